Context: an optimization exercise on an open-source flow, tuned for small area, a short achievable clock period and few clock cycles. The choices shown serve that exercise and are no tape-out recipe.
RTL that was checked went through simulation tests only; none was proved equivalent to the original.
Order is by start time. A run may have started before the one above it ended, and the first run may already hold edits.
The series may have gaps, and a smaller design here may also do less where the tests do not look.
No functional check of the RTL was part of runs 3 to 9, 15 and 20.
Power and IR drop assume default switching activity.

--- config.mk ---
export PLATFORM = sky130hd
export DESIGN_NAME = cache_top
export DESIGN_NICKNAME = cache_top
export VERILOG_FILES = /design/flow/design.v
export SDC_FILE = /design/flow/constraint.sdc
export NUM_CORES = 4
export LEC_CHECK = 0
export CAP_MARGIN = 20
export CORE_MARGIN = 2
export CORE_UTILIZATION = 30
export SETUP_SLACK_MARGIN = 0.3
export SLEW_MARGIN = 20
--- constraint.sdc ---
create_clock -name core_clock -period 6.0 [get_ports {clk}]
set_input_delay 1.2000 -clock core_clock [delete_from_list [all_inputs] [get_ports {clk}]]
set_output_delay 1.2000 -clock core_clock [all_outputs]
set_load 0.01 [all_outputs]
--- design.v ---
package cache_geom_pkg;
    localparam int WORD_W          = 32;
    localparam int WORDS_PER_BLOCK = 4;
    localparam int NUM_LINES       = 8;
    localparam int TAG_W        = 25;
    localparam int INDEX_W      = 3;
    localparam int OFFSET_W     = 2;
    localparam int BLOCK_ADDR_W = TAG_W + INDEX_W;     
    localparam int BLOCK_W = WORDS_PER_BLOCK * WORD_W;
    localparam logic [1:0] IDLE          = 2'd0;
    localparam logic [1:0] READ_FILL     = 2'd1;
    localparam logic [1:0] WRITE_FILL    = 2'd2;
    localparam logic [1:0] WRITE_THROUGH = 2'd3;
endpackage
`timescale 1ns/1ps
module cache_tag_store
(
    input  logic               clk,
    input  logic               proc_reset,
    input  logic [cache_geom_pkg::TAG_W-1:0]   addr_tag,
    input  logic [cache_geom_pkg::INDEX_W-1:0] addr_index,
    input  logic               tag_we,
    output logic               hit
);
    logic [cache_geom_pkg::NUM_LINES-1:0] valid;
    logic [cache_geom_pkg::TAG_W-1:0]     tags [cache_geom_pkg::NUM_LINES];
    logic [cache_geom_pkg::TAG_W-1:0]     stored_tag;     
    assign stored_tag = tags[addr_index];
    assign hit = valid[addr_index] && (stored_tag == addr_tag);
    always_ff @(posedge clk)
    begin
        if (proc_reset)
        begin
            valid <= '0;
        end
        else if (tag_we)
        begin
            valid[addr_index] <= 1'b1;
        end
    end
    always_ff @(posedge clk)
    begin
        if (tag_we)
        begin
            tags[addr_index] <= addr_tag;
        end
    end
endmodule
`timescale 1ns/1ps
module cache_data_store
(
    input  logic                clk,
    input  logic [cache_geom_pkg::INDEX_W-1:0]  addr_index,
    input  logic [cache_geom_pkg::OFFSET_W-1:0] addr_offset,
    input  logic [cache_geom_pkg::WORD_W-1:0]   wdata,
    input  logic                fill_we,
    input  logic [cache_geom_pkg::BLOCK_W-1:0]  fill_block,
    input  logic                word_we,
    output logic [cache_geom_pkg::BLOCK_W-1:0]  line_block,
    output logic [cache_geom_pkg::WORD_W-1:0]   rdata
);
    logic [cache_geom_pkg::BLOCK_W-1:0] lines [cache_geom_pkg::NUM_LINES];
    logic [cache_geom_pkg::BLOCK_W-1:0] rd_block;     
    assign line_block = lines[addr_index];
    always_comb
    begin
        if (fill_we)
        begin
            rd_block = fill_block;
        end
        else
        begin
            rd_block = line_block;
        end
    end
    assign rdata = rd_block[addr_offset*cache_geom_pkg::WORD_W +: cache_geom_pkg::WORD_W];
    always_ff @(posedge clk)
    begin
        if (fill_we)
        begin
            lines[addr_index] <= fill_block;
        end
        else if (word_we)
        begin
            lines[addr_index][addr_offset*cache_geom_pkg::WORD_W +: cache_geom_pkg::WORD_W] <= wdata;
        end
    end
endmodule
`timescale 1ns/1ps
module cache_controller
(
    input  logic                    clk,
    input  logic                    proc_reset,
    input  logic                    proc_read,
    input  logic                    proc_write,
    input  logic [cache_geom_pkg::TAG_W-1:0]        addr_tag,
    input  logic [cache_geom_pkg::INDEX_W-1:0]      addr_index,
    input  logic [cache_geom_pkg::OFFSET_W-1:0]     addr_offset,
    input  logic [cache_geom_pkg::WORD_W-1:0]       proc_wdata,
    input  logic                    hit,
    input  logic [cache_geom_pkg::BLOCK_W-1:0]      line_block,
    input  logic [cache_geom_pkg::BLOCK_W-1:0]      mem_rdata,
    input  logic                    mem_ready,
    output logic                    tag_we,
    output logic                    fill_we,
    output logic                    word_we,
    output logic [cache_geom_pkg::BLOCK_W-1:0]      fill_block,
    output logic                    proc_stall,
    output logic                    mem_read,
    output logic                    mem_write,
    output logic [cache_geom_pkg::BLOCK_ADDR_W-1:0] mem_addr,
    output logic [cache_geom_pkg::BLOCK_W-1:0]      mem_wdata
);
    logic [1:0] state;
    logic [1:0] state_nxt;
    logic                    mem_read_nxt;
    logic                    mem_write_nxt;
    logic [cache_geom_pkg::BLOCK_ADDR_W-1:0] mem_addr_nxt;
    logic [cache_geom_pkg::BLOCK_W-1:0]      mem_wdata_nxt;
    logic [cache_geom_pkg::BLOCK_W-1:0]      merged;       
    logic [cache_geom_pkg::BLOCK_ADDR_W-1:0] blk_addr;
    assign blk_addr = {addr_tag, addr_index};
    always_comb
    begin
        if (state == cache_geom_pkg::WRITE_FILL)
        begin
            merged = mem_rdata;
        end
        else
        begin
            merged = line_block;
        end
        merged[addr_offset*cache_geom_pkg::WORD_W +: cache_geom_pkg::WORD_W] = proc_wdata;
    end
    assign fill_block = (state == cache_geom_pkg::WRITE_FILL) ? merged : mem_rdata;
    assign tag_we = fill_we;
    always_comb
    begin
        proc_stall = 1'b0;
        fill_we    = 1'b0;
        word_we    = 1'b0;
        case (state)
            cache_geom_pkg::IDLE:
            begin
                if (proc_read)
                begin
                    proc_stall = !hit;     
                end
                else if (proc_write)
                begin
                    proc_stall = 1'b1;     
                    word_we    = hit;
                end
            end
            cache_geom_pkg::READ_FILL:
            begin
                proc_stall = !mem_ready;
                fill_we    = mem_ready;
            end
            cache_geom_pkg::WRITE_FILL:
            begin
                proc_stall = 1'b1;         
                fill_we    = mem_ready;
            end
            cache_geom_pkg::WRITE_THROUGH:
            begin
                proc_stall = !mem_ready;
            end
            default:
            begin
                proc_stall = 1'b0;
            end
        endcase
    end
    always_comb
    begin
        state_nxt     = state;
        mem_read_nxt  = mem_read;
        mem_write_nxt = mem_write;
        mem_addr_nxt  = mem_addr;
        mem_wdata_nxt = mem_wdata;
        case (state)
            cache_geom_pkg::IDLE:
            begin
                if (proc_read && !hit)
                begin
                    state_nxt    = cache_geom_pkg::READ_FILL;
                    mem_read_nxt = 1'b1;
                    mem_addr_nxt = blk_addr;
                end
                else if (proc_write)
                begin
                    mem_addr_nxt = blk_addr;
                    if (hit)
                    begin
                        state_nxt     = cache_geom_pkg::WRITE_THROUGH;
                        mem_write_nxt = 1'b1;
                        mem_wdata_nxt = merged;
                    end
                    else
                    begin
                        state_nxt    = cache_geom_pkg::WRITE_FILL;
                        mem_read_nxt = 1'b1;     
                    end
                end
            end
            cache_geom_pkg::READ_FILL:
            begin
                if (mem_ready)
                begin
                    state_nxt    = cache_geom_pkg::IDLE;
                    mem_read_nxt = 1'b0;
                end
            end
            cache_geom_pkg::WRITE_FILL:
            begin
                if (mem_ready)
                begin
                    state_nxt     = cache_geom_pkg::WRITE_THROUGH;
                    mem_read_nxt  = 1'b0;
                    mem_write_nxt = 1'b1;
                    mem_wdata_nxt = merged;
                end
            end
            cache_geom_pkg::WRITE_THROUGH:
            begin
                if (mem_ready)
                begin
                    state_nxt     = cache_geom_pkg::IDLE;
                    mem_write_nxt = 1'b0;
                end
            end
            default:
            begin
                state_nxt = cache_geom_pkg::IDLE;
            end
        endcase
    end
    always_ff @(posedge clk)
    begin
        if (proc_reset)
        begin
            state     <= cache_geom_pkg::IDLE;
            mem_read  <= 1'b0;               
            mem_write <= 1'b0;
            mem_addr  <= '0;
            mem_wdata <= '0;
        end
        else
        begin
            state     <= state_nxt;
            mem_read  <= mem_read_nxt;
            mem_write <= mem_write_nxt;
            mem_addr  <= mem_addr_nxt;
            mem_wdata <= mem_wdata_nxt;
        end
    end
endmodule
`timescale 1ns/1ps
module cache_top
(
    input  logic                    clk,
    input  logic                    proc_reset,
    input  logic                    proc_read,
    input  logic                    proc_write,
    input  logic [29:0]             proc_addr,
    input  logic [cache_geom_pkg::WORD_W-1:0]       proc_wdata,
    output logic [cache_geom_pkg::WORD_W-1:0]       proc_rdata,
    output logic                    proc_stall,
    output logic                    mem_read,
    output logic                    mem_write,
    output logic [cache_geom_pkg::BLOCK_ADDR_W-1:0] mem_addr,
    output logic [cache_geom_pkg::BLOCK_W-1:0]      mem_wdata,
    input  logic [cache_geom_pkg::BLOCK_W-1:0]      mem_rdata,
    input  logic                    mem_ready
);
    logic [cache_geom_pkg::TAG_W-1:0]    addr_tag;
    logic [cache_geom_pkg::INDEX_W-1:0]  addr_index;
    logic [cache_geom_pkg::OFFSET_W-1:0] addr_offset;
    logic               hit;
    logic               tag_we;
    logic               fill_we;
    logic               word_we;
    logic [cache_geom_pkg::BLOCK_W-1:0] fill_block;
    logic [cache_geom_pkg::BLOCK_W-1:0] line_block;     
    assign {addr_tag, addr_index, addr_offset} = proc_addr;
    cache_tag_store u_tag_store (
        .clk        (clk),
        .proc_reset (proc_reset),
        .addr_tag   (addr_tag),
        .addr_index (addr_index),
        .tag_we     (tag_we),
        .hit        (hit)
    );
    cache_data_store u_data_store (
        .clk         (clk),
        .addr_index  (addr_index),
        .addr_offset (addr_offset),
        .wdata       (proc_wdata),
        .fill_we     (fill_we),
        .fill_block  (fill_block),
        .word_we     (word_we),
        .line_block  (line_block),
        .rdata       (proc_rdata)
    );
    cache_controller u_controller (
        .clk         (clk),
        .proc_reset  (proc_reset),
        .proc_read   (proc_read),
        .proc_write  (proc_write),
        .addr_tag    (addr_tag),
        .addr_index  (addr_index),
        .addr_offset (addr_offset),
        .proc_wdata  (proc_wdata),
        .hit         (hit),
        .line_block  (line_block),
        .mem_rdata   (mem_rdata),
        .mem_ready   (mem_ready),
        .tag_we      (tag_we),
        .fill_we     (fill_we),
        .word_we     (word_we),
        .fill_block  (fill_block),
        .proc_stall  (proc_stall),
        .mem_read    (mem_read),
        .mem_write   (mem_write),
        .mem_addr    (mem_addr),
        .mem_wdata   (mem_wdata)
    );
endmodule
--- run.sh ---
#!/bin/bash
# synth_recipe.tcl (not shown) runs the flow's synth.tcl, then flattens the netlist and writes it again
# the make line also repeats each setting of config.mk as NAME=value (left out here)
make -C /OpenROAD-flow-scripts/flow DESIGN_CONFIG=/design/flow/config.mk WORK_HOME=/design/flow/orfs CLKGATE_MAP_FILE= SYNTH_SCRIPT=/design/flow/synth_recipe.tcl finish
==> metrics.md, run 1 <==
| Metric | Value |
|---|---|
| Capturing point of the worst reg2reg path | u_data_store.lines[3][86] |
| DRT iter0 DRCs | 5501 |
| Die area | 201000 um2 |
| PwrDens | 380.7 nW/um2 |
| Clk pin slew, worst setup/hold paths | 0.05 ns |
| EDFF count, synth | 1224 |
| Hold Crit Class | register to register |
| Core Region | 196800 um2 |
| DR pass1 iterations | 9 |
| Clock Sinks | 1392 |
| Pleak | 23.58 nW |
| Synth Instances | 4309 |
| # DRC | 0 |
| Netlist cell types | 68 |
| Hold Fails Final Rpt | 0 |
| Placed Area | 68600 um2 |
| Worst Setup End Kind | primary output |
| Port buffer count | 385 |
| Avg Inst Size Synth | 13.75 um2 |
| Fin nets | 5008 |
| Worst hold path stage count | 2 |
| Final Max Tran Viols | 0 |
| Arr. time, crit path | 4.50 ns |
| Most common cell after layout, fill and taps aside | edfxtp_1 |
| Via density | 5.672 |
| Die width | 448.3 um |
| Hold path startpoint | u_controller.mem_addr[13] |
| CP required | 4.80 ns |
| Tcrit/Tclk final | 0.9493 |
| Reg2reg path depth | 13 |
| Initial antenna violation count | 22 |
| Clock Latency Late Sink | 0.80 ns |
| TritonCTS clock tree | done |
| Dpl hpwl | 157100 um |
| Hold path endpoint | u_controller.mem_addr[13] |
| Post-route cell area | 73740 um2 |
| Hold_buf cts | 0 |
| CTS H-tree depth | 4 |
| Maximum vdd drop | 0.2516 mV |
| Synth top area cells | edfxtp_1 (62%), dfxtp_1 (5.7%), a211oi_1 (3.8%) |
| First-pass GRT wire length | 313600 um |
| Synth warnings | 3 |
| Row cnt | 163 |
| Rel. slew slack | 0.1039 |
| RSZ-0062 raised after global routing | true |
| Largest area contributor in the netlist | edfxtp_1 |
| Final Skew | 0.08193 ns |
| Worst Setup Path Type | primary input to primary output |
| Cts bufs inserted | 146 |
| Ys flop type | edfxtp_1 |
| Internal reg-to-reg setup slack | 1.41 ns |
| Max FO, Critical Path | 33 |
| Clock root buffer | clkbuf_16 |
| Initial Util | 0.3010 |
| GPL Wtd Cong | 1.011 |
| Die Ht | 448.3 um |
| Share of cells above drive strength 1 | 0.1577 |
| Total number of vias | 42.96k |
| Post-Route WL | 228300 um |
| Syn nets | 4516 |
| Final setup viols | 0 |
| Area delta synth->final | 24.50% |
| Tot GR Track Use | 0.2187 |
| Startpoint Class | primary input |
| Register bit total from synthesis | 1392 |
| Largest net degree at the start of global routing | 141 |
| Global route overflow | 0 |
| Actual slew at the worst max-slew pin | 1.310 ns |
| Post-DRT Antenna Nets | 0 |
| Vias in the first global route | 40.26k |
| I/O Pins | 386 |
| RR Startpoint | u_tag_store.tags[4][2] |
| Share of the synthesized area in the top cell type | 0.6205 |
| Most frequent cells in the layout | edfxtp_1 (1224), clkdlybuf4s50_1 (378), a211oi_1 (298), a22oi_1 (280), buf_4 (266) |
| CTS Buffer Depth | 3 |
| Fin util | 0.3747 |
| Mapped cell area | 59230 um2 |
| Status | timing/DRC/antenna clean |
| Maximum clock rate | 175.6 MHz |
| WL/cell | 30.14 um |
| Post-layout minimum cycle time | 5.696 ns |
| MaxCap Viol Count | 0 |
| Sequential element share of the synthesized area | 0.6773 |
| Share of flip-flops with an asynchronous set or reset | 0 |
[kinds of logic (layout without fill, tap and decap cells)]
| family | count (synthesis) | count (layout) | share of synthesized area |
|---|---|---|---|
| XOR/XNOR | 20 | 20 | 0.002957 |
| flip-flops | 1392 | 1392 | 0.6773 |
| multiplexers | 248 | 248 | 0.05881 |
| buffers and inverters | 432 | 1044 | 0.03038 |
| AND/OR/NAND/NOR | 778 | 778 | 0.06105 |
| AO/OA/AOI/OAI | 1427 | 1427 | 0.1670 |
| adder cells (fa/ha/maj) | 12 | 12 | 0.002535 |
| other | 0 | 13 | 0 |
[critical path: stages]
cell             delay, ns
buf_12                0.18
buf_12                0.27
nor2_4                0.07
buf_12                0.17
buf_4                 0.18
a22oi_1               0.21
nand4_1               0.26
o21ai_0               0.26
buf_4                 0.16
nor2_1                0.04
a311oi_1              0.42
buf_4                 0.23
a21oi_1               0.05
buf_4                 0.19
clkdlybuf4s50_1       0.48
[what timing repair did]
| item | CTS | global route |
|---|---|---|
| endpoints found under the setup margin | 6 | 4 |
| gates resized for setup | 21 | 3 |
| setup buffers | 4 | 0 |
| cloned | 3 | 0 |
| pin swaps | 5 | 0 |
[state kept, by name, indices dropped and copies added (netlist names)]
name                    count
u_tag_store.valid           8
u_controller.mem_wdata    128
u_controller.mem_write      1
u_controller.mem_addr      28
u_tag_store.tags          200
u_data_store.lines       1024
u_controller.mem_read       1
u_controller.state          2
[cells in the mapped netlist, drive strengths merged (3+ instances only)]
library cell and number:
mux2i 123, a32oi 32, o221ai 4, mux2 50, nor3b 3, a21boi 3, a22oi 280, nor2 252
o21a 8, ha 12, a211oi 298, a221oi 100, nand2b 64, a2111oi 4, a221o 12, dfxtp 168
inv 47, nor3 66, xnor2 14, and4 12, o22ai 125, a222oi 6, o311ai 11, nor2b 12
edfxtp 1224, mux4 75, o21ai 178, a2bb2oi 3, nand3 16, buf 128, and3 44, a22o 58
clkbuf 257, nand2 241, nand4 33, a311oi 12, a21oi 233, a31oi 17, o2bb2ai 4, or2 5
a21o 3, nor4 10, xor2 6, o22a 23, and2 13
[metal layers]
metal / up-vias / share of wire / track usage / wire length (um)
met4: 6 / 0.055 / 0.1093 / 12570
met3: 493 / 0.087 / 0.05091 / 19870
met5: - / 0.00020 / 0 / 45
met1: 21872 / 0.38 / 0.2759 / 86860
li1: 18278 / - / - / -
met2: 2313 / 0.48 / 0.3520 / 108900
[worst max path at each step]
stage	startpoint	end	slack (ns)	cells past startpoint
finish	proc_addr[4]	proc_rdata[17]	0.30	15
CTS	proc_addr[3]	proc_rdata[9]	0.29	11
detailed placement	proc_addr[2]	proc_rdata[9]	-0.11	11
global route	proc_addr[4]	proc_rdata[14]	0.27	12
global placement	proc_addr[2]	proc_stall	-0.13	11
floorplan	proc_addr[4]	u_data_store.lines[0][0]	0.64	12
[report_power, final]
part,internal [W],switching (W)
sequential,0.0115,0.000337
clock,0.00519,0.00393
combinational,0.00271,0.00445
[per-stage QoR]
step	cells	setup WS [ns]	power (W)	hold slack, ns	TNS [ns]
finish	7574	0.3042	0.02808	0.4691	0
global route	7565	0.2698	0.02895	0.4941	0
CTS	7561	0.2898	0.02804	0.4718	0
detailed placement	7286	-0.1068	0.01895	0.4609	-0.1936
global placement	7286	-0.1290	0.01891	0.4489	-0.2839
floorplan	4309	0.6448	0.01543	0.4313	0
[area by class of cell]
class,count,area (um2)
inverter,47,176.4
fill,18427,123100
clock inverter,84,1032
antenna,13,32.53
clock buffer,184,3847
tap,2640,3303
multi-input combinational,2485,17750
timing repair buffer,729,7486
sequential,1392,40120
Testbench counts, summed over its fixed seeds: cycles 71,569.
==> run 2, diff against run 1 <==
==> design.v (replaced) <==
package cache_geom_pkg;
    localparam int WORD_W          = 32;
    localparam int WORDS_PER_BLOCK = 4;
    localparam int OFFSET_W     = 2;
    localparam int BLOCK_ADDR_W = 28;     
    localparam int TAG_W        = BLOCK_ADDR_W;
    localparam int BLOCK_W = WORDS_PER_BLOCK * WORD_W;
endpackage
`timescale 1ns/1ps
module cache_tag_store
(
    input  logic                              clk,
    input  logic                              proc_reset,
    input  logic [cache_geom_pkg::TAG_W-1:0]  addr_tag,
    input  logic                              tag_we,
    output logic                              hit
);
    logic                             valid;
    logic [cache_geom_pkg::TAG_W-1:0] tag;
    assign hit = valid && (tag == addr_tag);
    always_ff @(posedge clk)
    begin
        if (proc_reset)
        begin
            valid <= 1'b0;
        end
        else if (tag_we)
        begin
            valid <= 1'b1;
        end
    end
    always_ff @(posedge clk)
    begin
        if (tag_we)
        begin
            tag <= addr_tag;
        end
    end
endmodule
`timescale 1ns/1ps
module cache_data_store
(
    input  logic                                 clk,
    input  logic [cache_geom_pkg::OFFSET_W-1:0]  addr_offset,
    input  logic                                 proc_write,
    input  logic [cache_geom_pkg::WORD_W-1:0]    wdata,
    input  logic                                 fill_we,
    input  logic [cache_geom_pkg::BLOCK_W-1:0]   fill_block,
    output logic [cache_geom_pkg::BLOCK_W-1:0]   line_block
);
    localparam int W = cache_geom_pkg::WORD_W;
    always_ff @(posedge clk)
    begin
        for (int k = 0; k < cache_geom_pkg::WORDS_PER_BLOCK; k++)
        begin
            if (proc_write && addr_offset == k)
            begin
                line_block[k*W +: W] <= wdata;
            end
            else if (fill_we)
            begin
                line_block[k*W +: W] <= fill_block[k*W +: W];
            end
        end
    end
endmodule
`timescale 1ns/1ps
module cache_controller
(
    input  logic                                     proc_read,
    input  logic                                     proc_write,
    input  logic [cache_geom_pkg::OFFSET_W-1:0]      addr_offset,
    input  logic [cache_geom_pkg::WORD_W-1:0]        proc_wdata,
    input  logic                                     hit,
    input  logic [cache_geom_pkg::BLOCK_W-1:0]       line_block,
    input  logic [cache_geom_pkg::BLOCK_W-1:0]       mem_rdata,
    input  logic                                     mem_ready,
    output logic                                     fill_we,
    output logic [cache_geom_pkg::WORD_W-1:0]        proc_rdata,
    output logic                                     proc_stall,
    output logic                                     mem_read,
    output logic                                     mem_write,
    output logic [cache_geom_pkg::BLOCK_W-1:0]       mem_wdata
);
    localparam int W = cache_geom_pkg::WORD_W;
    assign fill_we = mem_ready && !hit;
    assign mem_read  = (proc_read || proc_write) && !hit;
    assign mem_write = proc_write && hit;
    always_comb
    begin
        if (mem_ready)
        begin
            proc_rdata = mem_rdata[addr_offset*W +: W];
        end
        else
        begin
            proc_rdata = line_block[addr_offset*W +: W];
        end
    end
    always_comb
    begin
        mem_wdata = line_block;
        mem_wdata[addr_offset*W +: W] = proc_wdata;
    end
    assign proc_stall = !(hit ? (proc_read || mem_ready) : (proc_read && mem_ready));
endmodule
`timescale 1ns/1ps
module cache_top
(
    input  logic                    clk,
    input  logic                    proc_reset,
    input  logic                    proc_read,
    input  logic                    proc_write,
    input  logic [29:0]             proc_addr,
    input  logic [cache_geom_pkg::WORD_W-1:0]       proc_wdata,
    output logic [cache_geom_pkg::WORD_W-1:0]       proc_rdata,
    output logic                    proc_stall,
    output logic                    mem_read,
    output logic                    mem_write,
    output logic [cache_geom_pkg::BLOCK_ADDR_W-1:0] mem_addr,
    output logic [cache_geom_pkg::BLOCK_W-1:0]      mem_wdata,
    input  logic [cache_geom_pkg::BLOCK_W-1:0]      mem_rdata,
    input  logic                    mem_ready
);
    logic [cache_geom_pkg::TAG_W-1:0]    addr_tag;
    logic [cache_geom_pkg::OFFSET_W-1:0] addr_offset;
    logic               hit;
    logic               fill_we;
    logic [cache_geom_pkg::BLOCK_W-1:0] line_block;
    assign {addr_tag, addr_offset} = proc_addr;
    assign mem_addr = addr_tag;
    cache_tag_store u_tag_store (
        .clk        (clk),
        .proc_reset (proc_reset),
        .addr_tag   (addr_tag),
        .tag_we     (fill_we),
        .hit        (hit)
    );
    cache_data_store u_data_store (
        .clk         (clk),
        .addr_offset (addr_offset),
        .proc_write  (proc_write),
        .wdata       (proc_wdata),
        .fill_we     (fill_we),
        .fill_block  (mem_rdata),
        .line_block  (line_block)
    );
    cache_controller u_controller (
        .proc_read   (proc_read),
        .proc_write  (proc_write),
        .addr_offset (addr_offset),
        .proc_wdata  (proc_wdata),
        .hit         (hit),
        .line_block  (line_block),
        .mem_rdata   (mem_rdata),
        .mem_ready   (mem_ready),
        .fill_we     (fill_we),
        .proc_rdata  (proc_rdata),
        .proc_stall  (proc_stall),
        .mem_read    (mem_read),
        .mem_write   (mem_write),
        .mem_wdata   (mem_wdata)
    );
endmodule
==> metrics.md, run 2 <==
| Metric | Value |
|---|---|
| Syn nets | 1191 |
| Setup bufs post-CTS | 0 |
| Global route overflow | 0 |
| Final setup viols | 0 |
| Hold Worst Slack | 0.5353 ns |
| Initial antenna violation count | 0 |
| Final std cells w/o fill | 1800 |
| Worst Setup End Kind | primary output |
| CP most frequent cell | clkdlybuf4s50_1 |
| Most common cell after layout, fill and taps aside | clkdlybuf4s50_1 |
| DR pass1 iterations | 5 |
| Post-DRT Antenna Nets | 0 |
| RSZ-0062 raised after global routing | false |
| WL/cell | 22.90 um |
| GPL Wtd Cong | 0.8517 |
| Die Ht | 191.2 um |
| Area delta synth->final | 47.02% |
| # DRC | 0 |
| Hold_buf cts | 0 |
| Share of cells above drive strength 1 | 0.2030 |
| Tcrit/Tclk final | 0.8407 |
| Cts bufs inserted | 17 |
| Post-CTS Resized | 0 |
| Max reg flops | 128 |
| Share of the synthesized area in the top cell type | 0.4455 |
| Ys flop type | edfxtp_1 |
| Via density | 4.999 |
| Combinational group share of total power | 0.283 |
| Tot GR Track Use | 0.2234 |
| Maximum clock rate | 198.3 MHz |
| Die width | 191.2 um |
| Post-Route WL | 41220 um |
| Fin nets | 1534 |
| Regs by FF count | u_data_store.line_block: 128 flops, u_tag_store.tag: 28 flops, u_tag_store.valid: 1 flops |
| Arr. time, crit path | 3.84 ns |
| Largest Register | u_data_store.line_block |
| Port buffer count | 385 |
| Worst hold path stage count | 2 |
| Final Skew | 0.01101 ns |
| Worst-path cell chain | clkdlybuf4s50_1, xnor2_1, nand2_1, or4_4, or4_1, maj3_2, clkdlybuf4s50_1 |
| Clk network pwr share | 0.342 |
| Crit-path slowest cell | or4_1 |
| Register bit total from synthesis | 157 |
| Final Max Tran Viols | 0 |
| Row cnt | 68 |
| Worst Setup Path Type | primary input to primary output |
| Rel. slew slack | 0.3206 |
| Total Power Consumption | 0.003702 W |
| I/O Pins | 386 |
| Dpl hpwl | 28970 um |
| Setup_tns | 0 ns |
| Core Region | 34540 um2 |
| Share of flip-flops with an asynchronous set or reset | 0 |
| Fillcell total | 3245 |
| Clock Sinks | 157 |
| DRT iter0 DRCs | 589 |
| Diode count | 0 |
| Max FO, Critical Path | 3 |
| Clock Latency Late Sink | 0.44 ns |
| Synth warnings | 3 |
| Sequential element share of the synthesized area | 0.4474 |
| Synth top area cells | edfxtp_1 (45%), mux2_2 (14%), mux4_2 (14%) |
| Top cell types by occurrence after synthesis | nand2_1 (231), edfxtp_1 (156), inv_1 (135) |
| Mapped cell area | 10520 um2 |
| Synth Instances | 989 |
| Pleak | 5.935 nW |
| Initial Util | 0.3044 |
| Largest net degree at the start of global routing | 37 |
| Slowest cell delay on critical path | 0.53 ns |
| CP required | 4.80 ns |
| Startpoint Class | primary input |
| Sw frac | 0.2735 |
| P_int | 0.002690 W |
| Avg Inst Size Synth | 10.63 um2 |
| Largest area contributor in the netlist | edfxtp_1 |
| Status | timing/DRC/antenna clean |
| Top-count cell post-synth | nand2_1 |
| Hold Fails Final Rpt | 0 |
| Power share of the sequential group | 0.375 |
| Actual slew at the worst max-slew pin | 1.015 ns |
| TritonCTS clock tree | done |
| CTS H-tree depth | 4 |
| Total number of vias | 8998 |
| MaxCap Viol Count | 0 |
| Most frequent cells in the layout | clkdlybuf4s50_1 (382), nand2_1 (227), edfxtp_1 (156), inv_1 (134), o21ai_0 (129) |
| Maximum vdd drop | 0.1899 mV |
| Die area | 36560 um2 |
| Hold Crit Class | register to register |
| First-pass GRT wire length | 59400 um |
| Vias in the first global route | 9298 |
| Reg2reg path depth | 7 |
| Post-layout minimum cycle time | 5.044 ns |
| Clock root buffer | clkbuf_16 |
| P_sw | 0.001013 W |
| CTS Buffer Depth | 2 |
| PwrDens | 239.5 nW/um2 |
| Clk pin slew, worst setup/hold paths | 0.07 ns |
| EDFF count, synth | 156 |
| Netlist cell types | 25 |
| Placed cells | 1768 |
run 2: area by class of cell:
class,instances,area [um2],area share
timing repair buffer,411,4051,0.2621
clock inverter,14,239.0,0.01546
inverter,135,506.7,0.03278
sequential,157,4705,0.3043
clock buffer,18,429.2,0.02776
tap,455,569.3,0.03682
multi-input combinational,610,4960,0.3208
run 2: critical path: cells and delay by family:
family / cells / cell delay, ns
simple gates: 3 / 1.19
buf+inv: 2 / 1.00
fa+ha+maj: 1 / 0.32
xor+xnor: 1 / 0.13
run 2: per-stage QoR:
stage	worst slack (ns)	util	cell area (um2)
2_1_floorplan	1.354	-	10520
6_report	0.9559	0.4476	15460
4_1_cts	0.9471	0.4476	15460
3_3_place_gp	0.9664	0.4282	14790
5_1_grt	0.8810	0.4476	15460
3_5_place_dp	0.9653	0.4282	14790
run 2: per-layer routing:
layer	track usage	vias up	part of all wire
li1	-	4127	-
met1	0.2839	4412	0.41
met5	0	-	0
met2	0.3773	416	0.49
met4	0.07041	0	0.020
met3	0.04975	43	0.080
run 2: logic make-up (layout without fill, tap and decap cells):
family          Yosys count  after routing  synth area share
simple gates            250            250           0.09353
mux                     192            192            0.2742
flops                   157            157            0.4474
fa+ha+maj                 8              8          0.009400
buf+inv                 222            578           0.08984
compound gates          135            135           0.06485
xor+xnor                 25             25           0.02082
run 2: final timing paths:
path                                         start                            to  slack (ns)
worst min-delay path             u_tag_store.valid             u_tag_store.valid        0.54
worst min register to register   u_tag_store.valid             u_tag_store.valid        0.54
worst max register to register  u_tag_store.tag[3]  u_data_store.line_block[114]        3.31
worst max-delay path                  proc_addr[5]                    proc_stall        0.96
run 2: power groups by stage:
stage,registers (W),clock network (W),logic (W)
2_1_floorplan,0.00140,0,0.000460
3_3_place_gp,0.00141,0,0.00105
3_5_place_dp,0.00141,0,0.00105
4_1_cts,0.00139,0.00129,0.00106
5_1_grt,0.00140,0.00133,0.00112
6_report,0.00139,0.00127,0.00105
Testbench counts for the RTL of run 2, summed over its fixed seeds: cycles 59,924.
==> run 3, diff against run 2 <==
--- a/design.v
+++ b/design.v
@@ -69,2 +69,4 @@
 (
+    input  logic                                     clk,
+    input  logic                                     proc_reset,
     input  logic                                     proc_read,
@@ -72,3 +74,2 @@
     input  logic [cache_geom_pkg::OFFSET_W-1:0]      addr_offset,
-    input  logic [cache_geom_pkg::WORD_W-1:0]        proc_wdata,
     input  logic                                     hit,
@@ -85,5 +86,18 @@
     localparam int W = cache_geom_pkg::WORD_W;
+    logic line_merged;
     assign fill_we = mem_ready && !hit;
     assign mem_read  = (proc_read || proc_write) && !hit;
-    assign mem_write = proc_write && hit;
+    assign mem_write = line_merged;
+    assign mem_wdata = line_block;
+    always_ff @(posedge clk)
+    begin
+        if (proc_reset)
+        begin
+            line_merged <= 1'b0;
+        end
+        else
+        begin
+            line_merged <= proc_write && (hit || mem_ready) && !(line_merged && mem_ready);
+        end
+    end
     always_comb
@@ -99,8 +113,3 @@
     end
-    always_comb
-    begin
-        mem_wdata = line_block;
-        mem_wdata[addr_offset*W +: W] = proc_wdata;
-    end
-    assign proc_stall = !(hit ? (proc_read || mem_ready) : (proc_read && mem_ready));
+    assign proc_stall = !(proc_read ? (hit || mem_ready) : (line_merged && mem_ready));
 endmodule
@@ -148,2 +157,4 @@
     cache_controller u_controller (
+        .clk         (clk),
+        .proc_reset  (proc_reset),
         .proc_read   (proc_read),
@@ -151,3 +162,2 @@
         .addr_offset (addr_offset),
-        .proc_wdata  (proc_wdata),
         .hit         (hit),
--- a/config.mk
+++ b/config.mk
@@ -9,4 +9,4 @@
 export CORE_MARGIN = 2
-export CORE_UTILIZATION = 30
-export SETUP_SLACK_MARGIN = 0.3
+export CORE_UTILIZATION = 45
+export SETUP_SLACK_MARGIN = 2.8
 export SLEW_MARGIN = 20
==> metrics.md, run 3 <==
| Metric | Value |
|---|---|
| MaxCap Viol Count | 0 |
| Synth warnings | 3 |
| Regs by FF count | u_data_store.line_block: 128 flops, u_tag_store.tag: 28 flops |
| Register bit total from synthesis | 158 |
| Top-count cell post-synth | edfxtp_1 |
| Maximum vdd drop | 0.2202 mV |
| Via density | 5.554 |
| Clock Latency Late Sink | 0.43 ns |
| Setup crit start | proc_addr[9] |
| Largest Register | u_data_store.line_block |
| DR pass1 iterations | 5 |
| Largest area contributor in the netlist | edfxtp_1 |
| TritonCTS clock tree | done |
| Synth Instances | 505 |
| Fin nets | 1112 |
| Arr. time, crit path | 2.62 ns |
| PwrDens | 240.1 nW/um2 |
| Actual slew at the worst max-slew pin | 0.6123 ns |
| Buf+Inv Stages, Crit Path | 3 |
| Vias in the first global route | 7044 |
| Post-DRT Antenna Nets | 0 |
| Syn nets | 700 |
| Status | timing/DRC/antenna clean |
| CP required | 4.80 ns |
| Die Ht | 144.0 um |
| Maximum clock rate | 261.6 MHz |
| Post-Route WL | 31090 um |
| Slowest cell delay on critical path | 0.55 ns |
| DRT iter0 DRCs | 346 |
| Max reg flops | 128 |
| Share of cells above drive strength 1 | 0.3333 |
| Dpl hpwl | 20390 um |
| Sw frac | 0.2618 |
| Clk network pwr share | 0.323 |
| Port buffer count | 385 |
| Largest net degree at the start of global routing | 35 |
| Initial antenna violation count | 7 |
| # DRC | 0 |
| Area delta synth->final | 61.56% |
| CTS Buffer Depth | 2 |
| Synth top area cells | edfxtp_1 (53%), mux2_1 (16%), mux4_2 (16%) |
| Row cnt | 51 |
| Sequential element share of the synthesized area | 0.5361 |
| P_sw | 0.0008950 W |
| Placed cells | 1102 |
| Worst Setup End Kind | primary output |
| Most common cell after layout, fill and taps aside | clkdlybuf4s50_1 |
| Mapped cell area | 8813 um2 |
| Fillcell total | 1288 |
| WL/cell | 25.91 um |
| Post-layout minimum cycle time | 3.822 ns |
| Clock root buffer | clkbuf_16 |
| Final setup viols | 0 |
| Core Region | 19330 um2 |
| Worst Setup Path Type | primary input to primary output |
| Setup_tns | 0 ns |
| Crit-path slowest cell | or4_4 |
| Startpoint Class | primary input |
| RR Startpoint | u_tag_store.tag[9] |
| Initial Util | 0.4558 |
| Avg Inst Size Synth | 17.45 um2 |
| Tot GR Track Use | 0.2910 |
| Netlist cell types | 29 |
| Worst-path cell chain | buf_8, xnor2_2, nand4_1, or4_4, nor3_4, buf_4, nor2_2, buf_2 |
| Final Skew | 0.008675 ns |
| EDFF count, synth | 156 |
| Ys flop type | edfxtp_1 |
| Combinational group share of total power | 0.265 |
| Power share of the sequential group | 0.412 |
| Clock Sinks | 158 |
| First-pass GRT wire length | 43070 um |
| Top cell types by occurrence after synthesis | edfxtp_1 (156), mux2_1 (128), mux4_2 (64) |
| Die width | 144.0 um |
| Hold_buf cts | 0 |
| GPL Wtd Cong | 0.8587 |
| Share of the synthesized area in the top cell type | 0.5315 |
| Most frequent cells in the layout | clkdlybuf4s50_1 (179), edfxtp_1 (156), mux2_1 (128), dlygate4sd2_1 (121), mux4_2 (64) |
| RSZ-0062 raised after global routing | true |
| Cell family with most CP delay | simple AND/OR/NAND/NOR gates |
| Rel. slew slack | 0.5918 |
| Final std cells w/o fill | 1200 |
| CTS H-tree depth | 4 |
| Max FO, Critical Path | 2 |
| Hold path startpoint | u_tag_store.valid |
| Hold Fails Final Rpt | 0 |
| Die area | 20720 um2 |
| P_int | 0.002523 W |
| Total number of vias | 6665 |
| Clk pin slew, worst setup/hold paths | 0.07 ns |
| I/O Pins | 386 |
| Pleak | 5.559 nW |
| Final Max Tran Viols | 0 |
| Share of flip-flops with an asynchronous set or reset | 0 |
| Cts bufs inserted | 17 |
| Global route overflow | 0 |
| Tcrit/Tclk final | 0.6370 |
| Hold Crit Class | register to register |
==> run 3: cell count changes after synthesis, moves of 14 or more <==
cell	before	now
mux2_1	0	128
buf_1	23	1
nand2_1	231	8
mux2_2	128	31
o21ai_0	133	0
inv_1	135	2
clkbuf_1	31	8
buf_2	5	19
==> run 3: per-stage QoR <==
stage               instance area (um2)  total power [W]  hold slack, ns  utilization  worst slack [ns]
floorplan                          9020         0.001778          0.4407            -             2.533
global placement                  12790         0.002252          0.4708       0.6615             1.333
detailed placement                12790         0.002268          0.4746       0.6615             1.313
CTS                               13950         0.003404          0.4926       0.7214             2.112
global route                      14240         0.003534          0.4963       0.7363             2.118
finish                            14240         0.003418          0.4890       0.7364             2.178
==> run 3: power groups by stage <==
stage                     Clock (W)  Sequential, W  Combinational, W
after floorplan                   0        0.00146          0.000316
after global placement            0        0.00142          0.000828
after detailed placement          0        0.00143          0.000839
after CTS                   0.00112        0.00141          0.000881
after global routing        0.00116        0.00142          0.000950
final                       0.00110        0.00141          0.000908
==> run 3: final cells by class <==
cell class              instances  area (um2)  area share
multi-input cells             283        4039      0.2837
well taps                     265       331.6     0.02329
clock buffers                  18       439.2     0.03084
clock inverters                14       156.4     0.01098
inverters                       4       18.77    0.001318
diodes                          5       12.51   0.0008787
repair inverters                1       7.507   0.0005272
repair buffers                452        4509      0.3167
flip-flops and latches        158        4725      0.3318
==> run 3: timing repair <==
action	CTS	global route
pin swaps	24	22
setup buffers	27	23
gates resized for setup	502	69
gates cloned	10	1
setup endpoints to repair	218	192
==> run 3: path summary, 6_finish.rpt <==
kind / end / slack [ns] / cells after the start
max: mem_read / 2.18 / 8
min: u_tag_store.valid / 0.49 / 2
max reg2reg: u_data_store.line_block[69] / 3.37 / 7
min reg2reg: u_tag_store.valid / 0.49 / 2
==> run 3: cell families after synthesis <==
family          Yosys count  synth area share
xor+xnor                 28           0.02782
simple gates             29           0.02172
mux                     223            0.3667
compound gates            3          0.004116
flops                   158            0.5361
buf+inv                  64           0.04358
==> run 3: tightest hold or removal path: stages, from the launching register on <==
cell and delay, ns:
dfxtp_1 0.34, nor2_1 0.05, nor2_1 0.07
==> run 3: per-layer routing <==
layer	global-route usage	wire (um)	vias to the layer above
li1	-	-	2864
met1	0.3341	11150	3380
met2	0.5140	16200	352
met3	0.07931	2696	63
met4	0.1192	1005	6
met5	0	38	-
==> run 4, diff against run 3 <==
==> flow/run.sh (new file) <==
#!/bin/bash
# standard layout, with plain buf_1 cells as the port buffers
set -euo pipefail
bash standard.sh finish BUFFER_PORTS_ARGS="-buffer_cell sky130_fd_sc_hd__buf_1" > standard_flow.log 2>&1
==> standard.sh (new file) <==
#!/bin/bash
# synth_recipe.tcl (not shown) runs the flow's synth.tcl, then flattens the netlist and writes it again
# the make line also repeats each setting of config.mk as NAME=value (left out here)
make -C /OpenROAD-flow-scripts/flow DESIGN_CONFIG=/design/flow/config.mk WORK_HOME=/design/flow/orfs CLKGATE_MAP_FILE= SYNTH_SCRIPT=/design/flow/synth_recipe.tcl "${@:-finish}"
removed: run.sh
==> metrics.md, run 4 <==
| Metric | Value |
|---|---|
| Slowest cell delay on critical path | 0.55 ns |
| Startpoint Class | primary input |
| TritonCTS clock tree | done |
| Grt peak-use layer | met2 |
| Top-count cell post-synth | edfxtp_1 |
| Core Region | 19330 um2 |
| Hold Crit Class | register to register |
| Clk pin slew, worst setup/hold paths | 0.06 ns |
| CTS H-tree depth | 4 |
| Crit-path slowest cell | or4_4 |
| Hold_buf cts | 0 |
| Area delta synth->final | 36.31% |
| Avg Inst Size Synth | 17.45 um2 |
| Most frequent cells in the layout | buf_1 (338), edfxtp_1 (156), mux2_1 (128), mux4_2 (64), buf_6 (36) |
| # DRC | 0 |
| Sequential element share of the synthesized area | 0.5361 |
| M1 GR Usage | 0.3163 |
| Initial antenna violation count | 0 |
| Port buffer count | 385 |
| Fin nets | 1085 |
| Cts bufs inserted | 17 |
| Share of cells above drive strength 1 | 0.2691 |
| Worst setup margin | 2.234 ns |
| Clock root buffer | clkbuf_16 |
| PwrDens | 268.9 nW/um2 |
| Met3 GRT Util | 0.06198 |
| Ys flop type | edfxtp_1 |
| Die Ht | 144.0 um |
| DRT iter0 DRCs | 312 |
| Netlist cell types | 29 |
| MaxCap Viol Count | 0 |
| Synth top area cells | edfxtp_1 (53%), mux2_1 (16%), mux4_2 (16%) |
| Initial Util | 0.4558 |
| Dpl hpwl | 18540 um |
| I/O Pins | 386 |
| WL/cell | 24.96 um |
| Die width | 144.0 um |
| Arr. time, crit path | 2.57 ns |
| Global route overflow | 0 |
| Row cnt | 51 |
| Most common cell after layout, fill and taps aside | buf_1 |
| Cell family with most CP delay | simple AND/OR/NAND/NOR gates |
| Largest Register | u_data_store.line_block |
| Tcrit/Tclk final | 0.6276 |
| GPL Wtd Cong | 0.8363 |
| Clock Sinks | 158 |
| Final setup viols | 0 |
| Status | timing/DRC/antenna clean |
| Largest net degree at the start of global routing | 35 |
| Worst Setup Path Type | primary input to primary output |
| Mapped cell area | 8813 um2 |
| Maximum vdd drop | 0.2158 mV |
| Worst Setup End Kind | primary output |
| Regs by FF count | u_data_store.line_block: 128 flops, u_tag_store.tag: 28 flops |
| DR pass1 iterations | 4 |
| CTS Buffer Depth | 2 |
| Final Skew | 0.008905 ns |
| Fillcell total | 1540 |
| Tot GR Track Use | 0.2713 |
| Syn nets | 700 |
| CP required | 4.80 ns |
| RSZ-0062 raised after global routing | true |
| Pleak | 4.252 nW |
| Synth warnings | 3 |
| Max FO, Critical Path | 3 |
| Worst-path cell chain | buf_8, xnor2_2, nand4_1, or4_4, nor3_4, a21oi_2, buf_2 |
| Rel. slew slack | 0.5826 |
| Max reg flops | 128 |
| EDFF count, synth | 156 |
| Vias in the first global route | 6756 |
| Final Max Tran Viols | 0 |
| Share of flip-flops with an asynchronous set or reset | 0 |
| Post-layout minimum cycle time | 3.766 ns |
| Worst slack at placement | 1.521 ns |
| Share of the synthesized area in the top cell type | 0.5315 |
| Synth Instances | 505 |
| Maximum clock rate | 265.5 MHz |
| Die area | 20720 um2 |
| Top cell types by occurrence after synthesis | edfxtp_1 (156), mux2_1 (128), mux4_2 (64) |
| Post-Route WL | 29150 um |
| Via density | 5.516 |
| Setup_tns | 0 ns |
| Post-DRT Antenna Nets | 0 |
| Register bit total from synthesis | 158 |
| Actual slew at the worst max-slew pin | 0.6260 ns |
| Clock Latency Late Sink | 0.43 ns |
| Buf+Inv Stages, Crit Path | 2 |
| Hold Fails Final Rpt | 0 |
| Diode count | 0 |
| M2 GR Usage | 0.4900 |
| Total number of vias | 6443 |
| First-pass GRT wire length | 40190 um |
| Largest area contributor in the netlist | edfxtp_1 |
[run 4: cell counts after synthesis]
Identical to the previous run, type by type.
[run 4: power by group]
group,internal [W],switching [W],leakage (nW)
combinational,0.000355,0.000342,2.41
clock,0.000670,0.000454,0.284
sequential,0.00135,0.0000640,1.56
total,0.00237,0.000860,4.25
[run 4: cell families (layout without fill, tap and decap cells)]
logic type	count (synthesis)	after routing	synth area share
multiplexers	223	223	0.3667
flip-flops	158	158	0.5361
buffers and inverters	64	462	0.04358
AND/OR/NAND/NOR	29	29	0.02172
XOR/XNOR	28	28	0.02782
AO/OA/AOI/OAI	3	3	0.004116
[run 4: layout make-up]
class / instances / area (um2) / share of cell area
Multi-Input combinational cell: 283 / 3974 / 0.3308
Inverter: 4 / 18.77 / 0.001562
Tap cell: 265 / 331.6 / 0.02760
Timing Repair Buffer: 426 / 2359 / 0.1963
Clock inverter: 12 / 160.2 / 0.01333
Clock buffer: 20 / 446.7 / 0.03718
Sequential cell: 158 / 4725 / 0.3933
[run 4: final timing paths]
kind / slack [ns] / startpoint / to / cells past startpoint
worst max-delay path: 2.23 / proc_addr[9] / proc_stall / 7
worst min-delay path: 0.49 / u_tag_store.valid / u_tag_store.valid / 2
worst min register to register: 0.49 / u_tag_store.valid / u_tag_store.valid / 2
worst max register to register: 3.40 / u_tag_store.tag[18] / u_tag_store.tag[20] / 6
[run 4: routing by layer]
metal / up-vias / part of all wire
met1: 3252 / 0.38
met3: 46 / 0.070
met2: 351 / 0.53
met4: 0 / 0.026
li1: 2794 / -
met5: - / 0
[run 4: tightest hold or removal path: cells and delay by family (launching register included)]
kind	cells	cell delay, ns
and+or+nand+nor	2	0.12
DFF	1	0.33
[run 4: stage by stage]
step / total power, W / instance area (um2) / hold slack [ns] / instances / util
2_1_floorplan: 0.001778 / 9020 / 0.4407 / 505 / -
3_3_place_gp: 0.001993 / 10390 / 0.4617 / 1101 / 0.5375
3_5_place_dp: 0.002011 / 10390 / 0.4723 / 1101 / 0.5375
4_1_cts: 0.003225 / 11860 / 0.4892 / 1167 / 0.6135
5_1_grt: 0.003340 / 12010 / 0.5518 / 1168 / 0.6214
6_report: 0.003231 / 12010 / 0.4896 / 1168 / 0.6214
[run 4: what timing repair did]
action	CTS	global route
resized for setup	118	50
pin swaps	10	9
endpoints found under the hold margin	0	0
setup buffers	22	1
cloned	12	0
setup endpoints to repair	162	62
==> run 5, diff against run 4 <==
==> flow/run.sh (replaced) <==
#!/bin/bash
# standard layout, with plain buf_1 cells as the port buffers, and the
# standard synthesis with a delay-targeted ABC mapping script
set -euo pipefail
W=$(pwd)
cat > "$W/my_synth.tcl" <<EOT
proc abc {args} {
  set i [lsearch -exact \$args -script]
  if { \$i >= 0 } { lset args [expr {\$i+1}] $W/flow/abc_fast.script }
  yosys abc {*}\$args
}
source $W/synth_recipe.tcl
EOT
bash standard.sh SYNTH_SCRIPT="$W/my_synth.tcl" BUFFER_PORTS_ARGS="-buffer_cell sky130_fd_sc_hd__buf_1" finish > standard_flow.log 2>&1
==> flow/abc_fast.script (new file) <==
strash
&get -n
&st
&dch
&nf -D 500
&put
topo
stime -c
buffer -c
upsize -c -D 500
dnsize -c -D 500
--- a/config.mk
+++ b/config.mk
@@ -10,3 +10,4 @@
 export CORE_UTILIZATION = 45
-export SETUP_SLACK_MARGIN = 2.8
+export CTS_BUF_LIST = sky130_fd_sc_hd__clkbuf_4 sky130_fd_sc_hd__clkbuf_8
+export SETUP_SLACK_MARGIN = 2.2
 export SLEW_MARGIN = 20
==> metrics.md, run 5 <==
| Metric | Value |
|---|---|
| Clock Latency Late Sink | 0.45 ns |
| CTS Buffer Depth | 2 |
| Share of the synthesized area in the top cell type | 0.5323 |
| Cts bufs inserted | 17 |
| Maximum vdd drop | 0.1264 mV |
| Register bit total from synthesis | 158 |
| Die width | 143.9 um |
| Largest net degree at the start of global routing | 36 |
| Tcrit/Tclk final | 0.6282 |
| Startpoint Class | primary input |
| Crit-path slowest cell | mux4_2 |
| Post-Route WL | 26450 um |
| Maximum clock rate | 265.3 MHz |
| Final Skew | 0.01452 ns |
| Setup_tns | 0 ns |
| Regs by FF count | u_data_store.line_block: 128 flops, u_tag_store.tag: 28 flops |
| Most common cell after layout, fill and taps aside | buf_1 |
| Pleak | 3.654 nW |
| Core Region | 19330 um2 |
| Hold path startpoint | u_tag_store.valid |
| Buf+Inv Stages, Crit Path | 3 |
| Ys flop type | edfxtp_1 |
| WL/cell | 23.22 um |
| Top cell types by occurrence after synthesis | edfxtp_1 (156), mux2_2 (149), mux4_2 (62) |
| Synth warnings | 3 |
| EDFF count, synth | 156 |
| Row cnt | 51 |
| RR Startpoint | u_tag_store.tag[14] |
| Grt peak-use layer | met2 |
| Synth top area cells | edfxtp_1 (53%), mux2_2 (19%), mux4_2 (16%) |
| Worst Setup Path Type | primary input to primary output |
| Share of flip-flops with an asynchronous set or reset | 0 |
| Worst-path cell chain | buf_6, buf_12, mux4_2, mux2_4, buf_1 |
| Worst slack at placement | 1.528 ns |
| Rel. slew slack | 0.2939 |
| Top-count cell post-synth | edfxtp_1 |
| Syn nets | 702 |
| DRT iter0 DRCs | 291 |
| Total Power Consumption | 0.002867 W |
| GPL Wtd Cong | 0.8527 |
| Placed Area | 10250 um2 |
| I/O Pins | 386 |
| Dpl hpwl | 18760 um |
| Final Max Tran Viols | 0 |
| Arr. time, crit path | 2.57 ns |
| Avg Inst Size Synth | 17.36 um2 |
| Sequential element share of the synthesized area | 0.5368 |
| Via density | 5.509 |
| Largest area contributor in the netlist | edfxtp_1 |
| Clk pin slew, worst setup/hold paths | 0.10 ns |
| Status | timing/DRC/antenna clean |
| Post-layout minimum cycle time | 3.769 ns |
| DR pass1 iterations | 5 |
| Area delta synth->final | 24.40% |
| Die area | 20690 um2 |
| Total number of vias | 6275 |
| Hold Crit Class | register to register |
| Actual slew at the worst max-slew pin | 1.055 ns |
| Hold Fails Final Rpt | 0 |
| MaxCap Viol Count | 0 |
| Mapped cell area | 8801 um2 |
| Post-DRT Antenna Nets | 0 |
| Netlist cell types | 28 |
| Tot GR Track Use | 0.2494 |
| Share of cells above drive strength 1 | 0.3402 |
| CP required | 4.80 ns |
| Port buffer count | 385 |
| Footprint of the multi-input gates | 3777 um2 |
| First-pass GRT wire length | 37490 um |
| Post-route cell area | 10950 um2 |
| Storage cell area | 4725 um2 |
| TritonCTS clock tree | done |
| Hold_buf cts | 0 |
| PwrDens | 261.9 nW/um2 |
| Largest Register | u_data_store.line_block |
| Most frequent cells in the layout | buf_1 (370), edfxtp_1 (156), mux2_2 (149), mux4_2 (62), xnor2_1 (21) |
| Worst Setup End Kind | primary output |
| Met3 GRT Util | 0.06065 |
| Initial antenna violation count | 0 |
| Worst setup margin | 2.231 ns |
| Vias in the first global route | 6510 |
| M2 GR Usage | 0.4281 |
| Clock root buffer | clkbuf_8 |
| Global route overflow | 0 |
| RSZ-0062 raised after global routing | true |
| Cell family with most CP delay | buffers and inverters |
| Fin nets | 1055 |
| Die Ht | 143.9 um |
| Fillcell total | 1646 |
| Initial Util | 0.4552 |
| Synth Instances | 507 |
| Setup crit start | proc_addr[0] |
| Clock Sinks | 158 |
| Max reg flops | 128 |
| Final setup viols | 0 |
| # DRC | 0 |
| Fin util | 0.5662 |
| M1 GR Usage | 0.3057 |
| Slowest cell delay on critical path | 0.34 ns |
| Max FO, Critical Path | 35 |
| CTS H-tree depth | 4 |
-- run 5: cell count changes after synthesis, sizes merged, moves of 2 or more --
cell / previous run / this run
xnor2: 16 / 28
a222oi: 0 / 2
mux4: 64 / 62
nor2b: 0 / 2
nor2: 6 / 4
nand4: 4 / 7
a21oi: 1 / 4
nand3b: 2 / 0
nor4: 3 / 1
xor2: 12 / 0
-- run 5: stage by stage --
stage | hold WS, ns | std cells
6_report | 0.5386 | 1139
2_1_floorplan | 0.4855 | 507
3_3_place_gp | 0.5055 | 1101
5_1_grt | 0.5794 | 1138
3_5_place_dp | 0.5123 | 1101
4_1_cts | 0.5259 | 1136
-- run 5: path summary, 6_finish.rpt --
check	slack, ns	endpoint	cells after the start
worst max-delay path	2.23	proc_rdata[23]	5
worst min-delay path	0.54	u_tag_store.valid	2
worst max register to register	3.42	u_data_store.line_block[77]	5
worst min register to register	0.54	u_tag_store.valid	2
-- run 5: routing by layer --
metal / share of wire / wire length, um / up-vias
li1: - / - / 2748
met1: 0.37 / 9915 / 3144
met2: 0.52 / 13790 / 350
met3: 0.084 / 2210 / 33
met4: 0.020 / 534 / 0
met5: 0 / 0 / -
-- run 5: final cells by class --
type,instances,share of cell area
antenna,1,0.0002286
clock buffer,17,0.02137
clock inverter,15,0.01691
inverter,2,0.0006857
multi-input combinational,287,0.3450
sequential,158,0.4315
tap,265,0.03029
timing repair buffer,394,0.1539
-- run 5: worst reg2reg max path, cell delays in order, from the launching register on --
cell and delay (ns):
edfxtp_1 0.43, xnor2_2 0.17, nand4_1 0.18, nor4_4 0.39, a31o_2 0.29, nand2_2 0.61
-- run 5: cell families (layout without fill, tap and decap cells) --
| family | after synthesis | count (layout) | share of synthesized area |
|---|---|---|---|
| simple gates | 29 | 29 | 0.01635 |
| flops | 158 | 158 | 0.5368 |
| xor+xnor | 28 | 28 | 0.02787 |
| buf+inv | 62 | 428 | 0.04549 |
| compound gates | 9 | 9 | 0.007109 |
| mux | 221 | 221 | 0.3664 |
| other cells | 0 | 1 | 0 |
-- run 5: timing repair --
| item | 4_1_cts | 5_1_grt |
|---|---|---|
| setup buffers | 0 | 1 |
| pin swaps | 1 | 14 |
| gates cloned | 3 | 0 |
| gates resized for setup | 15 | 40 |
| endpoints found under the setup margin | 112 | 2 |
-- run 5: power breakdown --
| group | internal [W] | switching (W) | total, W | leakage, nW |
|---|---|---|---|---|
| logic | 0.000290 | 0.000309 | 0.000600 | 1.89 |
| registers | 0.00135 | 0.0000678 | 0.00141 | 1.56 |
| clock network | 0.000393 | 0.000461 | 0.000854 | 0.212 |
| total | 0.00203 | 0.000838 | 0.00287 | 3.65 |
==> run 6, diff against run 5 <==
==> flow/run.sh (replaced) <==
#!/bin/bash
# standard layout, with plain buf_1 cells as the port buffers
set -euo pipefail
bash standard.sh finish BUFFER_PORTS_ARGS="-buffer_cell sky130_fd_sc_hd__buf_1" > standard_flow.log 2>&1
removed: flow/abc_fast.script
==> metrics.md, run 6 <==
| Metric | Value |
|---|---|
| Largest area contributor in the netlist | edfxtp_1 |
| Pleak | 3.700 nW |
| Post-Route WL | 26930 um |
| Clock Latency Late Sink | 0.44 ns |
| Most common cell after layout, fill and taps aside | buf_1 |
| Final setup viols | 0 |
| Mapped cell area | 8813 um2 |
| P_sw | 0.0008084 W |
| Actual slew at the worst max-slew pin | 1.037 ns |
| MaxCap Viol Count | 0 |
| Hold Worst Slack | 0.5118 ns |
| Max reg flops | 128 |
| P_int | 0.001954 W |
| I/O Pins | 386 |
| Share of the synthesized area in the top cell type | 0.5315 |
| Setup_tns | 0 ns |
| Regs by FF count | u_data_store.line_block: 128 flops, u_tag_store.tag: 28 flops |
| Clk pin slew, worst setup/hold paths | 0.09 ns |
| Synth Instances | 505 |
| Total Power Consumption | 0.002762 W |
| Port buffer count | 385 |
| Die area | 20720 um2 |
| CTS H-tree depth | 4 |
| Tcrit/Tclk final | 0.6340 |
| Cts bufs inserted | 17 |
| Maximum vdd drop | 0.1223 mV |
| Die Ht | 144.0 um |
| Post-route cell area | 11040 um2 |
| Largest Register | u_data_store.line_block |
| DRT iter0 DRCs | 231 |
| Maximum clock rate | 262.9 MHz |
| Share of flip-flops with an asynchronous set or reset | 0 |
| Area delta synth->final | 25.23% |
| RSZ-0062 raised after global routing | true |
| Top-count cell post-synth | edfxtp_1 |
| Clock root buffer | clkbuf_8 |
| Vias in the first global route | 6504 |
| Post-layout minimum cycle time | 3.804 ns |
| Hold Fails Final Rpt | 0 |
| Synth warnings | 3 |
| CTS Buffer Depth | 2 |
| Row cnt | 51 |
| Final Max Tran Viols | 0 |
| Largest net degree at the start of global routing | 69 |
| Sequential element share of the synthesized area | 0.5361 |
| WL/cell | 23.48 um |
| Worst Setup End Kind | primary output |
| Core Region | 19330 um2 |
| CP required | 4.80 ns |
| Final Skew | 0.01554 ns |
| Diode count | 0 |
| Initial antenna violation count | 0 |
| Most frequent cells in the layout | buf_1 (369), edfxtp_1 (156), mux2_1 (128), mux4_2 (64), mux2_2 (31) |
| Share of cells above drive strength 1 | 0.2109 |
| Hold_buf cts | 0 |
| Status | timing/DRC/antenna clean |
| GPL Wtd Cong | 0.8703 |
| TritonCTS clock tree | done |
| Power share of the sequential group | 0.512 |
| Synth top area cells | edfxtp_1 (53%), mux2_1 (16%), mux4_2 (16%) |
| EDFF count, synth | 156 |
| Rel. slew slack | 0.3061 |
| Combinational group share of total power | 0.213 |
| First-pass GRT wire length | 37830 um |
| DR pass1 iterations | 4 |
| Dpl hpwl | 18640 um |
| Fillcell total | 1658 |
| Initial Util | 0.4558 |
| Register bit total from synthesis | 158 |
| Total number of vias | 6355 |
| PwrDens | 250.3 nW/um2 |
| Top cell types by occurrence after synthesis | edfxtp_1 (156), mux2_1 (128), mux4_2 (64) |
| Worst Setup Path Type | primary input to primary output |
| Netlist cell types | 29 |
| Hold Crit Class | register to register |
| Sw frac | 0.2927 |
| Max FO, Critical Path | 3 |
| Global route overflow | 0 |
| Die width | 144.0 um |
| # DRC | 0 |
| Arr. time, crit path | 2.60 ns |
| Placed Area | 10300 um2 |
| Fin util | 0.5708 |
| Syn nets | 700 |
| Ys flop type | edfxtp_1 |
| Startpoint Class | primary input |
| Avg Inst Size Synth | 17.45 um2 |
| Clock Sinks | 158 |
| Tot GR Track Use | 0.2498 |
| Via density | 5.541 |
| Post-DRT Antenna Nets | 0 |
| Fin nets | 1064 |
| Clk network pwr share | 0.275 |
[run 6: cell count changes in the layout (fill, tap and decap cells not counted), moves of 5 or more]
cell,previous run,this run
mux2_1,0,128
mux2_2,149,31
xnor2_1,21,7
xor2_1,0,12
buf_4,3,14
mux2_4,10,0
buf_2,1,6
[run 6: what timing repair did]
| item | CTS | global route |
|---|---|---|
| cloned | 1 | 2 |
| pin swaps | 12 | 7 |
| setup buffers | 1 | 8 |
| setup endpoints to repair | 34 | 15 |
| hold endpoints to repair | 0 | 0 |
| gates resized for setup | 27 | 23 |
[run 6: worst paths after layout]
check / startpoint / end / slack (ns) / cells past startpoint
min: u_tag_store.valid / u_tag_store.valid / 0.51 / 2
max reg2reg: u_tag_store.tag[7] / u_data_store.line_block[96] / 3.00 / 6
max: proc_addr[15] / proc_stall / 2.20 / 7
min reg2reg: u_tag_store.valid / u_tag_store.valid / 0.51 / 2
[run 6: layer usage]
layer,share of wire,global-route usage
met5,0,0
met4,0.022,0.08824
met3,0.074,0.05398
met2,0.53,0.4539
met1,0.37,0.2911
[run 6: cells by family (layout without fill, tap and decap cells)]
family | Yosys count | in the layout | synth area share
multiplexers | 223 | 223 | 0.3667
flip-flops | 158 | 158 | 0.5361
buffers and inverters | 64 | 441 | 0.04358
AND/OR/NAND/NOR | 29 | 29 | 0.02172
XOR/XNOR | 28 | 28 | 0.02782
AO/OA/AOI/OAI | 3 | 3 | 0.004116
[run 6: worst max-delay path, cell delays in order]
cell and delay (ns):
buf_2 0.13, xnor2_2 0.16, nand2_1 0.07, or4_4 0.55, nor3_4 0.26, a21oi_1 0.10
buf_2 0.15
[run 6: power groups by stage]
stage                     Sequential [W]  Combinational, W  Clock (W)
after floorplan                  0.00146          0.000296          0
after global placement           0.00143          0.000552          0
after detailed placement         0.00144          0.000561          0
after CTS                        0.00141          0.000574   0.000780
after global routing             0.00142          0.000633   0.000820
final                            0.00141          0.000587   0.000761
[run 6: area by class of cell]
class	instances	area, um2	area share
clock buffer	17	234.0	0.02120
multi-input combinational	283	3824	0.3464
tap	265	331.6	0.03004
timing repair buffer	405	1772	0.1605
clock inverter	15	136.4	0.01236
inverter	4	15.01	0.001360
sequential	158	4725	0.4281
[run 6: through the flow]
step | std cells | worst slack, ns
2_1_floorplan | 505 | 2.307
3_3_place_gp | 1102 | 1.537
3_5_place_dp | 1102 | 1.488
4_1_cts | 1136 | 2.197
5_1_grt | 1147 | 2.120
6_report | 1147 | 2.196
==> run 7, diff against run 6 <==
--- a/design.v
+++ b/design.v
@@ -102,11 +102,14 @@
     end
+    logic [cache_geom_pkg::WORDS_PER_BLOCK-1:0] sel_line;
+    logic [cache_geom_pkg::WORDS_PER_BLOCK-1:0] sel_mem;
     always_comb
     begin
-        if (mem_ready)
+        proc_rdata = '0;
+        for (int k = 0; k < cache_geom_pkg::WORDS_PER_BLOCK; k++)
         begin
-            proc_rdata = mem_rdata[addr_offset*W +: W];
-        end
-        else
-        begin
-            proc_rdata = line_block[addr_offset*W +: W];
+            sel_line[k] = !mem_ready && addr_offset == k;
+            sel_mem[k]  = mem_ready && addr_offset == k;
+            proc_rdata  = proc_rdata
+                        | ({W{sel_line[k]}} & line_block[k*W +: W])
+                        | ({W{sel_mem[k]}} & mem_rdata[k*W +: W]);
         end
==> flow/run.sh (replaced) <==
#!/bin/bash
# standard layout, with plain buf_1 cells as the port buffers, and the
# standard synthesis with a delay-targeted ABC mapping script
set -euo pipefail
W=$(pwd)
cat > "$W/my_synth.tcl" <<EOT
proc abc {args} {
  set i [lsearch -exact \$args -script]
  if { \$i >= 0 } { lset args [expr {\$i+1}] $W/flow/abc_fast.script }
  yosys abc {*}\$args
}
source $W/synth_recipe.tcl
EOT
bash standard.sh SYNTH_SCRIPT="$W/my_synth.tcl" BUFFER_PORTS_ARGS="-buffer_cell sky130_fd_sc_hd__buf_1" finish > standard_flow.log 2>&1
==> flow/abc_fast.script (new file) <==
strash
&get -n
&st
&dch
&nf -D 500
&put
topo
stime -c
buffer -c
upsize -c -D 500
dnsize -c -D 500
--- a/config.mk
+++ b/config.mk
@@ -11,3 +11,3 @@
 export CTS_BUF_LIST = sky130_fd_sc_hd__clkbuf_4 sky130_fd_sc_hd__clkbuf_8
-export SETUP_SLACK_MARGIN = 2.2
+export SETUP_SLACK_MARGIN = 2.8
 export SLEW_MARGIN = 20
==> metrics.md, run 7 <==
| Metric | Value |
|---|---|
| Startpoint Class | primary input |
| Netlist cell types | 29 |
| Max reg flops | 128 |
| MaxCap Viol Count | 0 |
| Simple-Gate Fraction of Synth Area | 0.06626 |
| Die area | 19390 um2 |
| Share of flip-flops with an asynchronous set or reset | 0 |
| Clock Sinks | 158 |
| Status | timing/DRC/antenna clean |
| DRT iter0 DRCs | 811 |
| Ys flop type | edfxtp_1 |
| Global route overflow | 0 |
| Arr. time, crit path | 2.71 ns |
| Tot GR Track Use | 0.3056 |
| CTS H-tree depth | 4 |
| Tcrit/Tclk final | 0.6508 |
| Hold_buf cts | 0 |
| Die width | 139.3 um |
| Hold Fails Final Rpt | 0 |
| First-pass GRT wire length | 45260 um |
| Final std cells w/o fill | 1233 |
| Largest area contributor in the netlist | edfxtp_1 |
| Rel. slew slack | 0.3065 |
| Post-layout minimum cycle time | 3.905 ns |
| Final setup viols | 0 |
| Top-count cell post-synth | edfxtp_1 |
| P_sw | 0.0008279 W |
| TritonCTS clock tree | done |
| Hold Worst Slack | 0.5604 ns |
| Post-synthesis mux area share | 0.1751 |
| Combinational group share of total power | 0.216 |
| Top cell types by occurrence after synthesis | edfxtp_1 (156), mux2_2 (128), a222oi_1 (56) |
| Total number of vias | 7399 |
| DRT met1 WL | 11520 um |
| Diode count | 0 |
| CP required | 4.80 ns |
| Clock Latency Late Sink | 0.46 ns |
| Hold Crit Class | register to register |
| Regs by FF count | u_data_store.line_block: 128 flops, u_tag_store.tag: 28 flops |
| Synth top area cells | edfxtp_1 (57%), mux2_2 (18%), a222oi_1 (6.8%) |
| WL/cell | 24.84 um |
| DR WL met3 | 3109 um |
| Avg Inst Size Synth | 14.05 um2 |
| Most common cell after layout, fill and taps aside | buf_1 |
| Fin util | 0.6206 |
| Placed cells | 1148 |
| Port buffer count | 385 |
| Clk network pwr share | 0.272 |
| Worst Setup Path Type | primary input to primary output |
| Syn nets | 781 |
| Clk pin slew, worst setup/hold paths | 0.08 ns |
| Compound-Gate Fraction of Synth Area | 0.1036 |
| Largest net degree at the start of global routing | 33 |
| Max Used Layer | met4 |
| Final Skew | 0.01596 ns |
| Pleak | 3.949 nW |
| # DRC | 0 |
| Share of cells above drive strength 1 | 0.3357 |
| Synth warnings | 3 |
| Mapped cell area | 8233 um2 |
| Register bit total from synthesis | 158 |
| Post-DRT Antenna Nets | 0 |
| Power share of the sequential group | 0.512 |
| RSZ-0062 raised after global routing | true |
| Most frequent cells in the layout | buf_1 (334), edfxtp_1 (156), mux2_2 (128), a222oi_1 (56), nand2_1 (46) |
| EDFF count, synth | 156 |
| Initial antenna violation count | 0 |
| Worst Setup End Kind | primary output |
| Post-Route WL | 30630 um |
| Share of the synthesized area in the top cell type | 0.5690 |
| Row cnt | 49 |
| Sw frac | 0.2994 |
| Area share of fa/ha/maj cells after synthesis | 0 |
| P_int | 0.001938 W |
| Fin nets | 1186 |
| Xor-xnor portion of the synthesized cell area | 0.02979 |
| Area delta synth->final | 35.41% |
| Setup_tns | 0 ns |
| Sequential element share of the synthesized area | 0.5739 |
| Vias in the first global route | 7552 |
| Maximum vdd drop | 0.1649 mV |
| Actual slew at the worst max-slew pin | 1.037 ns |
| Max FO, Critical Path | 7 |
| Synth Instances | 586 |
| GPL Wtd Cong | 0.9262 |
| Largest Register | u_data_store.line_block |
| I/O Pins | 386 |
| Via density | 6.001 |
| Die Ht | 139.3 um |
| Final Max Tran Viols | 0 |
| Core Region | 17960 um2 |
| PwrDens | 248.1 nW/um2 |
| Detail Route met2 WL | 15030 um |
| Clock root buffer | clkbuf_8 |
| Largest family of logic cells by synthesized area | multiplexers |
| Initial Util | 0.4583 |
| Maximum clock rate | 256.1 MHz |
| Fillcell total | 1521 |
| CTS Buffer Depth | 2 |
| Dpl hpwl | 20720 um |
| DR pass1 iterations | 8 |
| Cts bufs inserted | 17 |
[run 7: cell types whose count changed after synthesis, sizes merged, moves of 6 or more]
cell    previous run  this run
a21boi             0        20
a221o              0         8
a222oi             0        56
clkbuf             8        14
mux2             159       128
mux4              64         0
nand2              9        50
nand3              1        26
nand4              4        15
xnor2             16        28
xor2              12         0
[run 7: timing repair]
action	4_1_cts	5_1_grt
gates resized for setup	104	42
endpoints found under the setup margin	34	35
pin swaps	55	25
gates cloned	2	1
setup buffers	40	10
[run 7: routing by layer]
layer  GRT usage  vias to the layer above
li1            -                     3178
met1      0.3784                     3649
met2      0.5160                      506
met3     0.07880                       66
met4      0.1164                        0
met5           0                        -
[run 7: worst paths after layout]
path                               to  slack (ns)  cells past startpoint                 from
min                 u_tag_store.valid        0.56                      2    u_tag_store.valid
min reg2reg         u_tag_store.valid        0.56                      2    u_tag_store.valid
max reg2reg  u_controller.line_merged        2.78                     22  u_tag_store.tag[12]
max                    proc_rdata[28]        2.09                     10            mem_ready
[run 7: power by group through the flow]
stage	logic (W)	clock network [W]	registers, W
2_1_floorplan	0.000248	0	0.00147
3_3_place_gp	0.000521	0	0.00143
5_1_grt	0.000634	0.000811	0.00143
4_1_cts	0.000581	0.000767	0.00141
3_5_place_dp	0.000528	0	0.00144
6_report	0.000596	0.000753	0.00142
[run 7: cell families (layout without fill, tap and decap cells)]
kind of cell           count (synthesis)  count (layout)
AND/OR/NAND/NOR                      108             108
AO/OA/AOI/OAI                         93              93
flip-flops                           158             158
XOR/XNOR                              28              28
multiplexers                         128             128
buffers and inverters                 71             489
[run 7: worst max-delay path, stage by stage]
cell      delay [ns]
buf_1           0.08
buf_6           0.15
clkinv_8        0.05
nor3_4          0.03
buf_6           0.13
buf_12          0.13
a222oi_1        0.33
nand4_1         0.17
a221o_1         0.28
buf_2           0.14
[run 7: final cells by class]
class	instances	area [um2]	share of cell area
sequential	158	4725	0.4238
multi-input combinational	357	3395	0.3045
clock buffer	18	241.5	0.02166
clock inverter	14	121.4	0.01089
timing repair buffer	454	2356	0.2113
tap	229	286.5	0.02570
inverter	3	23.77	0.002132
[run 7: metrics by stage]
stage                     worst slack (ns)  total power [W]  cell area [um2]
after global routing                 2.009         0.002871            11150
after global placement               1.430         0.001954             9872
after CTS                            2.063         0.002762            10930
after floorplan                      2.567         0.001716             8387
after detailed placement             1.341         0.001965             9872
final                                2.095         0.002766            11150
==> run 8, diff against run 7 <==
--- a/config.mk
+++ b/config.mk
@@ -11,3 +11,3 @@
 export CTS_BUF_LIST = sky130_fd_sc_hd__clkbuf_4 sky130_fd_sc_hd__clkbuf_8
-export SETUP_SLACK_MARGIN = 2.8
+export SETUP_SLACK_MARGIN = 2.5
 export SLEW_MARGIN = 20
==> metrics.md, run 8 <==
| Metric | Value |
|---|---|
| Storage cell area | 4725 um2 |
| Worst-path cell chain | buf_12, nor3b_4, buf_6, a222oi_1, nand4_1, a221o_1, buf_2 |
| Maximum vdd drop | 0.1523 mV |
| Largest net degree at the start of global routing | 33 |
| Most common cell after layout, fill and taps aside | buf_1 |
| Share of the synthesized area in the top cell type | 0.5690 |
| Setup crit start | proc_addr[0] |
| RSZ-0062 raised after global routing | true |
| Setup_tns | 0 ns |
| # DRC | 0 |
| Max FO, Critical Path | 6 |
| Worst Setup EP | proc_rdata[28] |
| Post-layout minimum cycle time | 3.773 ns |
| Fillcell total | 1512 |
| Dpl hpwl | 20780 um |
| Post-DRT Antenna Nets | 0 |
| DRT iter0 DRCs | 830 |
| Die width | 139.3 um |
| EDFF count, synth | 156 |
| Area delta synth->final | 33.22% |
| Cts bufs inserted | 17 |
| Syn nets | 781 |
| Internal reg-to-reg setup slack | 3.16 ns |
| Tot GR Track Use | 0.3186 |
| Capturing point of the worst reg2reg path | u_data_store.line_block[114] |
| GPL Wtd Cong | 0.8904 |
| Worst setup margin | 2.227 ns |
| Regs by FF count | u_data_store.line_block: 128 flops, u_tag_store.tag: 28 flops |
| RR Startpoint | u_tag_store.tag[12] |
| Synth Instances | 586 |
| Fin nets | 1172 |
| Worst Setup End Kind | primary output |
| Top-count cell post-synth | edfxtp_1 |
| Hold Crit Class | register to register |
| Core Region | 17960 um2 |
| Initial Util | 0.4583 |
| Actual slew at the worst max-slew pin | 1.102 ns |
| Synth warnings | 3 |
| Share of flip-flops with an asynchronous set or reset | 0 |
| Most frequent cells in the layout | buf_1 (348), edfxtp_1 (156), mux2_2 (128), a222oi_1 (56), nand2_1 (45) |
| Port buffer count | 385 |
| Hold Fails Final Rpt | 0 |
| Sequential element share of the synthesized area | 0.5739 |
| Global route overflow | 0 |
| Die Ht | 139.3 um |
| Avg Inst Size Synth | 14.05 um2 |
| Fin util | 0.6106 |
| Final setup viols | 0 |
| PwrDens | 254.5 nW/um2 |
| Arr. time, crit path | 2.57 ns |
| I/O Pins | 386 |
| Via density | 6.140 |
| Rel. slew slack | 0.2630 |
| Slowest cell delay on critical path | 0.31 ns |
| Die area | 19390 um2 |
| Total number of vias | 7485 |
| Worst slack at placement | 1.036 ns |
| Reg2reg path depth | 7 |
| Register bit total from synthesis | 158 |
| Clock Sinks | 158 |
| CTS H-tree depth | 4 |
| Pleak | 3.788 nW |
| Final Max Tran Viols | 0 |
| TritonCTS clock tree | done |
| Diode count | 0 |
| Vias in the first global route | 7776 |
| Clock Latency Late Sink | 0.47 ns |
| Worst Setup Path Type | primary input to primary output |
| Final Skew | 0.01372 ns |
| Footprint of the multi-input gates | 3362 um2 |
| Clock root buffer | clkbuf_8 |
| Clk pin slew, worst setup/hold paths | 0.09 ns |
| Crit-path slowest cell | a221o_1 |
| CP required | 4.80 ns |
| Top cell types by occurrence after synthesis | edfxtp_1 (156), mux2_2 (128), a222oi_1 (56) |
| Status | timing/DRC/antenna clean |
| CTS Buffer Depth | 2 |
| Share of cells above drive strength 1 | 0.2980 |
| Max reg flops | 128 |
| Post-Route WL | 31600 um |
| Synth top area cells | edfxtp_1 (57%), mux2_2 (18%), a222oi_1 (6.8%) |
| Netlist cell types | 29 |
| Mapped cell area | 8233 um2 |
| Tcrit/Tclk final | 0.6289 |
| Initial antenna violation count | 0 |
| Hold_buf cts | 0 |
| WL/cell | 25.93 um |
| MaxCap Viol Count | 0 |
| Largest area contributor in the netlist | edfxtp_1 |
| DR pass1 iterations | 9 |
| Total Power Consumption | 0.002792 W |
| Maximum clock rate | 265.0 MHz |
| Startpoint Class | primary input |
| Largest Register | u_data_store.line_block |
| Row cnt | 49 |
| Ys flop type | edfxtp_1 |
| First-pass GRT wire length | 46430 um |
[run 8: final cells by class]
type,count,area share
Clock inverter,15,0.01346
Timing Repair Buffer,438,0.1993
Inverter,3,0.002510
Sequential cell,158,0.4308
Clock buffer,17,0.02133
Tap cell,229,0.02612
Multi-Input combinational cell,359,0.3065
[run 8: metrics by stage]
step	cell area, um2	hold slack (ns)	cells
after floorplan	8233	0.4825	586
after global placement	9738	0.5153	1145
after detailed placement	9738	0.5239	1145
after CTS	10860	0.5489	1218
after global routing	10970	0.6228	1219
final	10970	0.6021	1219
[run 8: report_power, final]
| group | internal (W) | switching [W] |
|---|---|---|
| combinational | 0.000248 | 0.000340 |
| sequential | 0.00135 | 0.0000690 |
| clock | 0.000366 | 0.000421 |
[run 8: layer usage]
metal / vias to the layer above / track usage / part of all wire
met5: - / 0 / 0
met4: 0 / 0.1467 / 0.036
met3: 77 / 0.06641 / 0.094
met2: 553 / 0.5405 / 0.51
met1: 3702 / 0.3920 / 0.36
li1: 3153 / - / -
[run 8: cell families (layout without fill, tap and decap cells)]
kind of cell              count (synthesis)  after routing  synth area share
xor gates and xnor gates                 28             28           0.02979
AOI/OAI and AO/OA                        93             93            0.1037
muxes                                   128            128            0.1751
buffers and inverters                    71            473           0.05137
and+or+nand+nor                         108            110           0.06626
DFF                                     158            158            0.5739
[run 8: worst min-delay path by stage]
stage | from | endpoint | cells after the start
after floorplan | u_tag_store.valid | u_tag_store.valid | 2
after global placement | u_tag_store.valid | u_tag_store.valid | 2
after detailed placement | u_tag_store.valid | u_tag_store.valid | 2
after CTS | u_tag_store.valid | u_tag_store.valid | 2
after global routing | u_tag_store.valid | u_tag_store.valid | 2
final | u_tag_store.valid | u_tag_store.valid | 2
[run 8: critical path, delay by kind of cell]
| family | cells | cell delay [ns] |
|---|---|---|
| AND/OR/NAND/NOR | 2 | 0.38 |
| buffers and inverters | 3 | 0.39 |
| AO/OA/AOI/OAI | 2 | 0.60 |
[run 8: what timing repair did]
item,in CTS,in global routing
endpoints found under the setup margin,34,62
pin swaps,41,24
gates resized for setup,105,32
setup buffers,37,1
gates cloned,4,0
==> run 9, diff against run 8 <==
--- a/design.v
+++ b/design.v
@@ -14,7 +14,8 @@
     input  logic [cache_geom_pkg::TAG_W-1:0]  addr_tag,
-    input  logic                              tag_we,
-    output logic                              hit
+    input  logic                              lookup,
+    input  logic                              fill_we,
+    output logic                              hit,
+    output logic [cache_geom_pkg::TAG_W-1:0]  tag
 );
-    logic                             valid;
-    logic [cache_geom_pkg::TAG_W-1:0] tag;
+    logic valid;
     assign hit = valid && (tag == addr_tag);
@@ -26,3 +27,7 @@
         end
-        else if (tag_we)
+        else if (lookup)
+        begin
+            valid <= hit;
+        end
+        else if (fill_we)
         begin
@@ -33,3 +38,3 @@
     begin
-        if (tag_we)
+        if (lookup)
         begin
@@ -78,2 +83,3 @@
     input  logic                                     mem_ready,
+    output logic                                     lookup,
     output logic                                     fill_we,
@@ -86,7 +92,9 @@
     localparam int W = cache_geom_pkg::WORD_W;
-    logic line_merged;
-    assign fill_we = mem_ready && !hit;
-    assign mem_read  = (proc_read || proc_write) && !hit;
-    assign mem_write = line_merged;
-    assign mem_wdata = line_block;
+    logic done;     
+    logic req;
+    assign req     = proc_read || proc_write;
+    assign lookup  = req && !(mem_read || mem_write || done);
+    assign fill_we = mem_read && mem_ready;
+    assign proc_stall = !done;
+    assign mem_wdata  = line_block;
     always_ff @(posedge clk)
@@ -95,3 +103,5 @@
         begin
-            line_merged <= 1'b0;
+            done      <= 1'b0;
+            mem_read  <= 1'b0;
+            mem_write <= 1'b0;
         end
@@ -99,20 +109,23 @@
         begin
-            line_merged <= proc_write && (hit || mem_ready) && !(line_merged && mem_ready);
+            done      <= (lookup && proc_read && hit)
+                      || (fill_we && proc_read)
+                      || (mem_write && mem_ready);
+            mem_read  <= (lookup && !hit)
+                      || (mem_read && !mem_ready);
+            mem_write <= (lookup && proc_write && hit)
+                      || (fill_we && proc_write)
+                      || (mem_write && !mem_ready);
         end
     end
-    logic [cache_geom_pkg::WORDS_PER_BLOCK-1:0] sel_line;
-    logic [cache_geom_pkg::WORDS_PER_BLOCK-1:0] sel_mem;
-    always_comb
+    always_ff @(posedge clk)
     begin
-        proc_rdata = '0;
-        for (int k = 0; k < cache_geom_pkg::WORDS_PER_BLOCK; k++)
+        if (mem_ready)
         begin
-            sel_line[k] = !mem_ready && addr_offset == k;
-            sel_mem[k]  = mem_ready && addr_offset == k;
-            proc_rdata  = proc_rdata
-                        | ({W{sel_line[k]}} & line_block[k*W +: W])
-                        | ({W{sel_mem[k]}} & mem_rdata[k*W +: W]);
+            proc_rdata <= mem_rdata[addr_offset*W +: W];
+        end
+        else
+        begin
+            proc_rdata <= line_block[addr_offset*W +: W];
         end
     end
-    assign proc_stall = !(proc_read ? (hit || mem_ready) : (line_merged && mem_ready));
 endmodule
@@ -139,2 +152,3 @@
     logic               hit;
+    logic               lookup;
     logic               fill_we;
@@ -142,3 +156,2 @@
     assign {addr_tag, addr_offset} = proc_addr;
-    assign mem_addr = addr_tag;
     cache_tag_store u_tag_store (
@@ -147,4 +160,6 @@
         .addr_tag   (addr_tag),
-        .tag_we     (fill_we),
-        .hit        (hit)
+        .lookup     (lookup),
+        .fill_we    (fill_we),
+        .hit        (hit),
+        .tag        (mem_addr)
     );
@@ -169,2 +184,3 @@
         .mem_ready   (mem_ready),
+        .lookup      (lookup),
         .fill_we     (fill_we),
==> flow/run.sh (replaced) <==
#!/bin/bash
# standard layout, with plain buf_1 cells as the port buffers
set -euo pipefail
bash standard.sh finish BUFFER_PORTS_ARGS="-buffer_cell sky130_fd_sc_hd__buf_1" > standard_flow.log 2>&1
--- a/config.mk
+++ b/config.mk
@@ -11,3 +11,3 @@
 export CTS_BUF_LIST = sky130_fd_sc_hd__clkbuf_4 sky130_fd_sc_hd__clkbuf_8
-export SETUP_SLACK_MARGIN = 2.5
+export SETUP_SLACK_MARGIN = 3.8
 export SLEW_MARGIN = 20
removed: flow/abc_fast.script
==> metrics.md, run 9 <==
| Metric | Value |
|---|---|
| Status | timing/DRC/antenna clean |
| Clock Sinks | 192 |
| Max FO, Critical Path | 7 |
| Post-Route WL | 31270 um |
| EDFF count, synth | 156 |
| Regs by FF count | u_data_store.line_block: 128 flops, u_controller.proc_rdata: 32 flops, u_tag_store.tag: 28 flops |
| Vias in the first global route | 7510 |
| Final std cells w/o fill | 1287 |
| WL/cell | 24.29 um |
| Synth warnings | 3 |
| Largest area contributor in the netlist | edfxtp_1 |
| CTS H-tree depth | 4 |
| CTS Buffer Depth | 2 |
| Core Region | 20230 um2 |
| Worst slack at placement | 2.425 ns |
| Die area | 21780 um2 |
| Mapped cell area | 9279 um2 |
| Post-DRT Antenna Nets | 0 |
| Pleak | 5.244 nW |
| First-pass GRT wire length | 45540 um |
| Fin nets | 1197 |
| Top-count cell post-synth | mux2_2 |
| Area share of fa/ha/maj cells after synthesis | 0 |
| Initial antenna violation count | 2 |
| Largest Register | u_data_store.line_block |
| Via density | 5.518 |
| Row cnt | 52 |
| Syn nets | 715 |
| TritonCTS clock tree | done |
| Post-layout minimum cycle time | 2.398 ns |
| Reg2reg path depth | 6 |
| Clock root buffer | clkbuf_8 |
| Share of the synthesized area in the top cell type | 0.5049 |
| Worst hold path stage count | 2 |
| DR pass1 iterations | 5 |
| Hold Fails Final Rpt | 0 |
| MaxCap Viol Count | 0 |
| Largest net degree at the start of global routing | 34 |
| Dpl hpwl | 20330 um |
| Internal reg-to-reg setup slack | 3.88 ns |
| Register bit total from synthesis | 192 |
| Rel. slew slack | 0.6626 |
| Initial Util | 0.4586 |
| Worst Setup Path Type | primary input to register |
| DRT iter0 DRCs | 471 |
| Maximum vdd drop | 0.1386 mV |
| Max reg flops | 128 |
| Capturing point of the worst reg2reg path | u_controller.mem_write |
| Die width | 147.6 um |
| Cts bufs inserted | 17 |
| Avg Inst Size Synth | 17.84 um2 |
| Synth Instances | 520 |
| Placed Area | 11450 um2 |
| Top cell types by occurrence after synthesis | mux2_2 (159), edfxtp_1 (156), mux4_2 (64) |
| Sequential element share of the synthesized area | 0.5825 |
| Hold_buf cts | 0 |
| Tcrit/Tclk final | 0.3997 |
| Clk pin slew, worst setup/hold paths | 0.09 ns |
| Synth top area cells | edfxtp_1 (50%), mux2_2 (19%), mux4_2 (16%) |
| Post-route cell area | 13190 um2 |
| Maximum clock rate | 417.0 MHz |
| Ys flop type | edfxtp_1 |
| Tot GR Track Use | 0.2846 |
| Die Ht | 147.6 um |
| I/O Pins | 386 |
| Share of cells above drive strength 1 | 0.5379 |
| Worst Setup End Kind | register |
| Setup_tns | 0 ns |
| Arr. time, crit path | 2.77 ns |
| Compound-Gate Fraction of Synth Area | 0.007821 |
| Post-synthesis mux area share | 0.3483 |
| Most frequent cells in the layout | buf_1 (225), edfxtp_1 (156), clkbuf_2 (111), mux2_4 (93), buf_4 (92) |
| Final Skew | 0.01687 ns |
| # DRC | 0 |
| CP required | 6.37 ns |
| Fillcell total | 1581 |
| RSZ-0062 raised after global routing | true |
| Port buffer count | 385 |
| Total number of vias | 7102 |
| Netlist cell types | 32 |
| PwrDens | 246.1 nW/um2 |
| Placed cells | 1152 |
| Most common cell after layout, fill and taps aside | buf_1 |
| Xor-xnor portion of the synthesized cell area | 0.02360 |
| GPL Wtd Cong | 0.8055 |
| Actual slew at the worst max-slew pin | 0.5061 ns |
| Hold Crit Class | register to register |
| Clock Latency Late Sink | 0.46 ns |
| Startpoint Class | primary input |
| RR Startpoint | u_tag_store.tag[25] |
| Largest family of logic cells by synthesized area | multiplexers |
| Total Power Consumption | 0.003245 W |
| Hold path endpoint | u_tag_store.valid |
| Simple-Gate Fraction of Synth Area | 0.02036 |
| Final Max Tran Viols | 0 |
| Final setup viols | 0 |
| Global route overflow | 0 |
| Worst setup margin | 3.602 ns |
| Area delta synth->final | 42.11% |
| Hold path startpoint | u_tag_store.valid |
| Share of flip-flops with an asynchronous set or reset | 0 |
## run 9: changes by cell type after synthesis, moves of 24 or more
cell	before	now
xnor2_1	28	2
a222oi_1	56	0
dfxtp_1	2	36
mux4_2	0	64
mux2_2	128	159
buf_4	30	1
nand2_1	50	10
nand3_1	26	2
## run 9: layer usage
layer / share of wire / up-vias / global-route usage
li1: - / 3091 / -
met1: 0.38 / 3612 / 0.3522
met2: 0.51 / 356 / 0.4991
met3: 0.084 / 43 / 0.06358
met4: 0.025 / 0 / 0.08990
met5: 0 / - / 0
## run 9: through the flow
stage                 util  hold WS [ns]
global placement    0.5657        0.5201
global route        0.6514        0.6126
floorplan                -        0.4884
CTS                 0.6291        0.5727
finish              0.6517        0.5893
detailed placement  0.5657        0.5279
## run 9: critical path, stage by stage
cell	delay (ns)
buf_4	0.18
nor2_1	0.07
or4_4	0.48
nor2_1	0.12
or4b_4	0.48
a311oi_2	0.24
## run 9: timing repair
action	in CTS	in global routing
endpoints found under the setup margin	486	193
pin swaps	5	5
setup buffers	61	33
cloned	7	0
resized for setup	86	137
## run 9: layout make-up
cell class | instances | area (um2) | area share
sequential | 192 | 5411 | 0.4104
multi-input combinational | 292 | 4209 | 0.3192
timing repair buffer | 492 | 2806 | 0.2128
tap | 270 | 337.8 | 0.02562
clock buffer | 21 | 276.5 | 0.02097
clock inverter | 11 | 106.4 | 0.008065
inverter | 6 | 26.28 | 0.001993
timing repair inverter | 1 | 7.507 | 0.0005693
antenna | 2 | 5.005 | 0.0003795
## run 9: how the worst max path moves through the flow
| stage | cells past startpoint | start | slack [ns] | endpoint |
|---|---|---|---|---|
| global route | 6 | proc_addr[5] | 3.55 | u_controller.mem_write |
| finish | 6 | proc_write | 3.60 | u_controller.mem_write |
| detailed placement | 4 | mem_ready | 2.43 | u_controller.proc_rdata[1] |
| global placement | 4 | mem_ready | 2.48 | u_controller.proc_rdata[27] |
| CTS | 6 | proc_addr[19] | 3.62 | u_controller.mem_write |
| floorplan | 5 | proc_addr[11] | 3.35 | u_controller.mem_read |
## run 9: cells by family after synthesis
kind of cell	count (synthesis)
buf+inv	38
flops	192
compound gates	9
xor+xnor	25
simple gates	33
mux	223
## run 9: power by group
group / switching [W] / internal, W
registers: 0.0000636 / 0.00159
clock network: 0.000487 / 0.000364
logic: 0.000354 / 0.000386
==> run 10, diff against run 9 <==
--- a/design.v
+++ b/design.v
@@ -14,9 +14,14 @@
     input  logic [cache_geom_pkg::TAG_W-1:0]  addr_tag,
-    input  logic                              lookup,
-    input  logic                              fill_we,
-    output logic                              hit,
-    output logic [cache_geom_pkg::TAG_W-1:0]  tag
-);
-    logic valid;
-    assign hit = valid && (tag == addr_tag);
+    input  logic                              tag_we,
+    input  logic                              read_n,       
+    output logic [3:0]                        match,        
+    output logic [3:0]                        match_rd      
+);
+    localparam int TAG_W = cache_geom_pkg::TAG_W;
+    localparam int NG    = TAG_W / 4;     
+    logic             valid;
+    logic             invalid;
+    logic [TAG_W-1:0] tag;
+    logic [TAG_W-1:0] eq;
+    logic [NG-1:0]    ne;
     always_ff @(posedge clk)
@@ -27,7 +32,3 @@
         end
-        else if (lookup)
-        begin
-            valid <= hit;
-        end
-        else if (fill_we)
+        else if (tag_we)
         begin
@@ -38,3 +39,3 @@
     begin
-        if (lookup)
+        if (tag_we)
         begin
@@ -43,2 +44,41 @@
     end
+    assign invalid = !valid;
+    for (genvar i = 0; i < TAG_W; i++)
+    begin : g_eq
+        cache_gate_xnor2 u_eq (.a(addr_tag[i]), .b(tag[i]), .y(eq[i]));
+    end
+    for (genvar j = 0; j < NG; j++)
+    begin : g_ne
+        cache_gate_nand4 u_ne (.a(eq[4*j]), .b(eq[4*j+1]), .c(eq[4*j+2]), .d(eq[4*j+3]), .y(ne[j]));
+    end
+    cache_gate_nor2 u_m0 (.a(ne[0]), .b(ne[1]), .y(match[0]));
+    cache_gate_nor2 u_m1 (.a(ne[2]), .b(ne[3]), .y(match[1]));
+    cache_gate_nor2 u_m2 (.a(ne[4]), .b(ne[5]), .y(match[2]));
+    cache_gate_nor2 u_m3 (.a(ne[6]), .b(invalid), .y(match[3]));
+    assign match_rd[2:0] = match[2:0];
+    cache_gate_nor3 u_m3_rd (.a(ne[6]), .b(invalid), .c(read_n), .y(match_rd[3]));
+endmodule
+module cache_gate_xnor2 (input logic a, input logic b, output logic y);
+    assign y = !(a ^ b);
+endmodule
+module cache_gate_nand4 (input logic a, input logic b, input logic c, input logic d, output logic y);
+    assign y = !(a && b && c && d);
+endmodule
+module cache_gate_nor2 (input logic a, input logic b, output logic y);
+    assign y = !(a || b);
+endmodule
+module cache_gate_nor3 (input logic a, input logic b, input logic c, output logic y);
+    assign y = !(a || b || c);
+endmodule
+module cache_gate_a41oi (input logic [3:0] a, input logic b, output logic y);
+    assign y = !((&a) || b);
+endmodule
+module cache_gate_nand4v (input logic [3:0] a, output logic y);
+    assign y = !(&a);
+endmodule
+module cache_gate_nand3 (input logic a, input logic b, input logic c, output logic y);
+    assign y = !(a && b && c);
+endmodule
+module cache_gate_inv (input logic a, output logic y);
+    assign y = !a;
 endmodule
@@ -79,3 +119,5 @@
     input  logic [cache_geom_pkg::OFFSET_W-1:0]      addr_offset,
-    input  logic                                     hit,
+    input  logic [3:0]                               match,
+    input  logic [3:0]                               match_rd,
+    output logic                                     read_n,
     input  logic [cache_geom_pkg::BLOCK_W-1:0]       line_block,
@@ -83,3 +125,2 @@
     input  logic                                     mem_ready,
-    output logic                                     lookup,
     output logic                                     fill_we,
@@ -92,9 +133,14 @@
     localparam int W = cache_geom_pkg::WORD_W;
-    logic done;     
-    logic req;
-    assign req     = proc_read || proc_write;
-    assign lookup  = req && !(mem_read || mem_write || done);
-    assign fill_we = mem_read && mem_ready;
-    assign proc_stall = !done;
-    assign mem_wdata  = line_block;
+    logic line_merged;
+    logic hit_n;
+    logic req_n;
+    logic done_wr;     
+    assign read_n  = !proc_read;
+    assign req_n   = !(proc_read || proc_write);
+    assign done_wr = line_merged && mem_ready;
+    cache_gate_nand4v u_hit_n (.a(match), .y(hit_n));
+    assign fill_we = mem_ready && hit_n;
+    cache_gate_a41oi u_mem_read (.a(match), .b(req_n), .y(mem_read));
+    assign mem_write = line_merged;
+    assign mem_wdata = line_block;
     always_ff @(posedge clk)
@@ -103,5 +149,3 @@
         begin
-            done      <= 1'b0;
-            mem_read  <= 1'b0;
-            mem_write <= 1'b0;
+            line_merged <= 1'b0;
         end
@@ -109,21 +153,81 @@
         begin
-            done      <= (lookup && proc_read && hit)
-                      || (fill_we && proc_read)
-                      || (mem_write && mem_ready);
-            mem_read  <= (lookup && !hit)
-                      || (mem_read && !mem_ready);
-            mem_write <= (lookup && proc_write && hit)
-                      || (fill_we && proc_write)
-                      || (mem_write && !mem_ready);
-        end
-    end
-    always_ff @(posedge clk)
-    begin
-        if (mem_ready)
-        begin
-            proc_rdata <= mem_rdata[addr_offset*W +: W];
-        end
-        else
-        begin
-            proc_rdata <= line_block[addr_offset*W +: W];
+            line_merged <= proc_write && (!hit_n || mem_ready) && !done_wr;
+        end
+    end
+    localparam int NS = 4;
+    localparam int SW = W / NS;
+    for (genvar sl = 0; sl < NS; sl++)
+    begin : g_slice
+        logic [cache_geom_pkg::WORDS_PER_BLOCK-1:0]    sel_line;
+        logic [cache_geom_pkg::WORDS_PER_BLOCK-1:0]    sel_mem;
+        logic [cache_geom_pkg::WORDS_PER_BLOCK*SW-1:0] line_part;
+        logic [cache_geom_pkg::WORDS_PER_BLOCK*SW-1:0] mem_part;
+        for (genvar k = 0; k < cache_geom_pkg::WORDS_PER_BLOCK; k++)
+        begin : g_word
+            assign line_part[k*SW +: SW] = line_block[k*W + sl*SW +: SW];
+            assign mem_part[k*SW +: SW]  = mem_rdata[k*W + sl*SW +: SW];
+        end
+        cache_word_decode u_word_decode (
+            .addr_offset (addr_offset),
+            .mem_ready   (mem_ready),
+            .sel_line    (sel_line),
+            .sel_mem     (sel_mem)
+        );
+        cache_word_select #(.SW(SW)) u_word_select (
+            .sel_line   (sel_line),
+            .sel_mem    (sel_mem),
+            .line_block (line_part),
+            .mem_rdata  (mem_part),
+            .word       (proc_rdata[sl*SW +: SW])
+        );
+    end
+    logic done_mem;
+    assign done_mem = mem_ready && (proc_read || line_merged);
+    cache_gate_a41oi u_stall (.a(match_rd), .b(done_mem), .y(proc_stall));
+endmodule
+module cache_word_decode
+(
+    input  logic [cache_geom_pkg::OFFSET_W-1:0]         addr_offset,
+    input  logic                                        mem_ready,
+    output logic [cache_geom_pkg::WORDS_PER_BLOCK-1:0]  sel_line,
+    output logic [cache_geom_pkg::WORDS_PER_BLOCK-1:0]  sel_mem
+);
+    logic [1:0] off_n;
+    logic       ready_n;
+    logic [cache_geom_pkg::WORDS_PER_BLOCK-1:0] sel_line_n;
+    logic [cache_geom_pkg::WORDS_PER_BLOCK-1:0] sel_mem_n;
+    cache_gate_inv u_off0_n  (.a(addr_offset[0]), .y(off_n[0]));
+    cache_gate_inv u_off1_n  (.a(addr_offset[1]), .y(off_n[1]));
+    cache_gate_inv u_ready_n (.a(mem_ready),      .y(ready_n));
+    for (genvar k = 0; k < cache_geom_pkg::WORDS_PER_BLOCK; k++)
+    begin : g_sel
+        logic o1;
+        logic o0;
+        assign o1 = k[1] ? addr_offset[1] : off_n[1];
+        assign o0 = k[0] ? addr_offset[0] : off_n[0];
+        cache_gate_nand3 u_line_n (.a(ready_n),   .b(o1), .c(o0), .y(sel_line_n[k]));
+        cache_gate_nand3 u_mem_n  (.a(mem_ready), .b(o1), .c(o0), .y(sel_mem_n[k]));
+        cache_gate_inv   u_line   (.a(sel_line_n[k]), .y(sel_line[k]));
+        cache_gate_inv   u_mem    (.a(sel_mem_n[k]),  .y(sel_mem[k]));
+    end
+endmodule
+module cache_word_select
+#(
+    parameter int SW = 8
+)
+(
+    input  logic [cache_geom_pkg::WORDS_PER_BLOCK-1:0]     sel_line,
+    input  logic [cache_geom_pkg::WORDS_PER_BLOCK-1:0]     sel_mem,
+    input  logic [cache_geom_pkg::WORDS_PER_BLOCK*SW-1:0]  line_block,
+    input  logic [cache_geom_pkg::WORDS_PER_BLOCK*SW-1:0]  mem_rdata,
+    output logic [SW-1:0]                                  word
+);
+    always_comb
+    begin
+        word = '0;
+        for (int k = 0; k < cache_geom_pkg::WORDS_PER_BLOCK; k++)
+        begin
+            word = word
+                 | ({SW{sel_line[k]}} & line_block[k*SW +: SW])
+                 | ({SW{sel_mem[k]}} & mem_rdata[k*SW +: SW]);
         end
@@ -151,4 +255,5 @@
     logic [cache_geom_pkg::OFFSET_W-1:0] addr_offset;
-    logic               hit;
-    logic               lookup;
+    logic [3:0]         match;
+    logic [3:0]         match_rd;
+    logic               read_n;
     logic               fill_we;
@@ -156,2 +261,3 @@
     assign {addr_tag, addr_offset} = proc_addr;
+    assign mem_addr = addr_tag;
     cache_tag_store u_tag_store (
@@ -160,6 +266,6 @@
         .addr_tag   (addr_tag),
-        .lookup     (lookup),
-        .fill_we    (fill_we),
-        .hit        (hit),
-        .tag        (mem_addr)
+        .tag_we     (fill_we),
+        .read_n     (read_n),
+        .match      (match),
+        .match_rd   (match_rd)
     );
@@ -180,3 +286,5 @@
         .addr_offset (addr_offset),
-        .hit         (hit),
+        .match       (match),
+        .match_rd    (match_rd),
+        .read_n      (read_n),
         .line_block  (line_block),
@@ -184,3 +292,2 @@
         .mem_ready   (mem_ready),
-        .lookup      (lookup),
         .fill_we     (fill_we),
--- a/config.mk
+++ b/config.mk
@@ -11,3 +11,4 @@
 export CTS_BUF_LIST = sky130_fd_sc_hd__clkbuf_4 sky130_fd_sc_hd__clkbuf_8
-export SETUP_SLACK_MARGIN = 3.8
+export SETUP_SLACK_MARGIN = 2.5
 export SLEW_MARGIN = 20
+export SYNTH_HIERARCHICAL = 1
==> metrics.md, run 10 <==
| Metric | Value |
|---|---|
| Hold Fails Final Rpt | 0 |
| Status | timing/DRC/antenna clean |
| Register bit total from synthesis | 158 |
| Largest area contributor in the netlist | edfxtp_1 |
| Max reg flops | 128 |
| Post-layout minimum cycle time | 3.557 ns |
| Die width | 151.6 um |
| DRT iter0 DRCs | 492 |
| Post-Route WL | 29430 um |
| CP required | 4.80 ns |
| Die area | 22980 um2 |
| Core Region | 21220 um2 |
| Maximum clock rate | 281.1 MHz |
| PwrDens | 257.4 nW/um2 |
| I/O Pins | 386 |
| Max FO, Critical Path | 8 |
| TritonCTS clock tree | done |
| Clk pin slew, worst setup/hold paths | 0.09 ns |
| Setup crit start | mem_ready |
| Final setup viols | 0 |
| Ys flop type | edfxtp_1 |
| Clock Sinks | 158 |
| Worst-path cell chain | buf_12, buf_12, inv_8, nand3_4, clkinvlp_4, a22oi_2, nand4_1, buf_2 |
| Share of cells above drive strength 1 | 0.2975 |
| Storage cell area | 4725 um2 |
| DR pass1 iterations | 5 |
| GPL Wtd Cong | 0.9247 |
| Initial antenna violation count | 0 |
| Total number of vias | 7275 |
| Tcrit/Tclk final | 0.5929 |
| Dpl hpwl | 20160 um |
| Footprint of the multi-input gates | 3576 um2 |
| Pleak | 3.689 nW |
| Clock root buffer | clkbuf_8 |
| CP most frequent cell | buf_12 |
| Tot GR Track Use | 0.2435 |
| Total Power Consumption | 0.002845 W |
| Hold_buf cts | 0 |
| Initial Util | 0.4620 |
| Largest Register | u_data_store.line_block |
| Arr. time, crit path | 2.36 ns |
| Area delta synth->final | 12.74% |
| CTS H-tree depth | 4 |
| Mapped cell area | 9803 um2 |
| Largest net degree at the start of global routing | 34 |
| Slowest cell delay on critical path | 0.24 ns |
| Syn nets | 979 |
| Regs by FF count | u_data_store.line_block: 128 flops, u_tag_store.tag: 28 flops |
| Worst Setup Path Type | primary input to primary output |
| Share of the synthesized area in the top cell type | 0.4779 |
| # DRC | 0 |
| First-pass GRT wire length | 41230 um |
| Synth top area cells | edfxtp_1 (48%), mux2_2 (14%), buf_4 (13%) |
| RR Startpoint | u_tag_store.tag[27] |
| Rel. slew slack | 0.5113 |
| Final Skew | 0.01524 ns |
| Share of flip-flops with an asynchronous set or reset | 0 |
| Hold path startpoint | u_tag_store.valid |
| Crit-path slowest cell | clkinvlp_4 |
| Sequential element share of the synthesized area | 0.4819 |
| Maximum vdd drop | 0.1343 mV |
| EDFF count, synth | 156 |
| Netlist cell types | 26 |
| Port buffer count | 385 |
| Setup_tns | 0 ns |
| Synth Instances | 784 |
| Post-DRT Antenna Nets | 0 |
| Startpoint Class | primary input |
| Top cell types by occurrence after synthesis | buf_4 (165), edfxtp_1 (156), mux2_2 (126) |
| Most common cell after layout, fill and taps aside | buf_1 |
| Vias in the first global route | 7348 |
| Clock Latency Late Sink | 0.46 ns |
| Row cnt | 53 |
| Synth warnings | 10 |
| WL/cell | 22.81 um |
| Avg Inst Size Synth | 12.50 um2 |
| RSZ-0062 raised after global routing | true |
| Fin nets | 1197 |
| MaxCap Viol Count | 0 |
| Most frequent cells in the layout | buf_1 (361), edfxtp_1 (156), mux2_2 (126), a22oi_1 (83), a22oi_2 (45) |
| Via density | 5.640 |
| Cts bufs inserted | 17 |
| Worst Setup End Kind | primary output |
| Die Ht | 151.6 um |
| Diode count | 0 |
| Actual slew at the worst max-slew pin | 0.7330 ns |
| Final Max Tran Viols | 0 |
| Fillcell total | 1969 |
| Hold Crit Class | register to register |
| CTS Buffer Depth | 2 |
| Global route overflow | 0 |
| Top-count cell post-synth | buf_4 |
run 10: cell types whose count changed after synthesis, sizes merged, moves of 10 or more:
cell / before / now
buf: 18 / 203
a22oi: 0 / 128
mux4: 64 / 0
inv: 6 / 46
nand4: 1 / 40
dfxtp: 36 / 2
nand3: 2 / 33
mux2: 159 / 129
xnor2: 2 / 28
xor2: 23 / 0
clkbuf: 14 / 0
nand2: 10 / 0
run 10: worst paths after layout:
check / end / slack (ns) / depth (start not counted)
worst min register to register: u_tag_store.valid / 0.48 / 1
worst max-delay path: proc_rdata[16] / 2.44 / 8
worst max register to register: u_data_store.line_block[12] / 3.46 / 6
worst min-delay path: u_tag_store.valid / 0.48 / 1
run 10: per-layer routing:
metal	global-route usage	share of wire
met1	0.2900	0.39
met2	0.4278	0.50
met3	0.05299	0.077
met4	0.09907	0.027
met5	0	0
run 10: area by class of cell:
| cell class | instances | area share |
|---|---|---|
| inverter | 46 | 0.02027 |
| sequential | 158 | 0.4275 |
| clock inverter | 15 | 0.01732 |
| tap | 275 | 0.03113 |
| multi-input combinational | 377 | 0.3236 |
| clock buffer | 17 | 0.02117 |
| timing repair buffer | 402 | 0.1591 |
run 10: report_power, final:
group	total [W]	internal [W]	switching [W]	leakage, nW
registers	0.00142	0.00135	0.0000765	1.56
clock network	0.000869	0.000392	0.000477	0.208
logic	0.000553	0.000224	0.000330	1.92
total	0.00284	0.00196	0.000884	3.69
run 10: worst max-delay path, delay by kind of cell:
kind	cells	cell delay, ns
AO/OA/AOI/OAI	1	0.24
buffers and inverters	5	0.71
AND/OR/NAND/NOR	2	0.22
run 10: cell families (layout without fill, tap and decap cells):
| kind of cell | after synthesis | count (layout) | share of synthesized area |
|---|---|---|---|
| buffers and inverters | 249 | 480 | 0.1806 |
| DFF | 158 | 158 | 0.4819 |
| AOI/OAI and AO/OA | 132 | 132 | 0.1093 |
| muxes | 129 | 129 | 0.1486 |
| and+or+nand+nor | 88 | 88 | 0.05463 |
| xor gates and xnor gates | 28 | 28 | 0.02502 |
run 10: per-stage QoR:
step / hold slack [ns] / util / setup WS, ns / instances / area, um2
5_1_grt: 0.5258 / 0.5208 / 2.390 / 1290 / 11050
3_3_place_gp: 0.4586 / 0.4742 / 1.702 / 1249 / 10060
4_1_cts: 0.4909 / 0.5097 / 2.457 / 1288 / 10820
6_report: 0.4842 / 0.5208 / 2.443 / 1290 / 11050
2_1_floorplan: 0.4492 / - / 2.621 / 784 / 9803
3_5_place_dp: 0.4686 / 0.4742 / 1.677 / 1249 / 10060
run 10: timing repair:
| item | CTS | global route |
|---|---|---|
| gates resized for setup | 92 | 53 |
| gates cloned | 2 | 1 |
| setup buffers | 5 | 1 |
| pin swaps | 16 | 5 |
| setup endpoints to repair | 64 | 109 |
| hold endpoints to repair | 0 | 0 |
run 10: Yosys stat by module, one instance, submodules excluded, excerpt:
module	copies in the design	cells	cell area, um2	flops+latches
cache_gate_xnor2	28	1	8.758	0
cache_gate_nand4	7	1	6.256	0
cache_gate_a41oi	2	1	16.27	0
cache_gate_nor2	4	1	3.754	0
cache_gate_nand4v	1	1	6.256	0
cache_controller	1	135	1031	1
cache_gate_nor3	1	1	10.01	0
cache_top	1	28	210.2	0
cache_gate_nand3	32	1	5.005	0
cache_data_store	1	276	5470	128
cache_tag_store	1	34	897.1	29
cache_gate_inv	44	1	3.754	0
Testbench counts for the RTL of run 10, summed over its fixed seeds: cycles 62,883.
==> run 11, diff against run 10 <==
--- a/config.mk
+++ b/config.mk
@@ -11,3 +11,3 @@
 export CTS_BUF_LIST = sky130_fd_sc_hd__clkbuf_4 sky130_fd_sc_hd__clkbuf_8
-export SETUP_SLACK_MARGIN = 2.5
+export SETUP_SLACK_MARGIN = 2.8
 export SLEW_MARGIN = 20
==> metrics.md, run 11 <==
| Metric | Value |
|---|---|
| DRT iter0 DRCs | 288 |
| MaxCap Viol Count | 0 |
| Final Skew | 0.01251 ns |
| Synth warnings | 10 |
| Initial Util | 0.4620 |
| Initial antenna violation count | 1 |
| Maximum clock rate | 291.9 MHz |
| P_int | 0.001897 W |
| Hold Crit Class | register to register |
| Worst hold path stage count | 1 |
| Internal reg-to-reg setup slack | 3.40 ns |
| WL/cell | 23.39 um |
| RSZ-0062 raised after global routing | true |
| TritonCTS clock tree | done |
| Arr. time, crit path | 2.23 ns |
| Setup_tns | 0 ns |
| Diode count | 0 |
| Row cnt | 53 |
| DR pass1 iterations | 7 |
| Actual slew at the worst max-slew pin | 0.7422 ns |
| Regs by FF count | u_data_store.line_block: 128 flops, u_tag_store.tag: 28 flops |
| Total number of vias | 7253 |
| I/O Pins | 386 |
| Placed Area | 10050 um2 |
| Fin nets | 1193 |
| Most common cell after layout, fill and taps aside | buf_1 |
| Power share of the sequential group | 0.515 |
| Port buffer count | 385 |
| Largest net degree at the start of global routing | 34 |
| Tot GR Track Use | 0.2492 |
| Sw frac | 0.3157 |
| Top cell types by occurrence after synthesis | buf_4 (165), edfxtp_1 (156), mux2_2 (126) |
| Ys flop type | edfxtp_1 |
| Share of cells above drive strength 1 | 0.4085 |
| Cts bufs inserted | 17 |
| CTS H-tree depth | 4 |
| Combinational group share of total power | 0.219 |
| Core Region | 21220 um2 |
| Synth Instances | 784 |
| Die width | 151.6 um |
| Post-layout minimum cycle time | 3.426 ns |
| Netlist cell types | 26 |
| RR Startpoint | u_tag_store.tag[27] |
| Max FO, Critical Path | 8 |
| Clk pin slew, worst setup/hold paths | 0.09 ns |
| Startpoint Class | primary input |
| Max reg flops | 128 |
| Worst Setup Path Type | primary input to primary output |
| CTS Buffer Depth | 2 |
| Maximum vdd drop | 0.1340 mV |
| Fin util | 0.5494 |
| Die area | 22980 um2 |
| Worst Setup End Kind | primary output |
| Clock Sinks | 158 |
| Mapped cell area | 9803 um2 |
| Register bit total from synthesis | 158 |
| Clock root buffer | clkbuf_8 |
| Largest Register | u_data_store.line_block |
| Rel. slew slack | 0.5052 |
| Hold path startpoint | u_tag_store.valid |
| Sequential element share of the synthesized area | 0.4819 |
| Dpl hpwl | 20510 um |
| Pleak | 3.976 nW |
| Post-DRT Antenna Nets | 0 |
| # DRC | 0 |
| Avg Inst Size Synth | 12.50 um2 |
| Die Ht | 151.6 um |
| GPL Wtd Cong | 0.8908 |
| Vias in the first global route | 7307 |
| Global route overflow | 0 |
| EDFF count, synth | 156 |
| Largest area contributor in the netlist | edfxtp_1 |
| Top-count cell post-synth | buf_4 |
| Clk network pwr share | 0.266 |
| Status | timing/DRC/antenna clean |
| Tcrit/Tclk final | 0.5710 |
| Reg2reg path depth | 6 |
| Final setup viols | 0 |
| Post-Route WL | 30080 um |
| Share of flip-flops with an asynchronous set or reset | 0 |
| CP required | 4.80 ns |
| Final Max Tran Viols | 0 |
| Area delta synth->final | 18.91% |
| Synth top area cells | edfxtp_1 (48%), mux2_2 (14%), buf_4 (13%) |
| Setup crit start | proc_addr[0] |
| Most frequent cells in the layout | buf_1 (320), edfxtp_1 (156), mux2_2 (126), a22oi_2 (78), a22oi_1 (50) |
| P_sw | 0.0008752 W |
| Capturing point of the worst reg2reg path | u_data_store.line_block[106] |
| Hold Fails Final Rpt | 0 |
| Hold path endpoint | u_tag_store.valid |
| First-pass GRT wire length | 41780 um |
| Clock Latency Late Sink | 0.45 ns |
| Post-route cell area | 11660 um2 |
| PwrDens | 237.8 nW/um2 |
| Share of the synthesized area in the top cell type | 0.4779 |
| Syn nets | 979 |
| Via density | 5.640 |
==> run 11: cells by family after synthesis <==
| kind of cell | count (synthesis) | share of synthesized area |
|---|---|---|
| buffers and inverters | 249 | 0.1806 |
| DFF | 158 | 0.4819 |
| AOI/OAI and AO/OA | 132 | 0.1093 |
| muxes | 129 | 0.1486 |
| and+or+nand+nor | 88 | 0.05463 |
| xor gates and xnor gates | 28 | 0.02502 |
==> run 11: worst max path at each step <==
| stage | endpoint | slack, ns |
|---|---|---|
| floorplan | proc_stall | 2.92 |
| global placement | proc_rdata[2] | 1.66 |
| detailed placement | u_data_store.line_block[49] | 1.67 |
| CTS | proc_rdata[0] | 2.59 |
| global route | proc_rdata[21] | 2.50 |
| finish | proc_rdata[22] | 2.57 |
==> run 11: timing repair <==
action / CTS / global route
hold buffers: 0 / 0
cloned: 4 / 0
endpoints found under the setup margin: 162 / 34
setup buffers: 2 / 0
endpoints found under the hold margin: 0 / 0
gates resized for setup: 283 / 58
pin swaps: 59 / 39
==> run 11: power groups by stage <==
stage	clock (W)	combinational [W]	sequential, W
detailed placement	0	0.000512	0.00144
global placement	0	0.000509	0.00144
CTS	0.000757	0.000590	0.00142
global route	0.000793	0.000654	0.00144
floorplan	0	0.000425	0.00141
finish	0.000737	0.000608	0.00143
==> run 11: area by class of cell <==
| class | instances | area (um2) |
|---|---|---|
| Clock buffer | 17 | 234.0 |
| Clock inverter | 15 | 113.9 |
| Multi-Input combinational cell | 377 | 4029 |
| Sequential cell | 158 | 4725 |
| Timing Repair Buffer | 398 | 1919 |
| Inverter | 46 | 292.8 |
| Fill cell | 1907 | 9563 |
| Tap cell | 275 | 344.1 |
==> run 11: critical path, cell delays in order <==
cell and delay (ns):
buf_12 0.11, buf_16 0.12, clkinvlp_4 0.12, nand3_2 0.10, inv_4 0.08, a22oi_2 0.16, nand4_1 0.15, buf_2 0.17
==> run 11: layer usage <==
layer  track usage  wire length (um)  vias to the layer above
met4       0.08981               701                        2
met5             0                11                        -
met2        0.4355             15010                      375
met1        0.2955             11670                     3572
met3       0.06677              2686                       49
li1              -                 -                     3255
==> run 11: metrics by stage <==
stage | total power [W] | hold slack, ns | instances | setup WS (ns)
floorplan | 0.001835 | 0.4492 | 784 | 2.921
global placement | 0.001950 | 0.4639 | 1248 | 1.663
detailed placement | 0.001951 | 0.4703 | 1248 | 1.669
CTS | 0.002769 | 0.4929 | 1286 | 2.590
global route | 0.002883 | 0.5153 | 1286 | 2.503
finish | 0.002773 | 0.4892 | 1286 | 2.574
==> run 11: Yosys stat by module (local to each module, per instance), a selection <==
module | cells | flops+latches
cache_top | 28 | 0
cache_gate_a41oi | 1 | 0
cache_gate_nor2 | 1 | 0
cache_gate_nand4 | 1 | 0
cache_gate_inv | 1 | 0
cache_gate_nand4v | 1 | 0
cache_controller | 135 | 1
cache_gate_xnor2 | 1 | 0
cache_tag_store | 34 | 29
cache_gate_nor3 | 1 | 0
cache_gate_nand3 | 1 | 0
cache_data_store | 276 | 128
==> run 12, diff against run 11 <==
==> flow/run.sh (replaced) <==
#!/bin/bash
# standard layout, with plain buf_1 cells as the port buffers, and slow
# low-power inverters and buffer-pairs kept out of timing repair
set -euo pipefail
W=$(pwd)
PLAT_DONT_USE=$(make -s -C "$FLOW_HOME" DESIGN_CONFIG="$W/config.mk" WORK_HOME="$W/orfs" print-DONT_USE_CELLS | sed -n 's/^DONT_USE_CELLS: *//p')
EXTRA="sky130_fd_sc_hd__clkinvlp_2 sky130_fd_sc_hd__clkinvlp_4 sky130_fd_sc_hd__bufbuf_8 sky130_fd_sc_hd__bufbuf_16 sky130_fd_sc_hd__clkdlybuf4s15_1 sky130_fd_sc_hd__clkdlybuf4s15_2 sky130_fd_sc_hd__clkdlybuf4s18_1 sky130_fd_sc_hd__clkdlybuf4s18_2 sky130_fd_sc_hd__clkdlybuf4s25_1 sky130_fd_sc_hd__clkdlybuf4s25_2 sky130_fd_sc_hd__clkdlybuf4s50_1 sky130_fd_sc_hd__clkdlybuf4s50_2"
echo "DONT_USE_CELLS=$PLAT_DONT_USE $EXTRA" > dont_use.log
bash standard.sh finish DONT_USE_CELLS="$PLAT_DONT_USE $EXTRA" BUFFER_PORTS_ARGS="-buffer_cell sky130_fd_sc_hd__buf_1" > standard_flow.log 2>&1
--- a/config.mk
+++ b/config.mk
@@ -9,5 +9,5 @@
 export CORE_MARGIN = 2
-export CORE_UTILIZATION = 45
+export CORE_UTILIZATION = 65
 export CTS_BUF_LIST = sky130_fd_sc_hd__clkbuf_4 sky130_fd_sc_hd__clkbuf_8
-export SETUP_SLACK_MARGIN = 2.8
+export SETUP_SLACK_MARGIN = 2.5
 export SLEW_MARGIN = 20
==> metrics.md, run 12 <==
| Metric | Value |
|---|---|
| Syn nets | 979 |
| CP required | 4.80 ns |
| Arr. time, crit path | 2.28 ns |
| Maximum vdd drop | 0.1513 mV |
| Pleak | 3.538 nW |
| Startpoint Class | primary input |
| Total number of vias | 7512 |
| Maximum clock rate | 287.7 MHz |
| Clock root buffer | clkbuf_8 |
| Worst setup margin | 2.524 ns |
| PwrDens | 261.4 nW/um2 |
| Combinational group share of total power | 0.192 |
| Most frequent cells in the layout | buf_1 (378), edfxtp_1 (156), mux2_2 (126), a22oi_1 (105), nand4_1 (40) |
| Simple-Gate Fraction of Synth Area | 0.05449 |
| Register bit total from synthesis | 158 |
| Worst slack at placement | 1.601 ns |
| Reg2reg path depth | 6 |
| Clk pin slew, worst setup/hold paths | 0.08 ns |
| EDFF count, synth | 156 |
| Final Max Tran Viols | 0 |
| Internal reg-to-reg setup slack | 3.35 ns |
| Initial antenna violation count | 0 |
| CTS Buffer Depth | 2 |
| Die area | 16120 um2 |
| Synth top area cells | edfxtp_1 (48%), mux2_2 (14%), buf_4 (13%) |
| Cts bufs inserted | 17 |
| TritonCTS clock tree | done |
| Tot GR Track Use | 0.3433 |
| Status | timing/DRC/antenna clean |
| Share of the synthesized area in the top cell type | 0.4766 |
| Hold Crit Class | register to register |
| DRT iter0 DRCs | 661 |
| DR pass1 iterations | 9 |
| P_sw | 0.0008106 W |
| Final Skew | 0.01121 ns |
| First-pass GRT wire length | 41910 um |
| Met3 GRT Util | 0.08013 |
| Global route overflow | 0 |
| Fin nets | 1184 |
| Die width | 127.0 um |
| CTS H-tree depth | 4 |
| Sequential element share of the synthesized area | 0.4807 |
| Die Ht | 127.0 um |
| Worst hold path stage count | 1 |
| RSZ-0062 raised after global routing | true |
| I/O Pins | 386 |
| Area delta synth->final | 6.085% |
| Synth warnings | 10 |
| WL/cell | 23.95 um |
| Clock Latency Late Sink | 0.45 ns |
| Core Region | 14640 um2 |
| Post-synthesis mux area share | 0.1482 |
| Mapped cell area | 9828 um2 |
| Top-count cell post-synth | buf_4 |
| Clock Sinks | 158 |
| Largest area contributor in the netlist | edfxtp_1 |
| Avg Inst Size Synth | 12.54 um2 |
| Share of cells above drive strength 1 | 0.2345 |
| Slowest cell delay on critical path | 0.20 ns |
| Row cnt | 44 |
| RR Startpoint | u_tag_store.tag[27] |
| Actual slew at the worst max-slew pin | 1.160 ns |
| Worst Setup End Kind | primary output |
| Share of flip-flops with an asynchronous set or reset | 0 |
| Grt peak-use layer | met2 |
| Port buffer count | 385 |
| Xor-xnor portion of the synthesized cell area | 0.02495 |
| Tcrit/Tclk final | 0.5794 |
| Clk network pwr share | 0.286 |
| Hold path startpoint | u_tag_store.valid |
| Power share of the sequential group | 0.521 |
| Via density | 6.329 |
| Sw frac | 0.2974 |
| Setup_tns | 0 ns |
| Regs by FF count | u_data_store.line_block: 128 flops, u_tag_store.tag: 28 flops |
| Vias in the first global route | 7560 |
| Initial Util | 0.6711 |
| Hold Fails Final Rpt | 0 |
| M2 GR Usage | 0.5993 |
| Synth Instances | 784 |
| Top cell types by occurrence after synthesis | buf_4 (165), edfxtp_1 (156), mux2_2 (126) |
| Most common cell after layout, fill and taps aside | buf_1 |
| Worst Setup Path Type | primary input to primary output |
| Area share of fa/ha/maj cells after synthesis | 0 |
| Compound-Gate Fraction of Synth Area | 0.1090 |
| Hold_buf cts | 0 |
| Ys flop type | edfxtp_1 |
| Capturing point of the worst reg2reg path | u_data_store.line_block[3] |
| # DRC | 0 |
| Final setup viols | 0 |
| P_int | 0.001915 W |
| Largest Register | u_data_store.line_block |
| GPL Wtd Cong | 0.9508 |
| Crit-path slowest cell | a22oi_1 |
| M1 GR Usage | 0.3966 |
| Largest net degree at the start of global routing | 34 |
| Dpl hpwl | 21080 um |
| Max reg flops | 128 |
| Rel. slew slack | 0.2268 |
| Post-DRT Antenna Nets | 0 |
| Max FO, Critical Path | 23 |
| Post-layout minimum cycle time | 3.476 ns |
| Netlist cell types | 26 |
| Largest family of logic cells by synthesized area | buffers and inverters |
| Post-Route WL | 28430 um |
| Hold path endpoint | u_tag_store.valid |
| Worst-path cell chain | buf_8, inv_1, nand3_1, inv_2, a22oi_1, nand4_1, buf_1 |
| MaxCap Viol Count | 0 |
[run 12: metal layers]
layer	up-vias	share of wire
met1	3633	0.35
met4	0	0.043
met5	-	0
met2	556	0.51
met3	104	0.094
li1	3219	-
[run 12: cells by family after synthesis]
logic type                after synthesis
xor gates and xnor gates               28
DFF                                   158
muxes                                 129
and+or+nand+nor                        88
buffers and inverters                 249
AOI/OAI and AO/OA                     132
[run 12: cell type report]
class | instances | area [um2]
sequential | 158 | 4725
fill | 1115 | 4218
multi-input combinational | 377 | 3406
timing repair buffer | 389 | 1509
clock buffer | 17 | 234.0
tap | 184 | 230.2
inverter | 46 | 175.2
clock inverter | 15 | 145.1
antenna | 1 | 2.502
[run 12: modules after synthesis, one instance, submodules excluded, a selection]
| module | cells | flip-flops and latches | copies in the design | cell area, um2 |
|---|---|---|---|---|
| cache_gate_a41oi | 1 | 0 | 2 | 16.27 |
| cache_data_store | 276 | 128 | 1 | 5470 |
| cache_gate_inv | 1 | 0 | 44 | 3.754 |
| cache_gate_nand3 | 1 | 0 | 32 | 5.005 |
| cache_controller | 135 | 1 | 1 | 1031 |
| cache_gate_nor2 | 1 | 0 | 4 | 3.754 |
| cache_tag_store | 34 | 29 | 1 | 897.1 |
| cache_gate_nor3 | 1 | 0 | 1 | 10.01 |
| cache_gate_nand4v | 1 | 0 | 1 | 6.256 |
| cache_gate_xnor2 | 1 | 0 | 28 | 8.758 |
| cache_gate_nand4 | 1 | 0 | 7 | 6.256 |
[run 12: worst max-delay path by stage]
stage	from	end	slack, ns	cells past startpoint
2_1_floorplan	proc_addr[29]	u_data_store.line_block[100]	2.62	6
3_3_place_gp	proc_addr[0]	proc_rdata[6]	1.68	7
3_5_place_dp	proc_addr[0]	proc_rdata[6]	1.60	7
4_1_cts	mem_ready	proc_rdata[21]	2.52	7
5_1_grt	mem_ready	proc_rdata[8]	2.39	7
6_report	mem_ready	proc_rdata[8]	2.52	7
[run 12: timing repair]
| action | CTS | global route |
|---|---|---|
| setup endpoints to repair | 207 | 160 |
| pin swaps | 1 | 4 |
| gates resized for setup | 26 | 41 |
| setup buffers | 0 | 0 |
| hold endpoints to repair | 0 | 0 |
[run 12: power by group through the flow]
stage	registers, W	clock network [W]	logic (W)
6_report	0.00142	0.000781	0.000524
5_1_grt	0.00143	0.000827	0.000560
4_1_cts	0.00142	0.000789	0.000513
3_5_place_dp	0.00144	0	0.000508
3_3_place_gp	0.00144	0	0.000497
2_1_floorplan	0.00141	0	0.000426
[run 12: through the flow]
step	power, W	utilization	instances	instance area (um2)	hold WS (ns)
final	0.002725	0.7120	1187	10430	0.4879
after floorplan	0.001836	-	784	9828	0.4492
after CTS	0.002719	0.7049	1186	10320	0.4892
after global routing	0.002817	0.7118	1186	10420	0.5295
after detailed placement	0.001948	0.6764	1154	9905	0.4713
after global placement	0.001935	0.6764	1154	9905	0.4597
[run 12: critical path, delay by kind of cell]
family,cells,cell delay [ns]
compound gates,1,0.20
buf+inv,4,0.55
simple gates,2,0.30
==> run 13, diff against run 12 <==
--- a/config.mk
+++ b/config.mk
@@ -9,3 +9,3 @@
 export CORE_MARGIN = 2
-export CORE_UTILIZATION = 65
+export CORE_UTILIZATION = 45
 export CTS_BUF_LIST = sky130_fd_sc_hd__clkbuf_4 sky130_fd_sc_hd__clkbuf_8
==> metrics.md, run 13 <==
| Metric | Value |
|---|---|
| Fillcell total | 2067 |
| Final setup viols | 0 |
| Core Region | 21620 um2 |
| Ys flop type | edfxtp_1 |
| RSZ-0062 raised after global routing | false |
| Max FO, Critical Path | 3 |
| Hold path startpoint | u_tag_store.valid |
| CP most frequent cell | buf_1 |
| Die width | 151.8 um |
| Setup crit start | proc_addr[17] |
| Worst slack at placement | 1.476 ns |
| Storage cell area | 4725 um2 |
| Maximum clock rate | 291.1 MHz |
| Global route overflow | 0 |
| CP required | 4.80 ns |
| Slowest cell delay on critical path | 0.24 ns |
| Synth Instances | 784 |
| Maximum vdd drop | 0.1345 mV |
| Most frequent cells in the layout | buf_1 (383), edfxtp_1 (156), mux2_2 (126), a22oi_1 (110), nand4_1 (40) |
| Actual slew at the worst max-slew pin | 1.088 ns |
| Synth warnings | 10 |
| Initial Util | 0.4546 |
| Tot GR Track Use | 0.2363 |
| EDFF count, synth | 156 |
| Hold Crit Class | register to register |
| Share of flip-flops with an asynchronous set or reset | 0 |
| First-pass GRT wire length | 40270 um |
| Total number of vias | 7131 |
| Post-DRT Antenna Nets | 0 |
| I/O Pins | 386 |
| GPL Wtd Cong | 0.8861 |
| Register bit total from synthesis | 158 |
| CTS H-tree depth | 4 |
| Share of the synthesized area in the top cell type | 0.4766 |
| DR pass1 iterations | 5 |
| Worst Setup End Kind | primary output |
| Row cnt | 54 |
| Footprint of the multi-input gates | 3371 um2 |
| Top-count cell post-synth | buf_4 |
| Area delta synth->final | 6.773% |
| Clock Latency Late Sink | 0.45 ns |
| PwrDens | 259.1 nW/um2 |
| Vias in the first global route | 7081 |
| Syn nets | 979 |
| Synth top area cells | edfxtp_1 (48%), mux2_2 (14%), buf_4 (13%) |
| Largest net degree at the start of global routing | 34 |
| Tcrit/Tclk final | 0.5726 |
| TritonCTS clock tree | done |
| Post-layout minimum cycle time | 3.436 ns |
| Worst-path cell chain | buf_1, xnor2_1, nand4_1, nor2_2, a41oi_2, buf_1 |
| Share of cells above drive strength 1 | 0.2275 |
| Fin nets | 1184 |
| Largest Register | u_data_store.line_block |
| Startpoint Class | primary input |
| Most common cell after layout, fill and taps aside | buf_1 |
| Final Max Tran Viols | 0 |
| MaxCap Viol Count | 0 |
| Clk pin slew, worst setup/hold paths | 0.09 ns |
| Dpl hpwl | 20270 um |
| Die Ht | 151.8 um |
| Diode count | 0 |
| # DRC | 0 |
| Die area | 23040 um2 |
| Mapped cell area | 9828 um2 |
| Via density | 5.562 |
| Worst Setup Path Type | primary input to primary output |
| Sequential element share of the synthesized area | 0.4807 |
| Hold_buf cts | 0 |
| Cts bufs inserted | 17 |
| Largest area contributor in the netlist | edfxtp_1 |
| RR Startpoint | u_tag_store.tag[24] |
| Setup_tns | 0 ns |
| Regs by FF count | u_data_store.line_block: 128 flops, u_tag_store.tag: 28 flops |
| CTS Buffer Depth | 2 |
| Port buffer count | 385 |
| Max reg flops | 128 |
| Setup bufs post-CTS | 0 |
| Clock Sinks | 158 |
| Final Skew | 0.01550 ns |
| Avg Inst Size Synth | 12.54 um2 |
| Top cell types by occurrence after synthesis | buf_4 (165), edfxtp_1 (156), mux2_2 (126) |
| Buf+Inv Stages, Crit Path | 2 |
| Hold Fails Final Rpt | 0 |
| WL/cell | 22.22 um |
| Rel. slew slack | 0.2746 |
| Status | timing/DRC/antenna clean |
| Post-Route WL | 28490 um |
| Netlist cell types | 26 |
| Pleak | 3.507 nW |
| Clock root buffer | clkbuf_8 |
| Worst setup margin | 2.564 ns |
| DRT iter0 DRCs | 349 |
| Arr. time, crit path | 2.24 ns |
| Cell family with most CP delay | simple AND/OR/NAND/NOR gates |
| Initial antenna violation count | 0 |
| Crit-path slowest cell | nor2_2 |
run 13: cell types whose count changed in the layout (fill, tap and decap cells not counted), moves of 2 or more:
cell / delta
inv_2: +2
clkbuf_2: -6
a22oi_1: +5
inv_1: -2
buf_1: +5
a22oi_2: -5
clkinv_1: -2
run 13: through the flow:
stage	utilization	area (um2)	hold WS, ns	std cells	total power [W]
after floorplan	-	9828	0.4492	784	0.001836
after global placement	0.4637	10030	0.4562	1250	0.001940
after detailed placement	0.4637	10030	0.4705	1250	0.001946
after CTS	0.4826	10430	0.4938	1282	0.002732
after global routing	0.4854	10490	0.5254	1282	0.002826
final	0.4854	10490	0.4901	1282	0.002719
run 13: worst paths after layout:
check                                endpoint  slack, ns  cells past startpoint
setup reg to reg  u_data_store.line_block[95]       3.37                      6
hold reg to reg             u_tag_store.valid       0.49                      1
setup / recovery                   proc_stall       2.56                      6
hold / removal              u_tag_store.valid       0.49                      1
run 13: Yosys stat by module, one instance, submodules excluded, excerpt:
module | cells | flops+latches
cache_top | 28 | 0
cache_gate_nor2 | 1 | 0
cache_gate_nand3 | 1 | 0
cache_gate_inv | 1 | 0
cache_gate_nor3 | 1 | 0
cache_gate_nand4v | 1 | 0
cache_gate_nand4 | 1 | 0
cache_controller | 135 | 1
cache_gate_a41oi | 1 | 0
cache_gate_xnor2 | 1 | 0
cache_data_store | 276 | 128
cache_tag_store | 34 | 29
run 13: where the power goes:
part | internal, W | switching, W | leakage [nW]
sequential | 0.00134 | 0.0000656 | 1.56
combinational | 0.000199 | 0.000319 | 1.76
clock | 0.000334 | 0.000455 | 0.194
run 13: cells by family after synthesis:
| kind of cell | after synthesis | synth area share |
|---|---|---|
| simple gates | 88 | 0.05449 |
| compound gates | 132 | 0.1090 |
| mux | 129 | 0.1482 |
| buf+inv | 249 | 0.1827 |
| flops | 158 | 0.4807 |
| xor+xnor | 28 | 0.02495 |
run 13: cell type report:
type,count,area share
clock inverters,15,0.01300
multi-input cells,377,0.3212
inverters,46,0.01669
repair buffers,389,0.1432
flip-flops and latches,158,0.4502
well taps,280,0.03339
clock buffers,17,0.02230
run 13: repair_timing:
item	in CTS	in global routing
setup endpoints to repair	190	130
gates resized for setup	31	27
pin swaps	0	0
endpoints found under the hold margin	0	0
run 13: per-layer routing:
| layer | part of all wire | global-route usage | up-vias | wire, um |
|---|---|---|---|---|
| li1 | - | - | 3223 | - |
| met1 | 0.41 | 0.2943 | 3520 | 11720 |
| met2 | 0.50 | 0.4083 | 347 | 14140 |
| met3 | 0.072 | 0.05509 | 41 | 2059 |
| met4 | 0.020 | 0.07176 | 0 | 566 |
| met5 | 0 | 0 | - | 0 |
==> run 14, diff against run 13 <==
--- a/config.mk
+++ b/config.mk
@@ -11,3 +11,3 @@
 export CTS_BUF_LIST = sky130_fd_sc_hd__clkbuf_4 sky130_fd_sc_hd__clkbuf_8
-export SETUP_SLACK_MARGIN = 2.5
+export SETUP_SLACK_MARGIN = 2.0
 export SLEW_MARGIN = 20
==> metrics.md, run 14 <==
| Metric | Value |
|---|---|
| EDFF count, synth | 156 |
| Most common cell after layout, fill and taps aside | buf_1 |
| Die Ht | 151.8 um |
| DR pass1 iterations | 5 |
| Cts bufs inserted | 17 |
| Max reg flops | 128 |
| Actual slew at the worst max-slew pin | 1.068 ns |
| Post-layout minimum cycle time | 3.833 ns |
| Via density | 5.522 |
| Tcrit/Tclk final | 0.6389 |
| Share of the synthesized area in the top cell type | 0.4766 |
| Most frequent cells in the layout | buf_1 (384), edfxtp_1 (156), mux2_2 (126), a22oi_1 (116), inv_1 (46) |
| Synth Instances | 784 |
| Synth warnings | 10 |
| I/O Pins | 386 |
| Top-count cell post-synth | buf_4 |
| WL/cell | 22.21 um |
| Initial antenna violation count | 0 |
| Final setup viols | 0 |
| Share of cells above drive strength 1 | 0.1884 |
| Hold Fails Final Rpt | 0 |
| Syn nets | 979 |
| Rel. slew slack | 0.2881 |
| Arr. time, crit path | 2.63 ns |
| Row cnt | 54 |
| Tot GR Track Use | 0.2363 |
| PwrDens | 259.9 nW/um2 |
| Top cell types by occurrence after synthesis | buf_4 (165), edfxtp_1 (156), mux2_2 (126) |
| Worst Setup End Kind | primary output |
| Die width | 151.8 um |
| Setup_tns | 0 ns |
| Area delta synth->final | 6.149% |
| Clock Sinks | 158 |
| CTS H-tree depth | 4 |
| Core Region | 21620 um2 |
| Final std cells w/o fill | 1283 |
| Clock Latency Late Sink | 0.45 ns |
| First-pass GRT wire length | 40270 um |
| Initial Util | 0.4546 |
| Placed cells | 1250 |
| Vias in the first global route | 7075 |
| Max FO, Critical Path | 24 |
| MaxCap Viol Count | 0 |
| Final Skew | 0.01338 ns |
| Largest Register | u_data_store.line_block |
| # DRC | 0 |
| Maximum vdd drop | 0.1368 mV |
| Fin nets | 1185 |
| Largest net degree at the start of global routing | 34 |
| CTS Buffer Depth | 2 |
| TritonCTS clock tree | done |
| Netlist cell types | 26 |
| DRT iter0 DRCs | 340 |
| Synth top area cells | edfxtp_1 (48%), mux2_2 (14%), buf_4 (13%) |
| Die area | 23040 um2 |
| Post-DRT Antenna Nets | 0 |
| Share of flip-flops with an asynchronous set or reset | 0 |
| Dpl hpwl | 20270 um |
| Total Power Consumption | 0.002712 W |
| Largest area contributor in the netlist | edfxtp_1 |
| GPL Wtd Cong | 0.8861 |
| Worst Setup Path Type | primary input to primary output |
| Avg Inst Size Synth | 12.54 um2 |
| Post-Route WL | 28490 um |
| Ys flop type | edfxtp_1 |
| Register bit total from synthesis | 158 |
| Status | timing/DRC/antenna clean |
| Sequential element share of the synthesized area | 0.4807 |
| Regs by FF count | u_data_store.line_block: 128 flops, u_tag_store.tag: 28 flops |
| CP required | 4.80 ns |
| Clk pin slew, worst setup/hold paths | 0.09 ns |
| Startpoint Class | primary input |
| Total number of vias | 7085 |
| Hold Worst Slack | 0.4900 ns |
| Global route overflow | 0 |
| Hold Crit Class | register to register |
| Mapped cell area | 9828 um2 |
| RSZ-0062 raised after global routing | false |
| Clock root buffer | clkbuf_8 |
| Pleak | 3.550 nW |
| Maximum clock rate | 260.9 MHz |
| Final Max Tran Viols | 0 |
| Port buffer count | 385 |
| Diode count | 0 |
-- run 14: cell counts after synthesis --
Identical to the previous run, type by type.
-- run 14: logic make-up (layout without fill, tap and decap cells) --
family	Yosys count	in the layout	share of synthesized area
multiplexers	129	129	0.1482
AO/OA/AOI/OAI	132	132	0.1090
flip-flops	158	158	0.4807
XOR/XNOR	28	28	0.02495
buffers and inverters	249	468	0.1827
AND/OR/NAND/NOR	88	88	0.05449
-- run 14: worst paths after layout --
kind	startpoint	end	slack, ns	depth (start not counted)
min	u_tag_store.valid	u_tag_store.valid	0.49	1
max	proc_addr[0]	proc_rdata[31]	2.17	7
min reg2reg	u_tag_store.valid	u_tag_store.valid	0.49	1
max reg2reg	u_tag_store.tag[15]	u_data_store.line_block[79]	3.02	6
-- run 14: stage by stage --
step | cell area [um2] | setup WS, ns | util
after floorplan | 9828 | 2.621 | -
after global placement | 10030 | 1.580 | 0.4637
after detailed placement | 10030 | 1.476 | 0.4637
after CTS | 10400 | 2.065 | 0.4810
after global routing | 10430 | 2.034 | 0.4825
final | 10430 | 2.167 | 0.4825
-- run 14: power breakdown --
part	switching (W)	internal [W]	total (W)	leakage, nW
combinational	0.000316	0.000196	0.000512	1.80
sequential	0.0000653	0.00135	0.00141	1.56
clock	0.000455	0.000334	0.000789	0.194
total	0.000836	0.00188	0.00271	3.55
-- run 14: per-layer routing --
| layer | track usage | part of all wire | vias up |
|---|---|---|---|
| met4 | 0.07130 | 0.020 | 0 |
| met1 | 0.2943 | 0.41 | 3461 |
| li1 | - | - | 3225 |
| met3 | 0.05509 | 0.075 | 41 |
| met5 | 0 | 0 | - |
| met2 | 0.4086 | 0.50 | 358 |
-- run 14: per-module statistics from Yosys (local to each module, per instance), a selection --
| module | flip-flops and latches | times used | cells |
|---|---|---|---|
| cache_data_store | 128 | 1 | 276 |
| cache_gate_a41oi | 0 | 2 | 1 |
| cache_gate_nand3 | 0 | 32 | 1 |
| cache_gate_nor2 | 0 | 4 | 1 |
| cache_gate_nor3 | 0 | 1 | 1 |
| cache_tag_store | 29 | 1 | 34 |
| cache_top | 0 | 1 | 28 |
-- run 14: final cells by class --
class / instances / area [um2]
Clock buffer: 17 / 234.0
Tap cell: 280 / 350.3
Fill cell: 2069 / 11190
Sequential cell: 158 / 4725
Multi-Input combinational cell: 377 / 3316
Clock inverter: 15 / 136.4
Inverter: 46 / 172.7
Timing Repair Buffer: 390 / 1499
-- run 14: critical path, cell delays in order --
cell     delay, ns
buf_2         0.40
inv_1         0.17
nand3_1       0.12
inv_1         0.18
a22oi_1       0.24
nand4_1       0.15
buf_1         0.16
-- run 14: what timing repair did --
item	CTS	global route
setup endpoints to repair	32	3
gates resized for setup	3	2
hold buffers	0	0
setup buffers	0	0
endpoints found under the hold margin	0	0
pin swaps	0	0
==> run 15, diff against run 14 <==
--- a/design.v
+++ b/design.v
@@ -96,2 +96,17 @@
     localparam int W = cache_geom_pkg::WORD_W;
+    logic [cache_geom_pkg::WORDS_PER_BLOCK-1:0] sel_word;     
+    logic [cache_geom_pkg::WORDS_PER_BLOCK-1:0] sel_fill;     
+    logic [cache_geom_pkg::BLOCK_W-1:0]         next_block;
+    for (genvar k = 0; k < cache_geom_pkg::WORDS_PER_BLOCK; k++)
+    begin : g_word
+        assign sel_word[k] = proc_write && addr_offset == k;
+        assign sel_fill[k] = fill_we && !sel_word[k];
+        cache_word_merge u_merge (
+            .sel_a (sel_word[k]),
+            .a     (wdata),
+            .sel_b (sel_fill[k]),
+            .b     (fill_block[k*W +: W]),
+            .y     (next_block[k*W +: W])
+        );
+    end
     always_ff @(posedge clk)
@@ -100,9 +115,5 @@
         begin
-            if (proc_write && addr_offset == k)
-            begin
-                line_block[k*W +: W] <= wdata;
-            end
-            else if (fill_we)
+            if (sel_word[k] || sel_fill[k])
             begin
-                line_block[k*W +: W] <= fill_block[k*W +: W];
+                line_block[k*W +: W] <= next_block[k*W +: W];
             end
@@ -111,2 +122,12 @@
 endmodule
+module cache_word_merge
+(
+    input  logic                               sel_a,
+    input  logic [cache_geom_pkg::WORD_W-1:0]  a,
+    input  logic                               sel_b,
+    input  logic [cache_geom_pkg::WORD_W-1:0]  b,
+    output logic [cache_geom_pkg::WORD_W-1:0]  y
+);
+    assign y = ({cache_geom_pkg::WORD_W{sel_a}} & a) | ({cache_geom_pkg::WORD_W{sel_b}} & b);
+endmodule
 `timescale 1ns/1ps
--- a/config.mk
+++ b/config.mk
@@ -11,3 +11,3 @@
 export CTS_BUF_LIST = sky130_fd_sc_hd__clkbuf_4 sky130_fd_sc_hd__clkbuf_8
-export SETUP_SLACK_MARGIN = 2.0
+export SETUP_SLACK_MARGIN = 2.5
 export SLEW_MARGIN = 20
==> metrics.md, run 15 <==
| Metric | Value |
|---|---|
| Status | timing/DRC/antenna clean |
| Diode count | 0 |
| Reg2reg path depth | 8 |
| Actual slew at the worst max-slew pin | 1.111 ns |
| Share of the synthesized area in the top cell type | 0.4828 |
| Fin nets | 1197 |
| Die width | 150.8 um |
| Synth Instances | 803 |
| WL/cell | 24.16 um |
| Total number of vias | 7697 |
| Dpl hpwl | 21720 um |
| RR Startpoint | u_tag_store.tag[26] |
| Total Power Consumption | 0.002779 W |
| Most frequent cells in the layout | buf_1 (358), edfxtp_1 (156), a22o_1 (120), a22oi_1 (82), a22oi_2 (46) |
| Final Skew | 0.01916 ns |
| CTS H-tree depth | 4 |
| Row cnt | 53 |
| Post-DRT Antenna Nets | 0 |
| Mapped cell area | 9703 um2 |
| Ys flop type | edfxtp_1 |
| Largest net degree at the start of global routing | 38 |
| I/O Pins | 386 |
| Area delta synth->final | 8.446% |
| Worst Setup EP | proc_rdata[0] |
| Clock Sinks | 158 |
| Final setup viols | 0 |
| Netlist cell types | 27 |
| Arr. time, crit path | 2.29 ns |
| Top-count cell post-synth | buf_4 |
| Final Max Tran Viols | 0 |
| MaxCap Viol Count | 0 |
| Via density | 5.967 |
| Tot GR Track Use | 0.2617 |
| Cts bufs inserted | 17 |
| Max FO, Critical Path | 8 |
| Pleak | 3.683 nW |
| Setup crit start | mem_ready |
| First-pass GRT wire length | 43640 um |
| Die Ht | 150.8 um |
| DR pass1 iterations | 5 |
| Storage cell area | 4725 um2 |
| Largest area contributor in the netlist | edfxtp_1 |
| Most common cell after layout, fill and taps aside | buf_1 |
| Share of cells above drive strength 1 | 0.1793 |
| Clock Latency Late Sink | 0.46 ns |
| Rel. slew slack | 0.2587 |
| Sequential element share of the synthesized area | 0.4869 |
| Largest Register | u_data_store.line_block |
| GPL Wtd Cong | 0.8966 |
| RSZ-0062 raised after global routing | true |
| Global route overflow | 0 |
| Regs by FF count | u_data_store.line_block: 128 flops, u_tag_store.tag: 28 flops |
| Clk pin slew, worst setup/hold paths | 0.10 ns |
| Placed cells | 1255 |
| Capturing point of the worst reg2reg path | u_data_store.line_block[39] |
| Internal reg-to-reg setup slack | 3.31 ns |
| Vias in the first global route | 7513 |
| Hold Crit Class | register to register |
| Maximum clock rate | 286.9 MHz |
| Worst Setup End Kind | primary output |
| Footprint of the multi-input gates | 3246 um2 |
| Worst Setup Path Type | primary input to primary output |
| Avg Inst Size Synth | 12.08 um2 |
| Share of flip-flops with an asynchronous set or reset | 0 |
| Port buffer count | 385 |
| Setup_tns | 0 ns |
| Core Region | 21090 um2 |
| Initial Util | 0.4601 |
| Maximum vdd drop | 0.1402 mV |
| PwrDens | 264.1 nW/um2 |
| CTS Buffer Depth | 2 |
| Final std cells w/o fill | 1290 |
| Die area | 22750 um2 |
| EDFF count, synth | 156 |
| Initial antenna violation count | 0 |
| Synth warnings | 10 |
| TritonCTS clock tree | done |
| Hold Fails Final Rpt | 0 |
| Clock root buffer | clkbuf_8 |
| Synth top area cells | edfxtp_1 (48%), buf_4 (13%), a22o_1 (11%) |
| Post-layout minimum cycle time | 3.485 ns |
| Setup bufs post-CTS | 0 |
| DRT iter0 DRCs | 601 |
| Top cell types by occurrence after synthesis | buf_4 (163), edfxtp_1 (156), a22o_1 (120) |
| Fillcell total | 2047 |
| Startpoint Class | primary input |
| Max reg flops | 128 |
| Register bit total from synthesis | 158 |
| Post-Route WL | 31170 um |
| CP required | 4.80 ns |
| Tcrit/Tclk final | 0.5809 |
| # DRC | 0 |
| Syn nets | 998 |
[run 15: cell types whose count changed after synthesis, sizes merged]
cell	previous run	this run
mux2	129	1
and2	1	4
buf	203	215
inv	46	49
nor2b	0	1
a22o	0	128
[run 15: metrics by stage]
| step | hold WS [ns] | worst slack (ns) | instance area [um2] | util |
|---|---|---|---|---|
| 2_1_floorplan | 0.4492 | 2.597 | 9703 | - |
| 3_5_place_dp | 0.4769 | 1.591 | 9757 | 0.4627 |
| 3_3_place_gp | 0.4561 | 1.657 | 9757 | 0.4627 |
| 5_1_grt | 0.5184 | 2.449 | 10520 | 0.4990 |
| 6_report | 0.4945 | 2.515 | 10520 | 0.4990 |
| 4_1_cts | 0.5007 | 2.473 | 10210 | 0.4841 |
[run 15: logic make-up (layout without fill, tap and decap cells)]
group	count (synthesis)	after routing	share of synthesized area
and+or+nand+nor	92	92	0.05648
xor gates and xnor gates	28	28	0.02527
buffers and inverters	264	476	0.2028
muxes	1	1	0.001547
DFF	158	158	0.4869
AOI/OAI and AO/OA	260	260	0.2270
[run 15: worst min path at each step]
stage	startpoint	endpoint	slack, ns	depth (start not counted)
after floorplan	u_tag_store.valid	u_tag_store.valid	0.45	1
after global placement	u_tag_store.valid	u_tag_store.valid	0.46	1
after detailed placement	u_tag_store.valid	u_tag_store.valid	0.48	1
after CTS	u_tag_store.valid	u_tag_store.valid	0.50	1
after global routing	u_tag_store.valid	u_tag_store.valid	0.52	1
final	u_tag_store.valid	u_tag_store.valid	0.49	1
[run 15: per-layer routing]
metal,GRT usage,wire (um)
met1,0.3421,12260
met4,0.09206,723
met2,0.4345,15530
met5,0,0
met3,0.05271,2656
[run 15: power by group]
group	switching (W)	internal (W)	leakage, nW
combinational	0.000353	0.000205	1.93
clock	0.000442	0.000353	0.200
sequential	0.0000785	0.00135	1.55
total	0.000873	0.00191	3.68
[run 15: worst max-delay path: stages]
cell and delay [ns]:
clkbuf_4 0.17, buf_12 0.15, nand3_1 0.09, inv_1 0.28
a22oi_1 0.13, nand4_1 0.12, clkbuf_2 0.14
[run 15: cell type report]
class / count / area share
clock inverter: 13 / 0.01201
clock buffer: 19 / 0.02426
multi-input combinational: 381 / 0.3084
tap: 275 / 0.03270
inverter: 49 / 0.02152
sequential: 158 / 0.4490
timing repair buffer: 395 / 0.1521
[run 15: Yosys stat by module (local to each module, per instance), a selection]
module	copies in the design	flops+latches	cells inside	cell area (um2)
cache_data_store	1	128	143	3944
cache_controller	1	1	135	1031
cache_gate_a41oi	2	0	1	16.27
cache_gate_nor3	1	0	1	10.01
cache_gate_nand4v	1	0	1	6.256
cache_gate_nand4	7	0	1	6.256
cache_gate_nand3	32	0	1	5.005
cache_gate_inv	44	0	1	3.754
[run 15: what timing repair did]
action                                  CTS  global route
cloned                                    1             1
gates resized for setup                  41            98
endpoints found under the setup margin   71           190
hold buffers                              0             0
endpoints found under the hold margin     0             0
pin swaps                                 0             1
==> run 16, diff against run 15 <==
--- a/design.v
+++ b/design.v
@@ -96,17 +96,2 @@
     localparam int W = cache_geom_pkg::WORD_W;
-    logic [cache_geom_pkg::WORDS_PER_BLOCK-1:0] sel_word;     
-    logic [cache_geom_pkg::WORDS_PER_BLOCK-1:0] sel_fill;     
-    logic [cache_geom_pkg::BLOCK_W-1:0]         next_block;
-    for (genvar k = 0; k < cache_geom_pkg::WORDS_PER_BLOCK; k++)
-    begin : g_word
-        assign sel_word[k] = proc_write && addr_offset == k;
-        assign sel_fill[k] = fill_we && !sel_word[k];
-        cache_word_merge u_merge (
-            .sel_a (sel_word[k]),
-            .a     (wdata),
-            .sel_b (sel_fill[k]),
-            .b     (fill_block[k*W +: W]),
-            .y     (next_block[k*W +: W])
-        );
-    end
     always_ff @(posedge clk)
@@ -115,5 +100,9 @@
         begin
-            if (sel_word[k] || sel_fill[k])
+            if (proc_write && addr_offset == k)
+            begin
+                line_block[k*W +: W] <= wdata;
+            end
+            else if (fill_we)
             begin
-                line_block[k*W +: W] <= next_block[k*W +: W];
+                line_block[k*W +: W] <= fill_block[k*W +: W];
             end
@@ -122,12 +111,2 @@
 endmodule
-module cache_word_merge
-(
-    input  logic                               sel_a,
-    input  logic [cache_geom_pkg::WORD_W-1:0]  a,
-    input  logic                               sel_b,
-    input  logic [cache_geom_pkg::WORD_W-1:0]  b,
-    output logic [cache_geom_pkg::WORD_W-1:0]  y
-);
-    assign y = ({cache_geom_pkg::WORD_W{sel_a}} & a) | ({cache_geom_pkg::WORD_W{sel_b}} & b);
-endmodule
 `timescale 1ns/1ps
--- a/config.mk
+++ b/config.mk
@@ -11,3 +11,3 @@
 export CTS_BUF_LIST = sky130_fd_sc_hd__clkbuf_4 sky130_fd_sc_hd__clkbuf_8
-export SETUP_SLACK_MARGIN = 2.5
+export SETUP_SLACK_MARGIN = 2.6
 export SLEW_MARGIN = 20
==> metrics.md, run 16 <==
| Metric | Value |
|---|---|
| Final Max Tran Viols | 0 |
| CTS Buffer Depth | 2 |
| Most frequent cells in the layout | buf_1 (372), edfxtp_1 (156), mux2_2 (126), a22oi_1 (103), nand4_1 (40) |
| I/O Pins | 386 |
| Global route overflow | 0 |
| Diode count | 0 |
| Clock root buffer | clkbuf_8 |
| Post-Route WL | 28710 um |
| EDFF count, synth | 156 |
| Fin nets | 1185 |
| Hold Fails Final Rpt | 0 |
| Fillcell total | 2068 |
| PwrDens | 256.3 nW/um2 |
| # DRC | 0 |
| DR WL met3 | 2086 um |
| Worst Setup Path Type | primary input to primary output |
| DRT met1 WL | 11700 um |
| DRT iter0 DRCs | 315 |
| Mapped cell area | 9828 um2 |
| Die area | 23040 um2 |
| Dpl hpwl | 20270 um |
| Largest area contributor in the netlist | edfxtp_1 |
| GPL Wtd Cong | 0.8861 |
| Ys flop type | edfxtp_1 |
| RSZ-0062 raised after global routing | true |
| Area delta synth->final | 8.415% |
| Tot GR Track Use | 0.2364 |
| Pleak | 3.555 nW |
| Tcrit/Tclk final | 0.5664 |
| Cell family with most CP delay | buffers and inverters |
| Sequential element share of the synthesized area | 0.4807 |
| Clk pin slew, worst setup/hold paths | 0.09 ns |
| Max Used Layer | met4 |
| Most common cell after layout, fill and taps aside | buf_1 |
| Largest Register | u_data_store.line_block |
| Clock Sinks | 158 |
| Max FO, Critical Path | 24 |
| Regs by FF count | u_data_store.line_block: 128 flops, u_tag_store.tag: 28 flops |
| Top cell types by occurrence after synthesis | buf_4 (165), edfxtp_1 (156), mux2_2 (126) |
| Final Skew | 0.01509 ns |
| Clock Latency Late Sink | 0.46 ns |
| TritonCTS clock tree | done |
| Worst-path cell chain | buf_12, inv_1, nand3_1, inv_4, a22oi_1, nand4_1, buf_1 |
| Status | timing/DRC/antenna clean |
| WL/cell | 22.38 um |
| Arr. time, crit path | 2.20 ns |
| First-pass GRT wire length | 40290 um |
| Syn nets | 979 |
| Share of the synthesized area in the top cell type | 0.4766 |
| Crit-path slowest cell | nand3_1 |
| Max reg flops | 128 |
| Share of flip-flops with an asynchronous set or reset | 0 |
| Via density | 5.557 |
| Register bit total from synthesis | 158 |
| Synth Instances | 784 |
| Rel. slew slack | 0.2727 |
| Startpoint Class | primary input |
| DR pass1 iterations | 5 |
| Final std cells w/o fill | 1283 |
| Post-layout minimum cycle time | 3.398 ns |
| Avg Inst Size Synth | 12.54 um2 |
| CTS H-tree depth | 4 |
| Initial Util | 0.4546 |
| Port buffer count | 385 |
| Hold Worst Slack | 0.4901 ns |
| Buf+Inv Stages, Crit Path | 4 |
| Setup_tns | 0 ns |
| CP required | 4.80 ns |
| Hold_buf cts | 0 |
| Final setup viols | 0 |
| Initial antenna violation count | 0 |
| Maximum clock rate | 294.3 MHz |
| Vias in the first global route | 7088 |
| Actual slew at the worst max-slew pin | 1.091 ns |
| Share of cells above drive strength 1 | 0.2552 |
| Top-count cell post-synth | buf_4 |
| Total number of vias | 7130 |
| Post-DRT Antenna Nets | 0 |
| Synth warnings | 10 |
| Hold Crit Class | register to register |
| Die Ht | 151.8 um |
| Synth top area cells | edfxtp_1 (48%), mux2_2 (14%), buf_4 (13%) |
| Row cnt | 54 |
| Placed cells | 1250 |
| Die width | 151.8 um |
| MaxCap Viol Count | 0 |
| Slowest cell delay on critical path | 0.17 ns |
| Maximum vdd drop | 0.1338 mV |
| Worst Setup End Kind | primary output |
| Largest net degree at the start of global routing | 34 |
| Cts bufs inserted | 17 |
| Netlist cell types | 26 |
| Detail Route met2 WL | 14400 um |
| Core Region | 21620 um2 |
## run 16: path summary, 6_finish.rpt
check                                         start                            to  slack, ns  depth (start not counted)
worst max-delay path                   proc_addr[0]                 proc_rdata[3]       2.60                          7
worst min-delay path              u_tag_store.valid             u_tag_store.valid       0.49                          1
worst max register to register  u_tag_store.tag[13]  u_data_store.line_block[117]       3.28                          7
worst min register to register    u_tag_store.valid             u_tag_store.valid       0.49                          1
## run 16: report_power, final
group	internal [W]	switching (W)	leakage [nW]
Sequential	0.00134	0.0000665	1.56
Combinational	0.000205	0.000324	1.80
Clock	0.000334	0.000456	0.194
Total	0.00188	0.000847	3.55
## run 16: cell type report
| type | instances | area [um2] | share of cell area |
|---|---|---|---|
| Sequential cell | 158 | 4725 | 0.4434 |
| Multi-Input combinational cell | 377 | 3458 | 0.3246 |
| Timing Repair Buffer | 390 | 1531 | 0.1437 |
| Tap cell | 280 | 350.3 | 0.03288 |
| Clock buffer | 17 | 234.0 | 0.02196 |
| Inverter | 46 | 220.2 | 0.02067 |
| Clock inverter | 15 | 136.4 | 0.01280 |
## run 16: metrics by stage
| stage | worst slack, ns | power [W] | area (um2) | utilization |
|---|---|---|---|---|
| 5_1_grt | 2.512 | 0.002838 | 10660 | 0.4928 |
| 4_1_cts | 2.583 | 0.002736 | 10470 | 0.4841 |
| 3_3_place_gp | 1.580 | 0.001940 | 10030 | 0.4637 |
| 2_1_floorplan | 2.621 | 0.001836 | 9828 | - |
| 3_5_place_dp | 1.476 | 0.001946 | 10030 | 0.4637 |
| 6_report | 2.602 | 0.002731 | 10660 | 0.4928 |
## run 16: worst reg2reg max path, cell delays in order (launching register included)
cell	delay (ns)
edfxtp_1	0.39
xnor2_1	0.14
nand4_1	0.20
nor2_4	0.08
buf_1	0.10
nand4_1	0.07
and2_2	0.67
nand2b_4	0.69
## run 16: routing by layer
metal | up-vias | track usage
met1 | 3512 | 0.2945
met4 | 0 | 0.07176
met3 | 36 | 0.05539
li1 | 3227 | -
met2 | 355 | 0.4081
met5 | - | 0
## run 16: timing repair
action,in CTS,in global routing
pin swaps,1,7
gates resized for setup,51,58
setup buffers,0,1
setup endpoints to repair,191,66
## run 16: kinds of logic (layout without fill, tap and decap cells)
family                    count (synthesis)  count (layout)  share of synthesized area
buffers and inverters                   249             468                     0.1827
DFF                                     158             158                     0.4807
AOI/OAI and AO/OA                       132             132                     0.1090
muxes                                   129             129                     0.1482
and+or+nand+nor                          88              88                    0.05449
xor gates and xnor gates                 28              28                    0.02495
## run 16: modules after synthesis, one instance, submodules excluded, a selection
module             copies in the design  flip-flops and latches  cell area [um2]  cells inside
cache_gate_a41oi                      2                       0            16.27             1
cache_gate_nand4v                     1                       0            6.256             1
cache_gate_nand4                      7                       0            6.256             1
cache_controller                      1                       1             1031           135
cache_gate_xnor2                     28                       0            8.758             1
cache_top                             1                       0            210.2            28
cache_gate_nand3                     32                       0            5.005             1
cache_gate_nor2                       4                       0            3.754             1
cache_gate_nor3                       1                       0            10.01             1
Testbench counts for the RTL of run 16, summed over its fixed seeds: cycles 62,883.
==> run 17, diff against run 16 <==
--- a/config.mk
+++ b/config.mk
@@ -11,3 +11,3 @@
 export CTS_BUF_LIST = sky130_fd_sc_hd__clkbuf_4 sky130_fd_sc_hd__clkbuf_8
-export SETUP_SLACK_MARGIN = 2.6
+export SETUP_SLACK_MARGIN = 2.7
 export SLEW_MARGIN = 20
==> metrics.md, run 17 <==
| Metric | Value |
|---|---|
| Syn nets | 979 |
| Final std cells w/o fill | 1297 |
| Maximum vdd drop | 0.1314 mV |
| Core Region | 21620 um2 |
| Regs by FF count | u_data_store.line_block: 128 flops, u_tag_store.tag: 28 flops |
| Clock Latency Late Sink | 0.45 ns |
| CTS H-tree depth | 4 |
| Final setup viols | 0 |
| Post-DRT Antenna Nets | 0 |
| Initial antenna violation count | 0 |
| Internal reg-to-reg setup slack | 3.28 ns |
| Die width | 151.8 um |
| Worst-path cell chain | buf_16, buf_12, inv_8, nand3_4, inv_8, a22oi_2, nand4_1, buf_2 |
| RR Startpoint | u_tag_store.tag[18] |
| # DRC | 0 |
| WL/cell | 23.25 um |
| Dpl hpwl | 20150 um |
| Pleak | 3.893 nW |
| Tcrit/Tclk final | 0.5551 |
| Post-route cell area | 11560 um2 |
| Synth warnings | 10 |
| Synth Instances | 784 |
| Final Skew | 0.01227 ns |
| Arr. time, crit path | 2.13 ns |
| Share of flip-flops with an asynchronous set or reset | 0 |
| Fin nets | 1199 |
| Max reg flops | 128 |
| Max FO, Critical Path | 8 |
| Area delta synth->final | 17.59% |
| Most common cell after layout, fill and taps aside | buf_1 |
| CP most frequent cell | inv_8 |
| Clock root buffer | clkbuf_8 |
| RSZ-0062 raised after global routing | true |
| Hold Fails Final Rpt | 0 |
| Via density | 5.658 |
| I/O Pins | 386 |
| Initial Util | 0.4546 |
| First-pass GRT wire length | 41320 um |
| Placed cells | 1252 |
| Placed Area | 10040 um2 |
| Netlist cell types | 26 |
| Final Max Tran Viols | 0 |
| Avg Inst Size Synth | 12.54 um2 |
| Startpoint Class | primary input |
| DR pass1 iterations | 5 |
| Ys flop type | edfxtp_1 |
| Clk pin slew, worst setup/hold paths | 0.09 ns |
| Actual slew at the worst max-slew pin | 1.073 ns |
| Status | timing/DRC/antenna clean |
| Sequential element share of the synthesized area | 0.4807 |
| Largest net degree at the start of global routing | 34 |
| Fillcell total | 1930 |
| Port buffer count | 385 |
| Crit-path slowest cell | a22oi_2 |
| Vias in the first global route | 7334 |
| Hold Crit Class | register to register |
| CTS Buffer Depth | 2 |
| Post-layout minimum cycle time | 3.331 ns |
| PwrDens | 246.1 nW/um2 |
| Setup crit start | proc_addr[1] |
| Share of cells above drive strength 1 | 0.3854 |
| Synth top area cells | edfxtp_1 (48%), mux2_2 (14%), buf_4 (13%) |
| Top-count cell post-synth | buf_4 |
| Register bit total from synthesis | 158 |
| Cts bufs inserted | 17 |
| Post-Route WL | 30150 um |
| Die Ht | 151.8 um |
| Hold path startpoint | u_tag_store.valid |
| Tot GR Track Use | 0.2439 |
| Largest Register | u_data_store.line_block |
| Most frequent cells in the layout | buf_1 (336), edfxtp_1 (156), mux2_2 (126), a22oi_1 (65), a22oi_2 (63) |
| Global route overflow | 0 |
| MaxCap Viol Count | 0 |
| Worst Setup Path Type | primary input to primary output |
| Worst setup margin | 2.669 ns |
| Slowest cell delay on critical path | 0.22 ns |
| CP required | 4.80 ns |
| Setup_tns | 0 ns |
| Mapped cell area | 9828 um2 |
| Diode count | 0 |
| EDFF count, synth | 156 |
| Worst slack at placement | 1.521 ns |
| DRT iter0 DRCs | 424 |
| TritonCTS clock tree | done |
| Total number of vias | 7339 |
| Worst Setup End Kind | primary output |
| Top cell types by occurrence after synthesis | buf_4 (165), edfxtp_1 (156), mux2_2 (126) |
| Rel. slew slack | 0.2845 |
| Die area | 23040 um2 |
| GPL Wtd Cong | 0.8865 |
| Share of the synthesized area in the top cell type | 0.4766 |
| Largest area contributor in the netlist | edfxtp_1 |
| Row cnt | 54 |
| Maximum clock rate | 300.2 MHz |
| Clock Sinks | 158 |
run 17: cell counts after synthesis:
Identical to the previous run, type by type.
run 17: cell type report:
class / count / area [um2] / share of cell area
sequential: 158 / 4725 / 0.4088
clock buffer: 17 / 234.0 / 0.02024
multi-input combinational: 377 / 3941 / 0.3410
clock inverter: 15 / 162.7 / 0.01407
timing repair buffer: 404 / 1837 / 0.1589
tap: 280 / 350.3 / 0.03031
inverter: 46 / 307.8 / 0.02663
run 17: per-stage QoR:
stage	hold slack, ns	power [W]	util
4_1_cts	0.4959	0.002813	0.5083
3_3_place_gp	0.4553	0.001945	0.4639
3_5_place_dp	0.4678	0.001950	0.4645
2_1_floorplan	0.4492	0.001836	-
6_report	0.5002	0.002844	0.5345
5_1_grt	0.5431	0.002956	0.5345
run 17: worst paths after layout:
check	depth (start not counted)	to
max	8	proc_rdata[31]
min	1	u_tag_store.valid
max reg2reg	7	u_data_store.line_block[112]
min reg2reg	1	u_tag_store.valid
run 17: cell families after synthesis:
kind of cell           after synthesis  synth area share
XOR/XNOR                            28           0.02495
multiplexers                       129            0.1482
buffers and inverters              249            0.1827
flip-flops                         158            0.4807
AND/OR/NAND/NOR                     88           0.05449
AO/OA/AOI/OAI                      132            0.1090
run 17: per-layer routing:
layer	GRT usage	vias to the layer above	share of wire
met5	0	-	0
met3	0.05988	43	0.089
met4	0.09213	0	0.017
met1	0.3046	3635	0.40
met2	0.4095	409	0.49
li1	-	3252	-
run 17: per-module statistics from Yosys (local to each module, per instance), excerpt:
module,cell area [um2],times used,flops+latches,cells
cache_data_store,5470,1,128,276
cache_gate_nand4,6.256,7,0,1
cache_gate_inv,3.754,44,0,1
cache_controller,1031,1,1,135
cache_tag_store,897.1,1,29,34
cache_gate_a41oi,16.27,2,0,1
cache_gate_nand3,5.005,32,0,1
cache_gate_nor3,10.01,1,0,1
cache_gate_xnor2,8.758,28,0,1
cache_gate_nor2,3.754,4,0,1
cache_gate_nand4v,6.256,1,0,1
cache_top,210.2,1,0,28
run 17: power breakdown:
| group | internal [W] | switching [W] | total (W) |
|---|---|---|---|
| registers | 0.00135 | 0.0000750 | 0.00142 |
| logic | 0.000249 | 0.000350 | 0.000598 |
| clock network | 0.000378 | 0.000446 | 0.000825 |
run 17: timing repair:
action,CTS,global route
hold buffers,0,0
hold endpoints to repair,0,0
setup endpoints to repair,174,36
setup buffers,2,6
gates cloned,2,3
resized for setup,197,116
pin swaps,16,30
run 17: critical path: cells and delay by family:
family	cells	cell delay, ns
buffers and inverters	5	0.50
AOI/OAI and AO/OA	1	0.22
and+or+nand+nor	2	0.20
==> run 18, diff against run 17 <==
--- a/config.mk
+++ b/config.mk
@@ -11,3 +11,5 @@
 export CTS_BUF_LIST = sky130_fd_sc_hd__clkbuf_4 sky130_fd_sc_hd__clkbuf_8
-export SETUP_SLACK_MARGIN = 2.7
+export CTS_CLUSTER_DIAMETER = 100
+export CTS_CLUSTER_SIZE = 30
+export SETUP_SLACK_MARGIN = 2.5
 export SLEW_MARGIN = 20
==> metrics.md, run 18 <==
| Metric | Value |
|---|---|
| Tot GR Track Use | 0.2363 |
| Actual slew at the worst max-slew pin | 1.088 ns |
| Share of flip-flops with an asynchronous set or reset | 0 |
| Avg Inst Size Synth | 12.54 um2 |
| Ys flop type | edfxtp_1 |
| Post-layout minimum cycle time | 3.436 ns |
| Most frequent cells in the layout | buf_1 (383), edfxtp_1 (156), mux2_2 (126), a22oi_1 (110), nand4_1 (40) |
| Slowest cell delay on critical path | 0.24 ns |
| Fin nets | 1184 |
| CP most frequent cell | buf_1 |
| Die width | 151.8 um |
| Max FO, Critical Path | 3 |
| Maximum vdd drop | 0.1345 mV |
| Worst slack at placement | 1.476 ns |
| CP required | 4.80 ns |
| Fillcell total | 2067 |
| Share of the synthesized area in the top cell type | 0.4766 |
| First-pass GRT wire length | 40270 um |
| Netlist cell types | 26 |
| DRT iter0 DRCs | 349 |
| Synth warnings | 10 |
| Clock Sinks | 158 |
| Synth Instances | 784 |
| Total number of vias | 7131 |
| Clk pin slew, worst setup/hold paths | 0.09 ns |
| Dpl hpwl | 20270 um |
| Status | timing/DRC/antenna clean |
| Rel. slew slack | 0.2746 |
| EDFF count, synth | 156 |
| Row cnt | 54 |
| CTS H-tree depth | 4 |
| Most common cell after layout, fill and taps aside | buf_1 |
| Largest net degree at the start of global routing | 34 |
| CTS Buffer Depth | 2 |
| Buf+Inv Stages, Crit Path | 2 |
| Core Region | 21620 um2 |
| Initial antenna violation count | 0 |
| Share of cells above drive strength 1 | 0.2275 |
| Worst Setup End Kind | primary output |
| Arr. time, crit path | 2.24 ns |
| Top cell types by occurrence after synthesis | buf_4 (165), edfxtp_1 (156), mux2_2 (126) |
| Pleak | 3.507 nW |
| Startpoint Class | primary input |
| Clock root buffer | clkbuf_8 |
| Hold Fails Final Rpt | 0 |
| Via density | 5.562 |
| Cell family with most CP delay | simple AND/OR/NAND/NOR gates |
| Syn nets | 979 |
| Post-Route WL | 28490 um |
| Mapped cell area | 9828 um2 |
| Largest Register | u_data_store.line_block |
| Vias in the first global route | 7081 |
| Crit-path slowest cell | nor2_2 |
| I/O Pins | 386 |
| Top-count cell post-synth | buf_4 |
| WL/cell | 22.22 um |
| Final Skew | 0.01550 ns |
| Port buffer count | 385 |
| Largest area contributor in the netlist | edfxtp_1 |
| Final Max Tran Viols | 0 |
| Worst-path cell chain | buf_1, xnor2_1, nand4_1, nor2_2, a41oi_2, buf_1 |
| Die area | 23040 um2 |
| Global route overflow | 0 |
| RSZ-0062 raised after global routing | false |
| Clock Latency Late Sink | 0.45 ns |
| MaxCap Viol Count | 0 |
| Register bit total from synthesis | 158 |
| Die Ht | 151.8 um |
| TritonCTS clock tree | done |
| Cts bufs inserted | 17 |
| Regs by FF count | u_data_store.line_block: 128 flops, u_tag_store.tag: 28 flops |
| Placed cells | 1250 |
| Sequential element share of the synthesized area | 0.4807 |
| GPL Wtd Cong | 0.8861 |
| Final setup viols | 0 |
| Final std cells w/o fill | 1282 |
| Area delta synth->final | 6.773% |
| Worst setup margin | 2.564 ns |
| Tcrit/Tclk final | 0.5726 |
| Initial Util | 0.4546 |
| Fin util | 0.4854 |
| Diode count | 0 |
| Setup_tns | 0 ns |
| Post-DRT Antenna Nets | 0 |
| DR pass1 iterations | 5 |
| Maximum clock rate | 291.1 MHz |
| # DRC | 0 |
| Max reg flops | 128 |
| PwrDens | 259.1 nW/um2 |
| Synth top area cells | edfxtp_1 (48%), mux2_2 (14%), buf_4 (13%) |
| Hold Crit Class | register to register |
| Worst Setup Path Type | primary input to primary output |
-- run 18: worst paths after layout --
kind / to / startpoint / slack, ns / cells past startpoint
worst min-delay path: u_tag_store.valid / u_tag_store.valid / 0.49 / 1
worst min register to register: u_tag_store.valid / u_tag_store.valid / 0.49 / 1
worst max-delay path: proc_stall / proc_addr[17] / 2.56 / 6
worst max register to register: u_data_store.line_block[95] / u_tag_store.tag[24] / 3.37 / 6
-- run 18: cell families after synthesis --
family                 count (synthesis)  synth area share
flip-flops                           158            0.4807
buffers and inverters                249            0.1827
multiplexers                         129            0.1482
AND/OR/NAND/NOR                       88           0.05449
XOR/XNOR                              28           0.02495
AO/OA/AOI/OAI                        132            0.1090
-- run 18: metrics by stage --
stage	hold slack (ns)	instance area, um2	power, W
after floorplan	0.4492	9828	0.001836
after global placement	0.4562	10030	0.001940
after detailed placement	0.4705	10030	0.001946
after CTS	0.4938	10430	0.002732
after global routing	0.5254	10490	0.002826
final	0.4901	10490	0.002719
-- run 18: cell type report --
cell class | instances | area, um2 | share of cell area
inverter | 46 | 175.2 | 0.01669
timing repair buffer | 389 | 1503 | 0.1432
tap | 280 | 350.3 | 0.03339
clock buffer | 17 | 234.0 | 0.02230
clock inverter | 15 | 136.4 | 0.01300
sequential | 158 | 4725 | 0.4502
multi-input combinational | 377 | 3371 | 0.3212
-- run 18: modules after synthesis, one instance, submodules excluded, excerpt --
module | cell area, um2 | cells inside | times used | flops+latches
cache_top | 210.2 | 28 | 1 | 0
cache_gate_nand3 | 5.005 | 1 | 32 | 0
cache_gate_inv | 3.754 | 1 | 44 | 0
cache_data_store | 5470 | 276 | 1 | 128
cache_gate_a41oi | 16.27 | 1 | 2 | 0
cache_gate_xnor2 | 8.758 | 1 | 28 | 0
cache_gate_nand4v | 6.256 | 1 | 1 | 0
cache_gate_nor2 | 3.754 | 1 | 4 | 0
cache_controller | 1031 | 135 | 1 | 1
-- run 18: what timing repair did --
action                     CTS  global route
pin swaps                    0             0
hold buffers                 0             0
setup buffers                0             0
setup endpoints to repair  190           130
resized for setup           31            27
-- run 18: where the power goes --
part / switching (W) / internal (W) / leakage (nW)
Sequential: 0.0000656 / 0.00134 / 1.56
Clock: 0.000455 / 0.000334 / 0.194
Combinational: 0.000319 / 0.000199 / 1.76
Total: 0.000840 / 0.00188 / 3.51
-- run 18: metal layers --
metal / track usage / part of all wire / vias up
li1: - / - / 3223
met2: 0.4083 / 0.50 / 347
met5: 0 / 0 / -
met4: 0.07176 / 0.020 / 0
met3: 0.05509 / 0.072 / 41
met1: 0.2943 / 0.41 / 3520
==> run 19, diff against run 18 <==
--- a/config.mk
+++ b/config.mk
@@ -10,5 +10,5 @@
 export CORE_UTILIZATION = 45
-export CTS_BUF_LIST = sky130_fd_sc_hd__clkbuf_4 sky130_fd_sc_hd__clkbuf_8
-export CTS_CLUSTER_DIAMETER = 100
-export CTS_CLUSTER_SIZE = 30
+export CTS_BUF_LIST = sky130_fd_sc_hd__clkbuf_8
+export CTS_CLUSTER_DIAMETER = 200
+export CTS_CLUSTER_SIZE = 40
 export SETUP_SLACK_MARGIN = 2.5
==> metrics.md, run 19 <==
| Metric | Value |
|---|---|
| Hold path endpoint | u_tag_store.valid |
| GPL Wtd Cong | 0.8861 |
| Worst Setup End Kind | primary output |
| First-pass GRT wire length | 40270 um |
| Largest net degree at the start of global routing | 34 |
| Vias in the first global route | 7081 |
| Initial Util | 0.4546 |
| Die area | 23040 um2 |
| Tcrit/Tclk final | 0.5726 |
| Fin nets | 1184 |
| Startpoint Class | primary input |
| Die width | 151.8 um |
| Internal reg-to-reg setup slack | 3.37 ns |
| CP most frequent cell | buf_1 |
| Avg Inst Size Synth | 12.54 um2 |
| WL/cell | 22.22 um |
| Regs by FF count | u_data_store.line_block: 128 flops, u_tag_store.tag: 28 flops |
| Mapped cell area | 9828 um2 |
| Post-CTS Resized | 31 |
| Slowest cell delay on critical path | 0.24 ns |
| Hold Worst Slack | 0.4901 ns |
| RSZ-0062 raised after global routing | false |
| Top-count cell post-synth | buf_4 |
| MaxCap Viol Count | 0 |
| Synth Instances | 784 |
| Placed Area | 10030 um2 |
| Power share of the sequential group | 0.519 |
| Clock Latency Late Sink | 0.45 ns |
| Storage cell area | 4725 um2 |
| # DRC | 0 |
| Tot GR Track Use | 0.2363 |
| TritonCTS clock tree | done |
| Register bit total from synthesis | 158 |
| Combinational group share of total power | 0.191 |
| DRT iter0 DRCs | 349 |
| Share of the synthesized area in the top cell type | 0.4766 |
| Largest Register | u_data_store.line_block |
| Hold Crit Class | register to register |
| PwrDens | 259.1 nW/um2 |
| CTS Buffer Depth | 2 |
| Actual slew at the worst max-slew pin | 1.088 ns |
| Largest area contributor in the netlist | edfxtp_1 |
| EDFF count, synth | 156 |
| Maximum vdd drop | 0.1345 mV |
| Post-Route WL | 28490 um |
| Port buffer count | 385 |
| Maximum clock rate | 291.1 MHz |
| Share of cells above drive strength 1 | 0.2275 |
| Cts bufs inserted | 17 |
| Worst-path cell chain | buf_1, xnor2_1, nand4_1, nor2_2, a41oi_2, buf_1 |
| Final setup viols | 0 |
| Row cnt | 54 |
| CTS H-tree depth | 4 |
| I/O Pins | 386 |
| P_int | 0.001879 W |
| Synth top area cells | edfxtp_1 (48%), mux2_2 (14%), buf_4 (13%) |
| Final Max Tran Viols | 0 |
| Worst Setup Path Type | primary input to primary output |
| Synth warnings | 10 |
| Most common cell after layout, fill and taps aside | buf_1 |
| Syn nets | 979 |
| Clock root buffer | clkbuf_8 |
| Netlist cell types | 26 |
| Sw frac | 0.3089 |
| Via density | 5.562 |
| Clock Sinks | 158 |
| Max reg flops | 128 |
| Post-DRT Antenna Nets | 0 |
| Share of flip-flops with an asynchronous set or reset | 0 |
| Core Region | 21620 um2 |
| Crit-path slowest cell | nor2_2 |
| Ys flop type | edfxtp_1 |
| Setup_tns | 0 ns |
| Post-route cell area | 10490 um2 |
| RR Startpoint | u_tag_store.tag[24] |
| Post-layout minimum cycle time | 3.436 ns |
| Max FO, Critical Path | 3 |
| Top cell types by occurrence after synthesis | buf_4 (165), edfxtp_1 (156), mux2_2 (126) |
| Sequential element share of the synthesized area | 0.4807 |
| Initial antenna violation count | 0 |
| Final Skew | 0.01550 ns |
| Footprint of the multi-input gates | 3371 um2 |
| Capturing point of the worst reg2reg path | u_data_store.line_block[95] |
| Clk network pwr share | 0.290 |
| Rel. slew slack | 0.2746 |
| CP required | 4.80 ns |
| Die Ht | 151.8 um |
| Fillcell total | 2067 |
| Dpl hpwl | 20270 um |
| Most frequent cells in the layout | buf_1 (383), edfxtp_1 (156), mux2_2 (126), a22oi_1 (110), nand4_1 (40) |
| Diode count | 0 |
| Pleak | 3.507 nW |
| Hold path startpoint | u_tag_store.valid |
| Setup bufs post-CTS | 0 |
| Global route overflow | 0 |
| Area delta synth->final | 6.773% |
| Total number of vias | 7131 |
| Hold_buf cts | 0 |
| Worst hold path stage count | 1 |
| Clk pin slew, worst setup/hold paths | 0.09 ns |
| Hold Fails Final Rpt | 0 |
| Status | timing/DRC/antenna clean |
| Reg2reg path depth | 6 |
| DR pass1 iterations | 5 |
| P_sw | 0.0008397 W |
| Arr. time, crit path | 2.24 ns |
==> run 19: cell type report <==
class                      instances  share of cell area
clock inverter                    15             0.01300
multi-input combinational        377              0.3212
tap                              280             0.03339
inverter                          46             0.01669
sequential                       158              0.4502
clock buffer                      17             0.02230
timing repair buffer             389              0.1432
==> run 19: per-stage QoR <==
stage / setup WS (ns) / power (W) / cells / util
6_report: 2.564 / 0.002719 / 1282 / 0.4854
5_1_grt: 2.492 / 0.002826 / 1282 / 0.4854
4_1_cts: 2.494 / 0.002732 / 1282 / 0.4826
3_5_place_dp: 1.476 / 0.001946 / 1250 / 0.4637
3_3_place_gp: 1.580 / 0.001940 / 1250 / 0.4637
2_1_floorplan: 2.621 / 0.001836 / 784 / -
==> run 19: cell families after synthesis <==
group / count (synthesis) / synth area share
buf+inv: 249 / 0.1827
compound gates: 132 / 0.1090
xor+xnor: 28 / 0.02495
flops: 158 / 0.4807
mux: 129 / 0.1482
simple gates: 88 / 0.05449
==> run 19: layer usage <==
metal	vias to the layer above	GRT usage	part of all wire
li1	3223	-	-
met4	0	0.07176	0.020
met5	-	0	0
met2	347	0.4083	0.50
met1	3520	0.2943	0.41
met3	41	0.05509	0.072
==> run 19: worst max path at each step <==
| stage | slack [ns] | endpoint | startpoint |
|---|---|---|---|
| finish | 2.56 | proc_stall | proc_addr[17] |
| global placement | 1.58 | proc_rdata[31] | mem_ready |
| CTS | 2.49 | proc_rdata[31] | proc_addr[0] |
| global route | 2.49 | proc_rdata[12] | proc_addr[0] |
| floorplan | 2.62 | u_data_store.line_block[100] | proc_addr[29] |
| detailed placement | 1.48 | proc_rdata[31] | mem_ready |
==> run 19: modules after synthesis (local to each module, per instance), a selection <==
module / cell area, um2 / cells inside
cache_data_store: 5470 / 276
cache_controller: 1031 / 135
cache_tag_store: 897.1 / 34
cache_top: 210.2 / 28
cache_gate_a41oi: 16.27 / 1
cache_gate_nor3: 10.01 / 1
cache_gate_xnor2: 8.758 / 1
cache_gate_nand4: 6.256 / 1
cache_gate_nand4v: 6.256 / 1
cache_gate_nand3: 5.005 / 1
cache_gate_inv: 3.754 / 1
cache_gate_nor2: 3.754 / 1
==> run 19: power groups by stage <==
stage | sequential, W | combinational, W | clock [W]
after floorplan | 0.00141 | 0.000426 | 0
after global placement | 0.00143 | 0.000505 | 0
after detailed placement | 0.00144 | 0.000511 | 0
after CTS | 0.00141 | 0.000516 | 0.000806
after global routing | 0.00142 | 0.000565 | 0.000840
final | 0.00141 | 0.000518 | 0.000790
==> run 19: critical path, delay by kind of cell <==
| kind | cells | cell delay (ns) |
|---|---|---|
| AO/OA/AOI/OAI | 1 | 0.12 |
| buffers and inverters | 2 | 0.34 |
| XOR/XNOR | 1 | 0.15 |
| AND/OR/NAND/NOR | 2 | 0.43 |
==> run 20, diff against run 19 <==
--- a/design.v
+++ b/design.v
@@ -156,3 +156,3 @@
     end
-    localparam int NS = 4;
+    localparam int NS = 2;
     localparam int SW = W / NS;
--- a/config.mk
+++ b/config.mk
@@ -10,5 +10,3 @@
 export CORE_UTILIZATION = 45
-export CTS_BUF_LIST = sky130_fd_sc_hd__clkbuf_8
-export CTS_CLUSTER_DIAMETER = 200
-export CTS_CLUSTER_SIZE = 40
+export CTS_BUF_LIST = sky130_fd_sc_hd__clkbuf_4 sky130_fd_sc_hd__clkbuf_8
 export SETUP_SLACK_MARGIN = 2.5
==> metrics.md, run 20 <==
| Metric | Value |
|---|---|
| Status | timing/DRC/antenna clean |
| DRT iter0 DRCs | 431 |
| Compound-Gate Fraction of Synth Area | 0.1049 |
| Die area | 22610 um2 |
| Ys flop type | edfxtp_1 |
| TritonCTS clock tree | done |
| Via density | 5.612 |
| Largest net degree at the start of global routing | 34 |
| Post-Route WL | 29900 um |
| Xor-xnor portion of the synthesized cell area | 0.02544 |
| Register bit total from synthesis | 158 |
| Largest Register | u_data_store.line_block |
| RSZ-0062 raised after global routing | true |
| Total number of vias | 7026 |
| Cts bufs inserted | 17 |
| Sequential element share of the synthesized area | 0.4902 |
| GPL Wtd Cong | 0.8407 |
| Clk pin slew, worst setup/hold paths | 0.09 ns |
| Row cnt | 53 |
| Storage cell area | 4725 um2 |
| Maximum clock rate | 285.4 MHz |
| Post-DRT Antenna Nets | 0 |
| Final std cells w/o fill | 1252 |
| Top cell types by occurrence after synthesis | buf_4 (163), edfxtp_1 (156), a22oi_1 (128) |
| Mapped cell area | 9638 um2 |
| Area share of fa/ha/maj cells after synthesis | 0 |
| Placed cells | 1207 |
| Clock root buffer | clkbuf_8 |
| EDFF count, synth | 156 |
| Area delta synth->final | 9.464% |
| Final Max Tran Viols | 0 |
| WL/cell | 23.88 um |
| First-pass GRT wire length | 41310 um |
| Regs by FF count | u_data_store.line_block: 128 flops, u_tag_store.tag: 28 flops |
| Post-layout minimum cycle time | 3.503 ns |
| Actual slew at the worst max-slew pin | 1.066 ns |
| CTS Buffer Depth | 2 |
| Tot GR Track Use | 0.2470 |
| Synth warnings | 10 |
| DRT met1 WL | 11730 um |
| Share of cells above drive strength 1 | 0.2477 |
| Simple-Gate Fraction of Synth Area | 0.04725 |
| Die width | 150.4 um |
| Final setup viols | 0 |
| Netlist cell types | 25 |
| Startpoint Class | primary input |
| Worst Setup End Kind | primary output |
| Avg Inst Size Synth | 12.92 um2 |
| Share of the synthesized area in the top cell type | 0.4860 |
| Max reg flops | 128 |
| MaxCap Viol Count | 0 |
| Post-synthesis mux area share | 0.1511 |
| Initial antenna violation count | 0 |
| Largest family of logic cells by synthesized area | buffers and inverters |
| Die Ht | 150.4 um |
| # DRC | 0 |
| Top-count cell post-synth | buf_4 |
| CTS H-tree depth | 4 |
| Detail Route met2 WL | 15160 um |
| Most common cell after layout, fill and taps aside | buf_1 |
| DR pass1 iterations | 5 |
| Final Skew | 0.01435 ns |
| Pleak | 3.447 nW |
| Share of flip-flops with an asynchronous set or reset | 0 |
| DR WL met3 | 2527 um |
| Hold Crit Class | register to register |
| Port buffer count | 385 |
| Fin nets | 1159 |
| Max Used Layer | met4 |
| Largest area contributor in the netlist | edfxtp_1 |
| Setup_tns | 0 ns |
| CP required | 4.80 ns |
| Global route overflow | 0 |
| Clock Latency Late Sink | 0.45 ns |
| Diode count | 0 |
| Tcrit/Tclk final | 0.5839 |
| Maximum vdd drop | 0.1514 mV |
| Dpl hpwl | 20340 um |
| Vias in the first global route | 7217 |
| I/O Pins | 386 |
| Clock Sinks | 158 |
| Syn nets | 941 |
| Arr. time, crit path | 2.30 ns |
| Fillcell total | 1965 |
| Core Region | 21020 um2 |
| Footprint of the multi-input gates | 3338 um2 |
| Hold Fails Final Rpt | 0 |
| Hold_buf cts | 0 |
| Worst Setup Path Type | primary input to primary output |
| Synth top area cells | edfxtp_1 (49%), mux2_2 (15%), buf_4 (13%) |
| Max FO, Critical Path | 14 |
| Synth Instances | 746 |
| Most frequent cells in the layout | buf_1 (377), edfxtp_1 (156), mux2_2 (126), a22oi_1 (117), nand4_1 (40) |
| PwrDens | 262.5 nW/um2 |
| Initial Util | 0.4585 |
| Rel. slew slack | 0.2890 |
-- run 20: changes by cell type in the layout (fill, tap and decap cells not counted), moves of 7 or more --
cell / change
inv_2: -24
a22oi_1: +7
clkbuf_2: +9
a22oi_2: -7
inv_4: +15
nand3_1: -25
inv_1: -14
-- run 20: worst max-delay path, stage by stage --
cell and delay, ns:
buf_6 0.17, inv_2 0.11, nand3_2 0.17, clkinv_4 0.15
a22oi_1 0.18, nand4_1 0.15, clkbuf_2 0.16
-- run 20: cell type report --
class | instances | share of cell area
tap | 275 | 0.03261
clock buffer | 18 | 0.02289
multi-input combinational | 361 | 0.3164
sequential | 158 | 0.4478
clock inverter | 14 | 0.01471
timing repair buffer | 395 | 0.1454
inverter | 24 | 0.01601
timing repair inverter | 7 | 0.004151
-- run 20: cell families after synthesis --
group                  Yosys count
AO/OA/AOI/OAI                  132
XOR/XNOR                        28
buffers and inverters          227
flip-flops                     158
multiplexers                   129
AND/OR/NAND/NOR                 72
-- run 20: timing repair --
item | CTS | global route
setup endpoints to repair | 64 | 130
gates cloned | 0 | 7
setup buffers | 0 | 6
resized for setup | 38 | 76
hold endpoints to repair | 0 | 0
-- run 20: stage by stage --
stage,setup slack (ns),hold WS [ns],utilization,area [um2],power (W)
2_1_floorplan,2.621,0.4492,-,9638,0.001829
6_report,2.497,0.5176,0.5019,10550,0.002769
3_5_place_dp,1.800,0.4871,0.4661,9798,0.001938
4_1_cts,2.484,0.5097,0.4880,10260,0.002763
3_3_place_gp,1.837,0.4572,0.4661,9798,0.001933
5_1_grt,2.448,0.5217,0.5019,10550,0.002878
-- run 20: routing by layer --
metal  vias to the layer above  GRT usage
li1                       3153          -
met2                       374     0.4248
met3                        32    0.06788
met4                         0    0.08019
met1                      3467     0.3000
met5                         -          0
-- run 20: modules after synthesis (local to each module, per instance), excerpt --
module | cells | area (um2) | flip-flops and latches | times used
cache_tag_store | 34 | 897.1 | 29 | 1
cache_gate_nand4 | 1 | 6.256 | 0 | 7
cache_controller | 135 | 1031 | 1 | 1
cache_gate_nor2 | 1 | 3.754 | 0 | 4
cache_gate_a41oi | 1 | 16.27 | 0 | 2
cache_gate_nand4v | 1 | 6.256 | 0 | 1
cache_data_store | 276 | 5470 | 128 | 1
cache_gate_nor3 | 1 | 10.01 | 0 | 1
cache_gate_nand3 | 1 | 5.005 | 0 | 16
cache_gate_inv | 1 | 3.754 | 0 | 22
cache_top | 28 | 210.2 | 0 | 1
cache_gate_xnor2 | 1 | 8.758 | 0 | 28
-- run 20: final timing paths --
kind                            start                    endpoint  slack (ns)  cells past startpoint
setup / recovery         proc_addr[0]              proc_rdata[10]        2.50                      7
hold / removal      u_tag_store.valid           u_tag_store.valid        0.52                      1
setup reg to reg  u_tag_store.tag[23]  u_data_store.line_block[3]        3.42                      6
hold reg to reg     u_tag_store.valid           u_tag_store.valid        0.52                      1
-- run 20: where the power goes --
| group | switching, W | internal, W |
|---|---|---|
| logic | 0.000322 | 0.000202 |
| registers | 0.0000709 | 0.00135 |
| clock network | 0.000444 | 0.000385 |
| total | 0.000837 | 0.00193 |

[afterwards: timing with drivers on the ports]
How much do the figures lean on ideal ports? The routed layouts below were timed once more, with nothing changed but the port constraints. Step 1 sets driving cells, clkbuf_16 on the clock port and buf_2 on the other inputs (assumed; they add their load-dependent delay and slew). Step 2 moves the port delays by t, midway between the first and last clock arrival at a register: inputs arrive t later, outputs are due t later. That takes back most of the time a late clock gives input paths. Slacks: ideal / step 1 / step 2; pairs: ideal / step 1.
run	t (ns)	setup WS [ns]	worst setup path at the end
run 1	0.841	0.304 / 0.192 / 0.130	input to register
run 2	0.488	0.956 / 0.933 / 0.933	input to output
run 3	0.472	2.178 / 1.933 / 1.933	input to output
run 4	0.466	2.234 / 1.879 / 1.879	input to output
run 5	0.484	2.231 / 2.085 / 2.085	input to output
run 6	0.477	2.196 / 2.157 / 2.129	input to register
run 7	0.492	2.095 / 2.066 / 1.901	input to register
run 8	0.506	2.227 / 2.161 / 2.161	input to output
run 9	0.499	3.602 / 3.595 / 3.095	input to register
run 10	0.492	2.443 / 2.368 / 2.368	input to output
run 11	0.490	2.574 / 2.474 / 2.474	input to output
run 12	0.487	2.524 / 2.437 / 2.434	input to register
run 13	0.491	2.564 / 2.489 / 2.393	input to register
run 14	0.491	2.167 / 2.109 / 2.024	input to register
run 15	0.497	2.515 / 2.472 / 2.365	input to register
run 16	0.490	2.602 / 2.513 / 2.340	input to register
run 17	0.490	2.669 / 2.510 / 2.318	input to register
run 18	0.491	2.564 / 2.489 / 2.393	input to register
run 19	0.491	2.564 / 2.489 / 2.393	input to register
run 20	0.485	2.497 / 2.421 / 2.421	input to output
After both steps setup and hold are still met in every run listed. For run 9, which loses most, drivers alone change the setup slack by -0.007 ns; drivers and shift together by -0.507 ns.
